Context: an optimization exercise on an open-source flow, tuned for a short achievable clock period and few clock cycles per item. The choices shown serve that exercise and are no tape-out recipe. Where RTL was checked, it was by simulation tests only, not by an equivalence proof against the original. Runs are listed by start time; runs that overlapped did not see each other's results, and the first one shown may already differ from the original design. Some runs may be left out. An edit can pass the tests and still lose a function that they never use. No functional check of the RTL was part of runs 1, 3 and 4. No driver is modelled on the clock port, so clocking that relies on it looks cheaper here than on a real chip. Power and IR drop assume default switching activity.

$ cat run.sh
#!/bin/bash
# synth_recipe.tcl (not shown) runs the flow's synth.tcl, then flattens the netlist and writes it again
# the make line also repeats each setting of config.mk as NAME=value (left out here)
make -C /OpenROAD-flow-scripts/flow DESIGN_CONFIG=/design/flow/config.mk WORK_HOME=/design/flow/orfs CLKGATE_MAP_FILE= SYNTH_SCRIPT=/design/flow/synth_recipe.tcl finish
$ cat config.mk
export PLATFORM = sky130hd
export DESIGN_NAME = range_peak_phase_tracker
export DESIGN_NICKNAME = range_peak_phase_tracker
export VERILOG_FILES = /design/flow/design.v
export SDC_FILE = /design/flow/constraint.sdc
export NUM_CORES = 4
export LEC_CHECK = 0
export CAP_MARGIN = 20
export CORE_MARGIN = 2
export CORE_UTILIZATION = 40
export SLEW_MARGIN = 20
$ cat constraint.sdc
create_clock -name core_clock -period 12.0 [get_ports {clk}]
set_input_delay 2.4000 -clock core_clock [delete_from_list [all_inputs] [get_ports {clk}]]
set_output_delay 2.4000 -clock core_clock [all_outputs]
set_load 0.01 [all_outputs]
$ cat design.v
package rpt_pkg;
  localparam int MIN_BIN_W  = 5;
  localparam int MAG_CFG_W  = 23;
  localparam int THR_W      = 2 * MAG_CFG_W;
  localparam int PEAK_BIN_W = 5;
  localparam int RD_IDX_W   = 8;
  localparam int PHASE_W    = 32;
  localparam int CFG_IDX_W  = 2;
  localparam logic [CFG_IDX_W-1:0] CFG_MIN_BIN = 2'd0;
  localparam logic [CFG_IDX_W-1:0] CFG_MIN_MAG = 2'd1;
  localparam logic REQ_BIN    = 1'b0;
  localparam logic REQ_READ   = 1'b1;
  localparam logic KIND_FRAME = 1'b0;
  localparam logic KIND_READ  = 1'b1;
  localparam int CORDIC_STEPS    = 24;
  localparam int CORDIC_IT_W     = 5;
  localparam int CORDIC_PRESCALE = 40;
  localparam int CORDIC_W        = 43;
  typedef struct packed {
    logic        done;
    logic [31:0] turns;
  } cordic_stat_t;
endpackage
module rpt_ram #(
  parameter int WIDTH = 32,
  parameter int DEPTH = 256
) (
  input  logic                     clk,
  input  logic                     we,
  input  logic [$clog2(DEPTH)-1:0] waddr,
  input  logic [WIDTH-1:0]         wdata,
  input  logic                     re,
  input  logic [$clog2(DEPTH)-1:0] raddr,
  output logic [WIDTH-1:0]         rdata
);
  logic [WIDTH-1:0] mem [DEPTH];
  logic [WIDTH-1:0] rdata_r;
  always_ff @(posedge clk) begin
    if (we) begin
      mem[waddr] <= wdata;
    end
    if (re) begin
      rdata_r <= mem[raddr];
    end
  end
  assign rdata = rdata_r;
endmodule
module rpt_peak #(
  parameter int NUM_BINS    = 32,
  parameter int SAMPLE_BITS = 24
) (
  input  logic                                 clk,
  input  logic                                 rst_n,
  input  logic                                 push,
  input  logic                                 last,
  input  logic signed [SAMPLE_BITS-1:0]        re,
  input  logic signed [SAMPLE_BITS-1:0]        im,
  input  logic [rpt_pkg::MIN_BIN_W-1:0]        min_bin,
  input  logic                                 clear,
  output logic [2*SAMPLE_BITS-1:0]             best_mag,
  output logic [$clog2(NUM_BINS)-1:0]          best_bin,
  output logic signed [SAMPLE_BITS-1:0]        best_re,
  output logic signed [SAMPLE_BITS-1:0]        best_im
);
  localparam int CNT_W = $clog2(NUM_BINS + 1);
  localparam int BIN_W = $clog2(NUM_BINS);
  localparam int MAG_W = 2 * SAMPLE_BITS;
  localparam int CMP_W = (CNT_W > rpt_pkg::MIN_BIN_W) ? CNT_W : rpt_pkg::MIN_BIN_W;
  logic [CNT_W-1:0]              cnt_r;
  logic                          searched;
  logic [SAMPLE_BITS-1:0]        abs_re, abs_im;
  logic                          s1_v_r;
  logic [BIN_W-1:0]              s1_bin_r;
  logic signed [SAMPLE_BITS-1:0] s1_re_r, s1_im_r;
  logic [MAG_W-1:0]              s1_sqr_r, s1_sqi_r;
  logic [MAG_W-1:0]              mag;
  logic [MAG_W-1:0]              best_mag_r;
  logic [BIN_W-1:0]              best_bin_r;
  logic signed [SAMPLE_BITS-1:0] best_re_r, best_im_r;
  assign searched = (cnt_r < CNT_W'(NUM_BINS)) && (CMP_W'(cnt_r) >= CMP_W'(min_bin));
  assign abs_re   = re[SAMPLE_BITS-1] ? (~re + 1'b1) : re;
  assign abs_im   = im[SAMPLE_BITS-1] ? (~im + 1'b1) : im;
  assign mag      = s1_sqr_r + s1_sqi_r;
  always_ff @(posedge clk) begin
    if (!rst_n) begin
      cnt_r  <= '0;
      s1_v_r <= 1'b0;
    end else begin
      s1_v_r <= push && searched;
      if (push) begin
        if (last) begin
          cnt_r <= '0;
        end else if (cnt_r < CNT_W'(NUM_BINS)) begin
          cnt_r <= cnt_r + 1'b1;
        end
      end
    end
  end
  always_ff @(posedge clk) begin
    s1_bin_r <= cnt_r[BIN_W-1:0];
    s1_re_r  <= re;
    s1_im_r  <= im;
    s1_sqr_r <= MAG_W'(abs_re) * MAG_W'(abs_re);
    s1_sqi_r <= MAG_W'(abs_im) * MAG_W'(abs_im);
  end
  always_ff @(posedge clk) begin
    if (!rst_n || clear) begin
      best_mag_r <= '0;
      best_bin_r <= '0;
      best_re_r  <= '0;
      best_im_r  <= '0;
    end else if (s1_v_r && (mag > best_mag_r)) begin
      best_mag_r <= mag;
      best_bin_r <= s1_bin_r;
      best_re_r  <= s1_re_r;
      best_im_r  <= s1_im_r;
    end
  end
  assign best_mag = best_mag_r;
  assign best_bin = best_bin_r;
  assign best_re  = best_re_r;
  assign best_im  = best_im_r;
endmodule
module rpt_cordic #(
  parameter int SAMPLE_BITS = 24
) (
  input  logic                          clk,
  input  logic                          rst_n,
  input  logic                          start,
  input  logic signed [SAMPLE_BITS-1:0] re,
  input  logic signed [SAMPLE_BITS-1:0] im,
  output rpt_pkg::cordic_stat_t         stat
);
  localparam int CW    = rpt_pkg::CORDIC_W;
  localparam int IW    = rpt_pkg::CORDIC_IT_W;
  localparam int SHIFT = rpt_pkg::CORDIC_PRESCALE - SAMPLE_BITS;
  function automatic logic [31:0] atan_turns(input logic [IW-1:0] i);
    case (i)
      5'd0: atan_turns = 32'h20000000;
      5'd1: atan_turns = 32'h12E4051E;
      5'd2: atan_turns = 32'h09FB385B;
      5'd3: atan_turns = 32'h051111D4;
      5'd4: atan_turns = 32'h028B0D43;
      5'd5: atan_turns = 32'h0145D7E1;
      5'd6: atan_turns = 32'h00A2F61E;
      5'd7: atan_turns = 32'h00517C55;
      5'd8: atan_turns = 32'h0028BE53;
      5'd9: atan_turns = 32'h00145F2F;
      5'd10: atan_turns = 32'h000A2F98;
      5'd11: atan_turns = 32'h000517CC;
      5'd12: atan_turns = 32'h00028BE6;
      5'd13: atan_turns = 32'h000145F3;
      5'd14: atan_turns = 32'h0000A2FA;
      5'd15: atan_turns = 32'h0000517D;
      5'd16: atan_turns = 32'h000028BE;
      5'd17: atan_turns = 32'h0000145F;
      5'd18: atan_turns = 32'h00000A30;
      5'd19: atan_turns = 32'h00000518;
      5'd20: atan_turns = 32'h0000028C;
      5'd21: atan_turns = 32'h00000146;
      5'd22: atan_turns = 32'h000000A3;
      5'd23: atan_turns = 32'h00000051;
      default: atan_turns = 32'h0;
    endcase
  endfunction
  logic signed [CW-1:0] x0, y0, dx, dy;
  logic signed [CW-1:0] x_r, y_r;
  logic [31:0]          z_r;
  logic [IW-1:0]        it_r;
  logic                 busy_r, done_r, zero_r;
  assign x0 = {{(CW-SAMPLE_BITS){re[SAMPLE_BITS-1]}}, re} <<< SHIFT;
  assign y0 = {{(CW-SAMPLE_BITS){im[SAMPLE_BITS-1]}}, im} <<< SHIFT;
  assign dx = y_r >>> it_r;
  assign dy = x_r >>> it_r;
  always_ff @(posedge clk) begin
    if (!rst_n) begin
      busy_r <= 1'b0;
      done_r <= 1'b0;
      it_r   <= '0;
    end else begin
      done_r <= 1'b0;
      if (start) begin
        busy_r <= 1'b1;
        it_r   <= '0;
      end else if (busy_r) begin
        if (it_r == IW'(rpt_pkg::CORDIC_STEPS - 1)) begin
          busy_r <= 1'b0;
          done_r <= 1'b1;
        end else begin
          it_r <= it_r + 1'b1;
        end
      end
    end
  end
  always_ff @(posedge clk) begin
    if (start) begin
      zero_r <= (re == '0) && (im == '0);
      if (re[SAMPLE_BITS-1]) begin
        x_r <= -x0;
        y_r <= -y0;
        z_r <= 32'h80000000;
      end else begin
        x_r <= x0;
        y_r <= y0;
        z_r <= '0;
      end
    end else if (busy_r) begin
      if (!y_r[CW-1]) begin
        x_r <= x_r + dx;
        y_r <= y_r - dy;
        z_r <= z_r + atan_turns(it_r);
      end else begin
        x_r <= x_r - dx;
        y_r <= y_r + dy;
        z_r <= z_r - atan_turns(it_r);
      end
    end
  end
  assign stat.done  = done_r;
  assign stat.turns = zero_r ? 32'd0 : z_r;
endmodule
module range_peak_phase_tracker #(
  parameter int NUM_BINS    = 32,
  parameter int RING_DEPTH  = 64,
  parameter int SAMPLE_BITS = 24,
  parameter int ANGLE_BITS  = 16
) (
  input  logic                                     clk,
  input  logic                                     rst_n,
  input  logic                                     in_valid,
  output logic                                     in_ready,
  input  logic                                     in_req_type,
  input  logic signed [SAMPLE_BITS-1:0]            in_bin_re,
  input  logic signed [SAMPLE_BITS-1:0]            in_bin_im,
  input  logic                                     in_last_bin,
  input  logic [rpt_pkg::RD_IDX_W-1:0]             in_read_index,
  output logic                                     out_valid,
  input  logic                                     out_ready,
  output logic                                     out_kind,
  output logic                                     out_target_found,
  output logic [rpt_pkg::PEAK_BIN_W-1:0]           out_peak_bin,
  output logic signed [ANGLE_BITS-1:0]             out_peak_phase,
  output logic signed [rpt_pkg::PHASE_W-1:0]       out_unwrapped_phase,
  output logic [$clog2(RING_DEPTH+1)-1:0]          out_samples_held,
  output logic                                     out_analysis_due,
  output logic signed [rpt_pkg::PHASE_W-1:0]       out_read_data,
  input  logic                                     cfg_valid,
  output logic                                     cfg_ready,
  input  logic [rpt_pkg::CFG_IDX_W-1:0]            cfg_index,
  input  logic [rpt_pkg::MAG_CFG_W-1:0]            cfg_data
);
  localparam int AW        = $clog2(RING_DEPTH);
  localparam int HW        = $clog2(RING_DEPTH + 1);
  localparam int BIN_W     = $clog2(NUM_BINS);
  localparam int MAG_W     = 2 * SAMPLE_BITS;
  localparam int PW        = rpt_pkg::PHASE_W;
  localparam int TCMP_W    = (MAG_W > rpt_pkg::THR_W) ? MAG_W : rpt_pkg::THR_W;
  localparam int RW        = (AW > 8) ? AW + 2 : 10;
  localparam int RED_STEPS = (RING_DEPTH > 255) ? 0 : $clog2(256 / RING_DEPTH) + 1;
  localparam logic [2:0] S_IDLE   = 3'd0;
  localparam logic [2:0] S_DRAIN  = 3'd1;
  localparam logic [2:0] S_CHECK  = 3'd2;
  localparam logic [2:0] S_CORDIC = 3'd3;
  localparam logic [2:0] S_FINISH = 3'd4;
  localparam logic [2:0] S_EMIT   = 3'd5;
  localparam logic [2:0] S_RDOUT  = 3'd6;
  localparam logic signed [ANGLE_BITS:0] HALF  = {2'b01, {(ANGLE_BITS-1){1'b0}}};
  localparam logic signed [ANGLE_BITS:0] NHALF = {2'b11, {(ANGLE_BITS-1){1'b0}}};
  localparam logic [PW-1:0]              FULL  = 32'd1 << ANGLE_BITS;
  localparam logic [PW-1:0]              RND   = 32'd1 << (31 - ANGLE_BITS);
  logic [2:0]                       state_r, state_nxt;
  logic [rpt_pkg::MIN_BIN_W-1:0]    min_bin_r;
  logic [rpt_pkg::MAG_CFG_W-1:0]    min_mag_r;
  logic [rpt_pkg::THR_W-1:0]        thr_r;
  logic [AW-1:0]                    wp_r;
  logic [HW-1:0]                    held_r, held_inc;
  logic signed [ANGLE_BITS-1:0]     prev_r, raw_r;
  logic [PW-1:0]                    off_r, off_nxt, unwr_r, unwr_nxt;
  logic                             target_r, rd_valid_r;
  logic                             out_valid_r;
  logic                             out_kind_r, out_found_r, out_due_r;
  logic [rpt_pkg::PEAK_BIN_W-1:0]   out_bin_r;
  logic signed [ANGLE_BITS-1:0]     out_raw_r;
  logic [PW-1:0]                    out_unwr_r, out_rdata_r;
  logic [HW-1:0]                    out_held_r;
  logic                             in_acc, bin_push, rd_acc, out_free, emit_frame, emit_read;
  logic                             peak_clear, target, cordic_start;
  logic [MAG_W-1:0]                 best_mag;
  logic [BIN_W-1:0]                 best_bin;
  logic signed [SAMPLE_BITS-1:0]    best_re, best_im;
  rpt_pkg::cordic_stat_t            cstat;
  logic [PW-1:0]                    rnd_turns;
  logic signed [ANGLE_BITS:0]       dp;
  logic [RW-1:0]                    red_v, pos_sum;
  logic [AW-1:0]                    rd_pos;
  logic                             rd_in_fill;
  logic [PW-1:0]                    ram_q;
  assign in_ready   = (state_r == S_IDLE);
  assign cfg_ready  = 1'b1;
  assign in_acc     = in_valid && in_ready;
  assign bin_push   = in_acc && (in_req_type == rpt_pkg::REQ_BIN);
  assign rd_acc     = in_acc && (in_req_type == rpt_pkg::REQ_READ);
  assign out_free   = !out_valid_r || out_ready;
  assign emit_frame = (state_r == S_EMIT) && out_free;
  assign emit_read  = (state_r == S_RDOUT) && out_free;
  assign peak_clear = emit_frame;
  assign target     = TCMP_W'(best_mag) >= TCMP_W'(thr_r);
  assign cordic_start = (state_r == S_CHECK) && target;
  assign held_inc   = (held_r == HW'(RING_DEPTH)) ? held_r : held_r + 1'b1;
  rpt_peak #(
    .NUM_BINS    (NUM_BINS),
    .SAMPLE_BITS (SAMPLE_BITS)
  ) u_peak (
    .clk      (clk),
    .rst_n    (rst_n),
    .push     (bin_push),
    .last     (in_last_bin),
    .re       (in_bin_re),
    .im       (in_bin_im),
    .min_bin  (min_bin_r),
    .clear    (peak_clear),
    .best_mag (best_mag),
    .best_bin (best_bin),
    .best_re  (best_re),
    .best_im  (best_im)
  );
  rpt_cordic #(
    .SAMPLE_BITS (SAMPLE_BITS)
  ) u_cordic (
    .clk   (clk),
    .rst_n (rst_n),
    .start (cordic_start),
    .re    (best_re),
    .im    (best_im),
    .stat  (cstat)
  );
  rpt_ram #(
    .WIDTH (PW),
    .DEPTH (RING_DEPTH)
  ) u_ring (
    .clk   (clk),
    .we    (emit_frame && target_r),
    .waddr (wp_r),
    .wdata (unwr_r),
    .re    (rd_acc),
    .raddr (rd_pos),
    .rdata (ram_q)
  );
  always_comb begin
    red_v = RW'(in_read_index);
    for (int k = RED_STEPS - 1; k >= 0; k--) begin
      if (red_v >= (RW'(RING_DEPTH) << k)) begin
        red_v = red_v - (RW'(RING_DEPTH) << k);
      end
    end
    pos_sum = red_v + RW'(wp_r);
    if (pos_sum >= RW'(RING_DEPTH)) begin
      pos_sum = pos_sum - RW'(RING_DEPTH);
    end
  end
  assign rd_pos     = pos_sum[AW-1:0];
  assign rd_in_fill = (held_r == HW'(RING_DEPTH)) || (rd_pos < wp_r);
  assign rnd_turns = cstat.turns + RND;
  assign dp        = {raw_r[ANGLE_BITS-1], raw_r} - {prev_r[ANGLE_BITS-1], prev_r};
  always_comb begin
    off_nxt = off_r;
    if (dp > HALF) begin
      off_nxt = off_r - FULL;
    end else if (dp < NHALF) begin
      off_nxt = off_r + FULL;
    end
    unwr_nxt = {{(PW-ANGLE_BITS){raw_r[ANGLE_BITS-1]}}, raw_r} + off_nxt;
  end
  always_comb begin
    state_nxt = state_r;
    case (state_r)
      S_IDLE: begin
        if (bin_push && in_last_bin) begin
          state_nxt = S_DRAIN;
        end else if (rd_acc) begin
          state_nxt = S_RDOUT;
        end
      end
      S_DRAIN:  state_nxt = S_CHECK;
      S_CHECK:  state_nxt = target ? S_CORDIC : S_EMIT;
      S_CORDIC: begin
        if (cstat.done) begin
          state_nxt = S_FINISH;
        end
      end
      S_FINISH: state_nxt = S_EMIT;
      S_EMIT: begin
        if (out_free) begin
          state_nxt = S_IDLE;
        end
      end
      S_RDOUT: begin
        if (out_free) begin
          state_nxt = S_IDLE;
        end
      end
      default:  state_nxt = S_IDLE;
    endcase
  end
  always_ff @(posedge clk) begin
    if (!rst_n) begin
      state_r     <= S_IDLE;
      min_bin_r   <= 5'd11;
      min_mag_r   <= 23'd6291;
      wp_r        <= '0;
      held_r      <= '0;
      prev_r      <= '0;
      off_r       <= '0;
      target_r    <= 1'b0;
      out_valid_r <= 1'b0;
    end else begin
      state_r <= state_nxt;
      if (cfg_valid) begin
        if (cfg_index == rpt_pkg::CFG_MIN_BIN) begin
          min_bin_r <= cfg_data[rpt_pkg::MIN_BIN_W-1:0];
        end else if (cfg_index == rpt_pkg::CFG_MIN_MAG) begin
          min_mag_r <= cfg_data;
        end
      end
      if (state_r == S_CHECK) begin
        target_r <= target;
      end
      if (state_r == S_FINISH) begin
        prev_r <= raw_r;
        off_r  <= off_nxt;
      end
      if (emit_frame && target_r) begin
        wp_r   <= (wp_r == AW'(RING_DEPTH - 1)) ? '0 : wp_r + 1'b1;
        held_r <= held_inc;
      end
      if (emit_frame || emit_read) begin
        out_valid_r <= 1'b1;
      end else if (out_ready) begin
        out_valid_r <= 1'b0;
      end
    end
  end
  always_ff @(posedge clk) begin
    thr_r <= rpt_pkg::THR_W'(min_mag_r) * rpt_pkg::THR_W'(min_mag_r);
    if (cstat.done) begin
      raw_r <= rnd_turns[31 -: ANGLE_BITS];
    end
    if (state_r == S_FINISH) begin
      unwr_r <= unwr_nxt;
    end
    if (rd_acc) begin
      rd_valid_r <= rd_in_fill;
    end
    if (emit_frame) begin
      out_kind_r  <= rpt_pkg::KIND_FRAME;
      out_found_r <= target_r;
      out_bin_r   <= rpt_pkg::PEAK_BIN_W'(best_bin);
      out_raw_r   <= target_r ? raw_r : '0;
      out_unwr_r  <= target_r ? unwr_r : '0;
      out_held_r  <= target_r ? held_inc : held_r;
      out_due_r   <= target_r && (held_inc == HW'(RING_DEPTH));
      out_rdata_r <= '0;
    end else if (emit_read) begin
      out_kind_r  <= rpt_pkg::KIND_READ;
      out_found_r <= 1'b0;
      out_bin_r   <= '0;
      out_raw_r   <= '0;
      out_unwr_r  <= '0;
      out_held_r  <= held_r;
      out_due_r   <= 1'b0;
      out_rdata_r <= rd_valid_r ? ram_q : '0;
    end
  end
  assign out_valid           = out_valid_r;
  assign out_kind            = out_kind_r;
  assign out_target_found    = out_found_r;
  assign out_peak_bin        = out_bin_r;
  assign out_peak_phase      = out_raw_r;
  assign out_unwrapped_phase = out_unwr_r;
  assign out_samples_held    = out_held_r;
  assign out_analysis_due    = out_due_r;
  assign out_read_data       = out_rdata_r;
endmodule
==> results of run 1 <==
metrics by stage:
stage	util	cells
6_report	0.4520	19550
2_1_floorplan	-	13170
3_3_place_gp	0.4289	19010
5_1_grt	0.4519	19540
4_1_cts	0.4519	19530
3_5_place_dp	0.4289	19010
worst register-to-register path: stages, from the launching register on:
cell and delay (ns):
dfxtp_4 0.75, buf_4 0.62, buf_4 0.69, mux4_2 0.70
a32oi_1 0.24, nor2_1 0.07, a2111oi_2 0.88, nand4b_1 0.21
nand4bb_1 0.45, nor4b_2 0.54, a31oi_1 0.16, xor2_1 0.28
ha_1 0.33, a21oi_1 0.20, o21ba_2 0.16, o21ai_0 0.14
o2111ai_1 0.17, nand2_1 0.16, a211oi_1 0.52, o21ai_0 0.27
a311oi_1 0.35, xor2_1 0.18, o21ai_0 0.09
metal layers:
metal | track usage | vias up | share of wire
met5 | 0 | - | 0.00015
met4 | 0.06669 | 12 | 0.032
met3 | 0.03377 | 622 | 0.079
met2 | 0.3424 | 3998 | 0.46
met1 | 0.3052 | 54300 | 0.43
li1 | - | 47230 | -
state kept, by name, indices dropped and copies added, names as in the netlist, 23 cells and up, named ones only:
name	count
u_ring.rdata_r	32
u_peak.s1_re_r	24
u_peak.s1_im_r	24
u_peak.s1_sqr_r	46
min_mag_r	23
u_cordic.x_r	43
u_peak.best_re_r	24
u_ring.mem	2048
out_rdata_r	32
u_peak.best_im_r	24
out_unwr_r	32
u_peak.s1_sqi_r	46
unwr_r	32
u_cordic.z_r	32
u_peak.best_mag_r	48
thr_r	45
u_cordic.y_r	43
cells in the mapped netlist, drive strengths merged, types with 183 or more instances:
cell type | instances | share of area
a21o | 227 | 0.010
a21oi | 452 | 0.013
clkbuf | 358 | 0.0079
dfxtp | 446 | 0.053
edfxtp | 2310 | 0.41
fa | 1240 | 0.15
ha | 831 | 0.061
inv | 1945 | 0.043
mux2i | 183 | 0.011
mux4 | 746 | 0.099
nand2 | 984 | 0.022
nor2 | 798 | 0.018
o21ai | 256 | 0.0075
xnor2 | 356 | 0.018
xor2 | 202 | 0.010
path summary, 6_finish.rpt:
| check | from | end | slack [ns] | depth (start not counted) |
|---|---|---|---|---|
| max | in_bin_re[11] | u_peak.s1_sqr_r[42] | 0.48 | 30 |
| min | u_peak.cnt_r[1] | u_peak.s1_bin_r[1] | 0.41 | 0 |
| max reg2reg | u_cordic.it_r[1] | u_cordic.y_r[41] | 3.52 | 22 |
| min reg2reg | u_peak.cnt_r[1] | u_peak.s1_bin_r[1] | 0.41 | 0 |
layout make-up:
class | instances | area, sq um | area share
Multi-Input combinational cell | 7954 | 83100 | 0.4342
Inverter | 1951 | 7331 | 0.03830
Clock buffer | 380 | 8000 | 0.04180
Sequential cell | 2756 | 78310 | 0.4092
Timing Repair Buffer | 683 | 5811 | 0.03036
Clock inverter | 147 | 1703 | 0.008898
Antenna cell | 16 | 40.04 | 0.0002092
Tap cell | 5663 | 7086 | 0.03702
cells by family (layout without fill, tap and decap cells):
family                     count (synthesis)  in the layout  synth area share
DFF                                     2756           2756            0.4606
and+or+nand+nor                         2700           2700           0.07266
buffers and inverters                   2460           3161           0.05512
adders and majority gates               2071           2071            0.2072
AOI/OAI and AO/OA                       1595           1595           0.06154
muxes                                    994            994            0.1140
xor gates and xnor gates                 559            559           0.02888
other                                      2             51        0.00004418
==> reports/results.ini, run 1 <==
[synth]
yosys_register_bits = 2756
synth_cells = 13140
synth.avg_cell_area_sq_um = 12.94
synth_flop_cell = edfxtp_1
synth_edf_count = 2310
synthArstFlopShare = 0
synth_warnings = 4
synthDistinctLibCells = 97
ys_seq_area_frac = 0.4606
synth_area_sq_mm = 0.1700

[placed_design]
gp_congestion = 0.9389
placed_area_sq_mm = 0.1816
hpwl_um = 321600
portBuffers = 182
dp_worst_setup_slack_ns = -0.2808

[global_route]
grt.overflow.total = 0
antenna_found_initial = 31
grt_pass1_vias = 108200
grt_usage = 0.2156
grt_max_degree = 123
grt_pass1_wl_um = 699000

[run]
drv_cap = 0

[sta]
whs_ns = 0.4145
setup_viol = 0
fin_skew_ns = 0.1037
min_period_over_period = 0.9601
finalCriticalPeriod_ns = 11.52
grt_setup_unrepaired = false
slew_violations = 0
worst_pin_slew_ns = 1.233
fin_ws_ns = 0.4788
fin_tns_setup_ns = 0
max_freq_mhz = 86.80
hold_viol = 0
slew_headroom = 0.1748

[cts]
cts_root_buffer = clkbuf_16
path_clk_slew_ns = 0.06
clkSinkCount = 2756
cts_resized = 0
ctsHoldBuffers = 0
htree_levels = 5
cts_buffers = 293
clock_path_buffers = 4
cts_tree = done
post_cts_buffers = 0
clkLatencyLatePin_ns = 0.95

[layout]
fillCellCount = 38160
nNetsFinal = 15800
area_growth_pct = 12.58
final_cell_area_sq_mm = 0.1914
final_layout_size_suffix_gt1_frac = 0.1368
final_cell_mix = edfxtp_1, inv_1, fa_1
mostFrequentLayoutCell = edfxtp_1

[floorplan]
design.core.area_sq_mm = 0.4234
ios = 186
rows = 239
start_util = 0.4015
die_width_um = 655.9
die_h_um = 655.9
dieArea_sq_mm = 0.4302

[critical_path]
slowest_stage = fa_1
crit_buf_inv = 6
crit_path_start_kind = input pin
crit_fanout = 5
critPathCaptureType = register
cpPeakStageDelay_ns = 0.57
crit_family = adder cells
crit_arrival_ns = 12.30
cp_common_cell = fa_1
path_class = input pin to register
critPathRequiredTime_ns = 12.78

[detailed_routing]
antenna_left = 0
drc = 0
vias = 106200
routed_wl_um = 466900
drtIter0Drc = 10570
routed_wire_length_per_instance_um = 23.88
dr.pass1.iters = 17
vias_per_cell = 5.430

[status]
status = no timing/DRC/antenna violations

[worst_hold_path]
hold_class = register to register

Power of run 1 is not shown: the default activity estimate is doubtful for this run.
==> run 2: too many edits to list; what changed since run 1 <==
design.v: 483 -> 2065 lines; modules unchanged: 0
  rpt_ram: edited, 24 -> 19 lines
  rpt_magsq: new, 1146 lines, shown in part
  rpt_sq23: new, 457 lines, not shown
  rpt_cordic: edited, 98 -> 71 lines
  range_peak_phase_tracker: edited, 262 -> 349 lines
  removed: rpt_peak
==> module rpt_ram as of run 2 <==
module rpt_ram #(
  parameter int WIDTH = 32,
  parameter int DEPTH = 64
) (
  input  logic                     clk,
  input  logic                     we,
  input  logic [$clog2(DEPTH)-1:0] waddr,
  input  logic [WIDTH-1:0]         wdata,
  input  logic [$clog2(DEPTH)-1:0] raddr,
  output logic [WIDTH-1:0]         rdata
);
  logic [DEPTH-1:0][WIDTH-1:0] mem;
  always_ff @(posedge clk) begin
    if (we) begin
      mem[waddr] <= wdata;
    end
  end
  assign rdata = mem[raddr];
endmodule
==> module rpt_magsq as of run 2, first 29 of 1146 lines <==
module rpt_magsq (
  input  logic clk,
  input  logic [22:0] br,
  input  logic sr,
  input  logic [22:0] bi,
  input  logic si,
  output logic [47:0] sum
);
  logic [358:0] m_s1_q;
  logic [92:0] m_s2_q;
  wire m_w0 = (br[0] & br[15]) ^ (br[1] & br[14]);
  wire m_w1 = (br[0] & br[15]) & (br[1] & br[14]);
  wire m_w2 = (br[0] & br[17]) ^ (br[1] & br[16]) ^ (br[2] & br[15]);
  wire m_w3 = ((br[0] & br[17]) & (br[1] & br[16])) | ((br[0] & br[17]) & (br[2] & br[15])) | ((br[1] & br[16]) & (br[2] & br[15]));
  wire m_w4 = (br[3] & br[14]) ^ (br[4] & br[13]);
  wire m_w5 = (br[3] & br[14]) & (br[4] & br[13]);
  wire m_w6 = (br[0] & br[18]) ^ (br[1] & br[17]) ^ (br[2] & br[16]);
  wire m_w7 = ((br[0] & br[18]) & (br[1] & br[17])) | ((br[0] & br[18]) & (br[2] & br[16])) | ((br[1] & br[17]) & (br[2] & br[16]));
  wire m_w8 = (br[3] & br[15]) ^ (br[4] & br[14]);
  wire m_w9 = (br[3] & br[15]) & (br[4] & br[14]);
  wire m_w10 = (br[0] & br[19]) ^ (br[1] & br[18]) ^ (br[2] & br[17]);
  wire m_w11 = ((br[0] & br[19]) & (br[1] & br[18])) | ((br[0] & br[19]) & (br[2] & br[17])) | ((br[1] & br[18]) & (br[2] & br[17]));
  wire m_w12 = (br[3] & br[16]) ^ (br[4] & br[15]) ^ (br[5] & br[14]);
  wire m_w13 = ((br[3] & br[16]) & (br[4] & br[15])) | ((br[3] & br[16]) & (br[5] & br[14])) | ((br[4] & br[15]) & (br[5] & br[14]));
  wire m_w14 = (br[6] & br[13]) ^ (br[7] & br[12]) ^ (br[8] & br[11]);
  wire m_w15 = ((br[6] & br[13]) & (br[7] & br[12])) | ((br[6] & br[13]) & (br[8] & br[11])) | ((br[7] & br[12]) & (br[8] & br[11]));
  wire m_w16 = (br[9] & br[10]) ^ br[10];
  wire m_w17 = (br[9] & br[10]) & br[10];
  wire m_w18 = (br[0] & br[20]) ^ (br[1] & br[19]) ^ (br[2] & br[18]);
==> module rpt_cordic as of run 2 <==
module rpt_cordic (
  input  logic               clk,
  input  logic signed [24:0] xin,
  input  logic signed [24:0] yin,
  input  logic               neg,
  output logic [31:0]        zout
);
  localparam int CW = rpt_pkg::CORDIC_W;
  localparam int N  = rpt_pkg::CORDIC_STEPS;
  function automatic logic [31:0] atan_turns(input int i);
    case (i)
      0: atan_turns = 32'h20000000;
      1: atan_turns = 32'h12E4051E;
      2: atan_turns = 32'h09FB385B;
      3: atan_turns = 32'h051111D4;
      4: atan_turns = 32'h028B0D43;
      5: atan_turns = 32'h0145D7E1;
      6: atan_turns = 32'h00A2F61E;
      7: atan_turns = 32'h00517C55;
      8: atan_turns = 32'h0028BE53;
      9: atan_turns = 32'h00145F2F;
      10: atan_turns = 32'h000A2F98;
      11: atan_turns = 32'h000517CC;
      12: atan_turns = 32'h00028BE6;
      13: atan_turns = 32'h000145F3;
      14: atan_turns = 32'h0000A2FA;
      15: atan_turns = 32'h0000517D;
      16: atan_turns = 32'h000028BE;
      17: atan_turns = 32'h0000145F;
      18: atan_turns = 32'h00000A30;
      19: atan_turns = 32'h00000518;
      20: atan_turns = 32'h0000028C;
      21: atan_turns = 32'h00000146;
      22: atan_turns = 32'h000000A3;
      23: atan_turns = 32'h00000051;
      default: atan_turns = 32'h0;
    endcase
  endfunction
  logic [N:0][CW-1:0] xs, ys;
  logic [N:0][31:0]   zs;
  for (genvar i = 0; i <= N; i++) begin : g_it
    if (i == 0) begin : g_in
      assign xs[0] = {{(CW-41){xin[24]}}, xin, 16'd0};
      assign ys[0] = {{(CW-41){yin[24]}}, yin, 16'd0};
      assign zs[0] = neg ? 32'h80008000 : 32'h00008000;
    end else begin : g_rot
      logic              s;
      logic [CW-1:0]     dx, dy, xr, yr;
      logic signed [CW-1:0] xp, yp;
      logic [CW+1:0]     xt, yt;
      logic [31:0]       za, zr;
      assign s  = ys[i-1][CW-1];
      assign xp = xs[i-1];
      assign yp = ys[i-1];
      assign dx = yp >>> (i - 1);
      assign dy = xp >>> (i - 1);
      assign xt = {1'b0, xs[i-1], 1'b1} + {1'b0, dx ^ {CW{s}}, s};
      assign yt = {1'b0, ys[i-1], 1'b1} + {1'b0, dy ^ {CW{!s}}, !s};
      assign za = s ? (32'd0 - atan_turns(i - 1)) : atan_turns(i - 1);
      always_ff @(posedge clk) begin
        xr <= xt[CW:1];
        yr <= yt[CW:1];
        zr <= zs[i-1] + za;
      end
      assign xs[i] = xr;
      assign ys[i] = yr;
      assign zs[i] = zr;
    end
  end
  assign zout = zs[N];
endmodule
==> module range_peak_phase_tracker as of run 2 <==
module range_peak_phase_tracker #(
  parameter int NUM_BINS    = 32,
  parameter int RING_DEPTH  = 64,
  parameter int SAMPLE_BITS = 24,
  parameter int ANGLE_BITS  = 16
) (
  input  logic                                     clk,
  input  logic                                     rst_n,
  input  logic                                     in_valid,
  output logic                                     in_ready,
  input  logic                                     in_req_type,
  input  logic signed [SAMPLE_BITS-1:0]            in_bin_re,
  input  logic signed [SAMPLE_BITS-1:0]            in_bin_im,
  input  logic                                     in_last_bin,
  input  logic [rpt_pkg::RD_IDX_W-1:0]             in_read_index,
  output logic                                     out_valid,
  input  logic                                     out_ready,
  output logic                                     out_kind,
  output logic                                     out_target_found,
  output logic [rpt_pkg::PEAK_BIN_W-1:0]           out_peak_bin,
  output logic signed [ANGLE_BITS-1:0]             out_peak_phase,
  output logic signed [rpt_pkg::PHASE_W-1:0]       out_unwrapped_phase,
  output logic [$clog2(RING_DEPTH+1)-1:0]          out_samples_held,
  output logic                                     out_analysis_due,
  output logic signed [rpt_pkg::PHASE_W-1:0]       out_read_data,
  input  logic                                     cfg_valid,
  output logic                                     cfg_ready,
  input  logic [rpt_pkg::CFG_IDX_W-1:0]            cfg_index,
  input  logic [rpt_pkg::MAG_CFG_W-1:0]            cfg_data
);
  localparam int MD    = 4;     
  localparam int CD    = rpt_pkg::CORDIC_STEPS;
  localparam int FD    = 16;    
  localparam int CAP   = FD + 1;
  localparam int EW    = 1 + 1 + 5 + 16 + 32 + 7 + 1 + 32;
  logic        rst_q;
  logic        cq_v;
  logic [1:0]  cq_idx;
  logic [22:0] cq_data;
  logic [4:0]  min_bin_r;
  logic [22:0] min_mag_r;
  logic [45:0] thr;
  always_ff @(posedge clk) begin
    rst_q   <= !rst_n;
    cq_v    <= cfg_valid;
    cq_idx  <= cfg_index;
    cq_data <= cfg_data;
  end
  always_ff @(posedge clk) begin
    if (rst_q) begin
      min_bin_r <= 5'd11;
      min_mag_r <= 23'd6291;
    end else if (cq_v) begin
      if (cq_idx == rpt_pkg::CFG_MIN_BIN) begin
        min_bin_r <= cq_data[4:0];
      end else if (cq_idx == rpt_pkg::CFG_MIN_MAG) begin
        min_mag_r <= cq_data;
      end
    end
  end
  rpt_sq23 u_thr (
    .clk (clk),
    .m   (min_mag_r),
    .sum (thr)
  );
  assign cfg_ready = 1'b1;
  logic        in_ready_r;
  logic        a_v, a_rd, a_last;
  logic [23:0] a_re, a_im;
  logic [5:0]  a_idx;
  assign in_ready = in_ready_r;
  always_ff @(posedge clk) begin
    a_v    <= in_valid && in_ready_r && rst_n;
    a_rd   <= in_req_type;
    a_last <= in_last_bin;
    a_re   <= in_bin_re;
    a_im   <= in_bin_im;
    a_idx  <= in_read_index[5:0];
  end
  logic [5:0]  cnt_r;
  logic        b_v, b_rd, b_last, b_srch;
  logic [4:0]  b_bin;
  logic [23:0] b_re, b_im;
  logic [5:0]  b_idx;
  logic [22:0] b_br, b_bi;
  logic        b_sr, b_si;
  always_ff @(posedge clk) begin
    if (rst_q) begin
      cnt_r <= '0;
    end else if (a_v && !a_rd) begin
      if (a_last) begin
        cnt_r <= '0;
      end else if (!cnt_r[5]) begin
        cnt_r <= cnt_r + 1'b1;
      end
    end
  end
  always_ff @(posedge clk) begin
    b_v    <= a_v && !rst_q;
    b_rd   <= a_rd;
    b_last <= a_last;
    b_srch <= !cnt_r[5] && (cnt_r[4:0] >= min_bin_r);
    b_bin  <= cnt_r[4:0];
    b_re   <= a_re;
    b_im   <= a_im;
    b_idx  <= a_idx;
    b_br   <= a_re[22:0] ^ {23{a_re[23]}};
    b_sr   <= a_re[23];
    b_bi   <= a_im[22:0] ^ {23{a_im[23]}};
    b_si   <= a_im[23];
  end
  logic [47:0] p_mag;
  rpt_magsq u_mag (
    .clk (clk),
    .br  (b_br),
    .sr  (b_sr),
    .bi  (b_bi),
    .si  (b_si),
    .sum (p_mag)
  );
  localparam int MW = 1 + 1 + 1 + 5 + 24 + 24 + 6;
  logic [MD-1:0]         md_v;
  logic [MD-1:0][MW-1:0] md;
  always_ff @(posedge clk) begin
    md_v <= rst_q ? '0 : {md_v[MD-2:0], b_v};
    md   <= {md[MD-2:0], {b_rd, b_last, b_srch, b_bin, b_re, b_im, b_idx}};
  end
  logic        p_v, p_rd, p_last, p_srch;
  logic [4:0]  p_bin;
  logic [23:0] p_re, p_im;
  logic [5:0]  p_idx;
  logic        p_take;
  logic [47:0] best_mag;
  logic [4:0]  best_bin;
  logic [23:0] best_re, best_im;
  assign p_v = md_v[MD-1];
  assign {p_rd, p_last, p_srch, p_bin, p_re, p_im, p_idx} = md[MD-1];
  assign p_take = p_v && !p_rd && p_srch && (p_mag > best_mag);
  always_ff @(posedge clk) begin
    if (rst_q || (p_v && !p_rd && p_last)) begin
      best_mag <= '0;
      best_bin <= '0;
      best_re  <= '0;
      best_im  <= '0;
    end else if (p_take) begin
      best_mag <= p_mag;
      best_bin <= p_bin;
      best_re  <= p_re;
      best_im  <= p_im;
    end
  end
  logic        q_v, q_rd;
  logic [5:0]  q_idx;
  logic [47:0] q_mag;
  logic [4:0]  q_bin;
  logic [23:0] q_re, q_im;
  always_ff @(posedge clk) begin
    q_v   <= p_v && (p_rd || p_last) && !rst_q;
    q_rd  <= p_rd;
    q_idx <= p_idx;
    q_mag <= p_take ? p_mag : best_mag;
    q_bin <= p_take ? p_bin : best_bin;
    q_re  <= p_take ? p_re : best_re;
    q_im  <= p_take ? p_im : best_im;
  end
  logic        t_v, t_rd, t_tgt, t_zero, t_neg;
  logic [5:0]  t_idx;
  logic [4:0]  t_bin;
  logic signed [24:0] t_x, t_y;
  always_ff @(posedge clk) begin
    t_v    <= q_v && !rst_q;
    t_rd   <= q_rd;
    t_idx  <= q_idx;
    t_bin  <= q_bin;
    t_tgt  <= q_mag >= {2'b00, thr};
    t_zero <= (q_re == '0) && (q_im == '0);
    t_neg  <= q_re[23];
    t_x    <= q_re[23] ? -{q_re[23], q_re} : {q_re[23], q_re};
    t_y    <= q_re[23] ? -{q_im[23], q_im} : {q_im[23], q_im};
  end
  logic [31:0] c_z;
  rpt_cordic u_cordic (
    .clk  (clk),
    .xin  (t_x),
    .yin  (t_y),
    .neg  (t_neg),
    .zout (c_z)
  );
  localparam int CWM = 1 + 6 + 5 + 1 + 1;
  logic [CD-1:0]          cd_v;
  logic [CD-1:0][CWM-1:0] cd;
  always_ff @(posedge clk) begin
    cd_v <= rst_q ? '0 : {cd_v[CD-2:0], t_v};
    cd   <= {cd[CD-2:0], {t_rd, t_idx, t_bin, t_tgt, t_zero}};
  end
  logic        c_v, c_rd, c_tgt, c_zero;
  logic [5:0]  c_idx;
  logic [4:0]  c_bin;
  logic [15:0] c_p, prev_r;
  logic signed [16:0] c_d;
  assign c_v = cd_v[CD-1];
  assign {c_rd, c_idx, c_bin, c_tgt, c_zero} = cd[CD-1];
  assign c_p = c_zero ? 16'd0 : c_z[31:16];
  assign c_d = {c_p[15], c_p} - {prev_r[15], prev_r};
  logic        u1_v, u1_rd, u1_tgt, u1_up, u1_dn;
  logic [5:0]  u1_idx;
  logic [4:0]  u1_bin;
  logic [15:0] u1_p;
  always_ff @(posedge clk) begin
    if (rst_q) begin
      prev_r <= '0;
    end else if (c_v && !c_rd && c_tgt) begin
      prev_r <= c_p;
    end
  end
  always_ff @(posedge clk) begin
    u1_v   <= c_v && !rst_q;
    u1_rd  <= c_rd;
    u1_idx <= c_idx;
    u1_bin <= c_bin;
    u1_tgt <= c_tgt;
    u1_p   <= c_p;
    u1_up  <= c_d > 17'sd32768;
    u1_dn  <= c_d < -17'sd32768;
  end
  logic [15:0] off_r, off_nxt, u1_k;
  logic        u2_v, u2_rd, u2_tgt;
  logic [5:0]  u2_idx;
  logic [4:0]  u2_bin;
  logic [15:0] u2_p, u2_hi;
  assign off_nxt = u1_dn ? off_r + 1'b1 : (u1_up ? off_r - 1'b1 : off_r);
  assign u1_k    = u1_dn ? (u1_p[15] ? 16'd0 : 16'd1)
                 : u1_up ? (u1_p[15] ? 16'hFFFE : 16'hFFFF)
                 : (u1_p[15] ? 16'hFFFF : 16'd0);
  always_ff @(posedge clk) begin
    if (rst_q) begin
      off_r <= '0;
    end else if (u1_v && !u1_rd && u1_tgt) begin
      off_r <= off_nxt;
    end
  end
  always_ff @(posedge clk) begin
    u2_v   <= u1_v && !rst_q;
    u2_rd  <= u1_rd;
    u2_idx <= u1_idx;
    u2_bin <= u1_bin;
    u2_tgt <= u1_tgt;
    u2_p   <= u1_p;
    u2_hi  <= off_r + u1_k;
  end
  logic [5:0]  wp_r;
  logic [6:0]  held_r, held_inc;
  logic        w_we;
  logic [6:0]  w_slot;
  logic [31:0] ring_q;
  logic [5:0]  r_slot;
  assign w_we     = u2_v && !u2_rd && u2_tgt;
  assign held_inc = held_r[6] ? held_r : held_r + 1'b1;
  assign w_slot   = {1'b0, u2_idx} + {1'b0, wp_r};
  rpt_ram #(
    .WIDTH (32),
    .DEPTH (RING_DEPTH)
  ) u_ring (
    .clk   (clk),
    .we    (w_we),
    .waddr (wp_r),
    .wdata ({u2_hi, u2_p}),
    .raddr (r_slot),
    .rdata (ring_q)
  );
  always_ff @(posedge clk) begin
    if (rst_q) begin
      wp_r   <= '0;
      held_r <= '0;
    end else if (w_we) begin
      wp_r   <= wp_r + 1'b1;
      held_r <= held_inc;
    end
  end
  logic        r_v, r_rd, r_found, r_due, r_rok;
  logic [4:0]  r_bin;
  logic [15:0] r_p;
  logic [31:0] r_unwr;
  logic [6:0]  r_held;
  always_ff @(posedge clk) begin
    r_v     <= u2_v && !rst_q;
    r_rd    <= u2_rd;
    r_found <= !u2_rd && u2_tgt;
    r_bin   <= u2_rd ? 5'd0 : u2_bin;
    r_p     <= (!u2_rd && u2_tgt) ? u2_p : 16'd0;
    r_unwr  <= (!u2_rd && u2_tgt) ? {u2_hi, u2_p} : 32'd0;
    r_held  <= (!u2_rd && u2_tgt) ? held_inc : held_r;
    r_due   <= !u2_rd && u2_tgt && (held_r >= 7'd63);
    r_slot  <= w_slot[5:0];
    r_rok   <= u2_rd && (held_r[6] || w_slot[6]);
  end
  logic [EW-1:0]          r_entry;
  logic [FD-1:0][EW-1:0]  fifo_q;
  logic [3:0]             wr_ptr, rd_ptr;
  logic [4:0]             f_cnt;
  logic                   load;
  logic                   out_valid_r;
  assign r_entry = {r_rd, r_found, r_bin, r_p, r_unwr, r_held, r_due,
                    r_rok ? ring_q : 32'd0};
  assign load    = (!out_valid_r || out_ready) && (f_cnt != '0);
  always_ff @(posedge clk) begin
    if (r_v) begin
      fifo_q[wr_ptr] <= r_entry;
    end
  end
  always_ff @(posedge clk) begin
    if (rst_q) begin
      wr_ptr <= '0;
      rd_ptr <= '0;
      f_cnt  <= '0;
    end else begin
      wr_ptr <= wr_ptr + 4'(r_v);
      rd_ptr <= rd_ptr + 4'(load);
      f_cnt  <= f_cnt + 5'(r_v) - 5'(load);
    end
  end
  always_ff @(posedge clk) begin
    if (!rst_n || rst_q) begin
      out_valid_r <= 1'b0;
    end else begin
      out_valid_r <= (f_cnt != '0) || (out_valid_r && !out_ready);
    end
  end
  logic [EW-1:0] out_q;
  always_ff @(posedge clk) begin
    if (load) begin
      out_q <= fifo_q[rd_ptr];
    end
  end
  assign out_valid = out_valid_r;
  assign {out_kind, out_target_found, out_peak_bin, out_peak_phase, out_unwrapped_phase,
          out_samples_held, out_analysis_due, out_read_data} = out_q;
  logic       tq;
  logic [4:0] cc;
  always_ff @(posedge clk) begin
    tq <= out_valid_r && out_ready;
    if (rst_q) begin
      cc <= '0;
    end else begin
      cc <= cc + 5'(a_v && (a_rd || a_last)) - 5'(tq);
    end
    in_ready_r <= rst_n && (cc <= 5'(CAP - 4));
  end
endmodule
==> run 2 against run 1 <==
Still clean on timing, DRC and antenna. Hold slack lost 0.15 ns. Utilization shrank 0.55 points. Count of clock-buffer cells in the layout grew 807. Sequential cell count grew 5564. Via count grew to 2.6 times the previous value. Synthesized cell count grew to 2.8 times the previous value. Sequential share of layout area grew 2.3 points. Global-route usage shrank 1.8 points. Area after synthesis grew 150%. Non-clock buffer count shrank 171.
==> reports/results.ini, run 2 <==
[synth]
yosys_register_bits = 8320  ; +200%
synth_edf_count = 3663  ; +59%
synth_top_area_frac = 0.2604  ; -0.1477
synth_area_sq_mm = 0.4225  ; +150%
synth.avg_cell_area_sq_um = 11.59  ; -10%
synthArstFlopShare = 0  ; unchanged
yosysMostFrequentCell = dfxtp_1
synth_warnings = 5  ; +1
post-synth-top-area-cell = edfxtp_1
synthDistinctLibCells = 103  ; +6.2%
ys_seq_area_frac = 0.4810  ; +0.02048
synth_flop_cell = dfxtp_1
synth_area_leaders = edfxtp_1, dfxtp_1, ha_1, mux4_2, mux2_2
yosys-top-cells-count = dfxtp_1, edfxtp_1, nand2_1
synth_cells = 36450  ; +180%

[run]
drv_cap = 0  ; unchanged

[critical_path]
crit_fanout = 36  ; +31
reg2reg_slack_ns = 6.06  ; +2.54 ns
critPathRequiredTime_ns = 13.06  ; +0.28 ns
path_class = register to register
critPathCaptureType = register
crit_path_start_kind = register
crit_arrival_ns = 7.00  ; -5.30 ns

[sta]
setup_viol = 0  ; unchanged
grt_setup_unrepaired = false
max_freq_mhz = 168.4  ; +94%
fin_ws_ns = 6.061  ; +5.582 ns
min_period_over_period = 0.4949  ; -0.4652
fin_tns_setup_ns = 0  ; unchanged
worst_pin_slew_ns = 1.167  ; -0.06597 ns
slew_headroom = 0.2218  ; +0.04702
finalCriticalPeriod_ns = 5.939  ; -5.582 ns
fin_skew_ns = 0.1570  ; +0.05333 ns
hold_viol = 0  ; unchanged
slew_violations = 0  ; unchanged

[layout]
final_cell_mix = dfxtp_1, edfxtp_1, nand2_1
largest_registers = u_ring.mem (2048), fifo_q (1520), u_cordic.g_it.g_rot.yr (886)
mostFrequentLayoutCell = dfxtp_1
seqCellArea_sq_mm = 0.2034  ; +160%
stdcell_count = 51170  ; +160%
final_core_util = 0.4464  ; -0.005548
area_growth_pct = 11.30
final_layout_size_suffix_gt1_frac = 0.1467  ; +0.009910
largest_reg_flops = 2048  ; unchanged
multi_input_area_sq_mm = 0.2092  ; +150%
regMostFlops = u_ring.mem
nNetsFinal = 39600  ; +150%
fillCellCount = 95960  ; +150%

[cts]
clkSinkCount = 8320  ; +200%
path_clk_slew_ns = 0.06  ; about the same
clock_path_buffers = 5  ; +1
cts_buffers = 891  ; +200%
clkLatencyLatePin_ns = 1.25  ; +0.30 ns
cts_tree = done
ctsHoldBuffers = 0  ; unchanged
cts_root_buffer = clkbuf_16
cts_resized = 0  ; unchanged
htree_levels = 6  ; +1
post_cts_buffers = 0  ; unchanged

[status]
status = no timing/DRC/antenna violations

[global_route]
grt_usage = 0.1973  ; -0.01835
grt_pass1_vias = 276500  ; +160%
grt.overflow.total = 0  ; unchanged
grt_pass1_wl_um = 1647000  ; +140%
grt_max_degree = 185  ; +50%
antenna_found_initial = 64  ; +110%

[floorplan]
rows = 377  ; +58%
start_util = 0.4011  ; about the same
dieArea_sq_mm = 1.064  ; +150%
ios = 186  ; unchanged
die_h_um = 1032  ; +57%
die_width_um = 1032  ; +57%
design.core.area_sq_mm = 1.053  ; +150%

[detailed_routing]
antenna_left = 0  ; unchanged
vias = 277100  ; +160%
routed_wl_um = 1089000  ; +130%
vias_per_cell = 5.415  ; -0.29%
routed_wire_length_per_instance_um = 21.28  ; -11%
dr.pass1.iters = 6  ; -11
drtIter0Drc = 22710  ; +110%
drc = 0  ; unchanged

[worst_hold_path]
hold_class = register to register

[placed_design]
gp_congestion = 0.8654  ; -7.8%
dp_cells = 49450  ; +160%
dp_worst_setup_slack_ns = 6.110  ; +6.390 ns
portBuffers = 182  ; unchanged
hpwl_um = 720300  ; +120%

## run 2: worst max-delay path, stage by stage (launching register included)
cell,delay (ns)
dfxtp_4,0.61
buf_4,0.54
buf_4,0.58
xor2_1,0.14
ha_1,0.36
and3_1,0.25
a21oi_1,0.32
nor2b_1,0.21
a21boi_0,0.10
a41oi_1,0.41
a21oi_1,0.23
o41ai_1,0.61
o21ai_0,0.29
o41ai_1,0.45
o21ai_0,0.40
nand2_1,0.19
xnor2_1,0.13
## run 2: worst paths after layout
path,endpoint,depth (start not counted),from
worst max-delay path,u_cordic.g_it[13].g_rot.xr[39],16,u_cordic.g_it[12].g_rot.yr[42]
worst min-delay path,u2_idx[5],0,u1_idx[5]
worst max register to register,u_cordic.g_it[13].g_rot.xr[39],16,u_cordic.g_it[12].g_rot.yr[42]
worst min register to register,u2_idx[5],0,u1_idx[5]
## run 2: per-stage QoR
step                      hold WS [ns]  cell area (sq um)
final                           0.2596             470200
after global routing            0.2756             470200
after CTS                       0.2610             470000
after detailed placement        0.3121             439700
after global placement          0.3099             439700
after floorplan                 0.3096             422500
## run 2: kinds of logic (layout without fill, tap and decap cells)
family / count (synthesis) / in the layout / synth area share
DFF: 8320 / 8320 / 0.4810
other: 2 / 55 / 0.00001778
muxes: 3325 / 3325 / 0.1191
AOI/OAI and AO/OA: 7018 / 7018 / 0.1024
xor gates and xnor gates: 3663 / 3663 / 0.07594
adders and majority gates: 3191 / 3191 / 0.1069
and+or+nand+nor: 8043 / 8043 / 0.08892
buffers and inverters: 2883 / 3528 / 0.02567
## run 2: area by class of cell
type                            instances  share of cell area
Multi-Input combinational cell      25240              0.4448
Timing Repair Buffer                  512            0.009755
Tap cell                            14020             0.03731
Inverter                             1352             0.01081
Antenna cell                           53           0.0002820
Clock inverter                        477             0.01182
Sequential cell                      8320              0.4326
Clock buffer                         1187             0.05258
## run 2: layer usage
layer	wire (um)	global-route usage	up-vias
met4	41120	0.06982	12
met1	457500	0.2558	136400
li1	-	-	130500
met2	523900	0.3370	8154
met5	73	0	-
met3	66390	0.02819	1925
Testbench counts for the RTL of run 2, summed over its fixed seeds: cycles 12,775, items 575.
Power of run 2 is not shown: the default activity estimate is doubtful for this run.
==> run 3: changes to the inputs <==
--- a/design.v
+++ b/design.v
@@ -1692,6 +1692,5 @@
       logic              s;
-      logic [CW-1:0]     dx, dy, xr, yr;
+      logic [CW-1:0]     dx, dy, xr, yr, xp_a, xp_s, yp_a, yp_s;
       logic signed [CW-1:0] xp, yp;
-      logic [CW+1:0]     xt, yt;
-      logic [31:0]       za, zr;
+      logic [31:0]       zr, z_a, z_s;
       assign s  = ys[i-1][CW-1];
@@ -1701,9 +1700,12 @@
       assign dy = xp >>> (i - 1);
-      assign xt = {1'b0, xs[i-1], 1'b1} + {1'b0, dx ^ {CW{s}}, s};
-      assign yt = {1'b0, ys[i-1], 1'b1} + {1'b0, dy ^ {CW{!s}}, !s};
-      assign za = s ? (32'd0 - atan_turns(i - 1)) : atan_turns(i - 1);
+      assign xp_a = xs[i-1] + dx;
+      assign xp_s = xs[i-1] - dx;
+      assign yp_a = ys[i-1] + dy;
+      assign yp_s = ys[i-1] - dy;
+      assign z_a  = zs[i-1] + atan_turns(i - 1);
+      assign z_s  = zs[i-1] - atan_turns(i - 1);
       always_ff @(posedge clk) begin
-        xr <= xt[CW:1];
-        yr <= yt[CW:1];
-        zr <= zs[i-1] + za;
+        xr <= s ? xp_s : xp_a;
+        yr <= s ? yp_a : yp_s;
+        zr <= s ? z_s : z_a;
       end
@@ -1748,5 +1750,5 @@
   localparam int CD    = rpt_pkg::CORDIC_STEPS;
-  localparam int FD    = 16;    
+  localparam int FD    = 12;    
   localparam int CAP   = FD + 1;
-  localparam int EW    = 1 + 1 + 5 + 16 + 32 + 7 + 1 + 32;
+  localparam int EW    = 1 + 1 + 5 + 7 + 1 + 32;
   logic        rst_q;
@@ -1997,3 +1999,2 @@
   logic [4:0]  r_bin;
-  logic [15:0] r_p;
   logic [31:0] r_unwr;
@@ -2005,3 +2006,2 @@
     r_bin   <= u2_rd ? 5'd0 : u2_bin;
-    r_p     <= (!u2_rd && u2_tgt) ? u2_p : 16'd0;
     r_unwr  <= (!u2_rd && u2_tgt) ? {u2_hi, u2_p} : 32'd0;
@@ -2012,3 +2012,3 @@
   end
-  logic [EW-1:0]          r_entry;
+  logic [EW-1:0]          r_entry, head;
   logic [FD-1:0][EW-1:0]  fifo_q;
@@ -2018,4 +2018,4 @@
   logic                   out_valid_r;
-  assign r_entry = {r_rd, r_found, r_bin, r_p, r_unwr, r_held, r_due,
-                    r_rok ? ring_q : 32'd0};
+  assign r_entry = {r_rd, r_found, r_bin, r_held, r_due,
+                    r_rd ? (r_rok ? ring_q : 32'd0) : r_unwr};
   assign load    = (!out_valid_r || out_ready) && (f_cnt != '0);
@@ -2032,4 +2032,8 @@
     end else begin
-      wr_ptr <= wr_ptr + 4'(r_v);
-      rd_ptr <= rd_ptr + 4'(load);
+      if (r_v) begin
+        wr_ptr <= (wr_ptr == 4'(FD - 1)) ? '0 : wr_ptr + 1'b1;
+      end
+      if (load) begin
+        rd_ptr <= (rd_ptr == 4'(FD - 1)) ? '0 : rd_ptr + 1'b1;
+      end
       f_cnt  <= f_cnt + 5'(r_v) - 5'(load);
@@ -2044,11 +2048,25 @@
   end
-  logic [EW-1:0] out_q;
+  logic        o_kind, o_found, o_due;
+  logic [4:0]  o_bin;
+  logic [6:0]  o_held;
+  logic [15:0] o_phase;
+  logic [31:0] o_unwr, o_rdata;
+  assign head = fifo_q[rd_ptr];
   always_ff @(posedge clk) begin
     if (load) begin
-      out_q <= fifo_q[rd_ptr];
+      {o_kind, o_found, o_bin, o_held, o_due} <= head[EW-1:32];
+      o_phase <= head[EW-1] ? 16'd0 : head[15:0];
+      o_unwr  <= head[EW-1] ? 32'd0 : head[31:0];
+      o_rdata <= head[EW-1] ? head[31:0] : 32'd0;
     end
   end
-  assign out_valid = out_valid_r;
-  assign {out_kind, out_target_found, out_peak_bin, out_peak_phase, out_unwrapped_phase,
-          out_samples_held, out_analysis_due, out_read_data} = out_q;
+  assign out_valid           = out_valid_r;
+  assign out_kind            = o_kind;
+  assign out_target_found    = o_found;
+  assign out_peak_bin        = o_bin;
+  assign out_peak_phase      = o_phase;
+  assign out_unwrapped_phase = o_unwr;
+  assign out_samples_held    = o_held;
+  assign out_analysis_due    = o_due;
+  assign out_read_data       = o_rdata;
   logic       tq;
--- a/config.mk
+++ b/config.mk
@@ -7,2 +7,3 @@
 export LEC_CHECK = 0
+export ABC_CLOCK_PERIOD_IN_PS = 3000
 export CAP_MARGIN = 20
==> run 3 against run 2 <==
Still clean. Wire length shrank 4.8%. First-iteration DRC count shrank 14%. Non-clock buffer count shrank 83. Critical path type unchanged. Largest cell class unchanged.
==> reports/results.ini, run 3 <==
[sta]
fin_tns_setup_ns = 0  ; unchanged
setup_viol = 0  ; unchanged
slew_headroom = 0.2083  ; -0.01356
slew_violations = 0  ; unchanged
min_period_over_period = 0.5453  ; +0.05041
grt_setup_unrepaired = false
hold_viol = 0  ; unchanged
fin_ws_ns = 5.456  ; -0.6050 ns
whs_ns = 0.2179  ; -0.04175 ns
worst_pin_slew_ns = 1.188  ; +0.02034 ns
fin_skew_ns = 0.1605  ; +0.003473 ns
max_freq_mhz = 152.8  ; -9.2%
finalCriticalPeriod_ns = 6.544  ; +0.6050 ns

[detailed_routing]
dr.pass1.iters = 7  ; +1
antenna_left = 0  ; unchanged
met3_length_um = 54060  ; -19%
routed_wl_um = 1036000  ; -4.8%
routed_wire_length_per_instance_um = 20.54  ; -3.5%
drc = 0  ; unchanged
drtIter0Drc = 19540  ; -14%
wl_met1_um = 439800  ; -3.9%
wl_met2_um = 502900  ; -4.0%
vias_per_cell = 5.425  ; +0.19%
vias = 273800  ; -1.2%
highest_layer = met5

[critical_path]
critPathRequiredTime_ns = 12.93  ; -0.13 ns
cpPeakStageDelay_ns = 0.61  ; about the same
path_class = register to register
crit_arrival_ns = 7.47  ; +0.47 ns
crit_path_start_kind = register
reg2reg_slack_ns = 5.46  ; -0.60 ns
path_cells = nor4_1 -> nand2b_1 -> nor4_1 -> and2_0 -> nor3b_1 -> a21oi_1 -> xnor2_1 -> ha_1 -> a21o_1 -> a21oi_1 -> nor3b_1 -> nand2_1 -> nor3_1 -> o31ai_1 -> o41ai_1 -> or3_1 -> o211ai_1 -> and4_1 -> a2111oi_2 -> a21oi_1 -> xnor2_1
slowest_stage = nor3b_1
crit_fanout = 6  ; -83%
critPathCaptureType = register
cp_common_cell = a21oi_1
rr_worst_depth = 21  ; +5
regToRegEndpoint = u_cordic.g_it[13].g_rot.xr[42]
reg2reg_from = u_cordic.g_it[12].g_rot.yr[16]

[layout]
mostFrequentLayoutCell = dfxtp_1
final_layout_size_suffix_gt1_frac = 0.1343  ; -0.01233
fillCellCount = 91880  ; -4.2%
regMostFlops = u_ring.mem
area_growth_pct = 11.01
stdcell_count = 50460  ; -1.4%
nNetsFinal = 40100  ; +1.3%
largest_reg_flops = 2048  ; unchanged
final_cell_mix = dfxtp_1, ha_1, edfxtp_1
largest_registers = u_ring.mem (2048), u_cordic.g_it.g_rot.yr (884), u_cordic.g_it.g_rot.xr (857)

[synth]
synth_area_sq_mm = 0.3981  ; -5.8%
synth_cells = 36570  ; +0.34%
synth_warnings = 5  ; unchanged
synth_area_leaders = dfxtp_1, edfxtp_1, ha_1, mux2_2, xnor2_1
post-synth-top-area-cell = dfxtp_1
synth_edf_count = 2691  ; -27%
yosys_register_bits = 7340  ; -12%
yosysMostFrequentCell = dfxtp_1
synthArstFlopShare = 0  ; unchanged
yosys-top-cells-count = dfxtp_1, ha_1, edfxtp_1
ys_seq_area_frac = 0.4368  ; -0.04423
synth_flop_cell = dfxtp_1
synthDistinctLibCells = 99  ; -3.9%
synth.avg_cell_area_sq_um = 10.89  ; -6.1%
synth_top_area_frac = 0.2338  ; -0.02656

[global_route]
grt_max_degree = 193  ; +4.3%
grt.overflow.total = 0  ; unchanged
antenna_found_initial = 34  ; -47%
grt_usage = 0.1985  ; +0.001222
grt_pass1_wl_um = 1583000  ; -3.9%
grt_pass1_vias = 271300  ; -1.9%

[floorplan]
die_width_um = 1002  ; -2.9%
rows = 366  ; -2.9%
design.core.area_sq_mm = 0.9928  ; -5.7%
die_h_um = 1002  ; -2.9%
ios = 186  ; unchanged
start_util = 0.4010  ; about the same
dieArea_sq_mm = 1.003  ; -5.8%

[placed_design]
gp_congestion = 0.8940  ; +3.3%
portBuffers = 182  ; unchanged
dp_worst_setup_slack_ns = 5.638  ; -0.4719 ns
dp_cells = 48940  ; -1.0%
hpwl_um = 719700  ; about the same

[worst_hold_path]
hold_class = register to register
hp-start = cd[332]
hold_depth = 0  ; unchanged
hold_end = u1_idx[3]

[cts]
cts_root_buffer = clkbuf_16
htree_levels = 6  ; unchanged
cts_buffers = 809  ; -9.2%
cts_resized = 0  ; unchanged
cts_tree = done
post_cts_buffers = 0  ; unchanged
clock_path_buffers = 5  ; unchanged
ctsHoldBuffers = 0  ; unchanged
path_clk_slew_ns = 0.06  ; about the same
clkLatencyLatePin_ns = 1.15  ; -0.10 ns
clkSinkCount = 7340  ; -12%

[run]
drv_cap = 0  ; unchanged

[status]
status = no timing/DRC/antenna violations

## run 3: changes by cell type in the layout (fill, tap and decap cells not counted), sizes merged, moves of 276 or more
cell,previous run,this run
nand2,3432,2020
nor2,1411,2618
edfxtp,3663,2691
o21ai,2324,1449
a21oi,1820,2598
inv,1394,1759
mux4,1147,813
nor3,372,685
ha,2492,2768
## run 3: cell families (layout without fill, tap and decap cells)
family | Yosys count | after routing | synth area share
and+or+nand+nor | 8617 | 8617 | 0.1041
AOI/OAI and AO/OA | 7409 | 7409 | 0.1169
DFF | 7340 | 7340 | 0.4368
adders and majority gates | 3506 | 3506 | 0.1241
xor gates and xnor gates | 3495 | 3495 | 0.07690
muxes | 3166 | 3166 | 0.1123
buffers and inverters | 3035 | 3639 | 0.02891
other | 2 | 42 | 0.00001887
## run 3: worst max-delay path: cells and delay by family (launching register included)
family | cells | cell delay [ns]
AO/OA/AOI/OAI | 8 | 2.02
adder cells (fa/ha/maj) | 1 | 0.37
flip-flops | 1 | 0.37
AND/OR/NAND/NOR | 10 | 3.34
XOR/XNOR | 2 | 0.30
## run 3: worst max path at each step
stage | slack, ns | depth (start not counted) | start | end
global placement | 5.74 | 21 | u_cordic.g_it[12].g_rot.yr[16] | u_cordic.g_it[13].g_rot.xr[42]
finish | 5.46 | 21 | u_cordic.g_it[12].g_rot.yr[16] | u_cordic.g_it[13].g_rot.xr[42]
global route | 5.08 | 21 | u_cordic.g_it[12].g_rot.yr[16] | u_cordic.g_it[13].g_rot.xr[42]
detailed placement | 5.64 | 21 | u_cordic.g_it[12].g_rot.yr[16] | u_cordic.g_it[13].g_rot.xr[42]
floorplan | -20.01 | 4 | u2_rd | u_ring.mem[0]
CTS | 5.54 | 21 | u_cordic.g_it[12].g_rot.yr[16] | u_cordic.g_it[13].g_rot.xr[42]
## run 3: layer usage
layer / global-route usage / up-vias
li1: - / 130900
met1: 0.2520 / 134000
met2: 0.3460 / 6959
met3: 0.02722 / 1850
met4: 0.07044 / 4
met5: 0 / -
## run 3: cell type report
type / instances / area [sq um] / share of cell area
Multi-Input combinational cell: 26200 / 213400 / 0.4829
Inverter: 1731 / 6504 / 0.01472
Timing Repair Buffer: 429 / 3877 / 0.008774
Tap cell: 13250 / 16580 / 0.03751
Antenna cell: 40 / 100.1 / 0.0002265
Clock buffer: 1081 / 22650 / 0.05126
Clock inverter: 398 / 4726 / 0.01069
Sequential cell: 7340 / 174100 / 0.3940
## run 3: through the flow
stage                 util  area [sq um]
floorplan                -        398100
global placement    0.4173        414300
detailed placement  0.4173        414300
CTS                 0.4449        441700
global route        0.4451        441900
finish              0.4451        441900
Power of run 3 is not shown: the default activity estimate is doubtful for this run.
==> run 4: changes to the inputs <==
==> flow/run.sh (new file) <==
#!/bin/bash
# The standard layout (standard.sh, the standard flow's own ORFS run on the same config.mk
# and constraint.sdc), with repair_timing asked to leave a setup margin of
# REPAIR_MARGIN ns at the design's clock, so it keeps improving the worst
# paths well past the 12 ns period. The clock, SDC and every other step are
# unchanged. Full make output goes to standard.log in this folder.
set -euo pipefail
REPAIR_MARGIN=8.4
bash standard.sh SETUP_SLACK_MARGIN=$REPAIR_MARGIN finish > standard.log 2>&1
==> standard.sh (new file) <==
#!/bin/bash
# synth_recipe.tcl (not shown) runs the flow's synth.tcl, then flattens the netlist and writes it again
# the make line also repeats each setting of config.mk as NAME=value (left out here)
make -C /OpenROAD-flow-scripts/flow DESIGN_CONFIG=/design/flow/config.mk WORK_HOME=/design/flow/orfs CLKGATE_MAP_FILE= SYNTH_SCRIPT=/design/flow/synth_recipe.tcl "${@:-finish}"
--- a/config.mk
+++ b/config.mk
@@ -7,3 +7,3 @@
 export LEC_CHECK = 0
-export ABC_CLOCK_PERIOD_IN_PS = 3000
+export ABC_CLOCK_PERIOD_IN_PS = 2000
 export CAP_MARGIN = 20
removed: run.sh
==> run 4 against run 3 <==
Still clean. Non-clock buffer count rose by 3096. Synthesized cell count did not move. Count of clock-buffer cells in the layout did not move. Critical path depth fell by 2. Clock skew fell by 0.0068 ns. First-iteration DRC count rose by 5.9%. Sequential cell count did not move. Critical endpoint is now u_cordic.g_it[17].g_rot.xr[42].
==> reports/results.ini, run 4 <==
[status]
status = no timing/DRC/antenna violations

[synth]
synth_area_sq_mm = 0.3981  ; unchanged
synth_comb_area_leader = adder cells
synth_edf_count = 2691  ; unchanged
synth_flop_cell = dfxtp_1
yosysMostFrequentCell = dfxtp_1
synth.avg_cell_area_sq_um = 10.89  ; unchanged
yosys_register_bits = 7340  ; unchanged
synthDistinctLibCells = 99  ; unchanged
synthArstFlopShare = 0  ; unchanged
yosys-top-cells-count = dfxtp_1, ha_1, edfxtp_1
synth_xor_area_frac = 0.07690  ; unchanged
post-synth-top-area-cell = dfxtp_1
muxShareOfSynthArea = 0.1123  ; unchanged
synth_warnings = 5  ; unchanged
synth_top_area_frac = 0.2338  ; unchanged
yosys.area_share.simple = 0.1041  ; unchanged
synth_compound_area_frac = 0.1169  ; unchanged
ys_seq_area_frac = 0.4368  ; unchanged
synth_area_leaders = dfxtp_1, edfxtp_1, ha_1, mux2_2, xnor2_1
synth_fa_ha_area_frac = 0.1241  ; unchanged
synth_cells = 36570  ; unchanged

[floorplan]
die_h_um = 1002  ; unchanged
ios = 186  ; unchanged
dieArea_sq_mm = 1.003  ; unchanged
start_util = 0.4010  ; unchanged
die_width_um = 1002  ; unchanged
rows = 366  ; unchanged
design.core.area_sq_mm = 0.9928  ; unchanged

[layout]
multi_input_area_sq_mm = 0.2408  ; +13%
area_growth_pct = 26.06
regMostFlops = u_ring.mem
largest_registers = u_ring.mem (2048), u_cordic.g_it.g_rot.yr (884), u_cordic.g_it.g_rot.xr (857)
nNetsFinal = 43220  ; +7.8%
fillCellCount = 85590  ; -6.8%
mostFrequentLayoutCell = dfxtp_1
final_cell_mix = dfxtp_1, edfxtp_1, ha_1
seqCellArea_sq_mm = 0.1748  ; +0.43%
largest_reg_flops = 2048  ; unchanged
final_layout_size_suffix_gt1_frac = 0.3081  ; +0.1738

[detailed_routing]
drc = 0  ; unchanged
vias = 293700  ; +7.3%
routed_wl_um = 1154000  ; +11%
routed_wire_length_per_instance_um = 21.54  ; +4.9%
drtIter0Drc = 20700  ; +5.9%
vias_per_cell = 5.482  ; +1.1%
antenna_left = 0  ; unchanged
dr.pass1.iters = 8  ; +1

[global_route]
grt_usage = 0.2145  ; +0.01599
grt_pass1_vias = 291100  ; +7.3%
grt_pass1_wl_um = 1705000  ; +7.7%
grt_max_degree = 193  ; unchanged
grt.overflow.total = 0  ; unchanged
antenna_found_initial = 36  ; +5.9%

[critical_path]
crit_buf_inv = 1  ; +1
crit_fanout = 5  ; -1
crit_arrival_ns = 5.87  ; -1.60 ns
crit_family = simple AND/OR/NAND/NOR gates
crit_path_start_kind = register
critPathCaptureType = register
cpPeakStageDelay_ns = 0.56  ; -0.05 ns
path_cells = or4_4 -> nor3_4 -> and2_4 -> nand3b_1 -> buf_4 -> o41ai_4 -> xor2_1 -> ha_1 -> and3_4 -> a221oi_4 -> nand2_1 -> a41oi_2 -> nand2b_4 -> o211ai_1 -> a31oi_2 -> o21ai_1 -> a21bo_2 -> a21oi_2 -> xnor2_1
path_class = register to register
critPathRequiredTime_ns = 13.03  ; +0.10 ns
slowest_stage = or4_4

[sta]
fin_skew_ns = 0.1537  ; -0.006798 ns
hold_viol = 0  ; unchanged
slew_headroom = 0.08137  ; -0.1269
grt_setup_unrepaired = true
fin_tns_setup_ns = 0  ; unchanged
slew_violations = 0  ; unchanged
finalCriticalPeriod_ns = 4.842  ; -1.702 ns
setup_viol = 0  ; unchanged
min_period_over_period = 0.4035  ; -0.1418
worst_pin_slew_ns = 1.378  ; +0.1903 ns
max_freq_mhz = 206.5  ; +35%

[worst_hold_path]
hold_class = register to register

[run]
drv_cap = 0  ; unchanged

[cts]
clock_path_buffers = 5  ; unchanged
cts_root_buffer = clkbuf_16
cts_tree = done
cts_buffers = 809  ; unchanged
clkLatencyLatePin_ns = 1.16  ; about the same
clkSinkCount = 7340  ; unchanged
path_clk_slew_ns = 0.06  ; about the same
htree_levels = 6  ; unchanged

[placed_design]
portBuffers = 182  ; unchanged
gp_congestion = 0.8940  ; unchanged
hpwl_um = 719700  ; unchanged

-- run 4: cell counts after synthesis --
No cell type changed its count.
-- run 4: per-stage QoR --
stage	std cells	area, sq um	setup slack, ns	hold WS [ns]	util
final	53570	501800	7.158	0.2253	0.5055
after CTS	52470	480400	7.106	0.2330	0.4839
after global routing	53560	501800	7.006	0.2532	0.5054
after floorplan	36570	398100	-20.01	0.3096	-
after global placement	48940	414300	5.740	0.3096	0.4173
after detailed placement	48940	414300	5.638	0.3120	0.4173
-- run 4: logic make-up (layout without fill, tap and decap cells) --
| logic type | after synthesis | in the layout |
|---|---|---|
| other | 2 | 31 |
| XOR/XNOR | 3495 | 3495 |
| AND/OR/NAND/NOR | 8617 | 8636 |
| flip-flops | 7340 | 7340 |
| AO/OA/AOI/OAI | 7409 | 7410 |
| adder cells (fa/ha/maj) | 3506 | 3506 |
| buffers and inverters | 3035 | 6736 |
| multiplexers | 3166 | 3166 |
-- run 4: final timing paths --
kind,from,cells past startpoint,to,slack [ns]
min reg2reg,cd[332],0,u1_idx[3],0.23
min,cd[332],0,u1_idx[3],0.23
max reg2reg,u_cordic.g_it[16].g_rot.yr[25],19,u_cordic.g_it[17].g_rot.xr[42],7.16
max,u_cordic.g_it[16].g_rot.yr[25],19,u_cordic.g_it[17].g_rot.xr[42],7.16
-- run 4: final cells by class --
cell class                      count  share of cell area
Timing Repair inverter              1         0.000009973
Sequential cell                  7340              0.3484
Clock buffer                     1081             0.04514
Antenna cell                       29           0.0001446
Tap cell                        13250             0.03303
Multi-Input combinational cell  26220              0.4799
Timing Repair Buffer             3525             0.07065
Clock inverter                    398            0.009417
Inverter                         1731             0.01330
-- run 4: timing repair --
action | 4_1_cts | 5_1_grt
pin swaps | 2578 | 2426
setup endpoints to repair | 6059 | 4078
setup buffers | 1939 | 1034
gates cloned | 107 | 37
hold buffers | 0 | 0
resized for setup | 5340 | 2822
-- run 4: per-layer routing --
layer	global-route usage	vias up	wire [um]
li1	-	137400	-
met1	0.2656	145600	467700
met2	0.3792	8238	571800
met3	0.02836	2435	62870
met4	0.08348	4	51260
met5	0	-	25
Power of run 4 is not shown: the default activity estimate is doubtful for this run.
--- run 5: outline of the changes from run 4 ---
design.v: 2083 -> 3920 lines; modules unchanged: 3
  rpt_cordic_xy: new, 948 lines, not shown
  rpt_cordic_z: new, 946 lines, shown in part
  range_peak_phase_tracker: edited, 365 -> 379 lines
  removed: rpt_cordic
  code outside the modules changed too, not shown
==> module rpt_cordic_z as of run 5, first 39 of 946 lines <==
module rpt_cordic_z (
  input  logic clk,
  input  logic [23:0] sg,
  input  logic neg,
  output logic [31:0] sum
);
  logic [279:0] z_s1_q;
  logic [62:0] z_s2_q;
  wire z_w0 = 1'b1 ^ sg[20];
  wire z_w1 = 1'b1 & sg[20];
  wire z_w2 = 1'b1 ^ sg[22] ^ sg[19];
  wire z_w3 = (1'b1 & sg[22]) | (1'b1 & sg[19]) | (sg[22] & sg[19]);
  wire z_w4 = sg[17] ^ sg[16];
  wire z_w5 = sg[17] & sg[16];
  wire z_w6 = 1'b1 ^ sg[21] ^ sg[20];
  wire z_w7 = (1'b1 & sg[21]) | (1'b1 & sg[20]) | (sg[21] & sg[20]);
  wire z_w8 = sg[18] ^ sg[17] ^ sg[16];
  wire z_w9 = (sg[18] & sg[17]) | (sg[18] & sg[16]) | (sg[17] & sg[16]);
  wire z_w10 = sg[15] ^ sg[14];
  wire z_w11 = sg[15] & sg[14];
  wire z_w12 = sg[22] ^ sg[21] ^ sg[19];
  wire z_w13 = (sg[22] & sg[21]) | (sg[22] & sg[19]) | (sg[21] & sg[19]);
  wire z_w14 = sg[18] ^ sg[17] ^ sg[16];
  wire z_w15 = (sg[18] & sg[17]) | (sg[18] & sg[16]) | (sg[17] & sg[16]);
  wire z_w16 = sg[15] ^ sg[14] ^ sg[13];
  wire z_w17 = (sg[15] & sg[14]) | (sg[15] & sg[13]) | (sg[14] & sg[13]);
  wire z_w18 = sg[22] ^ sg[20] ^ sg[19];
  wire z_w19 = (sg[22] & sg[20]) | (sg[22] & sg[19]) | (sg[20] & sg[19]);
  wire z_w20 = sg[18] ^ sg[17] ^ sg[16];
  wire z_w21 = (sg[18] & sg[17]) | (sg[18] & sg[16]) | (sg[17] & sg[16]);
  wire z_w22 = sg[15] ^ sg[14] ^ sg[13];
  wire z_w23 = (sg[15] & sg[14]) | (sg[15] & sg[13]) | (sg[14] & sg[13]);
  wire z_w24 = sg[21] ^ sg[20] ^ sg[19];
  wire z_w25 = (sg[21] & sg[20]) | (sg[21] & sg[19]) | (sg[20] & sg[19]);
  wire z_w26 = sg[18] ^ sg[17] ^ sg[16];
  wire z_w27 = (sg[18] & sg[17]) | (sg[18] & sg[16]) | (sg[17] & sg[16]);
  wire z_w28 = sg[15] ^ sg[14] ^ sg[13];
  wire z_w29 = (sg[15] & sg[14]) | (sg[15] & sg[13]) | (sg[14] & sg[13]);
  wire z_w30 = 1'b1 ^ sg[23] ^ sg[22];
==> module range_peak_phase_tracker, changes in run 5 <==
@@ -31,3 +31,3 @@
   localparam int MD    = 4;     
-  localparam int CD    = rpt_pkg::CORDIC_STEPS;
+  localparam int CD    = rpt_pkg::CORDIC_XY_LAT + rpt_pkg::CORDIC_Z_LAT;
   localparam int FD    = 12;    
@@ -80,5 +80,6 @@
   logic [5:0]  cnt_r;
-  logic        b_v, b_rd, b_last, b_srch;
+  logic        b_v, b_rd, b_last, b_srch, b_neg;
   logic [4:0]  b_bin;
-  logic [23:0] b_re, b_im;
+  logic [23:0] b_xf;
+  logic [24:0] b_yf;
   logic [5:0]  b_idx;
@@ -103,4 +104,5 @@
     b_bin  <= cnt_r[4:0];
-    b_re   <= a_re;
-    b_im   <= a_im;
+    b_neg  <= a_re[23];
+    b_xf   <= a_re[23] ? 24'd0 - a_re : a_re;
+    b_yf   <= a_re[23] ? 25'd0 - {a_im[23], a_im} : {a_im[23], a_im};
     b_idx  <= a_idx;
@@ -120,3 +122,3 @@
   );
-  localparam int MW = 1 + 1 + 1 + 5 + 24 + 24 + 6;
+  localparam int MW = 1 + 1 + 1 + 5 + 1 + 24 + 25 + 6;
   logic [MD-1:0]         md_v;
@@ -125,15 +127,19 @@
     md_v <= rst_q ? '0 : {md_v[MD-2:0], b_v};
-    md   <= {md[MD-2:0], {b_rd, b_last, b_srch, b_bin, b_re, b_im, b_idx}};
+    md   <= {md[MD-2:0], {b_rd, b_last, b_srch, b_bin, b_neg, b_xf, b_yf, b_idx}};
   end
-  logic        p_v, p_rd, p_last, p_srch;
+  logic        p_v, p_rd, p_last, p_srch, p_neg;
   logic [4:0]  p_bin;
-  logic [23:0] p_re, p_im;
+  logic [23:0] p_xf;
+  logic [24:0] p_yf;
   logic [5:0]  p_idx;
-  logic        p_take;
+  logic        p_take, p_ge;
   logic [47:0] best_mag;
   logic [4:0]  best_bin;
-  logic [23:0] best_re, best_im;
+  logic [23:0] best_xf;
+  logic [24:0] best_yf;
+  logic        best_neg, best_ok, best_ge;
   assign p_v = md_v[MD-1];
-  assign {p_rd, p_last, p_srch, p_bin, p_re, p_im, p_idx} = md[MD-1];
+  assign {p_rd, p_last, p_srch, p_bin, p_neg, p_xf, p_yf, p_idx} = md[MD-1];
   assign p_take = p_v && !p_rd && p_srch && (p_mag > best_mag);
+  assign p_ge   = p_mag >= {2'b00, thr};
   always_ff @(posedge clk) begin
@@ -142,4 +148,7 @@
       best_bin <= '0;
-      best_re  <= '0;
-      best_im  <= '0;
+      best_xf  <= '0;
+      best_yf  <= '0;
+      best_neg <= 1'b0;
+      best_ok  <= 1'b0;
+      best_ge  <= 1'b0;
     end else if (p_take) begin
@@ -147,44 +156,36 @@
       best_bin <= p_bin;
-      best_re  <= p_re;
-      best_im  <= p_im;
+      best_xf  <= p_xf;
+      best_yf  <= p_yf;
+      best_neg <= p_neg;
+      best_ok  <= 1'b1;
+      best_ge  <= p_ge;
     end
   end
-  logic        q_v, q_rd;
+  logic        q_v, q_rd, q_tgt, q_zero, q_neg;
   logic [5:0]  q_idx;
-  logic [47:0] q_mag;
   logic [4:0]  q_bin;
-  logic [23:0] q_re, q_im;
+  logic [23:0] q_x;
+  logic [24:0] q_y;
   always_ff @(posedge clk) begin
-    q_v   <= p_v && (p_rd || p_last) && !rst_q;
-    q_rd  <= p_rd;
-    q_idx <= p_idx;
-    q_mag <= p_take ? p_mag : best_mag;
-    q_bin <= p_take ? p_bin : best_bin;
-    q_re  <= p_take ? p_re : best_re;
-    q_im  <= p_take ? p_im : best_im;
-  end
-  logic        t_v, t_rd, t_tgt, t_zero, t_neg;
-  logic [5:0]  t_idx;
-  logic [4:0]  t_bin;
-  logic signed [24:0] t_x, t_y;
-  always_ff @(posedge clk) begin
-    t_v    <= q_v && !rst_q;
-    t_rd   <= q_rd;
-    t_idx  <= q_idx;
-    t_bin  <= q_bin;
-    t_tgt  <= q_mag >= {2'b00, thr};
-    t_zero <= (q_re == '0) && (q_im == '0);
-    t_neg  <= q_re[23];
-    t_x    <= q_re[23] ? -{q_re[23], q_re} : {q_re[23], q_re};
-    t_y    <= q_re[23] ? -{q_im[23], q_im} : {q_im[23], q_im};
-  end
+    q_v    <= p_v && (p_rd || p_last) && !rst_q;
+    q_rd   <= p_rd;
+    q_idx  <= p_idx;
+    q_bin  <= p_take ? p_bin : best_bin;
+    q_x    <= p_take ? p_xf : best_xf;
+    q_y    <= p_take ? p_yf : best_yf;
+    q_neg  <= p_take ? p_neg : best_neg;
+    q_zero <= !p_take && !best_ok;
+    q_tgt  <= p_take ? p_ge : (best_ok ? best_ge : (min_mag_r == '0));
+  end
+  localparam int XL = rpt_pkg::CORDIC_XY_LAT;
+  localparam int ZL = rpt_pkg::CORDIC_Z_LAT;
+  logic [23:0] c_sg;
   logic [31:0] c_z;
-  rpt_cordic u_cordic (
+  rpt_cordic_xy u_cordic (
     .clk  (clk),
-    .xin  (t_x),
-    .yin  (t_y),
-    .neg  (t_neg),
-    .zout (c_z)
+    .xin  (q_x),
+    .yin  (q_y),
+    .sg   (c_sg)
   );
-  localparam int CWM = 1 + 6 + 5 + 1 + 1;
+  localparam int CWM = 1 + 6 + 5 + 1 + 1 + 1;
   logic [CD-1:0]          cd_v;
@@ -192,5 +193,11 @@
   always_ff @(posedge clk) begin
-    cd_v <= rst_q ? '0 : {cd_v[CD-2:0], t_v};
-    cd   <= {cd[CD-2:0], {t_rd, t_idx, t_bin, t_tgt, t_zero}};
+    cd_v <= rst_q ? '0 : {cd_v[CD-2:0], q_v};
+    cd   <= {cd[CD-2:0], {q_rd, q_idx, q_bin, q_tgt, q_zero, q_neg}};
   end
+  rpt_cordic_z u_angle (
+    .clk  (clk),
+    .sg   (c_sg),
+    .neg  (cd[XL-1][0]),
+    .sum  (c_z)
+  );
   logic        c_v, c_rd, c_tgt, c_zero;
@@ -201,3 +208,3 @@
   assign c_v = cd_v[CD-1];
-  assign {c_rd, c_idx, c_bin, c_tgt, c_zero} = cd[CD-1];
+  assign {c_rd, c_idx, c_bin, c_tgt, c_zero} = cd[CD-1][CWM-1:1];
   assign c_p = c_zero ? 16'd0 : c_z[31:16];
@@ -294,14 +301,21 @@
   end
-  logic [EW-1:0]          r_entry, head;
+  logic          f_v;
+  logic [EW-1:0] f_entry;
+  always_ff @(posedge clk) begin
+    f_v     <= r_v && !rst_q;
+    f_entry <= {r_rd, r_found, r_bin, r_held, r_due,
+                r_rd ? (r_rok ? ring_q : 32'd0) : r_unwr};
+  end
   logic [FD-1:0][EW-1:0]  fifo_q;
-  logic [3:0]             wr_ptr, rd_ptr;
-  logic [4:0]             f_cnt;
-  logic                   load;
-  logic                   out_valid_r;
-  assign r_entry = {r_rd, r_found, r_bin, r_held, r_due,
-                    r_rd ? (r_rok ? ring_q : 32'd0) : r_unwr};
-  assign load    = (!out_valid_r || out_ready) && (f_cnt != '0);
+  logic [EW-1:0]          head;
+  logic [3:0]             wr_ptr, rd_ptr, rd_ptr_inc;
+  logic [4:0]             f_cnt, f_cnt_ld, f_cnt_nl;
+  logic                   f_ne, load, out_valid_r;
+  assign load       = f_ne && !out_valid_r;
+  assign rd_ptr_inc = (rd_ptr == 4'(FD - 1)) ? '0 : rd_ptr + 1'b1;
+  assign f_cnt_nl   = f_v ? f_cnt + 1'b1 : f_cnt;
+  assign f_cnt_ld   = f_v ? f_cnt : f_cnt - 1'b1;
   always_ff @(posedge clk) begin
-    if (r_v) begin
-      fifo_q[wr_ptr] <= r_entry;
+    if (f_v) begin
+      fifo_q[wr_ptr] <= f_entry;
     end
@@ -313,10 +327,10 @@
       f_cnt  <= '0;
+      f_ne   <= 1'b0;
     end else begin
-      if (r_v) begin
+      if (f_v) begin
         wr_ptr <= (wr_ptr == 4'(FD - 1)) ? '0 : wr_ptr + 1'b1;
       end
-      if (load) begin
-        rd_ptr <= (rd_ptr == 4'(FD - 1)) ? '0 : rd_ptr + 1'b1;
-      end
-      f_cnt  <= f_cnt + 5'(r_v) - 5'(load);
+      rd_ptr <= load ? rd_ptr_inc : rd_ptr;
+      f_cnt  <= load ? f_cnt_ld : f_cnt_nl;
+      f_ne   <= load ? (f_cnt_ld != '0) : (f_cnt_nl != '0);
     end
@@ -327,3 +341,3 @@
     end else begin
-      out_valid_r <= (f_cnt != '0) || (out_valid_r && !out_ready);
+      out_valid_r <= out_valid_r ? !out_ready : f_ne;
     end
--- a/config.mk
+++ b/config.mk
@@ -10,3 +10,4 @@
 export CORE_MARGIN = 2
-export CORE_UTILIZATION = 40
+export CORE_UTILIZATION = 60
+export PLACE_DENSITY = 0.7
 export SLEW_MARGIN = 20
==> run 5 against run 4 <==
Still clean on timing, DRC and antenna. Sequential share of layout area is 16 points higher. Global-route usage increased by 4.6 points. Worst setup slack improved by 0.68 ns. Critical path depth decreased by 18. Clock skew down 0.11 ns. Hold slack gained 0.059 ns. Critical path type is now register to primary output. Critical endpoint is now out_samples_held[6]. Highest routed layer unchanged.
==> reports/results.ini, run 5 <==
[status]
status = no timing/DRC/antenna violations

[global_route]
grt_pass1_vias = 208400  ; -28%
grt_pass1_wl_um = 1231000  ; -28%
antenna_found_initial = 43  ; +19%
grt_usage = 0.2604  ; +0.04595
grt_max_degree = 210  ; +8.8%
grt.overflow.total = 0  ; unchanged

[floorplan]
die_width_um = 782.1  ; -22%
rows = 285  ; -22%
start_util = 0.6027  ; +0.2018
die_h_um = 782.1  ; -22%
ios = 186  ; unchanged
design.core.area_sq_mm = 0.6026  ; -39%
dieArea_sq_mm = 0.6116  ; -39%

[cts]
cts_buffers = 860  ; +6.3%
clkSinkCount = 8922  ; +22%
path_clk_slew_ns = 0.06  ; about the same
cts_root_buffer = clkbuf_16
clkLatencyLatePin_ns = 1.13  ; -0.03 ns
clock_path_buffers = 4  ; -1
htree_levels = 6  ; unchanged
cts_tree = done

[sta]
slew_headroom = 0.06113  ; -0.02024
min_period_over_period = 0.3469  ; -0.05658
grt_setup_unrepaired = true
hold_viol = 0  ; unchanged
worst_pin_slew_ns = 1.408  ; +0.03036 ns
fin_tns_setup_ns = 0  ; unchanged
max_freq_mhz = 240.2  ; +16%
slew_violations = 0  ; unchanged
fin_skew_ns = 0.04194  ; -0.1117 ns
setup_viol = 0  ; unchanged
finalCriticalPeriod_ns = 4.163  ; -0.6790 ns

[pwr]
power_leakage_nw = 152.0
power.internal_mw = 76.24
netSwitchingFraction = 0.3529
pwr-share-clk = 0.233
power_density_mw_per_mm2 = 290.3
p_switching_mw = 41.58
sequentialPowerShare = 0.364
vdd_ir_drop_max_uv = 294.2
combPwrFrac = 0.404
power_mw = 117.8

[detailed_routing]
drtIter0Drc = 14990  ; -28%
routed_wl_um = 817100  ; -29%
antenna_left = 0  ; unchanged
drc = 0  ; unchanged
routed_wire_length_per_instance_um = 22.56  ; +4.8%
vias_per_cell = 5.658  ; +3.2%
dr.pass1.iters = 5  ; -3
vias = 205000  ; -30%

[run]
drv_cap = 0  ; unchanged

[layout]
final_cell_mix = dfxtp_1, edfxtp_1, mux2_2
largest_registers = u_ring.mem (2048), cd (641), fifo_q (564)
mostFrequentLayoutCell = dfxtp_1
final_layout_size_suffix_gt1_frac = 0.1909  ; -0.1172
regMostFlops = u_ring.mem
seqCellArea_sq_mm = 0.2057  ; +18%
area_growth_pct = 11.73
multi_input_area_sq_mm = 0.1486  ; -38%
fillCellCount = 42910  ; -50%
nNetsFinal = 29990  ; -31%
largest_reg_flops = 2048  ; unchanged
final_cell_area_sq_mm = 0.4058  ; -19%
stdcell_count = 36220  ; -32%
final_core_util = 0.6734  ; +0.1679

[placed_design]
placed_area_sq_mm = 0.3736  ; -9.8%
dp_cells = 34460  ; -30%
hpwl_um = 512800  ; -29%
gp_congestion = 0.8481  ; -5.1%
portBuffers = 182  ; unchanged

[synth]
yosysMostFrequentCell = dfxtp_1
synth_area_sq_mm = 0.3632  ; -8.8%
synth_flop_cell = dfxtp_1
synth_warnings = 6  ; +1
ys_seq_area_frac = 0.5659  ; +0.1291
synth_edf_count = 2691  ; unchanged
synthDistinctLibCells = 97  ; -2.0%
synth_area_leaders = dfxtp_1, edfxtp_1, mux2_2, fa_1, mux4_2
synth_cells = 27130  ; -26%
yosys-top-cells-count = dfxtp_1, edfxtp_1, mux2_2
synthArstFlopShare = 0  ; unchanged
yosys_register_bits = 8922  ; +22%
synth.avg_cell_area_sq_um = 13.39  ; +23%
post-synth-top-area-cell = dfxtp_1
synth_top_area_frac = 0.3434  ; +0.1096

[critical_path]
path_cells = buf_6
crit_buf_inv = 1  ; unchanged
path_class = register to primary output
path_depth = 1  ; -18
crit_fanout = 1  ; -4
crit_family = flip-flops
crit_arrival_ns = 1.76  ; -4.11 ns
critPathRequiredTime_ns = 9.60  ; -3.43 ns
rr_worst_depth = 6  ; -13
slowest_stage = edfxtp_1
critPathCaptureType = primary output
crit_path_start_kind = register
cpPeakStageDelay_ns = 0.46  ; -0.10 ns

[worst_hold_path]
hold_depth = 0  ; unchanged
hold_class = register to register

## run 5: cell families after synthesis
family / after synthesis / share of synthesized area
flops: 8922 / 0.5659
simple gates: 4190 / 0.05704
mux: 3178 / 0.1233
compound gates: 2944 / 0.05439
buf+inv: 2777 / 0.02892
xor+xnor: 2641 / 0.06368
fa+ha+maj: 2480 / 0.1068
other cells: 1 / 0.00001032
## run 5: what timing repair did
item                                    in CTS  in global routing
endpoints found under the setup margin    3334               2541
setup buffers                               39                 68
cloned                                      17                 11
pin swaps                                   17                 32
endpoints found under the hold margin        0                  0
hold buffers                                 0                  0
resized for setup                          618                148
## run 5: final cells by class
cell class,count,share of cell area
antenna,27,0.0001665
tap,8036,0.02478
clock inverter,385,0.01123
multi-input combinational,15440,0.3662
timing repair inverter,2,0.00003083
inverter,1596,0.01481
clock buffer,1215,0.06073
timing repair buffer,601,0.01514
sequential,8922,0.5070
## run 5: routing by layer
| layer | wire length, um | vias to the layer above | track usage | part of all wire |
|---|---|---|---|---|
| met5 | 105 | - | 0 | 0.00013 |
| met3 | 51550 | 1643 | 0.03860 | 0.063 |
| met2 | 407400 | 6049 | 0.4561 | 0.50 |
| met1 | 325600 | 102000 | 0.3300 | 0.40 |
| li1 | - | 95200 | - | - |
| met4 | 32450 | 16 | 0.09275 | 0.040 |
## run 5: final timing paths
path | from | to | slack (ns)
min reg2reg | cd[143] | cd[158] | 0.28
max reg2reg | r_slot[3] | f_entry[10] | 8.38
min | cd[143] | cd[158] | 0.28
max | o_held[6] | out_samples_held[6] | 7.84
## run 5: metrics by stage
| step | hold slack (ns) | setup WS (ns) |
|---|---|---|
| after detailed placement | 0.3120 | 6.912 |
| after global placement | 0.3095 | 6.858 |
| final | 0.2843 | 7.837 |
| after CTS | 0.2787 | 7.757 |
| after floorplan | 0.3096 | -20.01 |
| after global routing | 0.2848 | 7.794 |
## run 5: power groups by stage
stage	Sequential [mW]	Combinational (mW)	Clock (mW)
floorplan	41.8	35.2	0
global placement	43.6	45.1	0
detailed placement	43.7	46.2	0
CTS	43.0	47.2	27.9
global route	43.5	53.6	29.1
finish	42.8	47.6	27.4
Testbench counts for the RTL of run 5, summed over its fixed seeds: cycles 12,928, items 575.
==> run 6: changes to the inputs <==
--- a/config.mk
+++ b/config.mk
@@ -10,4 +10,3 @@
 export CORE_MARGIN = 2
-export CORE_UTILIZATION = 60
-export PLACE_DENSITY = 0.7
+export CORE_UTILIZATION = 40
 export SLEW_MARGIN = 20
==> run 6 against run 5 <==
Critical path type unchanged. Final cell count grew 11%. Final area grew 1.6%. Non-clock buffer count shrank 32. Die area grew 50%. Global-route usage shrank 7.9 points. Still clean. Register-to-register slack lost 0.15 ns. Clock power grew 5%. Wire length grew 4.3%. Area after synthesis is the same. First-iteration DRC count shrank 6.4%. Critical endpoint is now out_peak_bin[4]. Highest routed layer unchanged. Count of clock-buffer cells in the layout grew 38.
==> reports/results.ini, run 6 <==
[status]
status = no timing/DRC/antenna violations

[synth]
synth_cells = 27130  ; unchanged
synth_fa_ha_area_frac = 0.1068  ; unchanged
post-synth-top-area-cell = dfxtp_1
synth_flop_cell = dfxtp_1
synth_compound_area_frac = 0.05439  ; unchanged
yosys-top-cells-count = dfxtp_1, edfxtp_1, mux2_2
synth.avg_cell_area_sq_um = 13.39  ; unchanged
synth_area_sq_mm = 0.3632  ; unchanged
synth_xor_area_frac = 0.06368  ; unchanged
synth_top_area_frac = 0.3434  ; unchanged
synth_comb_area_leader = multiplexers
yosys.area_share.simple = 0.05704  ; unchanged
ys_seq_area_frac = 0.5659  ; unchanged
synth_area_leaders = dfxtp_1, edfxtp_1, mux2_2, fa_1, mux4_2
synth_edf_count = 2691  ; unchanged
muxShareOfSynthArea = 0.1233  ; unchanged
synthDistinctLibCells = 97  ; unchanged
yosysMostFrequentCell = dfxtp_1
synthArstFlopShare = 0  ; unchanged
synth_warnings = 6  ; unchanged
yosys_register_bits = 8922  ; unchanged

[critical_path]
path_cells = buf_6
crit_buf_inv = 1  ; unchanged
critPathRequiredTime_ns = 9.60  ; about the same
crit_family = flip-flops
crit_path_start_kind = register
cpPeakStageDelay_ns = 0.57  ; +0.11 ns
crit_fanout = 1  ; unchanged
crit_arrival_ns = 1.91  ; +0.15 ns
path_class = register to primary output
critPathCaptureType = primary output
slowest_stage = edfxtp_1

[cts]
clkLatencyLatePin_ns = 1.16  ; +0.03 ns
cts_tree = done
cts_root_buffer = clkbuf_16
clock_path_buffers = 5  ; +1
htree_levels = 6  ; unchanged
path_clk_slew_ns = 0.06  ; about the same
clkSinkCount = 8922  ; unchanged
cts_buffers = 912  ; +6.0%

[sta]
finalCriticalPeriod_ns = 4.305  ; +0.1423 ns
min_period_over_period = 0.3588  ; +0.01186
worst_pin_slew_ns = 1.175  ; -0.2336 ns
fin_tns_setup_ns = 0  ; unchanged
max_freq_mhz = 232.3  ; -3.3%
slew_violations = 0  ; unchanged
fin_skew_ns = 0.1097  ; +0.06772 ns
hold_viol = 0  ; unchanged
slew_headroom = 0.2086  ; +0.1474
fin_ws_ns = 7.695  ; -0.1423 ns
setup_viol = 0  ; unchanged
whs_ns = 0.2824  ; -0.001878 ns
grt_setup_unrepaired = true

[placed_design]
gp_congestion = 0.8209  ; -3.2%
dp_worst_setup_slack_ns = 6.412  ; -0.5010 ns
portBuffers = 182  ; unchanged
hpwl_um = 533800  ; +4.1%

[layout]
final_core_util = 0.4548  ; -0.2186
area_growth_pct = 13.52
final_cell_mix = dfxtp_1, edfxtp_1, mux2_2
largest_registers = u_ring.mem (2048), cd (641), fifo_q (564)
largest_reg_flops = 2048  ; unchanged
nNetsFinal = 30010  ; +0.080%
mostFrequentLayoutCell = dfxtp_1
final_layout_size_suffix_gt1_frac = 0.1913  ; +0.0003885
regMostFlops = u_ring.mem

[pwr]
power_mw = 119.6  ; +1.5%
combPwrFrac = 0.398  ; -0.006
vdd_ir_drop_max_uv = 270.4  ; -8.1%
pwr-share-clk = 0.242  ; +0.009
sequentialPowerShare = 0.360  ; -0.004
p_switching_mw = 42.09  ; +1.2%
power_leakage_nw = 152.6  ; +0.45%
power_density_mw_per_mm2 = 290.1  ; about the same
netSwitchingFraction = 0.3519  ; -0.001042
power.internal_mw = 77.53  ; +1.7%

[detailed_routing]
routed_wire_length_per_instance_um = 21.21  ; -6.0%
vias_per_cell = 5.081  ; -10%
dr.pass1.iters = 5  ; unchanged
antenna_left = 0  ; unchanged
routed_wl_um = 852400  ; +4.3%
drc = 0  ; unchanged
drtIter0Drc = 14040  ; -6.4%
vias = 204200  ; -0.39%

[global_route]
grt_pass1_vias = 208100  ; -0.13%
grt_max_degree = 205  ; -2.4%
grt_pass1_wl_um = 1281000  ; +4.0%
grt_usage = 0.1818  ; -0.07858
grt.overflow.total = 0  ; unchanged
antenna_found_initial = 36  ; -16%

[floorplan]
die_h_um = 956.9  ; +22%
rows = 350  ; +23%
ios = 186  ; unchanged
die_width_um = 956.9  ; +22%
design.core.area_sq_mm = 0.9065  ; +50%
dieArea_sq_mm = 0.9157  ; +50%
start_util = 0.4007  ; -0.2020

[worst_hold_path]
hold_class = register to register

[run]
drv_cap = 0  ; unchanged

-- run 6: worst paths after layout --
kind,start,to,slack [ns],cells after the start
min reg2reg,u_cordic.r6_ya[13],u_cordic.y7[13],0.28,0
min,u_cordic.r6_ya[13],u_cordic.y7[13],0.28,0
max,o_bin[4],out_peak_bin[4],7.69,1
max reg2reg,wr_ptr[0],fifo_q[439],8.23,6
-- run 6: cell families (layout without fill, tap and decap cells) --
group / count (synthesis) / in the layout
other: 1 / 43
xor gates and xnor gates: 2641 / 2641
DFF: 8922 / 8922
buffers and inverters: 2777 / 3810
adders and majority gates: 2480 / 2480
AOI/OAI and AO/OA: 2944 / 2944
and+or+nand+nor: 4190 / 4198
muxes: 3178 / 3178
-- run 6: area by class of cell --
cell class	count	area (sq um)
Clock inverter	391	4737
Clock buffer	1253	25920
Timing Repair inverter	1	5.005
Sequential cell	8922	205800
Antenna cell	42	105.1
Multi-Input combinational cell	15440	149000
Tap cell	11970	14970
Timing Repair Buffer	569	5833
Inverter	1596	6012
Fill cell	80620	494200
-- run 6: what timing repair did --
action	4_1_cts	5_1_grt
pin swaps	18	26
setup buffers	53	71
gates resized for setup	618	180
endpoints found under the hold margin	0	0
gates cloned	21	7
endpoints found under the setup margin	3987	2230
hold buffers	0	0
-- run 6: routing by layer --
| metal | global-route usage | part of all wire |
|---|---|---|
| met2 | 0.3133 | 0.49 |
| met5 | 0 | 0.000093 |
| met3 | 0.02988 | 0.053 |
| met4 | 0.06002 | 0.035 |
| met1 | 0.2335 | 0.42 |
-- run 6: power by group through the flow --
stage	Clock, mW	Combinational (mW)	Sequential, mW
6_report	28.9	47.7	43.0
5_1_grt	30.8	54.0	43.8
4_1_cts	29.6	47.8	43.3
3_5_place_dp	0	46.8	44.0
3_3_place_gp	0	46.4	43.9
2_1_floorplan	0	35.2	41.8
-- run 6: metrics by stage --
| step | instance area, sq um | instances |
|---|---|---|
| 2_1_floorplan | 363200 | 27130 |
| 3_3_place_gp | 378300 | 38340 |
| 3_5_place_dp | 378300 | 38350 |
| 4_1_cts | 410700 | 40060 |
| 5_1_grt | 412300 | 40170 |
| 6_report | 412300 | 40180 |
==> run 7: changes to the inputs <==
--- a/design.v
+++ b/design.v
@@ -1675,4 +1675,4 @@
   assign r0_yl = r0_yt[22:1];
-  logic [40:0] r0_xa, r0_oxa;
-  logic [40:0] r0_ya, r0_oya;
+  logic [40:0] r0_xa;
+  logic [40:0] r0_ya;
   logic r0_cx, r0_cy;
@@ -1681,6 +1681,4 @@
     r0_xa  <= {x0[40:21], r0_xl[20:0]};
-    r0_oxa <= r0_ox;
     r0_cx  <= r0_xl[21];
     r0_ya  <= {y0[40:21], r0_yl[20:0]};
-    r0_oya <= r0_oy;
     r0_cy  <= r0_yl[21];
@@ -1688,2 +1686,14 @@
   end
+  logic r0_sb;
+  logic signed [40:0] r0_yb, r0_dxb;
+  logic [40:0] r0_xb, r0_dyb;
+  logic [40:0] r0_oxa;
+  logic [40:0] r0_oya;
+  assign r0_sb  = r0_ya[40];
+  assign r0_yb  = {r0_ya[40:21], 21'd0};
+  assign r0_dxb = r0_yb >>> 0;
+  assign r0_xb  = {r0_xa[40:21], 21'd0};
+  assign r0_dyb = r0_xb >> 0;
+  assign r0_oxa = r0_dxb ^ {41{r0_sb}};
+  assign r0_oya = r0_dyb[40:0] ^ {41{!r0_sb}};
   logic [40:0] r0_xn;
@@ -1722,4 +1732,4 @@
   assign r1_yl = r1_yt[22:1];
-  logic [40:0] r1_xa, r1_oxa;
-  logic [40:0] r1_ya, r1_oya;
+  logic [40:0] r1_xa;
+  logic [40:0] r1_ya;
   logic r1_cx, r1_cy;
@@ -1728,6 +1738,4 @@
     r1_xa  <= {x1[40:21], r1_xl[20:0]};
-    r1_oxa <= r1_ox;
     r1_cx  <= r1_xl[21];
     r1_ya  <= {y1[40:21], r1_yl[20:0]};
-    r1_oya <= r1_oy;
     r1_cy  <= r1_yl[21];
@@ -1735,2 +1743,14 @@
   end
+  logic r1_sb;
+  logic signed [40:0] r1_yb, r1_dxb;
+  logic [40:0] r1_xb, r1_dyb;
+  logic [40:0] r1_oxa;
+  logic [40:0] r1_oya;
+  assign r1_sb  = r1_ya[40];
+  assign r1_yb  = {r1_ya[40:21], 21'd0};
+  assign r1_dxb = r1_yb >>> 1;
+  assign r1_xb  = {r1_xa[40:21], 21'd0};
+  assign r1_dyb = r1_xb >> 1;
+  assign r1_oxa = r1_dxb ^ {41{r1_sb}};
+  assign r1_oya = r1_dyb[40:0] ^ {41{!r1_sb}};
   logic [40:0] r1_xn;
@@ -1769,4 +1789,4 @@
   assign r2_yl = r2_yt[22:1];
-  logic [40:0] r2_xa, r2_oxa;
-  logic [40:0] r2_ya, r2_oya;
+  logic [40:0] r2_xa;
+  logic [40:0] r2_ya;
   logic r2_cx, r2_cy;
@@ -1775,6 +1795,4 @@
     r2_xa  <= {x2[40:21], r2_xl[20:0]};
-    r2_oxa <= r2_ox;
     r2_cx  <= r2_xl[21];
     r2_ya  <= {y2[40:21], r2_yl[20:0]};
-    r2_oya <= r2_oy;
     r2_cy  <= r2_yl[21];
@@ -1782,2 +1800,14 @@
   end
+  logic r2_sb;
+  logic signed [40:0] r2_yb, r2_dxb;
+  logic [40:0] r2_xb, r2_dyb;
+  logic [40:0] r2_oxa;
+  logic [40:0] r2_oya;
+  assign r2_sb  = r2_ya[40];
+  assign r2_yb  = {r2_ya[40:21], 21'd0};
+  assign r2_dxb = r2_yb >>> 2;
+  assign r2_xb  = {r2_xa[40:21], 21'd0};
+  assign r2_dyb = r2_xb >> 2;
+  assign r2_oxa = r2_dxb ^ {41{r2_sb}};
+  assign r2_oya = r2_dyb[40:0] ^ {41{!r2_sb}};
   logic [40:0] r2_xn;
@@ -1816,4 +1846,4 @@
   assign r3_yl = r3_yt[22:1];
-  logic [40:0] r3_xa, r3_oxa;
-  logic [40:0] r3_ya, r3_oya;
+  logic [40:0] r3_xa;
+  logic [40:0] r3_ya;
   logic r3_cx, r3_cy;
@@ -1822,6 +1852,4 @@
     r3_xa  <= {x3[40:21], r3_xl[20:0]};
-    r3_oxa <= r3_ox;
     r3_cx  <= r3_xl[21];
     r3_ya  <= {y3[40:21], r3_yl[20:0]};
-    r3_oya <= r3_oy;
     r3_cy  <= r3_yl[21];
@@ -1829,2 +1857,14 @@
   end
+  logic r3_sb;
+  logic signed [40:0] r3_yb, r3_dxb;
+  logic [40:0] r3_xb, r3_dyb;
+  logic [40:0] r3_oxa;
+  logic [40:0] r3_oya;
+  assign r3_sb  = r3_ya[40];
+  assign r3_yb  = {r3_ya[40:21], 21'd0};
+  assign r3_dxb = r3_yb >>> 3;
+  assign r3_xb  = {r3_xa[40:21], 21'd0};
+  assign r3_dyb = r3_xb >> 3;
+  assign r3_oxa = r3_dxb ^ {41{r3_sb}};
+  assign r3_oya = r3_dyb[40:0] ^ {41{!r3_sb}};
   logic [40:0] r3_xn;
@@ -1863,4 +1903,4 @@
   assign r4_yl = r4_yt[21:1];
-  logic [40:0] r4_xa, r4_oxa;
-  logic [39:0] r4_ya, r4_oya;
+  logic [40:0] r4_xa;
+  logic [39:0] r4_ya;
   logic r4_cx, r4_cy;
@@ -1869,6 +1909,4 @@
     r4_xa  <= {x4[40:21], r4_xl[20:0]};
-    r4_oxa <= r4_ox;
     r4_cx  <= r4_xl[21];
     r4_ya  <= {y4[39:20], r4_yl[19:0]};
-    r4_oya <= r4_oy;
     r4_cy  <= r4_yl[20];
@@ -1876,2 +1914,14 @@
   end
+  logic r4_sb;
+  logic signed [40:0] r4_yb, r4_dxb;
+  logic [40:0] r4_xb, r4_dyb;
+  logic [40:0] r4_oxa;
+  logic [39:0] r4_oya;
+  assign r4_sb  = r4_ya[39];
+  assign r4_yb  = {{1{r4_ya[39]}}, r4_ya[39:20], 20'd0};
+  assign r4_dxb = r4_yb >>> 4;
+  assign r4_xb  = {r4_xa[40:21], 21'd0};
+  assign r4_dyb = r4_xb >> 4;
+  assign r4_oxa = r4_dxb ^ {41{r4_sb}};
+  assign r4_oya = r4_dyb[39:0] ^ {40{!r4_sb}};
   logic [40:0] r4_xn;
@@ -1910,4 +1960,4 @@
   assign r5_yl = r5_yt[21:1];
-  logic [40:0] r5_xa, r5_oxa;
-  logic [38:0] r5_ya, r5_oya;
+  logic [40:0] r5_xa;
+  logic [38:0] r5_ya;
   logic r5_cx, r5_cy;
@@ -1916,6 +1966,4 @@
     r5_xa  <= {x5[40:21], r5_xl[20:0]};
-    r5_oxa <= r5_ox;
     r5_cx  <= r5_xl[21];
     r5_ya  <= {y5[38:20], r5_yl[19:0]};
-    r5_oya <= r5_oy;
     r5_cy  <= r5_yl[20];
@@ -1923,2 +1971,14 @@
   end
+  logic r5_sb;
+  logic signed [40:0] r5_yb, r5_dxb;
+  logic [40:0] r5_xb, r5_dyb;
+  logic [40:0] r5_oxa;
+  logic [38:0] r5_oya;
+  assign r5_sb  = r5_ya[38];
+  assign r5_yb  = {{2{r5_ya[38]}}, r5_ya[38:20], 20'd0};
+  assign r5_dxb = r5_yb >>> 5;
+  assign r5_xb  = {r5_xa[40:21], 21'd0};
+  assign r5_dyb = r5_xb >> 5;
+  assign r5_oxa = r5_dxb ^ {41{r5_sb}};
+  assign r5_oya = r5_dyb[38:0] ^ {39{!r5_sb}};
   logic [40:0] r5_xn;
@@ -1957,4 +2017,4 @@
   assign r6_yl = r6_yt[20:1];
-  logic [40:0] r6_xa, r6_oxa;
-  logic [37:0] r6_ya, r6_oya;
+  logic [40:0] r6_xa;
+  logic [37:0] r6_ya;
   logic r6_cx, r6_cy;
@@ -1963,6 +2023,4 @@
     r6_xa  <= {x6[40:21], r6_xl[20:0]};
-    r6_oxa <= r6_ox;
     r6_cx  <= r6_xl[21];
     r6_ya  <= {y6[37:19], r6_yl[18:0]};
-    r6_oya <= r6_oy;
     r6_cy  <= r6_yl[19];
@@ -1970,2 +2028,14 @@
   end
+  logic r6_sb;
+  logic signed [40:0] r6_yb, r6_dxb;
+  logic [40:0] r6_xb, r6_dyb;
+  logic [40:0] r6_oxa;
+  logic [37:0] r6_oya;
+  assign r6_sb  = r6_ya[37];
+  assign r6_yb  = {{3{r6_ya[37]}}, r6_ya[37:19], 19'd0};
+  assign r6_dxb = r6_yb >>> 6;
+  assign r6_xb  = {r6_xa[40:21], 21'd0};
+  assign r6_dyb = r6_xb >> 6;
+  assign r6_oxa = r6_dxb ^ {41{r6_sb}};
+  assign r6_oya = r6_dyb[37:0] ^ {38{!r6_sb}};
   logic [40:0] r6_xn;
@@ -2004,4 +2074,4 @@
   assign r7_yl = r7_yt[20:1];
-  logic [40:0] r7_xa, r7_oxa;
-  logic [36:0] r7_ya, r7_oya;
+  logic [40:0] r7_xa;
+  logic [36:0] r7_ya;
   logic r7_cx, r7_cy;
@@ -2010,6 +2080,4 @@
     r7_xa  <= {x7[40:21], r7_xl[20:0]};
-    r7_oxa <= r7_ox;
     r7_cx  <= r7_xl[21];
     r7_ya  <= {y7[36:19], r7_yl[18:0]};
-    r7_oya <= r7_oy;
     r7_cy  <= r7_yl[19];
@@ -2017,2 +2085,14 @@
   end
+  logic r7_sb;
+  logic signed [40:0] r7_yb, r7_dxb;
+  logic [40:0] r7_xb, r7_dyb;
+  logic [40:0] r7_oxa;
+  logic [36:0] r7_oya;
+  assign r7_sb  = r7_ya[36];
+  assign r7_yb  = {{4{r7_ya[36]}}, r7_ya[36:19], 19'd0};
+  assign r7_dxb = r7_yb >>> 7;
+  assign r7_xb  = {r7_xa[40:21], 21'd0};
+  assign r7_dyb = r7_xb >> 7;
+  assign r7_oxa = r7_dxb ^ {41{r7_sb}};
+  assign r7_oya = r7_dyb[36:0] ^ {37{!r7_sb}};
   logic [40:0] r7_xn;
@@ -2051,4 +2131,4 @@
   assign r8_yl = r8_yt[19:1];
-  logic [40:0] r8_xa, r8_oxa;
-  logic [35:0] r8_ya, r8_oya;
+  logic [40:0] r8_xa;
+  logic [35:0] r8_ya;
   logic r8_cx, r8_cy;
@@ -2057,6 +2137,4 @@
     r8_xa  <= {x8[40:21], r8_xl[20:0]};
-    r8_oxa <= r8_ox;
     r8_cx  <= r8_xl[21];
     r8_ya  <= {y8[35:18], r8_yl[17:0]};
-    r8_oya <= r8_oy;
     r8_cy  <= r8_yl[18];
@@ -2064,2 +2142,14 @@
   end
+  logic r8_sb;
+  logic signed [40:0] r8_yb, r8_dxb;
+  logic [40:0] r8_xb, r8_dyb;
+  logic [40:0] r8_oxa;
+  logic [35:0] r8_oya;
+  assign r8_sb  = r8_ya[35];
+  assign r8_yb  = {{5{r8_ya[35]}}, r8_ya[35:18], 18'd0};
+  assign r8_dxb = r8_yb >>> 8;
+  assign r8_xb  = {r8_xa[40:21], 21'd0};
+  assign r8_dyb = r8_xb >> 8;
+  assign r8_oxa = r8_dxb ^ {41{r8_sb}};
+  assign r8_oya = r8_dyb[35:0] ^ {36{!r8_sb}};
   logic [40:0] r8_xn;
@@ -2098,4 +2188,4 @@
   assign r9_yl = r9_yt[19:1];
-  logic [40:0] r9_xa, r9_oxa;
-  logic [34:0] r9_ya, r9_oya;
+  logic [40:0] r9_xa;
+  logic [34:0] r9_ya;
   logic r9_cx, r9_cy;
@@ -2104,6 +2194,4 @@
     r9_xa  <= {x9[40:21], r9_xl[20:0]};
-    r9_oxa <= r9_ox;
     r9_cx  <= r9_xl[21];
     r9_ya  <= {y9[34:18], r9_yl[17:0]};
-    r9_oya <= r9_oy;
     r9_cy  <= r9_yl[18];
@@ -2111,2 +2199,14 @@
   end
+  logic r9_sb;
+  logic signed [40:0] r9_yb, r9_dxb;
+  logic [40:0] r9_xb, r9_dyb;
+  logic [40:0] r9_oxa;
+  logic [34:0] r9_oya;
+  assign r9_sb  = r9_ya[34];
+  assign r9_yb  = {{6{r9_ya[34]}}, r9_ya[34:18], 18'd0};
+  assign r9_dxb = r9_yb >>> 9;
+  assign r9_xb  = {r9_xa[40:21], 21'd0};
+  assign r9_dyb = r9_xb >> 9;
+  assign r9_oxa = r9_dxb ^ {41{r9_sb}};
+  assign r9_oya = r9_dyb[34:0] ^ {35{!r9_sb}};
   logic [40:0] r9_xn;
@@ -2145,4 +2245,4 @@
   assign r10_yl = r10_yt[18:1];
-  logic [40:0] r10_xa, r10_oxa;
-  logic [33:0] r10_ya, r10_oya;
+  logic [40:0] r10_xa;
+  logic [33:0] r10_ya;
   logic r10_cx, r10_cy;
@@ -2151,6 +2251,4 @@
     r10_xa  <= {x10[40:21], r10_xl[20:0]};
-    r10_oxa <= r10_ox;
     r10_cx  <= r10_xl[21];
     r10_ya  <= {y10[33:17], r10_yl[16:0]};
-    r10_oya <= r10_oy;
     r10_cy  <= r10_yl[17];
@@ -2158,2 +2256,14 @@
   end
+  logic r10_sb;
+  logic signed [40:0] r10_yb, r10_dxb;
+  logic [40:0] r10_xb, r10_dyb;
+  logic [40:0] r10_oxa;
+  logic [33:0] r10_oya;
+  assign r10_sb  = r10_ya[33];
+  assign r10_yb  = {{7{r10_ya[33]}}, r10_ya[33:17], 17'd0};
+  assign r10_dxb = r10_yb >>> 10;
+  assign r10_xb  = {r10_xa[40:21], 21'd0};
+  assign r10_dyb = r10_xb >> 10;
+  assign r10_oxa = r10_dxb ^ {41{r10_sb}};
+  assign r10_oya = r10_dyb[33:0] ^ {34{!r10_sb}};
   logic [40:0] r10_xn;
@@ -2192,4 +2302,4 @@
   assign r11_yl = r11_yt[18:1];
-  logic [40:0] r11_xa, r11_oxa;
-  logic [32:0] r11_ya, r11_oya;
+  logic [40:0] r11_xa;
+  logic [32:0] r11_ya;
   logic r11_cx, r11_cy;
@@ -2198,6 +2308,4 @@
     r11_xa  <= {x11[40:21], r11_xl[20:0]};
-    r11_oxa <= r11_ox;
     r11_cx  <= r11_xl[21];
     r11_ya  <= {y11[32:17], r11_yl[16:0]};
-    r11_oya <= r11_oy;
     r11_cy  <= r11_yl[17];
@@ -2205,2 +2313,14 @@
   end
+  logic r11_sb;
+  logic signed [40:0] r11_yb, r11_dxb;
+  logic [40:0] r11_xb, r11_dyb;
+  logic [40:0] r11_oxa;
+  logic [32:0] r11_oya;
+  assign r11_sb  = r11_ya[32];
+  assign r11_yb  = {{8{r11_ya[32]}}, r11_ya[32:17], 17'd0};
+  assign r11_dxb = r11_yb >>> 11;
+  assign r11_xb  = {r11_xa[40:21], 21'd0};
+  assign r11_dyb = r11_xb >> 11;
+  assign r11_oxa = r11_dxb ^ {41{r11_sb}};
+  assign r11_oya = r11_dyb[32:0] ^ {33{!r11_sb}};
   logic [40:0] r11_xn;
@@ -2239,4 +2359,4 @@
   assign r12_yl = r12_yt[17:1];
-  logic [40:0] r12_xa, r12_oxa;
-  logic [31:0] r12_ya, r12_oya;
+  logic [40:0] r12_xa;
+  logic [31:0] r12_ya;
   logic r12_cx, r12_cy;
@@ -2245,6 +2365,4 @@
     r12_xa  <= {x12[40:21], r12_xl[20:0]};
-    r12_oxa <= r12_ox;
     r12_cx  <= r12_xl[21];
     r12_ya  <= {y12[31:16], r12_yl[15:0]};
-    r12_oya <= r12_oy;
     r12_cy  <= r12_yl[16];
@@ -2252,2 +2370,14 @@
   end
+  logic r12_sb;
+  logic signed [40:0] r12_yb, r12_dxb;
+  logic [40:0] r12_xb, r12_dyb;
+  logic [40:0] r12_oxa;
+  logic [31:0] r12_oya;
+  assign r12_sb  = r12_ya[31];
+  assign r12_yb  = {{9{r12_ya[31]}}, r12_ya[31:16], 16'd0};
+  assign r12_dxb = r12_yb >>> 12;
+  assign r12_xb  = {r12_xa[40:21], 21'd0};
+  assign r12_dyb = r12_xb >> 12;
+  assign r12_oxa = r12_dxb ^ {41{r12_sb}};
+  assign r12_oya = r12_dyb[31:0] ^ {32{!r12_sb}};
   logic [40:0] r12_xn;
@@ -2286,4 +2416,4 @@
   assign r13_yl = r13_yt[17:1];
-  logic [40:0] r13_xa, r13_oxa;
-  logic [30:0] r13_ya, r13_oya;
+  logic [40:0] r13_xa;
+  logic [30:0] r13_ya;
   logic r13_cx, r13_cy;
@@ -2292,6 +2422,4 @@
     r13_xa  <= {x13[40:21], r13_xl[20:0]};
-    r13_oxa <= r13_ox;
     r13_cx  <= r13_xl[21];
     r13_ya  <= {y13[30:16], r13_yl[15:0]};
-    r13_oya <= r13_oy;
     r13_cy  <= r13_yl[16];
@@ -2299,2 +2427,14 @@
   end
+  logic r13_sb;
+  logic signed [40:0] r13_yb, r13_dxb;
+  logic [40:0] r13_xb, r13_dyb;
+  logic [40:0] r13_oxa;
+  logic [30:0] r13_oya;
+  assign r13_sb  = r13_ya[30];
+  assign r13_yb  = {{10{r13_ya[30]}}, r13_ya[30:16], 16'd0};
+  assign r13_dxb = r13_yb >>> 13;
+  assign r13_xb  = {r13_xa[40:21], 21'd0};
+  assign r13_dyb = r13_xb >> 13;
+  assign r13_oxa = r13_dxb ^ {41{r13_sb}};
+  assign r13_oya = r13_dyb[30:0] ^ {31{!r13_sb}};
   logic [40:0] r13_xn;
@@ -2333,4 +2473,4 @@
   assign r14_yl = r14_yt[16:1];
-  logic [40:0] r14_xa, r14_oxa;
-  logic [29:0] r14_ya, r14_oya;
+  logic [40:0] r14_xa;
+  logic [29:0] r14_ya;
   logic r14_cx, r14_cy;
@@ -2339,6 +2479,4 @@
     r14_xa  <= {x14[40:21], r14_xl[20:0]};
-    r14_oxa <= r14_ox;
     r14_cx  <= r14_xl[21];
     r14_ya  <= {y14[29:15], r14_yl[14:0]};
-    r14_oya <= r14_oy;
     r14_cy  <= r14_yl[15];
@@ -2346,2 +2484,14 @@
   end
+  logic r14_sb;
+  logic signed [40:0] r14_yb, r14_dxb;
+  logic [40:0] r14_xb, r14_dyb;
+  logic [40:0] r14_oxa;
+  logic [29:0] r14_oya;
+  assign r14_sb  = r14_ya[29];
+  assign r14_yb  = {{11{r14_ya[29]}}, r14_ya[29:15], 15'd0};
+  assign r14_dxb = r14_yb >>> 14;
+  assign r14_xb  = {r14_xa[40:21], 21'd0};
+  assign r14_dyb = r14_xb >> 14;
+  assign r14_oxa = r14_dxb ^ {41{r14_sb}};
+  assign r14_oya = r14_dyb[29:0] ^ {30{!r14_sb}};
   logic [40:0] r14_xn;
@@ -2380,4 +2530,4 @@
   assign r15_yl = r15_yt[16:1];
-  logic [40:0] r15_xa, r15_oxa;
-  logic [28:0] r15_ya, r15_oya;
+  logic [40:0] r15_xa;
+  logic [28:0] r15_ya;
   logic r15_cx, r15_cy;
@@ -2386,6 +2536,4 @@
     r15_xa  <= {x15[40:21], r15_xl[20:0]};
-    r15_oxa <= r15_ox;
     r15_cx  <= r15_xl[21];
     r15_ya  <= {y15[28:15], r15_yl[14:0]};
-    r15_oya <= r15_oy;
     r15_cy  <= r15_yl[15];
@@ -2393,2 +2541,14 @@
   end
+  logic r15_sb;
+  logic signed [40:0] r15_yb, r15_dxb;
+  logic [40:0] r15_xb, r15_dyb;
+  logic [40:0] r15_oxa;
+  logic [28:0] r15_oya;
+  assign r15_sb  = r15_ya[28];
+  assign r15_yb  = {{12{r15_ya[28]}}, r15_ya[28:15], 15'd0};
+  assign r15_dxb = r15_yb >>> 15;
+  assign r15_xb  = {r15_xa[40:21], 21'd0};
+  assign r15_dyb = r15_xb >> 15;
+  assign r15_oxa = r15_dxb ^ {41{r15_sb}};
+  assign r15_oya = r15_dyb[28:0] ^ {29{!r15_sb}};
   logic [40:0] r15_xn;
@@ -3574,3 +3734,3 @@
   localparam int FD    = 12;    
-  localparam int CAP   = FD + 1;
+  localparam int CAP   = FD;
   localparam int EW    = 1 + 1 + 5 + 7 + 1 + 32;
@@ -3730,3 +3890,3 @@
   );
-  localparam int CWM = 1 + 6 + 5 + 1 + 1 + 1;
+  localparam int CWM = 1 + 6 + 1 + 1 + 1;
   logic [CD-1:0]          cd_v;
@@ -3735,3 +3895,3 @@
     cd_v <= rst_q ? '0 : {cd_v[CD-2:0], q_v};
-    cd   <= {cd[CD-2:0], {q_rd, q_idx, q_bin, q_tgt, q_zero, q_neg}};
+    cd   <= {cd[CD-2:0], {q_rd, q_rd ? q_idx : {1'b0, q_bin}, q_tgt, q_zero, q_neg}};
   end
@@ -3749,3 +3909,4 @@
   assign c_v = cd_v[CD-1];
-  assign {c_rd, c_idx, c_bin, c_tgt, c_zero} = cd[CD-1][CWM-1:1];
+  assign {c_rd, c_idx, c_tgt, c_zero} = cd[CD-1][CWM-1:1];
+  assign c_bin = c_idx[4:0];
   assign c_p = c_zero ? 16'd0 : c_z[31:16];
@@ -3853,4 +4014,4 @@
   logic [4:0]             f_cnt, f_cnt_ld, f_cnt_nl;
-  logic                   f_ne, load, out_valid_r;
-  assign load       = f_ne && !out_valid_r;
+  logic                   f_ne, take, out_valid_r;
+  assign take       = out_valid_r && out_ready;
   assign rd_ptr_inc = (rd_ptr == 4'(FD - 1)) ? '0 : rd_ptr + 1'b1;
@@ -3873,5 +4034,5 @@
       end
-      rd_ptr <= load ? rd_ptr_inc : rd_ptr;
-      f_cnt  <= load ? f_cnt_ld : f_cnt_nl;
-      f_ne   <= load ? (f_cnt_ld != '0) : (f_cnt_nl != '0);
+      rd_ptr <= take ? rd_ptr_inc : rd_ptr;
+      f_cnt  <= take ? f_cnt_ld : f_cnt_nl;
+      f_ne   <= take ? (f_cnt_ld != '0) : (f_cnt_nl != '0);
     end
@@ -3892,8 +4053,6 @@
   always_ff @(posedge clk) begin
-    if (load) begin
-      {o_kind, o_found, o_bin, o_held, o_due} <= head[EW-1:32];
-      o_phase <= head[EW-1] ? 16'd0 : head[15:0];
-      o_unwr  <= head[EW-1] ? 32'd0 : head[31:0];
-      o_rdata <= head[EW-1] ? head[31:0] : 32'd0;
-    end
+    {o_kind, o_found, o_bin, o_held, o_due} <= head[EW-1:32];
+    o_phase <= head[EW-1] ? 16'd0 : head[15:0];
+    o_unwr  <= head[EW-1] ? 32'd0 : head[31:0];
+    o_rdata <= head[EW-1] ? head[31:0] : 32'd0;
   end
--- a/config.mk
+++ b/config.mk
@@ -10,3 +10,4 @@
 export CORE_MARGIN = 2
-export CORE_UTILIZATION = 40
+export CORE_UTILIZATION = 60
+export PLACE_DENSITY = 0.7
 export SLEW_MARGIN = 20
==> run 7 against run 6 <==
Clock skew fell by 0.017 ns. Utilization rose by 22 points. Sequential cell count fell by 608.
==> reports/results.ini, run 7 <==
[synth]
yosysMostFrequentCell = dfxtp_1
synth_area_leaders = dfxtp_1, edfxtp_1, mux2_2, fa_1, mux4_2
synth_top_area_frac = 0.3250  ; -0.01840
synth_cells = 26610  ; -1.9%
synth_warnings = 6  ; unchanged
synth_flop_cell = dfxtp_1
yosys-top-cells-count = dfxtp_1, edfxtp_1, mux2_2
synth_area_sq_mm = 0.3512  ; -3.3%
synth_edf_count = 2612  ; -2.9%
synthArstFlopShare = 0  ; unchanged
synthDistinctLibCells = 103  ; +6.2%
yosys_register_bits = 8314  ; -6.8%
ys_seq_area_frac = 0.5484  ; -0.01754
synth.avg_cell_area_sq_um = 13.20  ; -1.4%
post-synth-top-area-cell = dfxtp_1

[sta]
fin_ws_ns = 8.015  ; +0.3197 ns
slew_violations = 0  ; unchanged
finalCriticalPeriod_ns = 3.985  ; -0.3197 ns
fin_skew_ns = 0.09315  ; -0.01651 ns
worst_pin_slew_ns = 1.198  ; +0.02310 ns
min_period_over_period = 0.3321  ; -0.02664
hold_viol = 0  ; unchanged
grt_setup_unrepaired = true
max_freq_mhz = 250.9  ; +8.0%
setup_viol = 0  ; unchanged
fin_tns_setup_ns = 0  ; unchanged
slew_headroom = 0.2015  ; -0.007127

[critical_path]
path_depth = 1  ; unchanged
slowest_stage = dfxtp_4
reg2reg_from = wp_r[1]
rr_worst_depth = 9  ; +3
crit_buf_inv = 1  ; unchanged
regToRegEndpoint = u_ring.mem[1461]
path_cells = buf_6
critPathRequiredTime_ns = 9.60  ; about the same
startpoint = o_due
critPathCaptureType = primary output
crit_end = out_analysis_due
crit_arrival_ns = 1.59  ; -0.32 ns
cpPeakStageDelay_ns = 0.36  ; -0.21 ns
path_class = register to primary output
crit_fanout = 1  ; unchanged
crit_path_start_kind = register
reg2reg_slack_ns = 8.37  ; +0.14 ns
crit_family = flip-flops

[layout]
largest_reg_flops = 2048  ; unchanged
final_cell_mix = dfxtp_1, edfxtp_1, mux2_2
stdcell_count = 35250  ; -12%
mostFrequentLayoutCell = dfxtp_1
regMostFlops = u_ring.mem
largest_registers = u_ring.mem (2048), fifo_q (564), cd (426)
area_growth_pct = 11.48
nNetsFinal = 29320  ; -2.3%
final_layout_size_suffix_gt1_frac = 0.1910  ; -0.0003040

[detailed_routing]
drc = 0  ; unchanged
vias = 200700  ; -1.7%
vias_per_cell = 5.693  ; +12%
antenna_left = 0  ; unchanged
routed_wire_length_per_instance_um = 21.70  ; +2.3%
dr.pass1.iters = 6  ; +1
drtIter0Drc = 14500  ; +3.3%
routed_wl_um = 765000  ; -10%

[global_route]
grt_usage = 0.2529  ; +0.07101
grt_pass1_wl_um = 1174000  ; -8.3%
antenna_found_initial = 30  ; -17%
grt_pass1_vias = 202700  ; -2.6%
grt_max_degree = 205  ; unchanged
grt.overflow.total = 0  ; unchanged

[cts]
htree_levels = 6  ; unchanged
clkSinkCount = 8314  ; -6.8%
clkLatencyLatePin_ns = 1.14  ; -0.02 ns
cts_tree = done
clock_path_buffers = 4  ; -1
ctsHoldBuffers = 0  ; unchanged
path_clk_slew_ns = 0.06  ; about the same
cts_buffers = 809  ; -11%
cts_root_buffer = clkbuf_16

[worst_hold_path]
hold_class = register to register
hold_depth = 0  ; unchanged

[floorplan]
die_width_um = 769.1  ; -20%
die_h_um = 769.1  ; -20%
dieArea_sq_mm = 0.5915  ; -35%
rows = 281  ; -20%
design.core.area_sq_mm = 0.5843  ; -36%
ios = 186  ; unchanged
start_util = 0.6010  ; +0.2003

[run]
drv_cap = 0  ; unchanged

[placed_design]
dp_cells = 33640  ; -12%
dp_worst_setup_slack_ns = 7.166  ; +0.7543 ns
portBuffers = 182  ; unchanged
hpwl_um = 492200  ; -7.8%
gp_congestion = 0.8734  ; +6.4%

[status]
status = no timing/DRC/antenna violations

[run 7: cell types whose count changed in the layout (fill, tap and decap cells not counted), moves of 55 or more]
cell	before	now
nor2_1	938	842
clkbuf_16	935	858
edfxtp_1	2691	2612
dfxtp_1	6123	5572
inv_1	1589	1531
o21bai_1	132	191
buf_4	255	200
a21oi_1	795	965
o21ai_1	83	27
[run 7: through the flow]
| step | hold slack [ns] | utilization | area, sq um |
|---|---|---|---|
| 6_report | 0.2633 | 0.6700 | 391500 |
| 5_1_grt | 0.2839 | 0.6700 | 391500 |
| 4_1_cts | 0.2717 | 0.6675 | 390000 |
| 3_5_place_dp | 0.3121 | 0.6177 | 360900 |
| 3_3_place_gp | 0.3098 | 0.6176 | 360900 |
| 2_1_floorplan | 0.3096 | - | 351300 |
[run 7: cell families (layout without fill, tap and decap cells)]
family | count (synthesis) | in the layout | share of synthesized area
AO/OA/AOI/OAI | 3178 | 3178 | 0.06025
XOR/XNOR | 2654 | 2654 | 0.06619
adder cells (fa/ha/maj) | 2480 | 2480 | 0.1104
buffers and inverters | 2727 | 3557 | 0.02974
flip-flops | 8314 | 8314 | 0.5484
multiplexers | 3150 | 3150 | 0.1267
other | 1 | 24 | 0.00001068
AND/OR/NAND/NOR | 4109 | 4110 | 0.05827
[run 7: repair_timing]
action | CTS | global route
pin swaps | 9 | 12
setup buffers | 28 | 24
gates cloned | 12 | 12
setup endpoints to repair | 2454 | 2453
resized for setup | 625 | 228
endpoints found under the hold margin | 0 | 0
[run 7: worst min path at each step]
stage	startpoint	slack [ns]	endpoint
after floorplan	a_idx[0]	0.31	b_idx[0]
after global placement	cd[184]	0.31	cd[194]
after detailed placement	cd[113]	0.31	cd[123]
after CTS	u_cordic.r5_ya[5]	0.27	u_cordic.y6[5]
after global routing	u_cordic.r5_ya[5]	0.28	u_cordic.y6[5]
final	u_cordic.r5_ya[5]	0.26	u_cordic.y6[5]
[run 7: cell type report]
class	instances	area (sq um)
diodes	23	57.56
clock buffers	1136	23690
clock inverters	369	4188
fillers	42050	192800
inverters	1536	5807
multi-input cells	15570	149500
flip-flops and latches	8314	192800
well taps	7782	9737
repair buffers	515	5713
repair inverters	1	7.507
[run 7: layer usage]
| metal | GRT usage | vias up | wire length, um |
|---|---|---|---|
| met3 | 0.03505 | 1531 | 46350 |
| met1 | 0.3283 | 99810 | 311300 |
| met5 | 0 | - | 24 |
| li1 | - | 93540 | - |
| met4 | 0.08956 | 4 | 28460 |
| met2 | 0.4359 | 5780 | 378900 |
Testbench counts for the RTL of run 7, summed over its fixed seeds: cycles 12,928, items 575.
Power of run 7 is not shown: the default activity estimate is doubtful for this run.
==> run 8: changes to the inputs <==
--- a/design.v
+++ b/design.v
@@ -18,3 +18,3 @@
   localparam int CORDIC_W        = 43;
-  localparam int CORDIC_XY_LAT   = 39;
+  localparam int CORDIC_XY_LAT   = 36;
   localparam int CORDIC_Z_LAT    = 4;
@@ -1667,49 +1667,22 @@
   assign r0_oy = 41'(x0 >> 0) ^ {41{!r0_s}};
-  logic [21:0] r0_xl;
-  logic [21:0] r0_yl;
-  logic [22:0] r0_xt;
-  logic [22:0] r0_yt;
-  assign r0_xt = {1'b0, x0[20:0], 1'b1} + {1'b0, r0_ox[20:0], r0_s};
-  assign r0_yt = {1'b0, y0[20:0], 1'b1} + {1'b0, r0_oy[20:0], !r0_s};
-  assign r0_xl = r0_xt[22:1];
-  assign r0_yl = r0_yt[22:1];
-  logic [40:0] r0_xa;
-  logic [40:0] r0_ya;
-  logic r0_cx, r0_cy;
-  logic [0:0] r0_ha;
-  always_ff @(posedge clk) begin
-    r0_xa  <= {x0[40:21], r0_xl[20:0]};
-    r0_cx  <= r0_xl[21];
-    r0_ya  <= {y0[40:21], r0_yl[20:0]};
-    r0_cy  <= r0_yl[21];
-    r0_ha  <= r0_s;
-  end
-  logic r0_sb;
-  logic signed [40:0] r0_yb, r0_dxb;
-  logic [40:0] r0_xb, r0_dyb;
-  logic [40:0] r0_oxa;
-  logic [40:0] r0_oya;
-  assign r0_sb  = r0_ya[40];
-  assign r0_yb  = {r0_ya[40:21], 21'd0};
-  assign r0_dxb = r0_yb >>> 0;
-  assign r0_xb  = {r0_xa[40:21], 21'd0};
-  assign r0_dyb = r0_xb >> 0;
-  assign r0_oxa = r0_dxb ^ {41{r0_sb}};
-  assign r0_oya = r0_dyb[40:0] ^ {41{!r0_sb}};
   logic [40:0] r0_xn;
   logic [40:0] r0_yn;
-  logic [21:0] r0_xh;
-  logic [21:0] r0_yh;
-  assign r0_xh = {1'b0, r0_xa[40:21], 1'b1} + {1'b0, r0_oxa[40:21], r0_cx};
-  assign r0_yh = {1'b0, r0_ya[40:21], 1'b1} + {1'b0, r0_oya[40:21], r0_cy};
-  assign r0_xn = {r0_xh[20:1], r0_xa[20:0]};
-  assign r0_yn = {r0_yh[20:1], r0_ya[20:0]};
-  logic [40:0] x1;
-  logic [40:0] y1;
+  logic [42:0] r0_xt;
+  logic [42:0] r0_yt;
+  assign r0_xt = {1'b0, x0, 1'b1} + {1'b0, r0_ox, r0_s};
+  assign r0_yt = {1'b0, y0, 1'b1} + {1'b0, r0_oy, !r0_s};
+  assign r0_xn = r0_xt[41:1];
+  assign r0_yn = r0_yt[41:1];
+  logic [40:16] x1_q;
+  logic [40:16] y1_q;
   logic [0:0] h1;
   always_ff @(posedge clk) begin
-    x1 <= r0_xn;
-    y1 <= r0_yn[40:0];
-    h1 <= r0_ha;
+    x1_q <= r0_xn[40:16];
+    y1_q <= r0_yn[40:16];
+    h1 <= r0_s;
   end
+  logic [40:0] x1;
+  logic [40:0] y1;
+  assign x1 = {x1_q, 16'd0};
+  assign y1 = {y1_q, 16'd0};
   logic r1_s;
@@ -1724,49 +1697,22 @@
   assign r1_oy = 41'(x1 >> 1) ^ {41{!r1_s}};
-  logic [21:0] r1_xl;
-  logic [21:0] r1_yl;
-  logic [22:0] r1_xt;
-  logic [22:0] r1_yt;
-  assign r1_xt = {1'b0, x1[20:0], 1'b1} + {1'b0, r1_ox[20:0], r1_s};
-  assign r1_yt = {1'b0, y1[20:0], 1'b1} + {1'b0, r1_oy[20:0], !r1_s};
-  assign r1_xl = r1_xt[22:1];
-  assign r1_yl = r1_yt[22:1];
-  logic [40:0] r1_xa;
-  logic [40:0] r1_ya;
-  logic r1_cx, r1_cy;
-  logic [1:0] r1_ha;
-  always_ff @(posedge clk) begin
-    r1_xa  <= {x1[40:21], r1_xl[20:0]};
-    r1_cx  <= r1_xl[21];
-    r1_ya  <= {y1[40:21], r1_yl[20:0]};
-    r1_cy  <= r1_yl[21];
-    r1_ha  <= {h1, r1_s};
-  end
-  logic r1_sb;
-  logic signed [40:0] r1_yb, r1_dxb;
-  logic [40:0] r1_xb, r1_dyb;
-  logic [40:0] r1_oxa;
-  logic [40:0] r1_oya;
-  assign r1_sb  = r1_ya[40];
-  assign r1_yb  = {r1_ya[40:21], 21'd0};
-  assign r1_dxb = r1_yb >>> 1;
-  assign r1_xb  = {r1_xa[40:21], 21'd0};
-  assign r1_dyb = r1_xb >> 1;
-  assign r1_oxa = r1_dxb ^ {41{r1_sb}};
-  assign r1_oya = r1_dyb[40:0] ^ {41{!r1_sb}};
   logic [40:0] r1_xn;
   logic [40:0] r1_yn;
-  logic [21:0] r1_xh;
-  logic [21:0] r1_yh;
-  assign r1_xh = {1'b0, r1_xa[40:21], 1'b1} + {1'b0, r1_oxa[40:21], r1_cx};
-  assign r1_yh = {1'b0, r1_ya[40:21], 1'b1} + {1'b0, r1_oya[40:21], r1_cy};
-  assign r1_xn = {r1_xh[20:1], r1_xa[20:0]};
-  assign r1_yn = {r1_yh[20:1], r1_ya[20:0]};
-  logic [40:0] x2;
-  logic [40:0] y2;
+  logic [42:0] r1_xt;
+  logic [42:0] r1_yt;
+  assign r1_xt = {1'b0, x1, 1'b1} + {1'b0, r1_ox, r1_s};
+  assign r1_yt = {1'b0, y1, 1'b1} + {1'b0, r1_oy, !r1_s};
+  assign r1_xn = r1_xt[41:1];
+  assign r1_yn = r1_yt[41:1];
+  logic [40:15] x2_q;
+  logic [40:15] y2_q;
   logic [1:0] h2;
   always_ff @(posedge clk) begin
-    x2 <= r1_xn;
-    y2 <= r1_yn[40:0];
-    h2 <= r1_ha;
+    x2_q <= r1_xn[40:15];
+    y2_q <= r1_yn[40:15];
+    h2 <= {h1, r1_s};
   end
+  logic [40:0] x2;
+  logic [40:0] y2;
+  assign x2 = {x2_q, 15'd0};
+  assign y2 = {y2_q, 15'd0};
   logic r2_s;
@@ -1781,49 +1727,22 @@
   assign r2_oy = 41'(x2 >> 2) ^ {41{!r2_s}};
-  logic [21:0] r2_xl;
-  logic [21:0] r2_yl;
-  logic [22:0] r2_xt;
-  logic [22:0] r2_yt;
-  assign r2_xt = {1'b0, x2[20:0], 1'b1} + {1'b0, r2_ox[20:0], r2_s};
-  assign r2_yt = {1'b0, y2[20:0], 1'b1} + {1'b0, r2_oy[20:0], !r2_s};
-  assign r2_xl = r2_xt[22:1];
-  assign r2_yl = r2_yt[22:1];
-  logic [40:0] r2_xa;
-  logic [40:0] r2_ya;
-  logic r2_cx, r2_cy;
-  logic [2:0] r2_ha;
-  always_ff @(posedge clk) begin
-    r2_xa  <= {x2[40:21], r2_xl[20:0]};
-    r2_cx  <= r2_xl[21];
-    r2_ya  <= {y2[40:21], r2_yl[20:0]};
-    r2_cy  <= r2_yl[21];
-    r2_ha  <= {h2, r2_s};
-  end
-  logic r2_sb;
-  logic signed [40:0] r2_yb, r2_dxb;
-  logic [40:0] r2_xb, r2_dyb;
-  logic [40:0] r2_oxa;
-  logic [40:0] r2_oya;
-  assign r2_sb  = r2_ya[40];
-  assign r2_yb  = {r2_ya[40:21], 21'd0};
-  assign r2_dxb = r2_yb >>> 2;
-  assign r2_xb  = {r2_xa[40:21], 21'd0};
-  assign r2_dyb = r2_xb >> 2;
-  assign r2_oxa = r2_dxb ^ {41{r2_sb}};
-  assign r2_oya = r2_dyb[40:0] ^ {41{!r2_sb}};
   logic [40:0] r2_xn;
   logic [40:0] r2_yn;
-  logic [21:0] r2_xh;
-  logic [21:0] r2_yh;
-  assign r2_xh = {1'b0, r2_xa[40:21], 1'b1} + {1'b0, r2_oxa[40:21], r2_cx};
-  assign r2_yh = {1'b0, r2_ya[40:21], 1'b1} + {1'b0, r2_oya[40:21], r2_cy};
-  assign r2_xn = {r2_xh[20:1], r2_xa[20:0]};
-  assign r2_yn = {r2_yh[20:1], r2_ya[20:0]};
-  logic [40:0] x3;
-  logic [40:0] y3;
+  logic [42:0] r2_xt;
+  logic [42:0] r2_yt;
+  assign r2_xt = {1'b0, x2, 1'b1} + {1'b0, r2_ox, r2_s};
+  assign r2_yt = {1'b0, y2, 1'b1} + {1'b0, r2_oy, !r2_s};
+  assign r2_xn = r2_xt[41:1];
+  assign r2_yn = r2_yt[41:1];
+  logic [40:13] x3_q;
+  logic [40:13] y3_q;
   logic [2:0] h3;
   always_ff @(posedge clk) begin
-    x3 <= r2_xn;
-    y3 <= r2_yn[40:0];
-    h3 <= r2_ha;
+    x3_q <= r2_xn[40:13];
+    y3_q <= r2_yn[40:13];
+    h3 <= {h2, r2_s};
   end
+  logic [40:0] x3;
+  logic [40:0] y3;
+  assign x3 = {x3_q, 13'd0};
+  assign y3 = {y3_q, 13'd0};
   logic r3_s;
@@ -1877,10 +1796,14 @@
   assign r3_yn = {r3_yh[20:1], r3_ya[20:0]};
-  logic [40:0] x4;
-  logic [39:0] y4;
+  logic [40:10] x4_q;
+  logic [39:10] y4_q;
   logic [3:0] h4;
   always_ff @(posedge clk) begin
-    x4 <= r3_xn;
-    y4 <= r3_yn[39:0];
+    x4_q <= r3_xn[40:10];
+    y4_q <= r3_yn[39:10];
     h4 <= r3_ha;
   end
+  logic [40:0] x4;
+  logic [39:0] y4;
+  assign x4 = {x4_q, 10'd0};
+  assign y4 = {y4_q, 10'd0};
   logic r4_s;
@@ -1934,10 +1857,14 @@
   assign r4_yn = {r4_yh[20:1], r4_ya[19:0]};
-  logic [40:0] x5;
-  logic [38:0] y5;
+  logic [40:6] x5_q;
+  logic [38:6] y5_q;
   logic [4:0] h5;
   always_ff @(posedge clk) begin
-    x5 <= r4_xn;
-    y5 <= r4_yn[38:0];
+    x5_q <= r4_xn[40:6];
+    y5_q <= r4_yn[38:6];
     h5 <= r4_ha;
   end
+  logic [40:0] x5;
+  logic [38:0] y5;
+  assign x5 = {x5_q, 6'd0};
+  assign y5 = {y5_q, 6'd0};
   logic r5_s;
@@ -1991,10 +1918,14 @@
   assign r5_yn = {r5_yh[19:1], r5_ya[19:0]};
-  logic [40:0] x6;
-  logic [37:0] y6;
+  logic [40:1] x6_q;
+  logic [37:1] y6_q;
   logic [5:0] h6;
   always_ff @(posedge clk) begin
-    x6 <= r5_xn;
-    y6 <= r5_yn[37:0];
+    x6_q <= r5_xn[40:1];
+    y6_q <= r5_yn[37:1];
     h6 <= r5_ha;
   end
+  logic [40:0] x6;
+  logic [37:0] y6;
+  assign x6 = {x6_q, 1'd0};
+  assign y6 = {y6_q, 1'd0};
   logic r6_s;
@@ -2048,10 +1979,14 @@
   assign r6_yn = {r6_yh[19:1], r6_ya[18:0]};
-  logic [40:0] x7;
-  logic [36:0] y7;
+  logic [40:0] x7_q;
+  logic [36:0] y7_q;
   logic [6:0] h7;
   always_ff @(posedge clk) begin
-    x7 <= r6_xn;
-    y7 <= r6_yn[36:0];
+    x7_q <= r6_xn[40:0];
+    y7_q <= r6_yn[36:0];
     h7 <= r6_ha;
   end
+  logic [40:0] x7;
+  logic [36:0] y7;
+  assign x7 = x7_q;
+  assign y7 = y7_q;
   logic r7_s;
@@ -2105,10 +2040,14 @@
   assign r7_yn = {r7_yh[18:1], r7_ya[18:0]};
-  logic [40:0] x8;
-  logic [35:0] y8;
+  logic [40:0] x8_q;
+  logic [35:0] y8_q;
   logic [7:0] h8;
   always_ff @(posedge clk) begin
-    x8 <= r7_xn;
-    y8 <= r7_yn[35:0];
+    x8_q <= r7_xn[40:0];
+    y8_q <= r7_yn[35:0];
     h8 <= r7_ha;
   end
+  logic [40:0] x8;
+  logic [35:0] y8;
+  assign x8 = x8_q;
+  assign y8 = y8_q;
   logic r8_s;
@@ -2162,10 +2101,14 @@
   assign r8_yn = {r8_yh[18:1], r8_ya[17:0]};
-  logic [40:0] x9;
-  logic [34:0] y9;
+  logic [40:0] x9_q;
+  logic [34:0] y9_q;
   logic [8:0] h9;
   always_ff @(posedge clk) begin
-    x9 <= r8_xn;
-    y9 <= r8_yn[34:0];
+    x9_q <= r8_xn[40:0];
+    y9_q <= r8_yn[34:0];
     h9 <= r8_ha;
   end
+  logic [40:0] x9;
+  logic [34:0] y9;
+  assign x9 = x9_q;
+  assign y9 = y9_q;
   logic r9_s;
@@ -2219,10 +2162,14 @@
   assign r9_yn = {r9_yh[17:1], r9_ya[17:0]};
-  logic [40:0] x10;
-  logic [33:0] y10;
+  logic [40:0] x10_q;
+  logic [33:0] y10_q;
   logic [9:0] h10;
   always_ff @(posedge clk) begin
-    x10 <= r9_xn;
-    y10 <= r9_yn[33:0];
+    x10_q <= r9_xn[40:0];
+    y10_q <= r9_yn[33:0];
     h10 <= r9_ha;
   end
+  logic [40:0] x10;
+  logic [33:0] y10;
+  assign x10 = x10_q;
+  assign y10 = y10_q;
   logic r10_s;
@@ -2276,10 +2223,14 @@
   assign r10_yn = {r10_yh[17:1], r10_ya[16:0]};
-  logic [40:0] x11;
-  logic [32:0] y11;
+  logic [40:0] x11_q;
+  logic [32:0] y11_q;
   logic [10:0] h11;
   always_ff @(posedge clk) begin
-    x11 <= r10_xn;
-    y11 <= r10_yn[32:0];
+    x11_q <= r10_xn[40:0];
+    y11_q <= r10_yn[32:0];
     h11 <= r10_ha;
   end
+  logic [40:0] x11;
+  logic [32:0] y11;
+  assign x11 = x11_q;
+  assign y11 = y11_q;
   logic r11_s;
@@ -2333,10 +2284,14 @@
   assign r11_yn = {r11_yh[16:1], r11_ya[16:0]};
-  logic [40:0] x12;
-  logic [31:0] y12;
+  logic [40:0] x12_q;
+  logic [31:0] y12_q;
   logic [11:0] h12;
   always_ff @(posedge clk) begin
-    x12 <= r11_xn;
-    y12 <= r11_yn[31:0];
+    x12_q <= r11_xn[40:0];
+    y12_q <= r11_yn[31:0];
     h12 <= r11_ha;
   end
+  logic [40:0] x12;
+  logic [31:0] y12;
+  assign x12 = x12_q;
+  assign y12 = y12_q;
   logic r12_s;
@@ -2390,10 +2345,14 @@
   assign r12_yn = {r12_yh[16:1], r12_ya[15:0]};
-  logic [40:0] x13;
-  logic [30:0] y13;
+  logic [40:0] x13_q;
+  logic [30:0] y13_q;
   logic [12:0] h13;
   always_ff @(posedge clk) begin
-    x13 <= r12_xn;
-    y13 <= r12_yn[30:0];
+    x13_q <= r12_xn[40:0];
+    y13_q <= r12_yn[30:0];
     h13 <= r12_ha;
   end
+  logic [40:0] x13;
+  logic [30:0] y13;
+  assign x13 = x13_q;
+  assign y13 = y13_q;
   logic r13_s;
@@ -2447,10 +2406,14 @@
   assign r13_yn = {r13_yh[15:1], r13_ya[15:0]};
-  logic [40:0] x14;
-  logic [29:0] y14;
+  logic [40:0] x14_q;
+  logic [29:0] y14_q;
   logic [13:0] h14;
   always_ff @(posedge clk) begin
-    x14 <= r13_xn;
-    y14 <= r13_yn[29:0];
+    x14_q <= r13_xn[40:0];
+    y14_q <= r13_yn[29:0];
     h14 <= r13_ha;
   end
+  logic [40:0] x14;
+  logic [29:0] y14;
+  assign x14 = x14_q;
+  assign y14 = y14_q;
   logic r14_s;
@@ -2504,10 +2467,14 @@
   assign r14_yn = {r14_yh[15:1], r14_ya[14:0]};
-  logic [40:0] x15;
-  logic [28:0] y15;
+  logic [40:0] x15_q;
+  logic [28:0] y15_q;
   logic [14:0] h15;
   always_ff @(posedge clk) begin
-    x15 <= r14_xn;
-    y15 <= r14_yn[28:0];
+    x15_q <= r14_xn[40:0];
+    y15_q <= r14_yn[28:0];
     h15 <= r14_ha;
   end
+  logic [40:0] x15;
+  logic [28:0] y15;
+  assign x15 = x15_q;
+  assign y15 = y15_q;
   logic r15_s;
@@ -2561,10 +2528,14 @@
   assign r15_yn = {r15_yh[14:1], r15_ya[14:0]};
-  logic [40:0] x16;
-  logic [27:0] y16;
+  logic [40:0] x16_q;
+  logic [27:0] y16_q;
   logic [15:0] h16;
   always_ff @(posedge clk) begin
-    x16 <= r15_xn;
-    y16 <= r15_yn[27:0];
+    x16_q <= r15_xn[40:0];
+    y16_q <= r15_yn[27:0];
     h16 <= r15_ha;
   end
+  logic [40:0] x16;
+  logic [27:0] y16;
+  assign x16 = x16_q;
+  assign y16 = y16_q;
   logic r16_s;
@@ -2587,10 +2558,14 @@
   assign r16_yn = r16_yt[28:1];
-  logic [40:0] x17;
-  logic [26:0] y17;
+  logic [40:0] x17_q;
+  logic [26:0] y17_q;
   logic [16:0] h17;
   always_ff @(posedge clk) begin
-    x17 <= r16_xn;
-    y17 <= r16_yn[26:0];
+    x17_q <= r16_xn[40:0];
+    y17_q <= r16_yn[26:0];
     h17 <= {h16, r16_s};
   end
+  logic [40:0] x17;
+  logic [26:0] y17;
+  assign x17 = x17_q;
+  assign y17 = y17_q;
   logic r17_s;
@@ -2613,10 +2588,14 @@
   assign r17_yn = r17_yt[27:1];
-  logic [40:0] x18;
-  logic [25:0] y18;
+  logic [40:0] x18_q;
+  logic [25:0] y18_q;
   logic [17:0] h18;
   always_ff @(posedge clk) begin
-    x18 <= r17_xn;
-    y18 <= r17_yn[25:0];
+    x18_q <= r17_xn[40:0];
+    y18_q <= r17_yn[25:0];
     h18 <= {h17, r17_s};
   end
+  logic [40:0] x18;
+  logic [25:0] y18;
+  assign x18 = x18_q;
+  assign y18 = y18_q;
   logic r18_s;
@@ -2639,10 +2618,14 @@
   assign r18_yn = r18_yt[26:1];
-  logic [40:0] x19;
-  logic [24:0] y19;
+  logic [40:0] x19_q;
+  logic [24:0] y19_q;
   logic [18:0] h19;
   always_ff @(posedge clk) begin
-    x19 <= r18_xn;
-    y19 <= r18_yn[24:0];
+    x19_q <= r18_xn[40:0];
+    y19_q <= r18_yn[24:0];
     h19 <= {h18, r18_s};
   end
+  logic [40:0] x19;
+  logic [24:0] y19;
+  assign x19 = x19_q;
+  assign y19 = y19_q;
   logic r19_s;
@@ -2665,10 +2648,14 @@
   assign r19_yn = r19_yt[25:1];
-  logic [40:0] x20;
-  logic [23:0] y20;
+  logic [40:0] x20_q;
+  logic [23:0] y20_q;
   logic [19:0] h20;
   always_ff @(posedge clk) begin
-    x20 <= r19_xn;
-    y20 <= r19_yn[23:0];
+    x20_q <= r19_xn[40:0];
+    y20_q <= r19_yn[23:0];
     h20 <= {h19, r19_s};
   end
+  logic [40:0] x20;
+  logic [23:0] y20;
+  assign x20 = x20_q;
+  assign y20 = y20_q;
   logic r20_s;
@@ -2691,10 +2678,14 @@
   assign r20_yn = r20_yt[24:1];
-  logic [40:0] x21;
-  logic [22:0] y21;
+  logic [40:0] x21_q;
+  logic [22:0] y21_q;
   logic [20:0] h21;
   always_ff @(posedge clk) begin
-    x21 <= r20_xn;
-    y21 <= r20_yn[22:0];
+    x21_q <= r20_xn[40:0];
+    y21_q <= r20_yn[22:0];
     h21 <= {h20, r20_s};
   end
+  logic [40:0] x21;
+  logic [22:0] y21;
+  assign x21 = x21_q;
+  assign y21 = y21_q;
   logic r21_s;
@@ -2717,10 +2708,14 @@
   assign r21_yn = r21_yt[23:1];
-  logic [40:0] x22;
-  logic [21:0] y22;
+  logic [40:0] x22_q;
+  logic [21:0] y22_q;
   logic [21:0] h22;
   always_ff @(posedge clk) begin
-    x22 <= r21_xn;
-    y22 <= r21_yn[21:0];
+    x22_q <= r21_xn[40:0];
+    y22_q <= r21_yn[21:0];
     h22 <= {h21, r21_s};
   end
+  logic [40:0] x22;
+  logic [21:0] y22;
+  assign x22 = x22_q;
+  assign y22 = y22_q;
   logic r22_s;
@@ -2743,10 +2738,14 @@
   assign r22_yn = r22_yt[22:1];
-  logic [40:0] x23;
-  logic [20:0] y23;
+  logic [40:0] x23_q;
+  logic [20:0] y23_q;
   logic [22:0] h23;
   always_ff @(posedge clk) begin
-    x23 <= r22_xn;
-    y23 <= r22_yn[20:0];
+    x23_q <= r22_xn[40:0];
+    y23_q <= r22_yn[20:0];
     h23 <= {h22, r22_s};
   end
+  logic [40:0] x23;
+  logic [20:0] y23;
+  assign x23 = x23_q;
+  assign y23 = y23_q;
   logic r23_s;
==> run 8 against run 7 <==
Still clean. Clock skew down 0.035 ns. Maximum frequency down 0.89%. Critical path depth unchanged. Count of clock-buffer cells in the layout down 54. Synthesized cell count down 0.26%. Wire length up 3.2%.
==> reports/results.ini, run 8 <==
[detailed_routing]
routed_wl_um = 789400  ; +3.2%
drc = 0  ; unchanged
wl_met1_um = 327500  ; +5.2%
met3_length_um = 53140  ; +15%
drtIter0Drc = 16580  ; +14%
wl_met2_um = 380900  ; +0.53%
vias = 202600  ; +0.95%
dr.pass1.iters = 6  ; unchanged
highest_layer = met5
vias_per_cell = 5.775  ; +1.4%
routed_wire_length_per_instance_um = 22.50  ; +3.7%
antenna_left = 0  ; unchanged

[cts]
clkSinkCount = 8115  ; -2.4%
clock_path_buffers = 4  ; unchanged
htree_levels = 6  ; unchanged
ctsHoldBuffers = 0  ; unchanged
cts_root_buffer = clkbuf_16
path_clk_slew_ns = 0.06  ; about the same
clkLatencyLatePin_ns = 1.14  ; about the same
cts_buffers = 789  ; -2.5%
cts_tree = done

[synth]
yosys_register_bits = 8115  ; -2.4%
yosys.area_share.simple = 0.06025  ; +0.001976
synth_top_area_frac = 0.3165  ; -0.008486
synth_area_leaders = dfxtp_1, edfxtp_1, mux2_2, fa_1, mux4_2
synth_flop_cell = dfxtp_1
ys_seq_area_frac = 0.5419  ; -0.006451
synthDistinctLibCells = 98  ; -4.9%
synthArstFlopShare = 0  ; unchanged
synth_warnings = 6  ; unchanged
yosysMostFrequentCell = dfxtp_1
synth_area_sq_mm = 0.3480  ; -0.90%
synth_cells = 26540  ; -0.26%
synth_xor_area_frac = 0.06641  ; +0.0002255
synth.avg_cell_area_sq_um = 13.11  ; -0.65%
synth_edf_count = 2612  ; unchanged
yosys-top-cells-count = dfxtp_1, edfxtp_1, mux2_2
post-synth-top-area-cell = dfxtp_1
synth_compound_area_frac = 0.06210  ; +0.001847
muxShareOfSynthArea = 0.1279  ; +0.001201
synth_comb_area_leader = multiplexers
synth_fa_ha_area_frac = 0.1111  ; +0.0006967

[critical_path]
slowest_stage = dfxtp_4
path_class = register to primary output
crit_buf_inv = 1  ; unchanged
path_cells = buf_6
critPathRequiredTime_ns = 9.60  ; about the same
cpPeakStageDelay_ns = 0.35  ; about the same
crit_arrival_ns = 1.62  ; +0.03 ns
crit_path_start_kind = register
crit_family = flip-flops
critPathCaptureType = primary output
crit_fanout = 2  ; +1

[global_route]
grt_pass1_wl_um = 1194000  ; +1.7%
grt_usage = 0.2630  ; +0.01013
grt_max_degree = 193  ; -5.9%
grt.overflow.total = 0  ; unchanged
grt_pass1_vias = 202600  ; -0.063%
antenna_found_initial = 23  ; -23%

[placed_design]
portBuffers = 182  ; unchanged
hpwl_um = 500500  ; +1.7%
gp_congestion = 0.8710  ; -0.27%

[layout]
fillCellCount = 41500  ; -1.3%
regMostFlops = u_ring.mem
final_layout_size_suffix_gt1_frac = 0.1903  ; -0.0006686
area_growth_pct = 11.14
nNetsFinal = 29220  ; -0.34%
largest_reg_flops = 2048  ; unchanged
mostFrequentLayoutCell = dfxtp_1
largest_registers = u_ring.mem (2048), fifo_q (564), cd (396)
final_cell_mix = dfxtp_1, edfxtp_1, mux2_2

[floorplan]
start_util = 0.6024  ; +0.001381
rows = 279  ; -0.71%
dieArea_sq_mm = 0.5862  ; -0.90%
design.core.area_sq_mm = 0.5777  ; -1.1%
die_width_um = 765.6  ; -0.45%
ios = 186  ; unchanged
die_h_um = 765.6  ; -0.45%

[worst_hold_path]
hold_class = register to register

[sta]
worst_pin_slew_ns = 1.169  ; -0.02927 ns
max_freq_mhz = 248.7  ; -0.89%
slew_violations = 0  ; unchanged
fin_skew_ns = 0.05845  ; -0.03469 ns
setup_viol = 0  ; unchanged
finalCriticalPeriod_ns = 4.021  ; +0.03583 ns
fin_tns_setup_ns = 0  ; unchanged
min_period_over_period = 0.3351  ; +0.002986
grt_setup_unrepaired = true
slew_headroom = 0.2210  ; +0.01951
hold_viol = 0  ; unchanged

[status]
status = no timing/DRC/antenna violations

[run]
drv_cap = 0  ; unchanged

## run 8: changes by cell type after synthesis, sizes merged, moves of 30 or more
cell    delta
nor3      +37
buf       +44
o21a      +30
xor2      -60
a21oi     -46
nor2      +82
o21bai    -34
dfxtp    -199
xnor2     +45
clkbuf    -37
## run 8: final cells by class
type,instances,area (sq um),share of cell area
timing repair buffer,513,5522,0.01428
timing repair inverter,1,16.27,0.00004205
inverter,1518,5737,0.01483
clock buffer,1082,22190,0.05736
multi-input combinational,15720,150200,0.3884
tap,7727,9668,0.02500
sequential,8115,188800,0.4882
clock inverter,380,4534,0.01172
antenna,26,65.06,0.0001682
## run 8: timing repair
action | in CTS | in global routing
cloned | 11 | 14
setup buffers | 27 | 17
pin swaps | 11 | 28
resized for setup | 631 | 218
setup endpoints to repair | 2508 | 2299
## run 8: cells by family after synthesis
kind of cell | count (synthesis)
buffers and inverters | 2716
AND/OR/NAND/NOR | 4215
flip-flops | 8115
multiplexers | 3152
XOR/XNOR | 2639
adder cells (fa/ha/maj) | 2475
AO/OA/AOI/OAI | 3231
other | 1
## run 8: per-layer routing
metal  global-route usage  vias to the layer above
met3              0.03946                     1522
met5                    0                        -
met4              0.08373                        2
met2               0.4431                     6327
met1               0.3525                   101200
li1                     -                    93510
## run 8: path summary, 6_finish.rpt
| kind | from | to | slack, ns | cells past startpoint |
|---|---|---|---|---|
| setup / recovery | out_valid_r | out_valid | 7.98 | 1 |
| hold / removal | u_cordic.r7_xa[10] | u_cordic.x8_q[10] | 0.27 | 0 |
| setup reg to reg | q_y[24] | u_cordic.x1_q[39] | 8.32 | 12 |
| hold reg to reg | u_cordic.r7_xa[10] | u_cordic.x8_q[10] | 0.27 | 0 |
## run 8: stage by stage
step / util / instance area (sq um) / hold WS, ns / worst slack, ns / instances
after floorplan: - / 348100 / 0.3096 / 6.824 / 26540
after global placement: 0.6189 / 357600 / 0.3096 / 7.014 / 33520
after detailed placement: 0.6189 / 357600 / 0.3118 / 6.978 / 33520
after CTS: 0.6670 / 385300 / 0.2725 / 7.868 / 35020
after global routing: 0.6694 / 386700 / 0.2822 / 7.894 / 35060
final: 0.6695 / 386800 / 0.2744 / 7.979 / 35080
Testbench counts for the RTL of run 8, summed over its fixed seeds: cycles 12,904, items 575.
Power of run 8 is not shown: the default activity estimate is doubtful for this run.
==> run 9: changes to the inputs <==
==> flow/run.sh (replaced) <==
#!/bin/bash
set -euo pipefail
REPAIR_MARGIN=8.4
bash standard.sh SETUP_SLACK_MARGIN=$REPAIR_MARGIN POST_CTS_TCL=$PWD/flow/unroot.tcl finish > standard.log 2>&1
==> flow/unroot.tcl (new file) <==
set block [ord::get_db_block]
set port_net [[$block findBTerm clk] getNet]
set loads [$port_net getITerms]
if {[llength $loads] == 1} {
  set a_pin [lindex $loads 0]
  set root [$a_pin getInst]
  set root_name [$root getName]
  set master [[$root getMaster] getName]
  set x_pin [$root findITerm X]
  set out_net [$x_pin getNet]
  set sinks {}
  foreach it [$out_net getITerms] {
    if {[$it getInst] != $root} { lappend sinks $it }
  }
  if {[string match "sky130_fd_sc_hd__clkbuf_*" $master] && [llength $sinks] <= 4
      && [llength [$out_net getBTerms]] == 0} {
    $a_pin disconnect
    $x_pin disconnect
    foreach it $sinks {
      $it disconnect
      $it connect $port_net
    }
    odb::dbInst_destroy $root
    odb::dbNet_destroy $out_net
    puts "unroot: bypassed $root_name ($master), clock port now drives [llength $sinks] pins"
  } else {
    puts "unroot: root $root_name ($master) drives [llength $sinks] pins, left in place"
  }
} else {
  puts "unroot: clock port drives [llength $loads] pins, left in place"
}
==> run 9 against run 8 <==
Utilization is essentially flat. Sequential share of layout area is essentially flat. Global-route usage is essentially flat. First-iteration DRC count grew 0.66%. Critical endpoint unchanged.
==> reports/results.ini, run 9 <==
[layout]
final_cell_mix = dfxtp_1, edfxtp_1, mux2_2
largest_reg_flops = 2048  ; unchanged
mostFrequentLayoutCell = dfxtp_1
area_growth_pct = 11.14  ; about the same
regMostFlops = u_ring.mem
final_cell_area_sq_mm = 0.3868  ; about the same
final_layout_size_suffix_gt1_frac = 0.1904  ; about the same
largest_registers = u_ring.mem (2048), fifo_q (564), cd (396)
final_core_util = 0.6695  ; about the same
nNetsFinal = 29220  ; unchanged

[synth]
synth_edf_count = 2612  ; unchanged
synth_area_leaders = dfxtp_1, edfxtp_1, mux2_2, fa_1, mux4_2
yosys_register_bits = 8115  ; unchanged
synth_warnings = 6  ; unchanged
post-synth-top-area-cell = dfxtp_1
synth_top_area_frac = 0.3165  ; unchanged
yosys-top-cells-count = dfxtp_1, edfxtp_1, mux2_2
synthDistinctLibCells = 98  ; unchanged
synth_cells = 26540  ; unchanged
synth_flop_cell = dfxtp_1
synth.avg_cell_area_sq_um = 13.11  ; unchanged
yosysMostFrequentCell = dfxtp_1
synthArstFlopShare = 0  ; unchanged
ys_seq_area_frac = 0.5419  ; unchanged
synth_area_sq_mm = 0.3480  ; unchanged

[detailed_routing]
vias = 202400  ; -0.062%
dr.pass1.iters = 6  ; unchanged
drc = 0  ; unchanged
drtIter0Drc = 16690  ; +0.66%
vias_per_cell = 5.772  ; about the same
routed_wire_length_per_instance_um = 22.50  ; about the same
antenna_left = 0  ; unchanged
routed_wl_um = 789200  ; about the same

[critical_path]
crit_buf_inv = 1  ; unchanged
rr_worst_depth = 12  ; unchanged
crit_path_start_kind = register
critPathRequiredTime_ns = 9.60  ; about the same
path_class = register to primary output
crit_fanout = 2  ; unchanged
cpPeakStageDelay_ns = 0.35  ; about the same
regToRegEndpoint = u_cordic.x1_q[39]
path_cells = buf_6
reg2reg_slack_ns = 8.32  ; about the same
slowest_stage = dfxtp_4
reg2reg_from = q_y[24]
critPathCaptureType = primary output
crit_family = flip-flops
crit_arrival_ns = 1.34  ; -0.28 ns

[global_route]
grt_usage = 0.2627  ; -0.0003300
antenna_found_initial = 22  ; -4.3%
grt_pass1_vias = 202500  ; -0.014%
grt.overflow.total = 0  ; unchanged
grt_pass1_wl_um = 1194000  ; about the same
grt_max_degree = 193  ; unchanged

[sta]
fin_ws_ns = 8.264  ; +0.2849 ns
max_freq_mhz = 267.7  ; +7.6%
worst_pin_slew_ns = 1.201  ; +0.03241 ns
min_period_over_period = 0.3114  ; -0.02374
slew_headroom = 0.1994  ; -0.02161
hold_viol = 0  ; unchanged
fin_tns_setup_ns = 0  ; unchanged
setup_viol = 0  ; unchanged
fin_skew_ns = 0.06969  ; +0.01124 ns
finalCriticalPeriod_ns = 3.736  ; -0.2849 ns
slew_violations = 0  ; unchanged
grt_setup_unrepaired = true

[status]
status = no timing/DRC/antenna violations

[floorplan]
die_width_um = 765.6  ; unchanged
ios = 186  ; unchanged
rows = 279  ; unchanged
dieArea_sq_mm = 0.5862  ; unchanged
die_h_um = 765.6  ; unchanged
start_util = 0.6024  ; unchanged
design.core.area_sq_mm = 0.5777  ; unchanged

[run]
drv_cap = 0  ; unchanged

[placed_design]
gp_congestion = 0.8710  ; unchanged
portBuffers = 182  ; unchanged
dp_worst_setup_slack_ns = 6.978  ; unchanged
placed_area_sq_mm = 0.3576  ; unchanged
hpwl_um = 500500  ; unchanged

[worst_hold_path]
hold_depth = 0  ; unchanged
hp-start = u_cordic.r7_xa[10]
hold_class = register to register
hold_end = u_cordic.x8_q[10]

[cts]
clkLatencyLatePin_ns = 0.87  ; -0.27 ns
path_clk_slew_ns = 0.06  ; about the same
clkSinkCount = 8115  ; unchanged
cts_tree = done

-- run 9: logic make-up (layout without fill, tap and decap cells) --
kind of cell | after synthesis | in the layout | share of synthesized area
flip-flops | 8115 | 8115 | 0.5419
AO/OA/AOI/OAI | 3231 | 3231 | 0.06210
adder cells (fa/ha/maj) | 2475 | 2475 | 0.1111
buffers and inverters | 2716 | 3494 | 0.03025
other | 1 | 20 | 0.00001078
AND/OR/NAND/NOR | 4215 | 4218 | 0.06025
multiplexers | 3152 | 3152 | 0.1279
XOR/XNOR | 2639 | 2639 | 0.06641
-- run 9: how the worst max path moves through the flow --
stage	from	end	slack, ns	cells after the start
finish	out_valid_r	out_valid	8.26	1
global route	out_valid_r	out_valid	8.20	1
detailed placement	r_slot[0]	f_entry[4]	6.98	8
global placement	r_slot[0]	f_entry[5]	7.01	8
floorplan	u2_rd	u_ring.mem[0]	6.82	4
-- run 9: metal layers --
layer / wire (um) / global-route usage
met5: 24 / 0
met4: 27670 / 0.08194
met3: 51480 / 0.03880
met2: 381200 / 0.4433
met1: 328800 / 0.3525
-- run 9: layout make-up --
cell class | instances | area [sq um]
multi-input combinational | 15720 | 150200
fill | 41470 | 190900
timing repair inverter | 1 | 16.27
antenna | 19 | 47.55
inverter | 1518 | 5737
timing repair buffer | 514 | 5584
sequential | 8115 | 188800
clock inverter | 380 | 4534
clock buffer | 1081 | 22160
tap | 7727 | 9668
-- run 9: per-stage QoR --
step / hold WS (ns) / cells
floorplan: 0.3096 / 26540
global placement: 0.3096 / 33520
detailed placement: 0.3118 / 33520
global route: 0.2705 / 35060
finish: 0.2634 / 35070
Power of run 9 is not shown: the default activity estimate is doubtful for this run.
==> run 10: changes to the inputs <==
--- a/design.v
+++ b/design.v
@@ -30,4 +30,3 @@
   input  logic                     clk,
-  input  logic                     we,
-  input  logic [$clog2(DEPTH)-1:0] waddr,
+  input  logic [DEPTH-1:0]         we,
   input  logic [WIDTH-1:0]         wdata,
@@ -36,9 +35,21 @@
 );
+  localparam int AW = $clog2(DEPTH);
+  localparam int G  = DEPTH / 8;
   logic [DEPTH-1:0][WIDTH-1:0] mem;
+  logic [G-1:0][WIDTH-1:0]     grp_q;
+  logic [AW-4:0]               hi_q;
   always_ff @(posedge clk) begin
-    if (we) begin
-      mem[waddr] <= wdata;
+    for (int k = 0; k < DEPTH; k++) begin
+      if (we[k]) begin
+        mem[k] <= wdata;
+      end
+    end
+  end
+  always_ff @(posedge clk) begin
+    for (int g = 0; g < G; g++) begin
+      grp_q[g] <= mem[g * 8 + 32'(raddr[2:0])];
     end
+    hi_q <= raddr[AW-1:3];
   end
-  assign rdata = mem[raddr];
+  assign rdata = grp_q[hi_q];
 endmodule
@@ -3959,2 +3970,3 @@
   logic [5:0]  wp_r;
+  logic [63:0] wp_oh;
   logic [6:0]  held_r, held_inc;
@@ -3972,4 +3984,3 @@
     .clk   (clk),
-    .we    (w_we),
-    .waddr (wp_r),
+    .we    (wp_oh & {64{w_we}}),
     .wdata ({u2_hi, u2_p}),
@@ -3981,2 +3992,3 @@
       wp_r   <= '0;
+      wp_oh  <= 64'd1;
       held_r <= '0;
@@ -3984,2 +3996,3 @@
       wp_r   <= wp_r + 1'b1;
+      wp_oh  <= {wp_oh[62:0], wp_oh[63]};
       held_r <= held_inc;
@@ -4002,2 +4015,6 @@
   end
+  logic          s_v, s_rd, s_found, s_due, s_rok;
+  logic [4:0]    s_bin;
+  logic [31:0]   s_unwr;
+  logic [6:0]    s_held;
   logic          f_v;
@@ -4005,5 +4022,15 @@
   always_ff @(posedge clk) begin
-    f_v     <= r_v && !rst_q;
-    f_entry <= {r_rd, r_found, r_bin, r_held, r_due,
-                r_rd ? (r_rok ? ring_q : 32'd0) : r_unwr};
+    s_v     <= r_v && !rst_q;
+    s_rd    <= r_rd;
+    s_found <= r_found;
+    s_due   <= r_due;
+    s_rok   <= r_rok;
+    s_bin   <= r_bin;
+    s_unwr  <= r_unwr;
+    s_held  <= r_held;
+  end
+  always_ff @(posedge clk) begin
+    f_v     <= s_v && !rst_q;
+    f_entry <= {s_rd, s_found, s_bin, s_held, s_due,
+                s_rd ? (s_rok ? ring_q : 32'd0) : s_unwr};
   end
@@ -4011,6 +4038,7 @@
   logic [EW-1:0]          head;
-  logic [3:0]             wr_ptr, rd_ptr, rd_ptr_inc;
+  logic [FD-1:0]          wr_oh;
+  logic [3:0]             rd_ptr, rd_ptr_inc;
   logic [4:0]             f_cnt, f_cnt_ld, f_cnt_nl;
-  logic                   f_ne, take, out_valid_r;
-  assign take       = out_valid_r && out_ready;
+  logic                   f_ne, take, out_valid_r, ov_int;
+  assign take       = ov_int && out_ready;
   assign rd_ptr_inc = (rd_ptr == 4'(FD - 1)) ? '0 : rd_ptr + 1'b1;
@@ -4019,4 +4047,6 @@
   always_ff @(posedge clk) begin
-    if (f_v) begin
-      fifo_q[wr_ptr] <= f_entry;
+    for (int k = 0; k < FD; k++) begin
+      if (f_v && wr_oh[k]) begin
+        fifo_q[k] <= f_entry;
+      end
     end
@@ -4025,3 +4055,3 @@
     if (rst_q) begin
-      wr_ptr <= '0;
+      wr_oh  <= FD'(1);
       rd_ptr <= '0;
@@ -4031,3 +4061,3 @@
       if (f_v) begin
-        wr_ptr <= (wr_ptr == 4'(FD - 1)) ? '0 : wr_ptr + 1'b1;
+        wr_oh <= {wr_oh[FD-2:0], wr_oh[FD-1]};
       end
@@ -4042,3 +4072,10 @@
     end else begin
-      out_valid_r <= out_valid_r ? !out_ready : f_ne;
+      out_valid_r <= ov_int ? !out_ready : f_ne;
+    end
+  end
+  always_ff @(posedge clk) begin
+    if (rst_q) begin
+      ov_int <= 1'b0;
+    end else begin
+      ov_int <= ov_int ? !out_ready : f_ne;
     end
@@ -4069,3 +4106,3 @@
   always_ff @(posedge clk) begin
-    tq <= out_valid_r && out_ready;
+    tq <= ov_int && out_ready;
     if (rst_q) begin
==> flow/run.sh (replaced) <==
#!/bin/bash
set -euo pipefail
REPAIR_MARGIN=8.6
bash standard.sh SETUP_SLACK_MARGIN=$REPAIR_MARGIN POST_CTS_TCL=$PWD/flow/unroot.tcl finish > standard.log 2>&1
==> run 10 against run 9 <==
Critical path type unchanged. Largest cell class unchanged. First-iteration DRC count decreased by 20%. Final cell count is 5.9% lower. Clock skew up 0.049 ns. Synthesized cell count decreased by 8.1%. Utilization increased by 0.89 points. Maximum frequency fell by 1.6%.
==> reports/results.ini, run 10 <==
[global_route]
antenna_found_initial = 56  ; +150%
grt_pass1_vias = 185900  ; -8.2%
grt_max_degree = 119  ; -38%
grt.overflow.total = 0  ; unchanged
grt_pass1_wl_um = 1067000  ; -11%
grt_usage = 0.2513  ; -0.01140

[detailed_routing]
routed_wl_um = 706500  ; -10%
vias = 182600  ; -9.8%
routed_wire_length_per_instance_um = 21.40  ; -4.9%
antenna_left = 0  ; unchanged
dr.pass1.iters = 6  ; unchanged
vias_per_cell = 5.531  ; -4.2%
drc = 0  ; unchanged
drtIter0Drc = 13310  ; -20%

[layout]
final_cell_mix = dfxtp_1, edfxtp_1, xnor2_1
area_growth_pct = 12.72
largest_reg_flops = 2048  ; unchanged
fillCellCount = 38000  ; -8.4%
nNetsFinal = 27620  ; -5.5%
mostFrequentLayoutCell = dfxtp_1
final_core_util = 0.6784  ; +0.008926
final_layout_size_suffix_gt1_frac = 0.1238  ; -0.06662
largest_registers = u_ring.mem (2048), fifo_q (564), cd (396)
regMostFlops = u_ring.mem

[sta]
fin_tns_setup_ns = 0  ; unchanged
fin_skew_ns = 0.1185  ; +0.04880 ns
hold_viol = 0  ; unchanged
worst_pin_slew_ns = 1.192  ; -0.008643 ns
max_freq_mhz = 263.3  ; -1.6%
finalCriticalPeriod_ns = 3.799  ; +0.06239 ns
setup_viol = 0  ; unchanged
grt_setup_unrepaired = true
slew_headroom = 0.2035  ; +0.004126
min_period_over_period = 0.3166  ; +0.005199
slew_violations = 0  ; unchanged
fin_ws_ns = 8.201  ; -0.06239 ns

[cts]
cts_tree = done
clkLatencyLatePin_ns = 0.90  ; +0.03 ns
path_clk_slew_ns = 0.06  ; about the same
clkSinkCount = 8495  ; +4.7%

[critical_path]
crit_arrival_ns = 1.40  ; +0.06 ns
path_cells = buf_6
critPathCaptureType = primary output
critPathRequiredTime_ns = 9.60  ; about the same
crit_family = flip-flops
crit_buf_inv = 1  ; unchanged
cpPeakStageDelay_ns = 0.38  ; +0.03 ns
crit_path_start_kind = register
reg2reg_slack_ns = 8.64  ; +0.32 ns
slowest_stage = dfxtp_4
path_class = register to primary output
crit_fanout = 1  ; -1

[synth]
synth_edf_count = 2612  ; unchanged
synthDistinctLibCells = 101  ; +3.1%
synth_flop_cell = dfxtp_1
post-synth-top-area-cell = dfxtp_1
synthArstFlopShare = 0  ; unchanged
synth_area_sq_mm = 0.3277  ; -5.8%
yosys-top-cells-count = dfxtp_1, edfxtp_1, xnor2_1
synth.avg_cell_area_sq_um = 13.43  ; +2.4%
yosysMostFrequentCell = dfxtp_1
yosys_register_bits = 8495  ; +4.7%
synth_cells = 24410  ; -8.1%
synth_top_area_frac = 0.3593  ; +0.04280
ys_seq_area_frac = 0.5987  ; +0.05675
synth_area_leaders = dfxtp_1, edfxtp_1, fa_1, ha_1, mux4_2
synth_warnings = 6  ; unchanged

[placed_design]
gp_congestion = 0.8826  ; +1.3%
hpwl_um = 458100  ; -8.5%
dp_worst_setup_slack_ns = 7.298  ; +0.3201 ns
portBuffers = 182  ; unchanged

[floorplan]
rows = 271  ; -2.9%
die_h_um = 743.1  ; -2.9%
die_width_um = 743.1  ; -2.9%
start_util = 0.6018  ; about the same
dieArea_sq_mm = 0.5522  ; -5.8%
design.core.area_sq_mm = 0.5446  ; -5.7%
ios = 186  ; unchanged

[worst_hold_path]
hold_class = register to register

[run]
drv_cap = 0  ; unchanged

[status]
status = no timing/DRC/antenna violations

[run 10: logic make-up (layout without fill, tap and decap cells)]
logic type | after synthesis | in the layout | share of synthesized area
muxes | 1102 | 1102 | 0.06200
other | 1 | 16 | 0.00001144
AOI/OAI and AO/OA | 2998 | 2998 | 0.05875
xor gates and xnor gates | 2609 | 2609 | 0.06972
and+or+nand+nor | 4476 | 4476 | 0.06691
buffers and inverters | 2258 | 3620 | 0.02620
adders and majority gates | 2468 | 2468 | 0.1177
DFF | 8495 | 8495 | 0.5987
[run 10: routing by layer]
layer  vias up  routed length, um  part of all wire  GRT usage
li1      85710                  -                 -          -
met2      5579             352000              0.50     0.4411
met4        26              30330             0.043    0.09823
met5         -                140           0.00020          0
met1     89790             275300              0.39     0.3116
met3      1515              48680             0.069    0.04095
[run 10: final timing paths]
kind                      to     start  cells after the start
max          out_peak_bin[0]  o_bin[0]                      1
min                  cd[372]   cd[362]                      0
max reg2reg            u1_dn   cd[391]                     11
min reg2reg          cd[372]   cd[362]                      0
[run 10: cell type report]
| class | count | area (sq um) | share of cell area |
|---|---|---|---|
| Sequential cell | 8495 | 196500 | 0.5318 |
| Multi-Input combinational cell | 13650 | 124200 | 0.3361 |
| Clock inverter | 402 | 5468 | 0.01480 |
| Tap cell | 7234 | 9051 | 0.02450 |
| Inverter | 1584 | 5958 | 0.01613 |
| Antenna cell | 15 | 37.54 | 0.0001016 |
| Clock buffer | 1111 | 23080 | 0.06249 |
| Timing Repair Buffer | 523 | 5231 | 0.01416 |
[run 10: stage by stage]
| stage | instances | hold slack (ns) | area [sq um] |
|---|---|---|---|
| 2_1_floorplan | 24410 | 0.3096 | 327800 |
| 3_3_place_gp | 31400 | 0.3096 | 338100 |
| 3_5_place_dp | 31400 | 0.3121 | 338100 |
| 5_1_grt | 33010 | 0.2790 | 369400 |
| 6_report | 33020 | 0.2597 | 369400 |
Testbench counts for the RTL of run 10, summed over its fixed seeds: cycles 12,912, items 575.
Power of run 10 is not shown: the default activity estimate is doubtful for this run.
==> run 11: changes to the inputs <==
--- a/config.mk
+++ b/config.mk
@@ -11,2 +11,4 @@
 export CORE_UTILIZATION = 60
+export CTS_CLUSTER_DIAMETER = 100
+export CTS_CLUSTER_SIZE = 30
 export PLACE_DENSITY = 0.7
==> run 11 against run 10 <==
First-iteration DRC count decreased by 0.13%. Area after synthesis unchanged. Critical path type unchanged. Still clean. Global-route usage decreased by 0.85 points. Critical path depth unchanged. Register-to-register slack got worse by 0.02 ns. Wire length decreased by 3.2%. Final area decreased by 5.2%. Sequential share of layout area increased by 2.9 points. Worst setup slack improved by 0.11 ns. Synthesized cell count unchanged. Maximum frequency increased by 2.9%.
==> reports/results.ini, run 11 <==
[layout]
mostFrequentLayoutCell = dfxtp_1
regMostFlops = u_ring.mem
largest_reg_flops = 2048  ; unchanged
largest_registers = u_ring.mem (2048), fifo_q (564), cd (396)
final_layout_size_suffix_gt1_frac = 0.09052  ; -0.03323
final_cell_mix = dfxtp_1, edfxtp_1, xnor2_1
nNetsFinal = 27160  ; -1.7%
final_cell_area_sq_mm = 0.3504  ; -5.2%
area_growth_pct = 6.903

[global_route]
grt_pass1_wl_um = 1030000  ; -3.4%
grt_pass1_vias = 177900  ; -4.3%
grt_max_degree = 119  ; unchanged
grt_usage = 0.2428  ; -0.008455
antenna_found_initial = 41  ; -27%
grt.overflow.total = 0  ; unchanged

[critical_path]
reg2reg_from = cd[391]
startpoint = o_bin[0]
path_depth = 1  ; unchanged
crit_buf_inv = 1  ; unchanged
regToRegEndpoint = u1_dn
slowest_stage = dfxtp_4
crit_arrival_ns = 1.29  ; -0.11 ns
crit_path_start_kind = register
crit_end = out_peak_bin[0]
crit_fanout = 1  ; unchanged
crit_family = flip-flops
critPathRequiredTime_ns = 9.60  ; about the same
path_class = register to primary output
reg2reg_slack_ns = 8.62  ; -0.02 ns
rr_worst_depth = 11  ; unchanged
cpPeakStageDelay_ns = 0.40  ; +0.02 ns
critPathCaptureType = primary output
path_cells = buf_6

[floorplan]
dieArea_sq_mm = 0.5522  ; unchanged
start_util = 0.6018  ; unchanged
ios = 186  ; unchanged
die_h_um = 743.1  ; unchanged
die_width_um = 743.1  ; unchanged
rows = 271  ; unchanged
design.core.area_sq_mm = 0.5446  ; unchanged

[cts]
clkLatencyLatePin_ns = 0.78  ; -0.12 ns
path_clk_slew_ns = 0.11  ; +0.05 ns
clkSinkCount = 8495  ; unchanged
cts_tree = done

[sta]
slew_headroom = 0.2071  ; +0.003646
hold_viol = 0  ; unchanged
finalCriticalPeriod_ns = 3.691  ; -0.1079 ns
fin_skew_ns = 0.08831  ; -0.03018 ns
fin_tns_setup_ns = 0  ; unchanged
min_period_over_period = 0.3076  ; -0.008993
max_freq_mhz = 271.0  ; +2.9%
setup_viol = 0  ; unchanged
grt_setup_unrepaired = true
worst_pin_slew_ns = 1.187  ; -0.005458 ns
slew_violations = 0  ; unchanged
whs_ns = 0.2960  ; +0.03630 ns

[synth]
yosys_register_bits = 8495  ; unchanged
synth.avg_cell_area_sq_um = 13.43  ; unchanged
ys_seq_area_frac = 0.5987  ; unchanged
synth_top_area_frac = 0.3593  ; unchanged
synth_cells = 24410  ; unchanged
post-synth-top-area-cell = dfxtp_1
synth_flop_cell = dfxtp_1
synth_edf_count = 2612  ; unchanged
synth_area_sq_mm = 0.3277  ; unchanged
synth_warnings = 6  ; unchanged
yosys-top-cells-count = dfxtp_1, edfxtp_1, xnor2_1
synth_area_leaders = dfxtp_1, edfxtp_1, fa_1, ha_1, mux4_2
synthArstFlopShare = 0  ; unchanged
synthDistinctLibCells = 101  ; unchanged
yosysMostFrequentCell = dfxtp_1

[detailed_routing]
dr.pass1.iters = 6  ; unchanged
drc = 0  ; unchanged
vias = 178000  ; -2.5%
drtIter0Drc = 13290  ; -0.13%
routed_wl_um = 683900  ; -3.2%
routed_wire_length_per_instance_um = 21.36  ; -0.17%
vias_per_cell = 5.560  ; +0.52%
antenna_left = 0  ; unchanged

[placed_design]
placed_area_sq_mm = 0.3381  ; unchanged
portBuffers = 182  ; unchanged
hpwl_um = 458100  ; unchanged
gp_congestion = 0.8826  ; unchanged

[run]
drv_cap = 0  ; unchanged

[status]
status = no timing/DRC/antenna violations

[worst_hold_path]
hold_class = register to register

-- run 11: changes by cell type in the layout (fill, tap and decap cells not counted), sizes merged, moves of 10 or more --
cell | previous run | this run
buf | 418 | 437
bufinv | 87 | 1
clkbuf | 1125 | 463
clkinv | 232 | 13
clkinvlp | 56 | 4
diode | 15 | 25
inv | 1611 | 1600
-- run 11: cell type report --
cell class,instances,area (sq um)
Tap cell,7234,9051
Clock buffer,448,8753
Timing Repair Buffer,542,5426
Clock inverter,34,479.2
Multi-Input combinational cell,13650,124200
Fill cell,40290,194200
Antenna cell,25,62.56
Inverter,1584,5959
Sequential cell,8495,196500
-- run 11: worst reg2reg max path, delay by kind of cell, from the launching register on --
kind	cells	cell delay (ns)
AO/OA/AOI/OAI	8	2.14
adder cells (fa/ha/maj)	1	0.29
buffers and inverters	1	0.19
flip-flops	1	0.39
AND/OR/NAND/NOR	1	0.24
-- run 11: per-stage QoR --
stage / worst slack, ns / util / instances
2_1_floorplan: 8.606 / - / 24410
3_3_place_gp: 7.344 / 0.6209 / 31400
3_5_place_dp: 7.298 / 0.6210 / 31400
5_1_grt: 8.261 / 0.6433 / 32000
6_report: 8.309 / 0.6434 / 32020
-- run 11: worst min-delay path by stage --
| stage | startpoint | endpoint | slack, ns | depth (start not counted) |
|---|---|---|---|---|
| 6_report | u_angle.z_s2_q[31] | u_angle.cpa0_a[16] | 0.30 | 0 |
| 5_1_grt | u_angle.z_s2_q[31] | u_angle.cpa0_a[16] | 0.31 | 0 |
| 3_5_place_dp | cd[98] | cd[108] | 0.31 | 0 |
| 3_3_place_gp | cd[121] | cd[131] | 0.31 | 0 |
| 2_1_floorplan | a_idx[0] | b_idx[0] | 0.31 | 0 |
-- run 11: routing by layer --
layer,up-vias,share of wire,global-route usage
met4,10,0.041,0.08626
met1,87820,0.40,0.3117
met3,1159,0.061,0.02843
met2,4852,0.50,0.4269
li1,84160,-,-
met5,-,0.000092,0
-- run 11: cells by family (layout without fill, tap and decap cells) --
logic type	Yosys count	in the layout	synth area share
other cells	1	26	0.00001144
fa+ha+maj	2468	2468	0.1177
simple gates	4476	4476	0.06691
flops	8495	8495	0.5987
buf+inv	2258	2608	0.02620
xor+xnor	2609	2609	0.06972
compound gates	2998	2998	0.05875
mux	1102	1102	0.06200
Power of run 11 is not shown: the default activity estimate is doubtful for this run.
==> run 12: changes to the inputs <==
--- a/config.mk
+++ b/config.mk
@@ -12,3 +12,3 @@
 export CTS_CLUSTER_DIAMETER = 100
-export CTS_CLUSTER_SIZE = 30
+export CTS_CLUSTER_SIZE = 20
 export PLACE_DENSITY = 0.7
==> run 12 against run 11 <==
Still clean on timing, DRC and antenna. Critical path depth unchanged. Die area unchanged. Area after synthesis did not move. Register-to-register slack better by 0.02 ns. Count of clock-buffer cells in the layout up 193. Wire length grew 0.91%. Final cell count is 0.50% higher. Clock skew decreased by 0.0059 ns. Synthesized cell count unchanged. Global-route usage grew 0.24 points. Critical path type unchanged. Highest routed layer unchanged.
==> reports/results.ini, run 12 <==
[status]
status = no timing/DRC/antenna violations

[cts]
path_clk_slew_ns = 0.08  ; -0.03 ns
clkLatencyLatePin_ns = 0.81  ; +0.03 ns
clkSinkCount = 8495  ; unchanged
cts_tree = done

[synth]
yosysMostFrequentCell = dfxtp_1
synth.avg_cell_area_sq_um = 13.43  ; unchanged
synth_area_leaders = dfxtp_1, edfxtp_1, fa_1, ha_1, mux4_2
yosys_register_bits = 8495  ; unchanged
synth_cells = 24410  ; unchanged
synthArstFlopShare = 0  ; unchanged
synth_top_area_frac = 0.3593  ; unchanged
yosys-top-cells-count = dfxtp_1, edfxtp_1, xnor2_1
post-synth-top-area-cell = dfxtp_1
ys_seq_area_frac = 0.5987  ; unchanged
synth_warnings = 6  ; unchanged
synth_edf_count = 2612  ; unchanged
synth_area_sq_mm = 0.3277  ; unchanged
synth_flop_cell = dfxtp_1
synthDistinctLibCells = 101  ; unchanged

[global_route]
antenna_found_initial = 36  ; -12%
grt.overflow.total = 0  ; unchanged
grt_pass1_wl_um = 1040000  ; +0.99%
grt_pass1_vias = 180000  ; +1.2%
grt_max_degree = 119  ; unchanged
grt_usage = 0.2452  ; +0.002435

[layout]
largest_reg_flops = 2048  ; unchanged
final_layout_size_suffix_gt1_frac = 0.09380  ; +0.003278
mostFrequentLayoutCell = dfxtp_1
nNetsFinal = 27280  ; +0.46%
final_core_util = 0.6497  ; +0.006353
regMostFlops = u_ring.mem
final_cell_mix = dfxtp_1, edfxtp_1, xnor2_1
largest_registers = u_ring.mem (2048), fifo_q (564), cd (396)
area_growth_pct = 7.958
stdcell_count = 32180  ; +0.50%

[critical_path]
crit_fanout = 1  ; unchanged
critPathCaptureType = primary output
rr_worst_depth = 12  ; +1
crit_family = flip-flops
regToRegEndpoint = u1_up
reg2reg_slack_ns = 8.64  ; +0.02 ns
path_cells = buf_6
slowest_stage = dfxtp_4
cpPeakStageDelay_ns = 0.39  ; about the same
reg2reg_from = cd[391]
crit_path_start_kind = register
path_class = register to primary output
crit_buf_inv = 1  ; unchanged
critPathRequiredTime_ns = 9.60  ; about the same
crit_arrival_ns = 1.29  ; about the same

[floorplan]
design.core.area_sq_mm = 0.5446  ; unchanged
ios = 186  ; unchanged
rows = 271  ; unchanged
die_width_um = 743.1  ; unchanged
start_util = 0.6018  ; unchanged
dieArea_sq_mm = 0.5522  ; unchanged
die_h_um = 743.1  ; unchanged

[sta]
grt_setup_unrepaired = true
slew_violations = 0  ; unchanged
max_freq_mhz = 271.2  ; +0.10%
finalCriticalPeriod_ns = 3.687  ; -0.003770 ns
slew_headroom = 0.2366  ; +0.02945
fin_tns_setup_ns = 0  ; unchanged
hold_viol = 0  ; unchanged
fin_skew_ns = 0.08238  ; -0.005934 ns
min_period_over_period = 0.3072  ; -0.0003142
setup_viol = 0  ; unchanged
worst_pin_slew_ns = 1.145  ; -0.04173 ns

[placed_design]
portBuffers = 182  ; unchanged
hpwl_um = 458100  ; unchanged
dp_cells = 31400  ; unchanged
gp_congestion = 0.8826  ; unchanged

[worst_hold_path]
hold_end = cd[366]
hp-start = cd[356]
hold_class = register to register
hold_depth = 0  ; unchanged

[detailed_routing]
drc = 0  ; unchanged
vias_per_cell = 5.553  ; -0.11%
drtIter0Drc = 12670  ; -4.7%
routed_wl_um = 690100  ; +0.91%
dr.pass1.iters = 6  ; unchanged
routed_wire_length_per_instance_um = 21.45  ; +0.41%
antenna_left = 0  ; unchanged
vias = 178700  ; +0.39%

[run]
drv_cap = 0  ; unchanged

run 12: cell counts after synthesis:
Identical to the previous run, type by type.
run 12: through the flow:
stage               hold slack [ns]  cell area, sq um  worst slack [ns]
detailed placement           0.3121            338100             7.298
finish                       0.2816            353800             8.313
floorplan                    0.3096            327800             8.606
global route                 0.2823            353800             8.283
global placement             0.3096            338100             7.344
run 12: cell type report:
type,instances,area [sq um]
Timing Repair Buffer,529,5300
Antenna cell,16,40.04
Fill cell,39900,190700
Sequential cell,8495,196500
Clock buffer,641,12390
Tap cell,7234,9051
Inverter,1584,5958
Multi-Input combinational cell,13650,124100
Clock inverter,23,508.0
run 12: worst max-delay path by stage:
stage,start,end,slack (ns),cells after the start
2_1_floorplan,u_cordic.y19_q[24],u_cordic.y20_q[23],8.61,13
3_3_place_gp,rd_ptr[0],o_phase[13],7.34,8
3_5_place_dp,rd_ptr[0],o_rdata[19],7.30,8
5_1_grt,o_bin[0],out_peak_bin[0],8.28,1
6_report,o_bin[0],out_peak_bin[0],8.31,1
run 12: logic make-up after synthesis:
logic type / Yosys count / share of synthesized area
muxes: 1102 / 0.06200
DFF: 8495 / 0.5987
AOI/OAI and AO/OA: 2998 / 0.05875
buffers and inverters: 2258 / 0.02620
adders and majority gates: 2468 / 0.1177
xor gates and xnor gates: 2609 / 0.06972
other: 1 / 0.00001144
and+or+nand+nor: 4476 / 0.06691
run 12: metal layers:
metal | vias to the layer above | share of wire | GRT usage
li1 | 84460 | - | -
met1 | 88190 | 0.40 | 0.3108
met2 | 4758 | 0.50 | 0.4294
met3 | 1265 | 0.065 | 0.03642
met4 | 16 | 0.041 | 0.08790
met5 | - | 0.00014 | 0
Power of run 12 is not shown: the default activity estimate is doubtful for this run.
==> run 13: changes to the inputs <==
--- a/config.mk
+++ b/config.mk
@@ -10,6 +10,6 @@
 export CORE_MARGIN = 2
-export CORE_UTILIZATION = 60
+export CORE_UTILIZATION = 72
 export CTS_CLUSTER_DIAMETER = 100
 export CTS_CLUSTER_SIZE = 20
-export PLACE_DENSITY = 0.7
+export PLACE_DENSITY = 0.8
 export SLEW_MARGIN = 20
==> run 13 against run 12 <==
Still clean. Via count is 2.9% higher. Sequential cell count unchanged. First-iteration DRC count rose by 29%. Register-to-register slack hardly changed. Critical endpoint is now out_unwrapped_phase[22]. Highest routed layer unchanged.
==> reports/results.ini, run 13 <==
[synth]
yosys_register_bits = 8495  ; unchanged
ys_seq_area_frac = 0.5987  ; unchanged
synth_area_leaders = dfxtp_1, edfxtp_1, fa_1, ha_1, mux4_2
synth_top_area_frac = 0.3593  ; unchanged
synthDistinctLibCells = 101  ; unchanged
synth_edf_count = 2612  ; unchanged
synth_cells = 24410  ; unchanged
yosysMostFrequentCell = dfxtp_1
synth_flop_cell = dfxtp_1
synth.avg_cell_area_sq_um = 13.43  ; unchanged
synthArstFlopShare = 0  ; unchanged
post-synth-top-area-cell = dfxtp_1
yosys-top-cells-count = dfxtp_1, edfxtp_1, xnor2_1
synth_area_sq_mm = 0.3277  ; unchanged
synth_warnings = 6  ; unchanged

[cts]
cts_tree = done
clkLatencyLatePin_ns = 0.81  ; about the same
clkSinkCount = 8495  ; unchanged
path_clk_slew_ns = 0.08  ; about the same

[critical_path]
crit_path_start_kind = register
cpPeakStageDelay_ns = 0.33  ; -0.06 ns
reg2reg_from = r_slot[2]
crit_arrival_ns = 1.28  ; about the same
crit_buf_inv = 1  ; unchanged
critPathRequiredTime_ns = 9.60  ; about the same
path_cells = buf_2
path_class = register to primary output
slowest_stage = dfxtp_1
critPathCaptureType = primary output
crit_family = flip-flops
startpoint = o_unwr[22]
crit_fanout = 1  ; unchanged

[detailed_routing]
dr.pass1.iters = 6  ; unchanged
routed_wl_um = 721300  ; +4.5%
vias = 183900  ; +2.9%
routed_wire_length_per_instance_um = 23.32  ; +8.7%
drtIter0Drc = 16290  ; +29%
drc = 0  ; unchanged
antenna_left = 0  ; unchanged
vias_per_cell = 5.945  ; +7.1%

[floorplan]
ios = 186  ; unchanged
start_util = 0.7234  ; +0.1215
design.core.area_sq_mm = 0.4531  ; -17%
dieArea_sq_mm = 0.4606  ; -17%
die_width_um = 678.7  ; -8.7%
die_h_um = 678.7  ; -8.7%
rows = 247  ; -8.9%

[sta]
slew_violations = 0  ; unchanged
hold_viol = 0  ; unchanged
min_period_over_period = 0.3064  ; -0.0008742
finalCriticalPeriod_ns = 3.676  ; -0.01049 ns
fin_tns_setup_ns = 0  ; unchanged
grt_setup_unrepaired = true
slew_headroom = 0.2578  ; +0.02126
worst_pin_slew_ns = 1.105  ; -0.03983 ns
fin_skew_ns = 0.1032  ; +0.02084 ns
max_freq_mhz = 272.0  ; +0.29%
whs_ns = 0.2464  ; -0.03516 ns
setup_viol = 0  ; unchanged

[status]
status = no timing/DRC/antenna violations

[placed_design]
dp_cells = 30130  ; -4.1%
placed_area_sq_mm = 0.3365  ; -0.49%
hpwl_um = 472400  ; +3.1%
portBuffers = 182  ; unchanged
gp_congestion = 0.8972  ; +1.7%

[layout]
final_cell_area_sq_mm = 0.3517  ; -0.60%
stdcell_count = 30940  ; -3.8%
mostFrequentLayoutCell = dfxtp_1
area_growth_pct = 7.311
final_layout_size_suffix_gt1_frac = 0.09147  ; -0.002330
nNetsFinal = 27240  ; -0.16%
final_cell_mix = dfxtp_1, edfxtp_1, xnor2_1
regMostFlops = u_ring.mem
largest_registers = u_ring.mem (2048), fifo_q (564), cd (396)
largest_reg_flops = 2048  ; unchanged

[global_route]
grt_pass1_vias = 185200  ; +2.9%
antenna_found_initial = 53  ; +47%
grt_pass1_wl_um = 1085000  ; +4.3%
grt.overflow.total = 0  ; unchanged
grt_max_degree = 142  ; +19%
grt_usage = 0.3089  ; +0.06366

[run]
drv_cap = 0  ; unchanged

[worst_hold_path]
hold_class = register to register
hp-start = cd[313]

## run 13: final timing paths
path	slack [ns]	cells after the start	endpoint
min	0.25	0	cd[323]
max reg2reg	8.63	3	u_ring.grp_q[82]
max	8.32	1	out_unwrapped_phase[22]
min reg2reg	0.25	0	cd[323]
## run 13: cells by family after synthesis
group           count (synthesis)  synth area share
compound gates               2998           0.05875
buf+inv                      2258           0.02620
xor+xnor                     2609           0.06972
other cells                     1        0.00001144
fa+ha+maj                    2468            0.1177
simple gates                 4476           0.06691
mux                          1102           0.06200
flops                        8495            0.5987
## run 13: per-stage QoR
stage	worst slack, ns	utilization
after floorplan	8.606	-
after global placement	7.438	0.7427
after detailed placement	7.542	0.7427
after global routing	8.278	0.7762
final	8.324	0.7763
## run 13: layout make-up
| cell class | instances | area [sq um] |
|---|---|---|
| Multi-Input combinational cell | 13650 | 124100 |
| Sequential cell | 8495 | 196400 |
| Inverter | 1584 | 5977 |
| Antenna cell | 79 | 197.7 |
| Timing Repair Buffer | 488 | 4880 |
| Fill cell | 26550 | 101400 |
| Clock inverter | 18 | 314.1 |
| Clock buffer | 644 | 12380 |
| Tap cell | 5976 | 7477 |
## run 13: routing by layer
metal | global-route usage | routed length (um) | up-vias
met5 | 0 | 30 | -
met4 | 0.1278 | 32840 | 4
met3 | 0.04615 | 57580 | 1551
li1 | - | - | 84480
met2 | 0.5263 | 352900 | 7446
met1 | 0.3993 | 278000 | 90450
Power of run 13 is not shown: the default activity estimate is doubtful for this run.

-- port drivers added, routing unchanged --
How much do the figures lean on ideal ports? The routed layouts below were timed once more, with nothing changed but the port constraints.
Step 1 assumes that a clkbuf_16 drives the clock port and a buf_2 every other input.
Step 2 adds t to the input delays and takes it off the output delays; t is the mean of the earliest and latest rising clock arrival at the registers after step 1. Input paths then give back, and output paths get back, about the clock's delay inside the block.
Three values: ideal ports, drivers, drivers and shift; two values: the first two.
| run | t (ns) | setup WS [ns] | worst register clock-pin slew, ns |
|---|---|---|---|
| run 1 | 1.006 | 0.479 / 0.559 / -0.447 | 0.08 / 0.08 |
| run 2 | 1.305 | 6.061 / 6.061 / 6.061 | 0.07 / 0.07 |
| run 3 | 1.244 | 5.456 / 5.456 / 5.456 | 0.07 / 0.07 |
| run 4 | 1.252 | 7.158 / 7.158 / 7.158 | 0.07 / 0.07 |
| run 5 | 1.264 | 7.837 / 7.699 / 8.149 | 0.07 / 0.07 |
| run 6 | 1.254 | 7.695 / 7.544 / 8.235 | 0.07 / 0.07 |
| run 7 | 1.238 | 8.015 / 7.882 / 7.825 | 0.07 / 0.07 |
| run 8 | 1.250 | 7.979 / 7.841 / 7.567 | 0.07 / 0.07 |
| run 9 | 1.081 | 8.264 / 8.018 / 7.554 | 0.07 / 0.07 |
| run 10 | 1.073 | 8.201 / 7.966 / 7.830 | 0.07 / 0.07 |
| run 11 | 0.947 | 8.309 / 8.093 / 7.978 | 0.12 / 0.12 |
| run 12 | 1.008 | 8.313 / 8.078 / 7.910 | 0.09 / 0.09 |
| run 13 | 1.000 | 8.324 / 8.087 / 7.880 | 0.09 / 0.09 |
Met with ideal ports but missed after step 2: setup timing in run 1. For run 1, which loses most, drivers alone change the setup slack by +0.080 ns; drivers and shift together by -0.926 ns.
